From an optimization exercise on the open Yosys and OpenROAD flow, aimed at small area; shortcuts taken in it are not production practice.
RTL that was checked went through simulation tests only; none was proved equivalent to the original.
The runs stand in the order in which they began. Some may have run side by side, so a run need not build on the results above it, and the first need not be the original design.
Not every run is shown, and edits may drop behaviour that the tests do not exercise.
Function not checked in run 4: the RTL went through the layout flow alone.
Power is estimated from default activity; no workload was simulated. The flow treats the clock pin as an ideal source, which a real chip does not have.

==> design/flow/design.v <==
`timescale 1ns / 1ps
`default_nettype none
package ptrf_pkg;
   localparam int PEER_SLOTS_DEFAULT = 8;
   localparam int MODE_W   = 2;
   localparam int MAC_W    = 48;
   localparam int MEMBER_W = 8;
   localparam int SEQ_W    = 32;
   localparam int STATUS_W = 3;
   localparam int SLOT_W   = 3;
   localparam logic [MODE_W-1:0] MODE_LEARN  = 2'd0;
   localparam logic [MODE_W-1:0] MODE_ACCEPT = 2'd1;
   localparam logic [MODE_W-1:0] MODE_LOOKUP = 2'd2;
   localparam logic [MODE_W-1:0] MODE_CLEAR  = 2'd3;
   localparam logic [STATUS_W-1:0] STATUS_OK          = 3'd0;
   localparam logic [STATUS_W-1:0] STATUS_MAC_REFUSED = 3'd1;
   localparam logic [STATUS_W-1:0] STATUS_UNKNOWN     = 3'd2;
   localparam logic [STATUS_W-1:0] STATUS_FULL        = 3'd3;
   localparam logic [STATUS_W-1:0] STATUS_STALE       = 3'd4;
   localparam logic [STATUS_W-1:0] STATUS_NO_MATCH    = 3'd5;
endpackage
`default_nettype wire
`timescale 1ns / 1ps
`default_nettype none
module ptrf_match (
   input  logic [ptrf_pkg::MAC_W-1:0]    op_mac,
   input  logic [ptrf_pkg::MEMBER_W-1:0] op_member,
   input  logic [ptrf_pkg::SEQ_W-1:0]    op_seq,
   input  logic [ptrf_pkg::MAC_W-1:0]    head_mac,
   input  logic [ptrf_pkg::MEMBER_W-1:0] head_member,
   input  logic [ptrf_pkg::SEQ_W-1:0]    head_seq,
   output logic                          mac_eq,
   output logic                          member_eq,
   output logic                          seq_le
);
   assign mac_eq    = (head_mac == op_mac);
   assign member_eq = (head_member == op_member);
   assign seq_le    = (op_seq <= head_seq);
endmodule
`default_nettype wire
`timescale 1ns / 1ps
`default_nettype none
module ptrf_store #(
   parameter int PEER_SLOTS = ptrf_pkg::PEER_SLOTS_DEFAULT
) (
   input  logic                          clock,
   input  logic                          wr_macmem,
   input  logic                          wr_seq,
   input  logic                          seq_zero,
   input  logic                          valid_set,
   input  logic                          valid_clr,
   input  logic [ptrf_pkg::MAC_W-1:0]    wr_mac,
   input  logic [ptrf_pkg::MEMBER_W-1:0] wr_member,
   input  logic [ptrf_pkg::SEQ_W-1:0]    wr_seq_data,
   output logic                          head_valid,
   output logic [ptrf_pkg::MAC_W-1:0]    head_mac,
   output logic [ptrf_pkg::MEMBER_W-1:0] head_member,
   output logic [ptrf_pkg::SEQ_W-1:0]    head_seq
);
   logic                          valid_ff  [PEER_SLOTS];
   logic [ptrf_pkg::MAC_W-1:0]    mac_ff    [PEER_SLOTS];
   logic [ptrf_pkg::MEMBER_W-1:0] member_ff [PEER_SLOTS];
   logic [ptrf_pkg::SEQ_W-1:0]    seq_ff    [PEER_SLOTS];
   assign head_valid  = valid_ff[0];
   assign head_mac    = mac_ff[0];
   assign head_member = member_ff[0];
   assign head_seq    = seq_ff[0];
   always_ff @(posedge clock) begin
      for (int i = 0; i < PEER_SLOTS - 1; i++) begin
         valid_ff[i]  <= valid_ff[i+1];
         mac_ff[i]    <= mac_ff[i+1];
         member_ff[i] <= member_ff[i+1];
         seq_ff[i]    <= seq_ff[i+1];
      end
      valid_ff[PEER_SLOTS-1]  <= (valid_ff[0] || valid_set) && !valid_clr;
      mac_ff[PEER_SLOTS-1]    <= wr_macmem ? wr_mac : mac_ff[0];
      member_ff[PEER_SLOTS-1] <= wr_macmem ? wr_member : member_ff[0];
      seq_ff[PEER_SLOTS-1]    <= wr_seq ? (seq_zero ? '0 : wr_seq_data) : seq_ff[0];
   end
endmodule
`default_nettype wire
`timescale 1ns / 1ps
`default_nettype none
module peer_table_replay_filter_top #(
   parameter int PEER_SLOTS = ptrf_pkg::PEER_SLOTS_DEFAULT
) (
   input  logic                          clock,
   input  logic                          reset,
   input  logic                          csr_write_enable,
   input  logic                          csr_write_data,
   input  logic                          req_valid,
   output logic                          req_stall,
   input  logic [ptrf_pkg::MODE_W-1:0]   req_mode,
   input  logic [ptrf_pkg::MAC_W-1:0]    req_peer_mac,
   input  logic [ptrf_pkg::MEMBER_W-1:0] req_member_id,
   input  logic [ptrf_pkg::SEQ_W-1:0]    req_sequence_req,
   input  logic                          req_reset_window,
   output logic                          rsp_valid,
   input  logic                          rsp_stall,
   output logic [ptrf_pkg::STATUS_W-1:0] rsp_status,
   output logic                          rsp_found,
   output logic [ptrf_pkg::SLOT_W-1:0]   rsp_slot,
   output logic [ptrf_pkg::MAC_W-1:0]    rsp_found_mac
);
   localparam int IDX_W = ptrf_pkg::SLOT_W;
   logic [IDX_W-1:0]              hidx_ff;
   logic                          init_ff;
   logic                          busy_ff;
   logic                          pass2_ff;
   logic                          provisioned_ff;
   logic                          pending_ff;
   logic [ptrf_pkg::STATUS_W-1:0] st_ff, st_in;
   logic                          fd_ff, fd_in;
   logic [IDX_W-1:0]              sl_ff;
   logic                          mo_ff, mo_in;
   logic                          head_valid;
   logic [ptrf_pkg::MAC_W-1:0]    head_mac;
   logic [ptrf_pkg::MEMBER_W-1:0] head_member;
   logic [ptrf_pkg::SEQ_W-1:0]    head_seq;
   logic                          mac_eq, member_eq, seq_le;
   logic last, active, done;
   logic wr_macmem, wr_seq, valid_set, valid_clr;
   assign last   = (hidx_ff == IDX_W'(PEER_SLOTS - 1));
   assign active = busy_ff ||
                   (req_valid && !pending_ff && !init_ff && (hidx_ff == '0));
   ptrf_store #(
      .PEER_SLOTS (PEER_SLOTS)
   ) u_store (
      .clock       (clock),
      .wr_macmem   (wr_macmem),
      .wr_seq      (wr_seq),
      .seq_zero    (init_ff),
      .valid_set   (valid_set),
      .valid_clr   (valid_clr),
      .wr_mac      (req_peer_mac),
      .wr_member   (req_member_id),
      .wr_seq_data (req_sequence_req),
      .head_valid  (head_valid),
      .head_mac    (head_mac),
      .head_member (head_member),
      .head_seq    (head_seq)
   );
   ptrf_match u_match (
      .op_mac      (req_peer_mac),
      .op_member   (req_member_id),
      .op_seq      (req_sequence_req),
      .head_mac    (head_mac),
      .head_member (head_member),
      .head_seq    (head_seq),
      .mac_eq      (mac_eq),
      .member_eq   (member_eq),
      .seq_le      (seq_le)
   );
   always_comb begin
      logic hit;
      done      = 1'b0;
      st_in     = ptrf_pkg::STATUS_OK;
      fd_in     = 1'b0;
      mo_in     = 1'b0;
      wr_macmem = 1'b0;
      wr_seq    = init_ff;
      valid_set = 1'b0;
      valid_clr = init_ff;
      hit       = 1'b0;
      case (req_mode)
         ptrf_pkg::MODE_LEARN: begin
            if (!pass2_ff) begin
               hit  = head_valid && (mac_eq || member_eq);
               done = hit || (last && provisioned_ff);
               if (hit) begin
                  fd_in = 1'b1;
                  if (provisioned_ff && !mac_eq) begin
                     st_in = ptrf_pkg::STATUS_MAC_REFUSED;
                  end else begin
                     wr_macmem = active;
                  end
               end else begin
                  st_in = ptrf_pkg::STATUS_UNKNOWN;
               end
            end else begin
               hit  = !head_valid;
               done = hit || last;
               if (hit) begin
                  fd_in     = 1'b1;
                  wr_macmem = active;
                  valid_set = active;
               end else begin
                  st_in = ptrf_pkg::STATUS_FULL;
               end
            end
         end
         ptrf_pkg::MODE_ACCEPT: begin
            hit  = head_valid && mac_eq;
            done = hit || last;
            if (hit) begin
               fd_in = 1'b1;
               if (!req_reset_window && seq_le) begin
                  st_in = ptrf_pkg::STATUS_STALE;
               end else begin
                  wr_seq = init_ff || active;
               end
            end else begin
               st_in = ptrf_pkg::STATUS_NO_MATCH;
            end
         end
         ptrf_pkg::MODE_LOOKUP: begin
            hit  = head_valid && member_eq;
            done = hit || last;
            if (hit) begin
               fd_in = 1'b1;
               mo_in = 1'b1;
            end else begin
               st_in = ptrf_pkg::STATUS_NO_MATCH;
            end
         end
         default: begin
            done      = last;
            valid_clr = init_ff || active;
         end
      endcase
   end
   assign req_stall = !(active && done);
   always_ff @(posedge clock) begin
      if (reset) begin
         hidx_ff        <= '0;
         init_ff        <= 1'b1;
         busy_ff        <= 1'b0;
         pass2_ff       <= 1'b0;
         provisioned_ff <= 1'b0;
         pending_ff     <= 1'b0;
      end else begin
         hidx_ff  <= hidx_ff + IDX_W'(1);
         init_ff  <= init_ff && !last;
         busy_ff  <= active && !done;
         pass2_ff <= active && !done && (pass2_ff || last);
         if (csr_write_enable) begin
            provisioned_ff <= csr_write_data;
         end
         if (pending_ff) begin
            pending_ff <= !rsp_valid;
         end else begin
            pending_ff <= active && done;
         end
      end
   end
   always_ff @(posedge clock) begin
      if (!pending_ff) begin
         st_ff <= st_in;
         fd_ff <= fd_in;
         sl_ff <= fd_in ? hidx_ff : '0;
         mo_ff <= mo_in;
      end
   end
   assign rsp_valid     = pending_ff && !rsp_stall && (!mo_ff || (hidx_ff == sl_ff));
   assign rsp_status    = st_ff;
   assign rsp_found     = fd_ff;
   assign rsp_slot      = sl_ff;
   assign rsp_found_mac = mo_ff ? head_mac : '0;
endmodule
`default_nettype wire
==> design/flow/run.sh <==
#!/bin/bash
# synth_recipe.tcl (not shown) runs the flow's synth.tcl, then flattens the netlist and writes it again
# the make line also repeats each setting of config.mk as NAME=value (left out here)
make -C /OpenROAD-flow-scripts/flow DESIGN_CONFIG=/design/flow/config.mk WORK_HOME=/design/flow/orfs CLKGATE_MAP_FILE= SYNTH_SCRIPT=/design/flow/synth_recipe.tcl finish
==> design/flow/config.mk <==
export PLATFORM = sky130hd
export DESIGN_NAME = peer_table_replay_filter_top
export DESIGN_NICKNAME = peer_table_replay_filter_top
export VERILOG_FILES = /design/flow/design.v
export SDC_FILE = /design/flow/constraint.sdc
export NUM_CORES = 4
export LEC_CHECK = 0
export CAP_MARGIN = 20
export CORE_MARGIN = 2
export CORE_UTILIZATION = 50
export SLEW_MARGIN = 20
==> design/flow/constraint.sdc <==
create_clock -name core_clock -period 5.0 [get_ports {clock}]
set_input_delay 1.0000 -clock core_clock [delete_from_list [all_inputs] [get_ports {clock}]]
set_output_delay 1.0000 -clock core_clock [all_outputs]
set_load 0.01 [all_outputs]
==> results.txt, run 1 <==
compound-cell area share of the yosys netlist=2.04%; syn avg cell area=15.1 um^2; first-pass GRT wire length=between 40 and 50 mm; mux cell area share after synthesis=under 10%; synth top area cells=dfxtp_1 (77%), mux2_1 (2.8%), xor2_1 (2.6%); Area Overhead vs Synth=23.2%; vias in the first global route=8850; Vert. Die Dim=about 200 um; DR vias=8695; routed len/inst=15.2 um; Synth Instances=~1200; share of layout cells above drive strength 1=9.40%; VDD IR max=between 0.2 and 0.3 mV; Slew Limit Fails=0; period utilisation layout=92.0%; Avg Vias per Cell=between 4 and 5; Synth Register Bits=728; Die ar.=between 30000 and 40000 um^2; final number of setup-violating endpoints=0; pin count of the biggest net entering global routing=67; residual overflow from global routing=0; slew margin rel.=between 30% and 40%; dpl hpwl=roughly 20 mm; CTS root buf=clkbuf_16; cell taking the most area after synthesis=dfxtp_1; total setup buffers inserted after CTS=0; Max-cap violations=0; initial antenna violation count=5; multi-input combinational cell area=between 3000 and 4000 um^2; Worst Path Arrival=about 3.6 ns; register area=around 15000 um^2; clk latency of the worst-skew pair=slightly below 0.6 ns; ys flop type=dfxtp_1; min-delay worst type=flip-flop to flip-flop; Max FO, Critical Path=5; Power Density=a little under 500 nW/um^2; post-synthesis adder-cell area fraction=2.62%; CTS clk-pin slew, worst paths=around 0.06 ns; Routability Congestion=0.806; unrepaired setup endpoints after global routing=no; Synth top area share=~77%; count of port buffers added during placement=153; Startpoint Class=input pin; hold violation count in the final report=0; Total GRT Usage=roughly 16%; crit path time final=about 4.6 ns; fin area=roughly 23000 um^2; Clock Sinks=728; XOR/XNOR Fraction of Synth Area=2.78%; yosys warns=6; clock skew=roughly 0.021 ns; Async S/R FF share, synth=0%; CTS tree=done; Seq/Total Area, Yosys=about four fifths; commonest cells after routing, fill and taps aside=dfxtp_1 (719), clkdlybuf4s50_1 (153), clkbuf_16 (72); DR iter-0 viols=350; CTS max path bufs=3; Core Footprint=36600 um^2; Setup Crit Path Kind=input pin to primary output; setup TNS=0 ns; number of flops mapped to enable cells by yosys=8; post-synthesis simple-gate area fraction=under 10%; Critical Path Sink Type=primary output; depth of the CTS H-tree=3; Worst Path Required=4.00 ns; Post-DRT Antenna Nets=0; Final nets=~1600; f_max=roughly 220 MHz; CTS Buf Count=between 60 and 70; Post-Syn Area=~19000 um^2; Starting Density=50.8%; Netlist cell types=between 40 and 50; Leakage=9.14 nW; total wire length=between 20 and 30 mm; First-pass DRT Iterations=6; placed cell area=about 21000 um^2; I/O Pins=around 150; commonest non-fill, non-tap cell in the layout=dfxtp_1; largest family of logic cells by synthesized area=simple AND/OR/NAND/NOR gates; post-CTS sizing=0; Syn Nets=around 1400; DRC viols=0; Layout fillers=between 2000 and 3000; Site Rows=70; Die W=around 200 um; placed insts=1837; status=no timing/DRC/antenna violations; Slew @ Worst Pin=0.913 ns; count of non-filler cells in the finished layout=approximately 2000; Post-CTS Hold Buffers=0
## layer usage
metal / part of all wire, % / track usage (%) / vias to the layer above
met5: 0.14 / 0 / -
met4: 2.6 / 6.35 / 6
met3: 5.2 / 4.89 / 62
met2: 42 / 23.5 / 162
met1: 50 / 21.9 / 4015
li1: - / - / 4450
## worst paths after layout
check                                        endpoint  cells past startpoint  slack, ns                  start
worst max-delay path                        req_stall                      9       0.40       req_peer_mac[11]
worst min-delay path            u_store.seq_ff[3][11]                      0       0.31  u_store.seq_ff[4][11]
worst max register to register  u_store.seq_ff[7][12]                      9       2.09  u_store.seq_ff[0][15]
worst min register to register  u_store.seq_ff[3][11]                      0       0.31  u_store.seq_ff[4][11]
## critical path, cell delays in order
cell             delay [ns]
clkdlybuf4s50_1        0.43
xor2_1                 0.21
nor4_1                 0.46
buf_4                  0.19
nand4_1                0.13
nor4_4                 0.33
a211o_1                0.25
o21ai_0                0.10
clkdlybuf4s50_1        0.50
## through the flow
| stage | total power (W) | hold WS (ns) | utilization, % | setup WS, ns |
|---|---|---|---|---|
| 2_1_floorplan | 0.00601 | 0.310 | - | 1.73 |
| 3_3_place_gp | 0.00613 | 0.309 | 56.4 | 0.285 |
| 3_5_place_dp | 0.00614 | 0.312 | 56.4 | 0.267 |
| 4_1_cts | 0.0112 | 0.310 | 62.6 | 0.259 |
| 5_1_grt | 0.0115 | 0.308 | 62.6 | 0.154 |
| 6_report | 0.0111 | 0.311 | 62.6 | 0.398 |
## where the power goes
group / switching (W) / leakage [nW] / internal [W]
clock network: 0.00205 / 1.12 / 0.00303
registers: 0.00000361 / 5.89 / 0.00581
logic: 0.0000825 / 2.13 / 0.000107
## area by class of cell
| class | count | area share (%) |
|---|---|---|
| multi-input cells | 437 | 15.9 |
| flip-flops and latches | 728 | 63.9 |
| clock buffers | 99 | 8.83 |
| clock inverters | 22 | 1.06 |
| inverters | 45 | 0.737 |
| well taps | 468 | 2.56 |
| repair buffers | 159 | 6.99 |
| diodes | 2 | 0.0218 |
## registers in the layout, summed over array words and instances, names as in the netlist
name,cells
st_ff,3
sl_ff,3
init_ff,1
provisioned_ff,1
u_store.valid_ff,8
hidx_ff,3
u_store.seq_ff,256
u_store.member_ff,64
pass2_ff,1
busy_ff,1
u_store.mac_ff,384
fd_ff,1
pending_ff,1
mo_ff,1
## synth_stat cells, types with 3 or more instances
cell type,n
dfxtp_1,720
xor2_1,56
and2_1,49
mux2_1,46
inv_1,45
ha_1,39
nand2b_1,36
mux2i_1,33
or2b_1,30
nor4_1,25
a21oi_1,19
nor2_1,14
clkbuf_1,11
mux2_2,10
nand3_1,10
buf_6,8
edfxtp_1,8
nand2_1,8
nand4_1,8
o21ai_0,7
a211oi_1,5
nor2b_1,4
a21o_1,3
nand4_2,3
nor3_1,3
o211ai_1,3
xnor2_1,3
## kinds of logic after synthesis
kind of cell    after synthesis
compound gates               52
xor+xnor                     59
fa+ha+maj                    39
buf+inv                      67
flops                       728
mux                          89
simple gates                198
==> inputs of run 2 (changes only) <==
--- a/design/flow/config.mk
+++ b/design/flow/config.mk
@@ -8,4 +8,5 @@
 export CAP_MARGIN = 20
 export CORE_MARGIN = 2
-export CORE_UTILIZATION = 50
+export CORE_UTILIZATION = 60
+export CTS_BUF_LIST = sky130_fd_sc_hd__clkbuf_4
 export SLEW_MARGIN = 20
==> run 2 against run 1 <==
  * Via count grew 7.6%
  * Design area shrank 1.1%
  * Highest routed layer unchanged
  * Critical endpoint unchanged
  * Flip-flop and latch count is the same
  * Hold slack lost 0.022 ns
  * Critical path type unchanged
==> results.txt, run 2 <==
status=no timing/DRC/antenna violations; I/O Pins=154 (unchanged); synth top area cells=dfxtp_1 (77%), mux2_1 (2.8%), xor2_1 (2.6%); Tot Pwr=0.0105 W (-5.7%); count leader, synth=dfxtp_1; DR iter-0 viols=381 (+8.9%); cell taking the most area after synthesis=dfxtp_1; compound-cell area share of the yosys netlist=2.04% (unchanged); CTS tree=done; Biggest register=u_store.mac_ff; Avg Vias per Cell=4.55 (+2.6%); CTS root buf=clkbuf_4; Async S/R FF share, synth=0% (unchanged); depth of the CTS H-tree=4 (+1); ys flop type=dfxtp_1; CTS Buf Count=164 (+140%); clk latency of the worst-skew pair=0.79 ns (+0.21 ns); Synth top area share=77.5% (unchanged); f_max=213 MHz (-1.8%); crit path time final=4.69 ns (+0.0854 ns); Die ar.=32400 um^2 (-16%); Layout fillers=2078 (-25%); max reg flops=384 (unchanged); routed len/inst=14.7 um (-3.2%); slew margin rel.=47.3% (+8.2 points); hold violation count in the final report=0 (unchanged); period utilisation layout=93.8% (+1.7 points); Max FO, Critical Path=5 (unchanged); syn avg cell area=15.1 um^2 (unchanged); final number of setup-violating endpoints=0 (unchanged); Core Footprint=30600 um^2 (-16%); Worst Path Arrival=3.69 ns (+0.09 ns); Syn Nets=1368 (unchanged); cell-internal power=0.00831 W (-7.1%); Area Overhead vs Synth=21.8%; CTS clk-pin slew, worst paths=0.06 ns (about the same); Routability Congestion=0.823 (+2.1%); Worst Path Required=4.00 ns (about the same); Power Density=462 nW/um^2 (-4.6%); commonest cells after routing, fill and taps aside=dfxtp_1 (719), clkbuf_4 (245), clkdlybuf4s50_1 (153); unrepaired setup endpoints after global routing=no; Switching Share=20.5% (+1.2 points); Max-cap violations=0 (unchanged); Post-Syn Area=18600 um^2 (unchanged); Site Rows=64 (-8.6%); total wire length=30.2 mm (+1.5%); initial antenna violation count=5 (unchanged); post-synthesis simple-gate area fraction=6.92% (unchanged); setup TNS=0 ns (unchanged); Post-DRT Antenna Nets=0 (unchanged); placed insts=1766 (-3.9%); Final nets=1672 (+6.1%); VDD IR max=0.330 mV (+23%); Slew @ Worst Pin=0.791 ns (-0.123 ns); Critical Path Sink Type=primary output; Setup Crit Path Kind=input pin to primary output; net switching power=0.00215 W (+0.39%); post-CTS sizing=0 (unchanged); Comb power frac=1.8% (about the same); Clock Sinks=728 (unchanged); Post-CTS Hold Buffers=0 (unchanged); biggest regs=u_store.mac_ff: 384 flops, u_store.seq_ff: 256 flops, u_store.member_ff: 64 flops; Netlist cell types=48 (unchanged); dpl hpwl=19.5 mm (-1.2%); clock network power share=42.6% (-3.2 points); commonest non-fill, non-tap cell in the layout=dfxtp_1; Leakage=9.27 nW (+1.4%); XOR/XNOR Fraction of Synth Area=2.78% (unchanged); pin count of the biggest net entering global routing=67 (unchanged); min-delay worst type=flip-flop to flip-flop; mux cell area share after synthesis=5.16% (unchanged); largest family of logic cells by synthesized area=simple AND/OR/NAND/NOR gates; DR vias=9352 (+7.6%); Startpoint Class=input pin; yosys warns=6 (unchanged); Flop pwr share=55.6% (+3.2 points); Die W=180 um (-8.5%); First-pass DRT Iterations=4 (-2); Vert. Die Dim=180 um (-8.5%); Synth Register Bits=728 (unchanged); first-pass GRT wire length=48.4 mm (+3.4%); Total GRT Usage=19.2% (+3.3 points); number of flops mapped to enable cells by yosys=8 (unchanged); CTS max path bufs=3 (unchanged); residual overflow from global routing=0 (unchanged); count of non-filler cells in the finished layout=2054 (+4.8%); Synth Instances=1232 (unchanged); Seq/Total Area, Yosys=78.8% (unchanged); post-synthesis adder-cell area fraction=2.62% (unchanged); Slew Limit Fails=0 (unchanged); top cells by count, synth=dfxtp_1 (720), xor2_1 (56), and2_1 (49); share of layout cells above drive strength 1=17.7% (+8.3 points); count of port buffers added during placement=153 (unchanged); Starting Density=60.8% (+10 points); clock skew=0.0504 ns (+0.0292 ns); total setup buffers inserted after CTS=0 (unchanged); DRC viols=0 (unchanged); vias in the first global route=9723 (+9.9%)
run 2: cell counts after synthesis:
Identical to the previous run, type by type.
run 2: area by class of cell:
cell class	instances	area [um^2]	area share, %
multi-input cells	437	3630	16.0
diodes	2	5.00	0.0221
clock inverters	41	260	1.15
flip-flops and latches	728	14700	64.7
well taps	396	495	2.19
repair buffers	160	1610	7.10
clock buffers	245	1840	8.11
inverters	45	169	0.745
run 2: cells by family after synthesis:
| logic type | Yosys count |
|---|---|
| and+or+nand+nor | 198 |
| AOI/OAI and AO/OA | 52 |
| muxes | 89 |
| adders and majority gates | 39 |
| DFF | 728 |
| buffers and inverters | 67 |
| xor gates and xnor gates | 59 |
run 2: per-layer routing:
layer | track usage, % | vias up | wire, um
met3 | 7.11 | 32 | 1560
met1 | 25.1 | 4367 | 14500
met4 | 7.61 | 6 | 369
met2 | 29.1 | 192 | 13800
met5 | 0 | - | 40
li1 | - | 4755 | -
run 2: worst paths after layout:
path	slack [ns]	cells past startpoint	from	end
worst max-delay path	0.31	8	req_peer_mac[46]	req_stall
worst min-delay path	0.29	0	u_store.seq_ff[1][1]	u_store.seq_ff[0][1]
worst max register to register	1.93	7	u_store.mac_ff[0][9]	u_store.mac_ff[7][21]
worst min register to register	0.29	0	u_store.seq_ff[1][1]	u_store.seq_ff[0][1]
run 2: power groups by stage:
| stage | Clock (W) | Sequential (W) | Combinational [W] |
|---|---|---|---|
| after detailed placement | 0 | 0.00595 | 0.000188 |
| after global placement | 0 | 0.00595 | 0.000186 |
| after global routing | 0.00494 | 0.00581 | 0.000207 |
| after floorplan | 0 | 0.00595 | 0.0000670 |
| final | 0.00446 | 0.00581 | 0.000188 |
| after CTS | 0.00463 | 0.00581 | 0.000189 |
run 2: critical path: stages:
cell and delay [ns]:
clkdlybuf4s50_1 0.45, xor2_1 0.20, nor4_1 0.37, nand4_1 0.29, nor4_4 0.49, a211o_1 0.27
o21ai_0 0.10, clkdlybuf4s50_1 0.50
run 2: per-stage QoR:
stage / hold slack (ns) / instance area (um^2) / util (%) / worst slack [ns]
2_1_floorplan: 0.310 / 18600 / - / 1.73
3_3_place_gp: 0.310 / 20600 / 67.2 / 0.374
3_5_place_dp: 0.312 / 20600 / 67.2 / 0.332
4_1_cts: 0.285 / 22700 / 74.1 / 0.336
5_1_grt: 0.299 / 22700 / 74.1 / 0.155
6_report: 0.289 / 22700 / 74.1 / 0.312
==> inputs of run 3 (changes only) <==
--- a/design/flow/config.mk
+++ b/design/flow/config.mk
@@ -8,5 +8,6 @@
 export CAP_MARGIN = 20
 export CORE_MARGIN = 2
-export CORE_UTILIZATION = 60
-export CTS_BUF_LIST = sky130_fd_sc_hd__clkbuf_4
+export CORE_UTILIZATION = 70
+export CTS_BUF_LIST = sky130_fd_sc_hd__clkbuf_2 sky130_fd_sc_hd__clkbuf_4 sky130_fd_sc_hd__clkbuf_8
+export CTS_CLUSTER_SIZE = 20
 export SLEW_MARGIN = 20
==> run 3 against run 2 <==
  * Maximum frequency shrank 4.0%
  * Wire length grew 13%
  * Still clean on timing, DRC and antenna
  * Clock skew shrank 0.017 ns
  * Via count shrank 0.18%
  * Sequential power is essentially flat
  * Hold slack gained 0.013 ns
==> results.txt, run 3 <==
Routability Congestion=0.858 (+4.3%); Synth top area share=77.5% (unchanged); dpl hpwl=20.0 mm (+2.4%); DRC viols=0 (unchanged); First-pass DRT Iterations=4 (unchanged); first-pass GRT wire length=53.8 mm (+11%); hold violation count in the final report=0 (unchanged); slew margin rel.=53.6% (+6.3 points); Starting Density=71.4% (+11 points); period utilisation layout=97.6% (+3.9 points); register area=14700 um^2 (about the same); Post-Syn Area=18600 um^2 (unchanged); Syn Nets=1368 (unchanged); total wire length=34.3 mm (+13%); Final nets=1602 (-4.2%); status=no timing/DRC/antenna violations; top cells by count, synth=dfxtp_1 (720), xor2_1 (56), and2_1 (49); residual overflow from global routing=0 (unchanged); Vert. Die Dim=167 um (-7.3%); min-delay worst type=flip-flop to flip-flop; post-CTS sizing=0 (unchanged); Seq/Total Area, Yosys=78.8% (unchanged); setup TNS=0 ns (unchanged); vias in the first global route=10039 (+3.3%); Max-cap violations=0 (unchanged); placed insts=1702 (-3.6%); CTS max path bufs=3 (unchanged); number of flops mapped to enable cells by yosys=8 (unchanged); initial antenna violation count=1 (-4); Power Density=477 nW/um^2 (+3.5%); Worst R2R Path Depth=7 (unchanged); Slew Limit Fails=0 (unchanged); hold_ws=0.302 ns (+0.0128 ns); Leakage=9.16 nW (-1.2%); Site Rows=59 (-7.8%); CTS clk-pin slew, worst paths=0.07 ns (about the same); CP peak stage delay=0.58 ns (+0.08 ns); Avg Vias per Cell=4.97 (+9.2%); Synth Instances=1232 (unchanged); crit path time final=4.88 ns (+0.193 ns); share of layout cells above drive strength 1=13.3% (-4.4 points); Post-DRT Antenna Nets=0 (unchanged); Netlist cell types=48 (unchanged); total setup buffers inserted after CTS=0 (unchanged); Max FO, Critical Path=5 (unchanged); clk latency of the worst-skew pair=0.62 ns (-0.17 ns); Worst Setup SP=req_peer_mac[42]; CTS Buf Count=97 (-41%); Post-CTS Hold Buffers=0 (unchanged); end of the critical path=req_stall; unrepaired setup endpoints after global routing=no; Die W=167 um (-7.3%); Final Core Density=86.8% (+13 points); final number of setup-violating endpoints=0 (unchanged); clock skew=0.0334 ns (-0.0170 ns); Core Footprint=26100 um^2 (-15%); yosys warns=6 (unchanged); CTS root buf=clkbuf_8; Area Overhead vs Synth=21.6%; synth top area cells=dfxtp_1 (77%), mux2_1 (2.8%), xor2_1 (2.6%); Slew @ Worst Pin=0.687 ns (-0.103 ns); CTS tree=done; CP Cell Sequence=clkdlybuf4s50_1 -> xor2_1 -> nor4_1 -> nand4_1 -> nor4_4 -> a211o_1 -> o21ai_0 -> clkdlybuf4s50_1; commonest non-fill, non-tap cell in the layout=dfxtp_1; syn avg cell area=15.1 um^2 (unchanged); VDD IR max=0.442 mV (+34%); Worst Path Arrival=3.88 ns (+0.19 ns); depth of the CTS H-tree=3 (-1); ys flop type=dfxtp_1; Hold Startpoint=u_store.mac_ff[1][11]; slowest cell on the critical path=nor4_1; pin count of the biggest net entering global routing=68 (+1.5%); max reg flops=384 (unchanged); Startpoint Class=input pin; Async S/R FF share, synth=0% (unchanged); DR iter-0 viols=479 (+26%); Biggest register=u_store.mac_ff; count of non-filler cells in the finished layout=1878 (-8.6%); Worst Path Required=4.00 ns (about the same); Total GRT Usage=25.1% (+5.9 points); Die ar.=27900 um^2 (-14%); count leader, synth=dfxtp_1; cell taking the most area after synthesis=dfxtp_1; Synth Register Bits=728 (unchanged); biggest regs=u_store.mac_ff: 384 flops, u_store.seq_ff: 256 flops, u_store.member_ff: 64 flops; Setup Crit Path Kind=input pin to primary output; I/O Pins=154 (unchanged); commonest cells after routing, fill and taps aside=dfxtp_1 (720), clkdlybuf4s50_1 (153), clkbuf_8 (121); Top cell by count, worst path=clkdlybuf4s50_1; Critical Path Sink Type=primary output; R2R Path End=u_store.mac_ff[7][22]; multi-input combinational cell area=3630 um^2 (unchanged); routed len/inst=18.3 um (+24%); DR vias=9335 (-0.18%); r2r startpoint=u_store.mac_ff[0][33]; count of port buffers added during placement=153 (unchanged); Layout fillers=1170 (-44%); setup slack, reg-to-reg=1.69 ns (-0.24 ns); f_max=205 MHz (-4.0%); Clock Sinks=728 (unchanged)
run 3: cell counts after synthesis:
Identical to the previous run, type by type.
run 3: cell type report:
type | count | area share (%)
diodes | 2 | 0.0221
inverters | 45 | 0.746
flip-flops and latches | 728 | 64.8
clock buffers | 148 | 8.25
multi-input cells | 437 | 16.1
well taps | 335 | 1.85
repair buffers | 157 | 6.95
clock inverters | 26 | 1.36
run 3: worst min path at each step:
stage | endpoint | depth (start not counted)
after global routing | u_store.seq_ff[5][6] | 0
after global placement | u_store.mac_ff[3][45] | 0
after CTS | u_store.mac_ff[0][11] | 0
final | u_store.mac_ff[0][11] | 0
after floorplan | u_store.mac_ff[0][0] | 0
after detailed placement | u_store.mac_ff[1][4] | 0
run 3: cell families (layout without fill, tap and decap cells):
logic type               count (synthesis)  in the layout  share of synthesized area, %
AO/OA/AOI/OAI                           52             52                          2.04
XOR/XNOR                                59             59                          2.78
adder cells (fa/ha/maj)                 39             39                          2.62
buffers and inverters                   67            376                          1.72
flip-flops                             728            728                          78.8
multiplexers                            89             89                          5.16
other                                    0              2                             0
AND/OR/NAND/NOR                        198            198                          6.92
run 3: metrics by stage:
step                      cell area (um^2)  setup slack, ns  power [W]
after CTS                            22600            0.163     0.0109
after detailed placement             20500            0.218    0.00613
after global placement               20500            0.233    0.00613
final                                22600            0.119     0.0108
after global routing                 22600           0.0612     0.0112
after floorplan                      18600             1.73    0.00601
run 3: layer usage:
layer / track usage, % / vias to the layer above / routed length, um
li1: - / 4513 / -
met2: 42.0 / 265 / 16800
met5: 0 / - / 0
met3: 5.89 / 57 / 1880
met1: 32.0 / 4500 / 14900
met4: 9.26 / 0 / 734
run 3: critical path: cells and delay by family:
family	cells	cell delay, ns
AO/OA/AOI/OAI	2	0.37
buffers and inverters	2	0.99
AND/OR/NAND/NOR	3	1.30
XOR/XNOR	1	0.21
run 3: power breakdown:
| group | total, W | internal [W] | switching (W) |
|---|---|---|---|
| combinational | 0.000196 | 0.000107 | 0.0000891 |
| clock | 0.00480 | 0.00271 | 0.00209 |
| sequential | 0.00582 | 0.00581 | 0.00000335 |
==> inputs of run 4 (changes only) <==
==> design/flow/design.v (replaced) <==
`timescale 1ns / 1ps
`default_nettype none
package ptrf_pkg;
   localparam int PEER_SLOTS_DEFAULT = 8;
   localparam int MODE_W   = 2;
   localparam int MAC_W    = 48;
   localparam int MEMBER_W = 8;
   localparam int SEQ_W    = 32;
   localparam int STATUS_W = 3;
   localparam int SLOT_W   = 3;
   localparam logic [MODE_W-1:0] MODE_LEARN  = 2'd0;
   localparam logic [MODE_W-1:0] MODE_ACCEPT = 2'd1;
   localparam logic [MODE_W-1:0] MODE_LOOKUP = 2'd2;
   localparam logic [MODE_W-1:0] MODE_CLEAR  = 2'd3;
   localparam logic [STATUS_W-1:0] STATUS_OK          = 3'd0;
   localparam logic [STATUS_W-1:0] STATUS_MAC_REFUSED = 3'd1;
   localparam logic [STATUS_W-1:0] STATUS_UNKNOWN     = 3'd2;
   localparam logic [STATUS_W-1:0] STATUS_FULL        = 3'd3;
   localparam logic [STATUS_W-1:0] STATUS_STALE       = 3'd4;
   localparam logic [STATUS_W-1:0] STATUS_NO_MATCH    = 3'd5;
endpackage
`default_nettype wire
`timescale 1ns / 1ps
`default_nettype none
module ptrf_match (
   input  logic clock,
   input  logic first,
   input  logic in_member,
   input  logic in_mac,
   input  logic in_seq,
   input  logic tap_bit,
   input  logic op_bit,
   output logic valid_now,
   output logic member_eq,
   output logic mac_eq,
   output logic seq_le
);
   logic valid_ff, member_eq_ff, mac_eq_ff, seq_le_ff;
   logic diff;
   assign diff = tap_bit ^ op_bit;
   always_ff @(posedge clock) begin
      if (first) begin
         valid_ff     <= tap_bit;
         member_eq_ff <= 1'b1;
         mac_eq_ff    <= 1'b1;
         seq_le_ff    <= 1'b1;
      end else begin
         if (in_member && diff) member_eq_ff <= 1'b0;
         if (in_mac && diff)    mac_eq_ff    <= 1'b0;
         if (in_seq && diff)    seq_le_ff    <= tap_bit;
      end
   end
   assign valid_now = valid_ff;
   assign member_eq = member_eq_ff;
   assign mac_eq    = mac_eq_ff;
   assign seq_le    = diff ? tap_bit : seq_le_ff;
endmodule
`default_nettype wire
`timescale 1ns / 1ps
`default_nettype none
module ptrf_store #(
   parameter int PEER_SLOTS = ptrf_pkg::PEER_SLOTS_DEFAULT,
   parameter int SLOT_BITS  = 89,
   parameter int WIN_LO     = 9,
   parameter int WIN_W      = ptrf_pkg::MAC_W
) (
   input  logic             clock,
   input  logic             wr_bit,
   output logic             head_bit,
   output logic             tap_bit,
   output logic [WIN_W-1:0] win
);
   localparam int RING = PEER_SLOTS * SLOT_BITS;
   logic [RING-1:0] ring_ff;
   always_ff @(posedge clock) begin
      ring_ff <= {wr_bit, ring_ff[RING-1:1]};
   end
   assign head_bit = ring_ff[0];
   assign tap_bit  = ring_ff[SLOT_BITS];
   assign win      = ring_ff[SLOT_BITS + WIN_W - 1 : SLOT_BITS];
endmodule
`default_nettype wire
`timescale 1ns / 1ps
`default_nettype none
module peer_table_replay_filter_top #(
   parameter int PEER_SLOTS = ptrf_pkg::PEER_SLOTS_DEFAULT
) (
   input  logic                          clock,
   input  logic                          reset,
   input  logic                          csr_write_enable,
   input  logic                          csr_write_data,
   input  logic                          req_valid,
   output logic                          req_stall,
   input  logic [ptrf_pkg::MODE_W-1:0]   req_mode,
   input  logic [ptrf_pkg::MAC_W-1:0]    req_peer_mac,
   input  logic [ptrf_pkg::MEMBER_W-1:0] req_member_id,
   input  logic [ptrf_pkg::SEQ_W-1:0]    req_sequence_req,
   input  logic                          req_reset_window,
   output logic                          rsp_valid,
   input  logic                          rsp_stall,
   output logic [ptrf_pkg::STATUS_W-1:0] rsp_status,
   output logic                          rsp_found,
   output logic [ptrf_pkg::SLOT_W-1:0]   rsp_slot,
   output logic [ptrf_pkg::MAC_W-1:0]    rsp_found_mac
);
   localparam int IDX_W     = ptrf_pkg::SLOT_W;
   localparam int MEM_LO    = 1;
   localparam int MAC_LO    = MEM_LO + ptrf_pkg::MEMBER_W;
   localparam int SEQ_LO    = MAC_LO + ptrf_pkg::MAC_W;
   localparam int SLOT_BITS = SEQ_LO + ptrf_pkg::SEQ_W;
   localparam int BIT_W     = $clog2(SLOT_BITS);
   logic [BIT_W-1:0]              bit_ff;
   logic [IDX_W-1:0]              slot_ff;
   logic                          init_ff;
   logic                          scan_ff;
   logic                          fin_ff;
   logic                          pass2_ff;
   logic                          provisioned_ff;
   logic                          pending_ff;
   logic [ptrf_pkg::STATUS_W-1:0] st_ff, st_in;
   logic                          fd_ff, fd_in;
   logic [IDX_W-1:0]              sl_ff;
   logic                          mo_n_ff, mo_in;
   logic                          head_bit, tap_bit, op_bit, st_bit, wr_bit;
   logic [ptrf_pkg::MAC_W-1:0]    win;
   logic [SLOT_BITS-1:0]          op_vec;
   logic                          first, last_bit, last_slot;
   logic                          in_member, in_mac, in_seq;
   logic                          valid_now, member_eq, mac_eq, seq_le;
   logic                          decide, done, start;
   logic                          wr_macmem, wr_seq, clr_valid;
   assign first     = (bit_ff == '0);
   assign last_bit  = (bit_ff == BIT_W'(SLOT_BITS - 1));
   assign last_slot = (slot_ff == IDX_W'(PEER_SLOTS - 1));
   assign in_member = (bit_ff >= BIT_W'(MEM_LO)) && (bit_ff < BIT_W'(MAC_LO));
   assign in_mac    = (bit_ff >= BIT_W'(MAC_LO)) && (bit_ff < BIT_W'(SEQ_LO));
   assign in_seq    = (bit_ff >= BIT_W'(SEQ_LO));
   assign op_vec = {req_sequence_req, req_peer_mac, req_member_id, 1'b0};
   assign op_bit = op_vec[bit_ff];
   assign st_bit = op_bit ^ in_mac;
   ptrf_store #(
      .PEER_SLOTS (PEER_SLOTS),
      .SLOT_BITS  (SLOT_BITS),
      .WIN_LO     (MAC_LO),
      .WIN_W      (ptrf_pkg::MAC_W)
   ) u_store (
      .clock    (clock),
      .wr_bit   (wr_bit),
      .head_bit (head_bit),
      .tap_bit  (tap_bit),
      .win      (win)
   );
   ptrf_match u_match (
      .clock     (clock),
      .first     (first),
      .in_member (in_member),
      .in_mac    (in_mac),
      .in_seq    (in_seq),
      .tap_bit   (tap_bit),
      .op_bit    (st_bit),
      .valid_now (valid_now),
      .member_eq (member_eq),
      .mac_eq    (mac_eq),
      .seq_le    (seq_le)
   );
   assign start  = req_valid && !pending_ff && !init_ff && !scan_ff && !fin_ff &&
                   first && (slot_ff == '0);
   assign decide = scan_ff && last_bit;
   always_comb begin
      logic hit;
      done  = 1'b0;
      st_in = ptrf_pkg::STATUS_OK;
      fd_in = 1'b0;
      mo_in = 1'b0;
      hit   = 1'b0;
      case (req_mode)
         ptrf_pkg::MODE_LEARN: begin
            if (!pass2_ff) begin
               hit  = valid_now && (mac_eq || member_eq);
               done = hit || (last_slot && provisioned_ff);
               if (hit) begin
                  fd_in = 1'b1;
                  if (provisioned_ff && !mac_eq) begin
                     st_in = ptrf_pkg::STATUS_MAC_REFUSED;
                  end
               end else begin
                  st_in = ptrf_pkg::STATUS_UNKNOWN;
               end
            end else begin
               hit  = !valid_now;
               done = hit || last_slot;
               if (hit) begin
                  fd_in = 1'b1;
               end else begin
                  st_in = ptrf_pkg::STATUS_FULL;
               end
            end
         end
         ptrf_pkg::MODE_ACCEPT: begin
            hit  = valid_now && mac_eq;
            done = hit || last_slot;
            if (hit) begin
               fd_in = 1'b1;
               if (!req_reset_window && seq_le) begin
                  st_in = ptrf_pkg::STATUS_STALE;
               end
            end else begin
               st_in = ptrf_pkg::STATUS_NO_MATCH;
            end
         end
         ptrf_pkg::MODE_LOOKUP: begin
            hit  = valid_now && member_eq;
            done = hit || last_slot;
            if (hit) begin
               fd_in = 1'b1;
               mo_in = 1'b1;
            end else begin
               st_in = ptrf_pkg::STATUS_NO_MATCH;
            end
         end
         default: begin
            done = last_slot;
         end
      endcase
   end
   assign wr_macmem = fin_ff && (req_mode == ptrf_pkg::MODE_LEARN) && fd_ff &&
                      (st_ff == ptrf_pkg::STATUS_OK);
   assign wr_seq    = fin_ff && (req_mode == ptrf_pkg::MODE_ACCEPT) && fd_ff &&
                      (st_ff == ptrf_pkg::STATUS_OK);
   assign clr_valid = scan_ff && (req_mode == ptrf_pkg::MODE_CLEAR);
   always_comb begin
      wr_bit = head_bit;
      if (init_ff) begin
         wr_bit = 1'b0;
      end else if (first) begin
         wr_bit = (head_bit || wr_macmem) && !clr_valid;
      end else if ((wr_macmem && (in_member || in_mac)) || (wr_seq && in_seq)) begin
         wr_bit = st_bit;
      end
   end
   assign req_stall = !(fin_ff && last_bit);
   always_ff @(posedge clock) begin
      if (reset) begin
         bit_ff         <= '0;
         slot_ff        <= '0;
         init_ff        <= 1'b1;
         scan_ff        <= 1'b0;
         fin_ff         <= 1'b0;
         pass2_ff       <= 1'b0;
         provisioned_ff <= 1'b0;
         pending_ff     <= 1'b0;
      end else begin
         if (last_bit) begin
            bit_ff  <= '0;
            slot_ff <= slot_ff + IDX_W'(1);
         end else begin
            bit_ff <= bit_ff + BIT_W'(1);
         end
         if (last_bit && last_slot) begin
            init_ff <= 1'b0;
         end
         if (start) begin
            scan_ff <= 1'b1;
         end else if (decide && done) begin
            scan_ff <= 1'b0;
            fin_ff  <= 1'b1;
         end else if (decide && last_slot) begin
            pass2_ff <= 1'b1;
         end
         if (fin_ff && last_bit) begin
            fin_ff   <= 1'b0;
            pass2_ff <= 1'b0;
         end
         if (csr_write_enable) begin
            provisioned_ff <= csr_write_data;
         end
         if (pending_ff) begin
            pending_ff <= !rsp_valid;
         end else begin
            pending_ff <= fin_ff && last_bit;
         end
      end
   end
   always_ff @(posedge clock) begin
      if (decide) begin
         st_ff <= st_in;
         fd_ff <= fd_in;
         sl_ff <= fd_in ? slot_ff : '0;
         mo_n_ff <= !mo_in;
      end
   end
   assign rsp_valid     = pending_ff && !rsp_stall &&
                          (mo_n_ff || ((slot_ff == sl_ff) && (bit_ff == BIT_W'(MAC_LO))));
   assign rsp_status    = st_ff;
   assign rsp_found     = fd_ff;
   assign rsp_slot      = sl_ff;
   assign rsp_found_mac = ~(win | {ptrf_pkg::MAC_W{mo_n_ff}});
endmodule
`default_nettype wire
==> design/flow/flow/run.sh (new file) <==
#!/bin/bash
# Standard ORFS layout, with port buffers of the smallest buffer cell and a
# clock tree of small buffers built without dummy loads. Each tool's output
# goes to a log here.
set -euo pipefail
export BUFFER_PORTS_ARGS="-buffer_cell sky130_fd_sc_hd__buf_1"
export CTS_ARGS="-sink_clustering_enable -repair_clock_nets -dont_use_dummy_load -buf_list sky130_fd_sc_hd__clkbuf_4 -sink_clustering_size 12 -sink_clustering_max_diameter 50"
bash standard.sh > standard.log 2>&1
==> design/flow/standard.sh (new file) <==
#!/bin/bash
# synth_recipe.tcl (not shown) runs the flow's synth.tcl, then flattens the netlist and writes it again
# the make line also repeats each setting of config.mk as NAME=value (left out here)
make -C /OpenROAD-flow-scripts/flow DESIGN_CONFIG=/design/flow/config.mk WORK_HOME=/design/flow/orfs CLKGATE_MAP_FILE= SYNTH_SCRIPT=/design/flow/synth_recipe.tcl "${@:-finish}"
--- a/design/flow/config.mk
+++ b/design/flow/config.mk
@@ -8,6 +8,4 @@
 export CAP_MARGIN = 20
 export CORE_MARGIN = 2
-export CORE_UTILIZATION = 70
-export CTS_BUF_LIST = sky130_fd_sc_hd__clkbuf_2 sky130_fd_sc_hd__clkbuf_4 sky130_fd_sc_hd__clkbuf_8
-export CTS_CLUSTER_SIZE = 20
+export CORE_UTILIZATION = 60
 export SLEW_MARGIN = 20
removed: design/flow/run.sh
==> run 4 against run 3 <==
  * Still clean
  * Critical path depth down 2
  * Total power down 23%
  * Worst setup slack better by 1.2 ns
  * Clock skew grew 0.067 ns
  * Sequential share of layout area rose by 16 points
  * Die area increased by 6.1%
  * Sequential power grew 2%
  * Global-route usage down 11 points
  * Flip-flop and latch count rose by 12
  * Cell count decreased by 15%
  * First-iteration DRC count is 35% lower
  * Critical path type is now flip-flop to primary output
  * Highest routed layer unchanged
==> results.txt, run 4 <==
multi-input combinational cell area=1860 um^2 (-49%); min-delay worst type=flip-flop to flip-flop; commonest non-fill, non-tap cell in the layout=dfxtp_1; Post-DRT Antenna Nets=0 (unchanged); max reg flops=712 (+85%); Post-Syn Area=16900 um^2 (-9.0%); Syn Nets=1124 (-18%); Final WS setup=1.31 ns (+1.19 ns); unrepaired setup endpoints after global routing=no; clock skew=0.101 ns (+0.0674 ns); Total GRT Usage=14.6% (-11 points); First-pass DRT Iterations=4 (unchanged); Synth Register Bits=740 (+1.6%); DR iter-0 viols=311 (-35%); CTS root buf=clkbuf_4; Post-CTS Hold Buffers=0 (unchanged); Layout fillers=2122 (+81%); Starting Density=61.0% (-10 points); I/O Pins=154 (unchanged); Die W=172 um (+3.0%); total setup buffers inserted after CTS=0 (unchanged); setup TNS=0 ns (unchanged); Biggest register=u_store.ring_ff; Die ar.=29600 um^2 (+6.1%); dpl ws=1.92 ns (+1.70 ns); Vert. Die Dim=172 um (+3.0%); CTS max path bufs=3 (unchanged); dpl hpwl=11.9 mm (-41%); register area=14900 um^2 (+1.7%); synth top area cells=dfxtp_1 (86%), nor2_1 (1.6%), edfxtp_1 (1.6%); Async S/R FF share, synth=0% (unchanged); Seq/Total Area, Yosys=88.0% (+9.2 points); Clock Sinks=740 (+1.6%); fin area=18400 um^2 (-19%); post-CTS sizing=0 (unchanged); Netlist cell types=64 (+33%); Area Overhead vs Synth=8.67%; Synth top area share=86.4% (+8.9 points); top cells by count, synth=dfxtp_1 (731), nor2_1 (73), nand2_1 (15); Worst Path Required=4.00 ns (about the same); clk latency of the worst-skew pair=0.67 ns (+0.05 ns); Max-cap violations=0 (unchanged); yosys warns=3 (-3); Slew @ Worst Pin=1.01 ns (+0.321 ns); total wire length=20.6 mm (-40%); Final nets=1331 (-17%); crit path time final=3.69 ns (-1.19 ns); Leakage=7.18 nW (-22%); commonest cells after routing, fill and taps aside=dfxtp_1 (730), buf_1 (153), nor2_1 (73); Slew Limit Fails=0 (unchanged); Max FO, Critical Path=34 (+29); Setup Crit Path Kind=flip-flop to primary output; Critical Path Sink Type=primary output; Power Density=450 nW/um^2 (-5.8%); count of non-filler cells in the finished layout=1600 (-15%); ys flop type=dfxtp_1; initial antenna violation count=1 (unchanged); syn avg cell area=16.7 um^2 (+10%); Site Rows=61 (+3.4%); placed insts=1527 (-10%); vias in the first global route=7015 (-30%); period utilisation layout=73.7% (-24 points); CTS clk-pin slew, worst paths=0.11 ns (+0.04 ns); Avg Vias per Cell=4.51 (-9.2%); f_max=271 MHz (+32%); residual overflow from global routing=0 (unchanged); VDD IR max=0.268 mV (-40%); Core Footprint=27800 um^2 (+6.6%); hold violation count in the final report=0 (unchanged); placed cell area=17900 um^2 (-13%); share of layout cells above drive strength 1=7.78% (-5.5 points); Startpoint Class=flip-flop; Routability Congestion=0.791 (-7.8%); pin count of the biggest net entering global routing=41 (-40%); DRC viols=0 (unchanged); final number of setup-violating endpoints=0 (unchanged); count of port buffers added during placement=153 (unchanged); Worst Path Arrival=2.69 ns (-1.19 ns); number of flops mapped to enable cells by yosys=9 (+1); DR vias=7219 (-23%); CTS tree=done; first-pass GRT wire length=33.9 mm (-37%); Synth Instances=1016 (-18%); Final Core Density=66.3% (-21 points); routed len/inst=12.9 um (-29%); count leader, synth=dfxtp_1; status=no timing/DRC/antenna violations; CTS Buf Count=72 (-26%); slew margin rel.=32.7% (-21 points); cell taking the most area after synthesis=dfxtp_1; depth of the CTS H-tree=3 (unchanged); biggest regs=u_store.ring_ff: 712 flops, bit_ff: 7 flops
==> run 4: cell count changes in the layout (fill, tap and decap cells not counted), moves of 28 or more <==
cell             previous run  this run
buf_1                       0       153
clkdlybuf4s50_1           153         0
clkbuf_8                  121         0
nor2_1                     14        73
xor2_1                     56         5
clkbuf_4                   27        72
and2_1                     49         5
mux2_1                     46         2
nand2b_1                   36         3
inv_1                      45        13
or2b_1                     30         0
ha_1                       39        11
==> run 4: per-stage QoR <==
step	hold WS [ns]	power, W
final	0.289	0.00828
after global routing	0.288	0.00868
after CTS	0.284	0.00841
after detailed placement	0.312	0.00620
after global placement	0.310	0.00620
after floorplan	0.310	0.00616
==> run 4: path summary, 6_finish.rpt <==
check	from	endpoint	slack [ns]	cells after the start
worst max-delay path	bit_ff[0]	rsp_valid	1.31	6
worst min-delay path	u_store.ring_ff[502]	u_store.ring_ff[501]	0.29	0
worst max register to register	bit_ff[1]	fin_ff	2.09	8
worst min register to register	u_store.ring_ff[502]	u_store.ring_ff[501]	0.29	0
==> run 4: layer usage <==
metal | track usage (%) | wire [um] | vias up
met1 | 22.0 | 11000 | 3330
met2 | 19.5 | 8120 | 168
met5 | 0 | 0 | -
met3 | 4.37 | 1060 | 44
met4 | 5.88 | 461 | 0
li1 | - | - | 3677
==> run 4: where the power goes <==
| group | switching [W] | internal (W) |
|---|---|---|
| logic | 0.0000560 | 0.0000765 |
| registers | 0.0000242 | 0.00591 |
| clock network | 0.00154 | 0.000670 |
==> run 4: logic make-up after synthesis <==
| logic type | share of synthesized area (%) |
|---|---|
| compound gates | 2.26 |
| buf+inv | 1.06 |
| xor+xnor | 0.414 |
| simple gates | 4.08 |
| flops | 88.0 |
| fa+ha+maj | 0.813 |
| mux | 3.38 |
==> run 4: layout make-up <==
type                            count  area share (%)
Timing Repair Buffer              154            3.16
Tap cell                          378            2.57
Sequential cell                   740            81.0
Antenna cell                        1          0.0136
Clock buffer                       72            2.94
Multi-Input combinational cell    242            10.1
Inverter                           13           0.265
==> run 4: worst max-delay path: stages, from the launching register on <==
cell and delay, ns:
dfxtp_2 0.90, ha_1 0.32, nand3_1 0.12, nor4_1 0.21
nor2_1 0.07, nor3b_1 0.24, buf_1 0.18
==> inputs of run 5 (changes only) <==
--- a/design/flow/design.v
+++ b/design/flow/design.v
@@ -25,5 +25,5 @@
 module ptrf_match (
    input  logic clock,
-   input  logic first,
+   input  logic restart,
    input  logic in_member,
    input  logic in_mac,
@@ -31,15 +31,13 @@
    input  logic tap_bit,
    input  logic op_bit,
-   output logic valid_now,
    output logic member_eq,
    output logic mac_eq,
    output logic seq_le
 );
-   logic valid_ff, member_eq_ff, mac_eq_ff, seq_le_ff;
+   logic member_eq_ff, mac_eq_ff, seq_le_ff;
    logic diff;
    assign diff = tap_bit ^ op_bit;
    always_ff @(posedge clock) begin
-      if (first) begin
-         valid_ff     <= tap_bit;
+      if (restart) begin
          member_eq_ff <= 1'b1;
          mac_eq_ff    <= 1'b1;
@@ -51,8 +49,7 @@
       end
    end
-   assign valid_now = valid_ff;
    assign member_eq = member_eq_ff;
    assign mac_eq    = mac_eq_ff;
-   assign seq_le    = diff ? tap_bit : seq_le_ff;
+   assign seq_le    = seq_le_ff;
 endmodule
 `default_nettype wire
@@ -62,5 +59,5 @@
    parameter int PEER_SLOTS = ptrf_pkg::PEER_SLOTS_DEFAULT,
    parameter int SLOT_BITS  = 89,
-   parameter int WIN_LO     = 9,
+   parameter int WIN_LO     = 8,
    parameter int WIN_W      = ptrf_pkg::MAC_W
 ) (
@@ -105,8 +102,9 @@
 );
    localparam int IDX_W     = ptrf_pkg::SLOT_W;
-   localparam int MEM_LO    = 1;
+   localparam int MEM_LO    = 0;
    localparam int MAC_LO    = MEM_LO + ptrf_pkg::MEMBER_W;
    localparam int SEQ_LO    = MAC_LO + ptrf_pkg::MAC_W;
-   localparam int SLOT_BITS = SEQ_LO + ptrf_pkg::SEQ_W;
+   localparam int VLD_BIT   = SEQ_LO + ptrf_pkg::SEQ_W;
+   localparam int SLOT_BITS = VLD_BIT + 1;
    localparam int BIT_W     = $clog2(SLOT_BITS);
    logic [BIT_W-1:0]              bit_ff;
@@ -127,5 +125,5 @@
    logic                          first, last_bit, last_slot;
    logic                          in_member, in_mac, in_seq;
-   logic                          valid_now, member_eq, mac_eq, seq_le;
+   logic                          member_eq, mac_eq, seq_le;
    logic                          decide, done, start;
    logic                          wr_macmem, wr_seq, clr_valid;
@@ -133,8 +131,8 @@
    assign last_bit  = (bit_ff == BIT_W'(SLOT_BITS - 1));
    assign last_slot = (slot_ff == IDX_W'(PEER_SLOTS - 1));
-   assign in_member = (bit_ff >= BIT_W'(MEM_LO)) && (bit_ff < BIT_W'(MAC_LO));
+   assign in_member = (bit_ff < BIT_W'(MAC_LO));
    assign in_mac    = (bit_ff >= BIT_W'(MAC_LO)) && (bit_ff < BIT_W'(SEQ_LO));
-   assign in_seq    = (bit_ff >= BIT_W'(SEQ_LO));
-   assign op_vec = {req_sequence_req, req_peer_mac, req_member_id, 1'b0};
+   assign in_seq    = (bit_ff >= BIT_W'(SEQ_LO)) && !last_bit;
+   assign op_vec = {1'b0, req_sequence_req, req_peer_mac, req_member_id};
    assign op_bit = op_vec[bit_ff];
    assign st_bit = op_bit ^ in_mac;
@@ -153,5 +151,5 @@
    ptrf_match u_match (
       .clock     (clock),
-      .first     (first),
+      .restart   (last_bit),
       .in_member (in_member),
       .in_mac    (in_mac),
@@ -159,5 +157,4 @@
       .tap_bit   (tap_bit),
       .op_bit    (st_bit),
-      .valid_now (valid_now),
       .member_eq (member_eq),
       .mac_eq    (mac_eq),
@@ -169,4 +166,6 @@
    always_comb begin
       logic hit;
+      logic valid_now;
+      valid_now = tap_bit;
       done  = 1'b0;
       st_in = ptrf_pkg::STATUS_OK;
@@ -233,5 +232,5 @@
       if (init_ff) begin
          wr_bit = 1'b0;
-      end else if (first) begin
+      end else if (last_bit) begin
          wr_bit = (head_bit || wr_macmem) && !clr_valid;
       end else if ((wr_macmem && (in_member || in_mac)) || (wr_seq && in_seq)) begin
==> design/flow/flow/run.sh (replaced) <==
#!/bin/bash
# Standard ORFS layout, with port buffers of the smallest buffer cell and a
# clock tree of small buffers built without dummy loads. Each tool's output
# goes to a log here.
set -euo pipefail
export BUFFER_PORTS_ARGS="-buffer_cell sky130_fd_sc_hd__buf_1"
export CTS_ARGS="-sink_clustering_enable -repair_clock_nets -dont_use_dummy_load -buf_list sky130_fd_sc_hd__clkbuf_8 -sink_clustering_size 24 -sink_clustering_max_diameter 50"
bash standard.sh > standard.log 2>&1
==> run 5 against run 4 <==
  * Still clean
  * Worst setup slack better by 0.33 ns
  * Synthesized cell count up 0.59%
  * Synthesized area down 0.27%
  * Non-clock buffer count up 2
  * Critical endpoint unchanged
  * Highest routed layer unchanged
==> results.txt, run 5 <==
min-delay worst type=flip-flop to flip-flop; first-pass GRT wire length=33.8 mm (-0.29%); crit path time final=3.36 ns (-0.330 ns); Routability Congestion=0.805 (+1.8%); unrepaired setup endpoints after global routing=no; total wire length=21.4 mm (+3.5%); Core Footprint=27800 um^2 (unchanged); Area Overhead vs Synth=9.05%; setup TNS=0 ns (unchanged); placed cell area=17800 um^2 (-0.11%); Layout fillers=2024 (-4.6%); Max FO, Critical Path=17 (-50%); max reg flops=712 (unchanged); slew margin rel.=49.3% (+17 points); vias in the first global route=6706 (-4.4%); Slew Limit Fails=0 (unchanged); Final nets=1308 (-1.7%); commonest non-fill, non-tap cell in the layout=dfxtp_1; fin area=18400 um^2 (about the same); period utilisation layout=67.1% (-6.6 points); Synth top area share=86.6% (+0.23 points); DR iter-0 viols=333 (+7.1%); Async S/R FF share, synth=0% (unchanged); Netlist cell types=58 (-9.4%); CTS max path bufs=3 (unchanged); CTS root buf=clkbuf_8; Worst Path Required=4.00 ns (about the same); CTS clk-pin slew, worst paths=0.11 ns (about the same); Setup Crit Path Kind=flip-flop to primary output; antenna cell count=0 (-1); VDD IR max=0.319 mV (+19%); Max-cap violations=0 (unchanged); yosys warns=3 (unchanged); Seq/Total Area, Yosys=88.0% (about the same); number of flops mapped to enable cells by yosys=8 (-1); f_max=298 MHz (+9.8%); count leader, synth=dfxtp_1; CTS Buf Count=42 (-42%); Die ar.=29500 um^2 (-0.26%); Syn Nets=1129 (+0.44%); CTS tree=done; Starting Density=60.8% (-0.16 points); Post-DRT Antenna Nets=0 (unchanged); Slew @ Worst Pin=0.761 ns (-0.248 ns); Post-Syn Area=16900 um^2 (-0.27%); residual overflow from global routing=0 (unchanged); count of port buffers added during placement=153 (unchanged); compound-cell area share of the yosys netlist=2.09% (-0.17 points); synth top area cells=dfxtp_1 (87%), mux4_1 (1.6%), nor2_1 (1.5%); I/O Pins=154 (unchanged); clock skew=0.0889 ns (-0.0119 ns); Synth Instances=1022 (+0.59%); hold violation count in the final report=0 (unchanged); Die W=172 um (-0.13%); Biggest register=u_store.ring_ff; final number of setup-violating endpoints=0 (unchanged); Critical Path Sink Type=primary output; routed len/inst=13.5 um (+5.1%); post-CTS sizing=0 (unchanged); top cells by count, synth=dfxtp_1 (731), nor2_1 (66), mux2i_1 (19); Worst Path Arrival=2.36 ns (-0.33 ns); Synth Register Bits=739 (-0.14%); largest family of logic cells by synthesized area=simple AND/OR/NAND/NOR gates; post-synthesis adder-cell area fraction=0.741% (-0.072 points); Vert. Die Dim=172 um (-0.13%); ys flop type=dfxtp_1; depth of the CTS H-tree=2 (-1); Site Rows=61 (unchanged); total setup buffers inserted after CTS=0 (unchanged); slowest cell on the critical path=dfxtp_1; Clock Sinks=739 (-0.14%); Startpoint Class=flip-flop; syn avg cell area=16.5 um^2 (-0.85%); share of layout cells above drive strength 1=4.84% (-2.9 points); Total GRT Usage=14.6% (about the same); CP peak stage delay=0.72 ns (-0.18 ns); commonest cells after routing, fill and taps aside=dfxtp_1 (730), buf_1 (153), nor2_1 (66); dpl hpwl=12.8 mm (+7.5%); Avg Vias per Cell=4.51 (-0.10%); Crit path buffers/inverters=2 (+1); mux cell area share after synthesis=3.48% (+0.098 points); clk latency of the worst-skew pair=0.59 ns (-0.08 ns); biggest regs=u_store.ring_ff: 712 flops, bit_ff: 7 flops; First-pass DRT Iterations=4 (unchanged); Leakage=7.10 nW (-1.0%); Post-CTS Hold Buffers=0 (unchanged); status=no timing/DRC/antenna violations; post-synthesis simple-gate area fraction=4.15% (+0.063 points); Power Density=452 nW/um^2 (+0.38%); cell taking the most area after synthesis=dfxtp_1; Crit path max-delay family=flip-flops; DR vias=7108 (-1.5%); XOR/XNOR Fraction of Synth Area=0.467% (+0.053 points); initial antenna violation count=0 (-1); DRC viols=0 (unchanged); CP Cell Sequence=inv_1 -> ha_1 -> nand2b_1 -> nor3_1 -> a41oi_1 -> nor3b_1 -> buf_1; pin count of the biggest net entering global routing=37 (-9.8%)
[run 5: through the flow]
stage          setup WS, ns  utilization, %  total power [W]  hold slack, ns  std cells
2_1_floorplan          2.15               -          0.00613           0.310       1022
3_3_place_gp           2.14            64.2          0.00616           0.310       1535
3_5_place_dp           2.12            64.2          0.00617           0.312       1535
4_1_cts                1.57            66.3          0.00840           0.249       1577
5_1_grt                1.44            66.3          0.00862           0.260       1577
6_report               1.64            66.3          0.00832           0.264       1577
[run 5: cell families after synthesis]
family	after synthesis
flops	739
simple gates	144
compound gates	48
mux	38
buf+inv	34
fa+ha+maj	10
xor+xnor	9
[run 5: routing by layer]
layer	global-route usage, %	routed length [um]	up-vias
met5	0	0	-
met4	5.55	564	0
met3	3.08	889	44
met2	20.1	8230	145
met1	22.6	11700	3268
li1	-	-	3651
[run 5: layout make-up]
class,count,area (um^2),share of cell area [%]
Clock buffer,42,578,3.14
Inverter,13,48.8,0.265
Multi-Input combinational cell,249,1850,10.0
Sequential cell,739,14900,80.7
Tap cell,378,473,2.57
Timing Repair Buffer,156,597,3.24
[run 5: final timing paths]
| check | from | to | slack, ns | cells after the start |
|---|---|---|---|---|
| max reg2reg | bit_ff[3] | pass2_ff | 2.37 | 7 |
| min reg2reg | u_store.ring_ff[631] | u_store.ring_ff[630] | 0.26 | 0 |
| max | bit_ff[1] | rsp_valid | 1.64 | 7 |
| min | u_store.ring_ff[631] | u_store.ring_ff[630] | 0.26 | 0 |
[run 5: power by group]
| group | total, W | internal, W | leakage (nW) | switching (W) |
|---|---|---|---|---|
| Combinational | 0.000122 | 0.0000667 | 0.832 | 0.0000548 |
| Sequential | 0.00591 | 0.00590 | 5.97 | 0.00000937 |
| Clock | 0.00229 | 0.000763 | 0.302 | 0.00153 |
| Total | 0.00832 | 0.00673 | 7.10 | 0.00159 |
==> inputs of run 6 (changes only) <==
==> design/flow/flow/run.sh (replaced) <==
#!/bin/bash
# Standard ORFS layout, with port buffers of the smallest buffer cell and a
# clock tree of small buffers built without dummy loads. Each tool's output
# goes to a log here.
set -euo pipefail
export BUFFER_PORTS_ARGS="-buffer_cell sky130_fd_sc_hd__buf_1"
export CTS_ARGS="-sink_clustering_enable -repair_clock_nets -dont_use_dummy_load -buf_list sky130_fd_sc_hd__clkbuf_16 -sink_clustering_size 30 -sink_clustering_max_diameter 80"
bash standard.sh > standard.log 2>&1
==> run 6 against run 5 <==
  * Total power is 3.0% higher
  * Sequential power about the same
  * Clock skew decreased by 0.010 ns
  * Die area unchanged
  * First-iteration DRC count shrank 13%
  * Global-route usage decreased by 0.33 points
  * Design area up 0.67%
  * Utilization rose by 0.44 points
  * Register-to-register slack worse by 0.11 ns
  * Flip-flop and latch count unchanged
  * Largest cell class unchanged
==> results.txt, run 6 <==
status=no timing/DRC/antenna violations; post-CTS sizing=0 (unchanged); Worst Path Required=4.00 ns (about the same); setup TNS=0 ns (unchanged); Async S/R FF share, synth=0% (unchanged); vias in the first global route=6611 (-1.4%); Die W=172 um (unchanged); biggest regs=u_store.ring_ff: 712 flops, bit_ff: 7 flops; VDD IR max=0.337 mV (+5.6%); number of flops mapped to enable cells by yosys=8 (unchanged); Comb power frac=1.4% (about the same); syn avg cell area=16.5 um^2 (unchanged); antenna cell count=0 (unchanged); final number of setup-violating endpoints=0 (unchanged); Layout fillers=1996 (-1.4%); Setup Crit Path Kind=flip-flop to primary output; Die ar.=29500 um^2 (unchanged); period utilisation layout=68.3% (+1.2 points); yosys warns=3 (unchanged); Core Footprint=27800 um^2 (unchanged); crit path time final=3.42 ns (+0.0613 ns); Vert. Die Dim=172 um (unchanged); M3 GR Usage=2.49% (-0.60 points); CTS Buf Count=28 (-33%); synth top area cells=dfxtp_1 (87%), mux4_1 (1.6%), nor2_1 (1.5%); met1 global-route usage=22.5% (-0.10 points); top cells by count, synth=dfxtp_1 (731), nor2_1 (66), mux2i_1 (19); unrepaired setup endpoints after global routing=no; Routability Congestion=0.805 (unchanged); CTS max path bufs=3 (unchanged); depth of the CTS H-tree=1 (-1); Synth Instances=1022 (unchanged); total wire length=21.1 mm (-1.2%); share of layout cells above drive strength 1=3.71% (-1.1 points); slowest cell on the critical path=dfxtp_1; dpl ws=2.12 ns (unchanged); slew margin rel.=50.2% (+0.87 points); first-pass GRT wire length=33.5 mm (-0.90%); Seq/Total Area, Yosys=88.0% (unchanged); Startpoint Class=flip-flop; Netlist cell types=58 (unchanged); Post-DRT Antenna Nets=0 (unchanged); Slew Limit Fails=0 (unchanged); f_max=293 MHz (-1.8%); Top Usage Layer GRT=met1; Site Rows=61 (unchanged); pin count of the biggest net entering global routing=37 (unchanged); Post-Syn Area=16900 um^2 (unchanged); DR iter-0 viols=289 (-13%); CP peak stage delay=0.73 ns (about the same); Area Overhead vs Synth=9.78%; CTS clk-pin slew, worst paths=0.11 ns (about the same); Final nets=1294 (-1.1%); First-pass DRT Iterations=4 (unchanged); CP Cell Sequence=inv_1 -> ha_1 -> nand2b_1 -> nor3_1 -> a41oi_1 -> nor3b_1 -> buf_1; Worst Path Arrival=2.42 ns (+0.06 ns); Flop pwr share=69.0% (-2.0 points); DR vias=7061 (-0.66%); GRT met2 Usage=20.2% (+0.16 points); Max FO, Critical Path=17 (unchanged); Avg Vias per Cell=4.52 (+0.23%); count leader, synth=dfxtp_1; Synth top area share=86.6% (unchanged); Synth Register Bits=739 (unchanged); clock skew=0.0786 ns (-0.0103 ns); hold violation count in the final report=0 (unchanged); Clock Sinks=739 (unchanged); hold_ws=0.255 ns (-0.00899 ns); I/O Pins=154 (unchanged); min-delay worst type=flip-flop to flip-flop; Total GRT Usage=14.3% (-0.33 points); net switching power=0.00160 W (+0.34%); CTS root buf=clkbuf_16; commonest non-fill, non-tap cell in the layout=dfxtp_1; clk latency of the worst-skew pair=0.59 ns (about the same); DRC viols=0 (unchanged); Critical Path Sink Type=primary output; count of port buffers added during placement=153 (unchanged); Biggest register=u_store.ring_ff; Post-CTS Hold Buffers=0 (unchanged); initial antenna violation count=0 (unchanged); Leakage=7.14 nW (+0.61%); routed len/inst=13.5 um (-0.34%); clock network power share=29.6% (+2.1 points); cell-internal power=0.00697 W (+3.6%); cell taking the most area after synthesis=dfxtp_1; ys flop type=dfxtp_1; placed cell area=17800 um^2 (unchanged); Starting Density=60.8% (unchanged); total setup buffers inserted after CTS=0 (unchanged); Power Density=462 nW/um^2 (+2.3%); Max-cap violations=0 (unchanged); Switching Share=18.6% (-0.49 points); Tot Pwr=0.00857 W (+3.0%); commonest cells after routing, fill and taps aside=dfxtp_1 (730), buf_1 (153), nor2_1 (66); Syn Nets=1129 (unchanged); Slew @ Worst Pin=0.748 ns (-0.0130 ns); max reg flops=712 (unchanged); Final WS setup=1.58 ns (-0.0613 ns); dpl hpwl=12.8 mm (unchanged); CTS tree=done; fin area=18500 um^2 (+0.67%); residual overflow from global routing=0 (unchanged)
-- run 6: layout make-up --
cell class | count | area [um^2] | share of cell area [%]
Clock buffer | 28 | 701 | 3.78
Inverter | 13 | 48.8 | 0.263
Multi-Input combinational cell | 249 | 1850 | 9.98
Sequential cell | 739 | 14900 | 80.2
Tap cell | 378 | 473 | 2.55
Timing Repair Buffer | 156 | 597 | 3.22
-- run 6: cell families after synthesis --
kind of cell	count (synthesis)	share of synthesized area, %
AO/OA/AOI/OAI	48	2.09
buffers and inverters	34	1.03
flip-flops	739	88.0
adder cells (fa/ha/maj)	10	0.741
multiplexers	38	3.48
XOR/XNOR	9	0.467
AND/OR/NAND/NOR	144	4.15
-- run 6: metal layers --
layer | vias to the layer above | share of wire, %
li1 | 3622 | -
met1 | 3268 | 54
met2 | 138 | 40
met3 | 33 | 4.2
met4 | 0 | 2.2
met5 | - | 0
-- run 6: power by group through the flow --
stage,clock (W),sequential (W),combinational [W]
2_1_floorplan,0,0.00604,0.0000895
3_3_place_gp,0,0.00604,0.000122
3_5_place_dp,0,0.00604,0.000123
4_1_cts,0.00262,0.00591,0.000123
5_1_grt,0.00281,0.00591,0.000136
6_report,0.00254,0.00591,0.000122
-- run 6: stage by stage --
step           std cells  utilization (%)
2_1_floorplan       1022                -
3_3_place_gp        1535             64.2
3_5_place_dp        1535             64.2
4_1_cts             1563             66.8
5_1_grt             1563             66.8
6_report            1563             66.8
-- run 6: critical path: cells and delay by family (launching register included) --
family / cells / cell delay [ns]
AO/OA/AOI/OAI: 1 / 0.26
adder cells (fa/ha/maj): 1 / 0.22
buffers and inverters: 2 / 0.32
flip-flops: 1 / 0.73
AND/OR/NAND/NOR: 3 / 0.35
-- run 6: final timing paths --
kind,start,to,slack (ns),depth (start not counted)
worst max register to register,bit_ff[3],fin_ff,2.26,7
worst min-delay path,u_store.ring_ff[631],u_store.ring_ff[630],0.26,0
worst min register to register,u_store.ring_ff[631],u_store.ring_ff[630],0.26,0
worst max-delay path,bit_ff[1],rsp_valid,1.58,7
==> inputs of run 7 (changes only) <==
==> design/flow/flow/run.sh (replaced) <==
#!/bin/bash
# Standard ORFS layout, with port buffers of the smallest buffer cell and a
# clock tree of small buffers built without dummy loads. Each tool's output
# goes to a log here.
set -euo pipefail
export BUFFER_PORTS_ARGS="-buffer_cell sky130_fd_sc_hd__buf_1"
export CTS_ARGS="-sink_clustering_enable -repair_clock_nets -dont_use_dummy_load -buf_list sky130_fd_sc_hd__clkbuf_8 -sink_clustering_size 20 -sink_clustering_max_diameter 80"
bash standard.sh > standard.log 2>&1
==> run 7 against run 6 <==
  * Still clean
  * Utilization decreased by 0.39 points
  * Register-to-register slack better by 0.07 ns
  * Maximum frequency is 1.4% higher
  * Critical path depth stayed put
  * First-iteration DRC count rose by 11%
  * Critical endpoint unchanged
  * Largest power group unchanged
  * Highest routed layer unchanged
==> results.txt, run 7 <==
status=no timing/DRC/antenna violations; Startpoint Class=flip-flop; share of layout cells above drive strength 1=4.92% (+1.2 points); antenna cell count=0 (unchanged); clock network power share=27.7% (-1.9 points); Slew @ Worst Pin=0.738 ns (-0.00970 ns); placed insts=1535 (unchanged); Critical Path Sink Type=primary output; placed cell area=17800 um^2 (unchanged); Power Density=452 nW/um^2 (-2.1%); clk latency of the worst-skew pair=0.58 ns (about the same); Crit path max-delay family=flip-flops; Routability Congestion=0.805 (unchanged); residual overflow from global routing=0 (unchanged); biggest regs=u_store.ring_ff: 712 flops, bit_ff: 7 flops; VDD IR max=0.323 mV (-4.0%); CTS clk-pin slew, worst paths=0.12 ns (about the same); Synth top area share=86.6% (unchanged); synth top area cells=dfxtp_1 (87%), mux4_1 (1.6%), nor2_1 (1.5%); Synth Register Bits=739 (unchanged); Avg Vias per Cell=4.52 (+0.16%); Die ar.=29500 um^2 (unchanged); Final nets=1309 (+1.2%); count of non-filler cells in the finished layout=1578 (+0.96%); Starting Density=60.8% (unchanged); CTS root buf=clkbuf_8; First-pass DRT Iterations=4 (unchanged); Netlist cell types=58 (unchanged); final number of setup-violating endpoints=0 (unchanged); Max-cap violations=0 (unchanged); DRC viols=0 (unchanged); total setup buffers inserted after CTS=0 (unchanged); Synth Instances=1022 (unchanged); unrepaired setup endpoints after global routing=no; Total GRT Usage=14.6% (+0.35 points); Syn Nets=1129 (unchanged); vias in the first global route=6804 (+2.9%); slew margin rel.=50.8% (+0.65 points); Switching Share=19.1% (+0.44 points); commonest non-fill, non-tap cell in the layout=dfxtp_1; CP Cell Sequence=inv_1 -> ha_1 -> nand2b_1 -> nor3_1 -> a41oi_1 -> nor3b_1 -> buf_1; Clock Sinks=739 (unchanged); total wire length=21.3 mm (+0.79%); count of port buffers added during placement=153 (unchanged); cell taking the most area after synthesis=dfxtp_1; Flop pwr share=70.9% (+1.9 points); count leader, synth=dfxtp_1; hold_ws=0.280 ns (+0.0248 ns); Setup Crit Path Kind=flip-flop to primary output; net switching power=0.00159 W (-0.42%); Seq/Total Area, Yosys=88.0% (unchanged); DR iter-0 viols=322 (+11%); I/O Pins=154 (unchanged); routed len/inst=13.5 um (-0.17%); Worst Path Arrival=2.37 ns (-0.05 ns); post-CTS sizing=0 (unchanged); Vert. Die Dim=172 um (unchanged); fin area=18400 um^2 (-0.59%); initial antenna violation count=0 (unchanged); Post-Syn Area=16900 um^2 (unchanged); Comb power frac=1.5% (about the same); Biggest register=u_store.ring_ff; cell-internal power=0.00674 W (-3.2%); syn avg cell area=16.5 um^2 (unchanged); Area Overhead vs Synth=9.13%; Worst Path Required=4.00 ns (about the same); f_max=297 MHz (+1.4%); CTS Buf Count=43 (+54%); number of flops mapped to enable cells by yosys=8 (unchanged); Async S/R FF share, synth=0% (unchanged); commonest cells after routing, fill and taps aside=dfxtp_1 (730), buf_1 (153), nor2_1 (66); yosys warns=3 (unchanged); hold violation count in the final report=0 (unchanged); top cells by count, synth=dfxtp_1 (731), nor2_1 (66), mux2i_1 (19); Post-CTS Hold Buffers=0 (unchanged); Post-DRT Antenna Nets=0 (unchanged); depth of the CTS H-tree=2 (+1); clock skew=0.0849 ns (+0.00634 ns); Final Core Density=66.4% (-0.39 points); CTS max path bufs=3 (unchanged); CTS tree=done; Max FO, Critical Path=17 (unchanged); dpl hpwl=12.8 mm (unchanged); crit path time final=3.37 ns (-0.0484 ns); slowest cell on the critical path=dfxtp_1; period utilisation layout=67.4% (-0.97 points); Core Footprint=27800 um^2 (unchanged); Leakage=7.11 nW (-0.50%); DR vias=7140 (+1.1%); pin count of the biggest net entering global routing=37 (unchanged); Site Rows=61 (unchanged); Die W=172 um (unchanged); first-pass GRT wire length=34.0 mm (+1.7%); Slew Limit Fails=0 (unchanged); setup TNS=0 ns (unchanged); CP peak stage delay=0.72 ns (about the same); ys flop type=dfxtp_1; max reg flops=712 (unchanged); Crit path buffers/inverters=2 (unchanged); min-delay worst type=flip-flop to flip-flop
-- run 7: stage by stage --
step / setup WS [ns] / power (W)
floorplan: 2.15 / 0.00613
global placement: 2.14 / 0.00616
detailed placement: 2.12 / 0.00617
CTS: 1.55 / 0.00845
global route: 1.42 / 0.00866
finish: 1.63 / 0.00833
-- run 7: cell type report --
| class | count | area, um^2 |
|---|---|---|
| flip-flops and latches | 739 | 14900 |
| fillers | 2011 | 9350 |
| multi-input cells | 249 | 1850 |
| repair buffers | 156 | 597 |
| clock buffers | 43 | 592 |
| well taps | 378 | 473 |
| inverters | 13 | 48.8 |
-- run 7: path summary, 6_finish.rpt --
check | start | end | slack, ns | cells past startpoint
setup / recovery | bit_ff[1] | rsp_valid | 1.63 | 7
hold / removal | u_store.ring_ff[632] | u_store.ring_ff[631] | 0.28 | 0
setup reg to reg | bit_ff[3] | fin_ff | 2.33 | 7
hold reg to reg | u_store.ring_ff[632] | u_store.ring_ff[631] | 0.28 | 0
-- run 7: logic make-up (layout without fill, tap and decap cells) --
| family | after synthesis | after routing | share of synthesized area, % |
|---|---|---|---|
| AOI/OAI and AO/OA | 48 | 48 | 2.09 |
| and+or+nand+nor | 144 | 144 | 4.15 |
| xor gates and xnor gates | 9 | 9 | 0.467 |
| muxes | 38 | 38 | 3.48 |
| DFF | 739 | 739 | 88.0 |
| buffers and inverters | 34 | 212 | 1.03 |
| adders and majority gates | 10 | 10 | 0.741 |
-- run 7: per-layer routing --
| layer | part of all wire [%] | global-route usage, % | vias up |
|---|---|---|---|
| met3 | 4.4 | 2.92 | 53 |
| li1 | - | - | 3647 |
| met5 | 0 | 0 | - |
| met2 | 40 | 20.4 | 157 |
| met1 | 53 | 22.5 | 3283 |
| met4 | 2.9 | 5.30 | 0 |
-- run 7: power by group through the flow --
stage	clock network (W)	logic, W	registers [W]
2_1_floorplan	0	0.0000895	0.00604
3_3_place_gp	0	0.000122	0.00604
3_5_place_dp	0	0.000123	0.00604
4_1_cts	0.00241	0.000123	0.00591
5_1_grt	0.00261	0.000136	0.00591
6_report	0.00230	0.000122	0.00591
==> inputs of run 8 (changes only) <==
--- a/design/flow/design.v
+++ b/design/flow/design.v
@@ -108,4 +108,5 @@
    localparam int SLOT_BITS = VLD_BIT + 1;
    localparam int BIT_W     = $clog2(SLOT_BITS);
+   localparam int OP_GROUPS = (SLOT_BITS - 1) / 8;
    logic [BIT_W-1:0]              bit_ff;
    logic [IDX_W-1:0]              slot_ff;
@@ -122,5 +123,7 @@
    logic                          head_bit, tap_bit, op_bit, st_bit, wr_bit;
    logic [ptrf_pkg::MAC_W-1:0]    win;
-   logic [SLOT_BITS-1:0]          op_vec;
+   logic [SLOT_BITS-2:0]          op_vec;
+   logic [7:0]                    sel_lo;
+   logic [OP_GROUPS:0]            sel_hi;
    logic                          first, last_bit, last_slot;
    logic                          in_member, in_mac, in_seq;
@@ -128,12 +131,26 @@
    logic                          decide, done, start;
    logic                          wr_macmem, wr_seq, clr_valid;
-   assign first     = (bit_ff == '0);
-   assign last_bit  = (bit_ff == BIT_W'(SLOT_BITS - 1));
+   always_comb begin
+      for (int i = 0; i < 8; i++) begin
+         sel_lo[i] = (bit_ff[2:0] == 3'(i));
+      end
+      for (int j = 0; j <= OP_GROUPS; j++) begin
+         sel_hi[j] = (bit_ff[BIT_W-1:3] == (BIT_W-3)'(j));
+      end
+   end
+   assign first     = sel_hi[0] && sel_lo[0];
+   assign last_bit  = sel_hi[OP_GROUPS];
    assign last_slot = (slot_ff == IDX_W'(PEER_SLOTS - 1));
-   assign in_member = (bit_ff < BIT_W'(MAC_LO));
-   assign in_mac    = (bit_ff >= BIT_W'(MAC_LO)) && (bit_ff < BIT_W'(SEQ_LO));
-   assign in_seq    = (bit_ff >= BIT_W'(SEQ_LO)) && !last_bit;
-   assign op_vec = {1'b0, req_sequence_req, req_peer_mac, req_member_id};
-   assign op_bit = op_vec[bit_ff];
+   assign in_member = sel_hi[0];
+   assign in_mac    = |sel_hi[SEQ_LO/8-1:MAC_LO/8];
+   assign in_seq    = |sel_hi[OP_GROUPS-1:SEQ_LO/8];
+   assign op_vec = {req_sequence_req, req_peer_mac, req_member_id};
+   always_comb begin
+      logic [OP_GROUPS-1:0] grp;
+      for (int j = 0; j < OP_GROUPS; j++) begin
+         grp[j] = |(op_vec[8*j +: 8] & sel_lo);
+      end
+      op_bit = |(grp & sel_hi[OP_GROUPS-1:0]);
+   end
    assign st_bit = op_bit ^ in_mac;
    ptrf_store #(
@@ -290,5 +307,5 @@
    end
    assign rsp_valid     = pending_ff && !rsp_stall &&
-                          (mo_n_ff || ((slot_ff == sl_ff) && (bit_ff == BIT_W'(MAC_LO))));
+                          (mo_n_ff || ((slot_ff == sl_ff) && sel_hi[MAC_LO/8] && sel_lo[0]));
    assign rsp_status    = st_ff;
    assign rsp_found     = fd_ff;
==> design/flow/flow/run.sh (replaced) <==
#!/bin/bash
# Standard ORFS layout, with port buffers of the smallest buffer cell and a
# clock tree of small buffers built without dummy loads. Each tool's output
# goes to a log here.
set -euo pipefail
export BUFFER_PORTS_ARGS="-buffer_cell sky130_fd_sc_hd__buf_1"
export CTS_ARGS="-sink_clustering_enable -repair_clock_nets -dont_use_dummy_load -buf_list sky130_fd_sc_hd__clkbuf_4 -sink_clustering_size 10 -sink_clustering_max_diameter 30"
bash standard.sh > standard.log 2>&1
==> run 8 against run 7 <==
  * Design area is 1.0% lower
  * Die area is 2.0% lower
  * Wire length hardly changed
  * Synthesized cell count is 0.39% higher
  * Largest power group unchanged
  * Highest routed layer unchanged
  * Combinational power is 11% higher
  * Still clean
  * Critical path depth stayed put
==> results.txt, run 8 <==
status=no timing/DRC/antenna violations; slew margin rel.=43.0% (-7.8 points); CTS max path bufs=3 (unchanged); synth top area cells=dfxtp_1 (88%), nor2_1 (1.7%), edfxtp_1 (1.5%); Routability Congestion=0.843 (+4.7%); XOR/XNOR Fraction of Synth Area=0.423% (-0.043 points); R2R Path End=u_match.mac_eq_ff; register area=14900 um^2 (about the same); min-delay worst type=flip-flop to flip-flop; number of flops mapped to enable cells by yosys=8 (unchanged); Final nets=1374 (+5.0%); commonest cells after routing, fill and taps aside=dfxtp_1 (731), buf_1 (153), clkbuf_4 (101); total setup buffers inserted after CTS=0 (unchanged); Flop pwr share=68.9% (-2.0 points); Site Rows=60 (-1.6%); count of port buffers added during placement=153 (unchanged); dpl hpwl=12.2 mm (-4.0%); Netlist cell types=51 (-12%); CTS root buf=clkbuf_4; max reg flops=712 (unchanged); hold violation count in the final report=0 (unchanged); Final Core Density=67.5% (+1.1 points); met1 global-route usage=23.3% (+0.75 points); r2r startpoint=bit_ff[0]; DR iter-0 viols=517 (+61%); Avg Vias per Cell=4.62 (+2.0%); mux cell area share after synthesis=0.310% (-3.2 points); net switching power=0.00168 W (+5.5%); Die ar.=28900 um^2 (-2.0%); Slew @ Worst Pin=0.856 ns (+0.118 ns); CTS clk-pin slew, worst paths=0.10 ns (-0.02 ns); biggest regs=u_store.ring_ff: 712 flops, bit_ff: 7 flops; period utilisation layout=76.0% (+8.6 points); Total GRT Usage=15.4% (+0.78 points); initial antenna violation count=1 (+1); Startpoint Class=flip-flop; cell taking the most area after synthesis=dfxtp_1; post-synthesis simple-gate area fraction=3.95% (-0.19 points); setup slack, reg-to-reg=1.94 ns (-0.39 ns); setup TNS=0 ns (unchanged); Biggest register=u_store.ring_ff; Starting Density=61.3% (+0.44 points); CTS Buf Count=101 (+130%); clock skew=0.0803 ns (-0.00466 ns); post-synthesis adder-cell area fraction=1.06% (+0.32 points); ys flop type=dfxtp_1; routed len/inst=13.3 um (-1.6%); Max FO, Critical Path=24 (+7); final number of setup-violating endpoints=0 (unchanged); syn avg cell area=16.1 um^2 (-2.4%); Seq/Total Area, Yosys=89.9% (+1.8 points); hold path depth=0 (unchanged); DR vias=7401 (+3.7%); Synth Instances=1026 (+0.39%); f_max=263 MHz (-11%); top cells by count, synth=dfxtp_1 (731), nor2_1 (74), nand2_1 (35); GRT met2 Usage=19.8% (-0.62 points); Worst Path Required=4.00 ns (about the same); depth of the CTS H-tree=3 (+1); pin count of the biggest net entering global routing=49 (+32%); post-CTS sizing=0 (unchanged); Async S/R FF share, synth=0% (unchanged); vias in the first global route=7194 (+5.7%); Post-Syn Area=16600 um^2 (-2.0%); Synth top area share=88.4% (+1.8 points); Core Footprint=27000 um^2 (-2.7%); VDD IR max=0.261 mV (-19%); Top Usage Layer GRT=met1; Vert. Die Dim=170 um (-0.99%); count leader, synth=dfxtp_1; commonest non-fill, non-tap cell in the layout=dfxtp_1; Post-DRT Antenna Nets=0 (unchanged); yosys warns=3 (unchanged); share of layout cells above drive strength 1=8.72% (+3.8 points); crit path time final=3.80 ns (+0.431 ns); total wire length=21.3 mm (about the same); Max-cap violations=0 (unchanged); CTS tree=done; compound-cell area share of the yosys netlist=3.57% (+1.5 points); Leakage=7.10 nW (-0.10%); Post-CTS Hold Buffers=0 (unchanged); Power Density=469 nW/um^2 (+3.8%); Switching Share=19.6% (+0.51 points); First-pass DRT Iterations=7 (+3); multi-input combinational cell area=1540 um^2 (-17%); unrepaired setup endpoints after global routing=no; Clock Sinks=739 (unchanged); I/O Pins=154 (unchanged); Critical Path Sink Type=primary output; first-pass GRT wire length=35.1 mm (+3.1%); clock network power share=29.5% (+1.8 points); Layout fillers=1968 (-2.1%); clk latency of the worst-skew pair=0.72 ns (+0.14 ns); Worst Path Arrival=2.80 ns (+0.43 ns); Hold Startpoint=u_store.ring_ff[204]; residual overflow from global routing=0 (unchanged); cell-internal power=0.00688 W (+2.1%); Syn Nets=1137 (+0.71%); Synth Register Bits=739 (unchanged); Die W=170 um (-0.99%); Slew Limit Fails=0 (unchanged); Setup Crit Path Kind=flip-flop to primary output; DRC viols=0 (unchanged); hold_ws=0.257 ns (-0.0228 ns); Worst Hold End=u_store.ring_ff[203]; M3 GR Usage=4.70% (+1.8 points); largest family of logic cells by synthesized area=simple AND/OR/NAND/NOR gates; Worst R2R Path Depth=10 (+3); Comb power frac=1.6% (about the same); Area Overhead vs Synth=10.2%
[run 8: cell count changes after synthesis, sizes merged, moves of 8 or more]
cell / change
mux4: -13
nand2: +20
a222oi: +21
mux2i: -15
nor2: +8
o21ai: +8
[run 8: cells by family after synthesis]
kind of cell	Yosys count
DFF	739
and+or+nand+nor	149
AOI/OAI and AO/OA	77
buffers and inverters	34
adders and majority gates	14
xor gates and xnor gates	8
muxes	5
[run 8: power by group through the flow]
stage          registers [W]  logic [W]  clock network (W)
4_1_cts              0.00590   0.000134            0.00267
2_1_floorplan        0.00603  0.0000873                  0
6_report             0.00590   0.000135            0.00253
5_1_grt              0.00590   0.000151            0.00291
3_5_place_dp         0.00603   0.000133                  0
3_3_place_gp         0.00603   0.000131                  0
[run 8: stage by stage]
stage                     instance area (um^2)  instances  power (W)  worst slack [ns]
after floorplan                          16600       1026    0.00612              2.32
after global placement                   17500       1501    0.00616              2.05
after detailed placement                 17500       1501    0.00617              1.91
after CTS                                18200       1602    0.00870              1.10
after global routing                     18200       1603    0.00896             0.859
final                                    18200       1603    0.00856              1.20
[run 8: cell type report]
class | instances | share of cell area [%]
antenna | 1 | 0.0137
sequential | 739 | 81.5
clock buffer | 101 | 4.16
tap | 341 | 2.34
multi-input combinational | 253 | 8.45
timing repair buffer | 156 | 3.27
inverter | 12 | 0.247
[run 8: how the worst max path moves through the flow]
stage / startpoint / to / slack, ns / cells after the start
2_1_floorplan: req_peer_mac[36] / u_match.mac_eq_ff / 2.32 / 8
3_3_place_gp: req_peer_mac[36] / u_match.mac_eq_ff / 2.05 / 9
6_report: bit_ff[0] / rsp_valid / 1.20 / 7
4_1_cts: bit_ff[0] / rsp_valid / 1.10 / 7
5_1_grt: bit_ff[0] / rsp_valid / 0.86 / 7
3_5_place_dp: bit_ff[0] / rsp_valid / 1.91 / 7
[run 8: layer usage]
layer,part of all wire (%),up-vias,wire length [um]
li1,-,3804,-
met3,5.2,48,1110
met2,38,202,8170
met4,2.5,0,537
met1,54,3347,11400
met5,0,-,0
[run 8: critical path, cell delays in order (launching register included)]
cell and delay [ns]:
dfxtp_1 0.36, inv_1 0.09, ha_1 0.72, nand3_1 0.15, nor3_1 0.20, a41oi_1 0.15, nor3b_1 0.26, buf_1 0.19
==> inputs of run 9 (changes only) <==
==> design/flow/flow/run.sh (replaced) <==
#!/bin/bash
# Standard ORFS layout, with port buffers of the smallest buffer cell and a
# clock tree of small buffers built without dummy loads. Each tool's output
# goes to a log here.
set -euo pipefail
export BUFFER_PORTS_ARGS="-buffer_cell sky130_fd_sc_hd__buf_1"
export CTS_ARGS="-sink_clustering_enable -repair_clock_nets -dont_use_dummy_load -buf_list sky130_fd_sc_hd__clkbuf_8 -sink_clustering_size 20 -sink_clustering_max_diameter 40"
bash standard.sh > standard.log 2>&1
==> run 9 against run 8 <==
  * Still clean
  * Wire length shrank 2.0%
  * Clock-buffer cell count shrank 50
  * Via count shrank 3.4%
  * Clock skew shrank 0.0089 ns
  * Register-to-register slack gained 0.05 ns
  * Sequential share of layout area grew 0.25 points
  * Clock power shrank 3%
==> results.txt, run 9 <==
status=no timing/DRC/antenna violations; CTS clk-pin slew, worst paths=0.10 ns (about the same); Max FO, Critical Path=24 (unchanged); Leakage=7.00 nW (-1.4%); Slew Limit Fails=0 (unchanged); CTS Buf Count=51 (-50%); CTS tree=done; placed cell area=17500 um^2 (unchanged); Clock Sinks=739 (unchanged); biggest regs=u_store.ring_ff: 712 flops, bit_ff: 7 flops; Post-Syn Area=16600 um^2 (unchanged); Starting Density=61.3% (unchanged); commonest cells after routing, fill and taps aside=dfxtp_1 (731), buf_1 (153), nor2_1 (74); fin area=18200 um^2 (-0.31%); hold_ws=0.262 ns (+0.00492 ns); Worst Path Required=4.00 ns (about the same); vias in the first global route=6734 (-6.4%); Area Overhead vs Synth=9.88%; setup slack, reg-to-reg=1.99 ns (+0.05 ns); ys flop type=dfxtp_1; net switching power=0.00161 W (-3.7%); initial antenna violation count=0 (-1); CTS root buf=clkbuf_8; total setup buffers inserted after CTS=0 (unchanged); clock skew=0.0713 ns (-0.00892 ns); routed len/inst=13.4 um (+1.2%); Seq/Total Area, Yosys=89.9% (unchanged); Post-CTS Hold Buffers=0 (unchanged); met1 global-route usage=23.4% (+0.11 points); final number of setup-violating endpoints=0 (unchanged); share of layout cells above drive strength 1=4.95% (-3.8 points); DRC viols=0 (unchanged); Worst Path Arrival=2.67 ns (-0.13 ns); Synth Register Bits=739 (unchanged); Die W=170 um (unchanged); VDD IR max=0.315 mV (+21%); CTS max path bufs=3 (unchanged); Netlist cell types=51 (unchanged); Switching Share=19.0% (-0.56 points); clk latency of the worst-skew pair=0.58 ns (-0.14 ns); top cells by count, synth=dfxtp_1 (731), nor2_1 (74), nand2_1 (35); Syn Nets=1137 (unchanged); post-CTS sizing=0 (unchanged); Core Footprint=27000 um^2 (unchanged); Setup Crit Path Kind=flip-flop to primary output; commonest non-fill, non-tap cell in the layout=dfxtp_1; Synth Instances=1026 (unchanged); hold violation count in the final report=0 (unchanged); Biggest register=u_store.ring_ff; Comb power frac=1.6% (about the same); Routability Congestion=0.843 (unchanged); Power Density=466 nW/um^2 (-0.57%); clock network power share=28.9% (-0.6 points); Die ar.=28900 um^2 (unchanged); Avg Vias per Cell=4.60 (-0.28%); cell taking the most area after synthesis=dfxtp_1; DR vias=7150 (-3.4%); cell-internal power=0.00687 W (-0.19%); unrepaired setup endpoints after global routing=no; syn avg cell area=16.1 um^2 (unchanged); First-pass DRT Iterations=6 (-1); count leader, synth=dfxtp_1; Vert. Die Dim=170 um (unchanged); f_max=272 MHz (+3.5%); Final nets=1324 (-3.6%); depth of the CTS H-tree=2 (-1); period utilisation layout=73.4% (-2.6 points); pin count of the biggest net entering global routing=49 (unchanged); Site Rows=60 (unchanged); number of flops mapped to enable cells by yosys=8 (unchanged); Post-DRT Antenna Nets=0 (unchanged); count of port buffers added during placement=153 (unchanged); dpl hpwl=12.2 mm (unchanged); M3 GR Usage=3.67% (-1.0 points); I/O Pins=154 (unchanged); slew margin rel.=44.6% (+1.6 points); first-pass GRT wire length=34.0 mm (-3.2%); Startpoint Class=flip-flop; Flop pwr share=69.5% (+0.6 points); synth top area cells=dfxtp_1 (88%), nor2_1 (1.7%), edfxtp_1 (1.5%); yosys warns=3 (unchanged); Top Usage Layer GRT=met1; Critical Path Sink Type=primary output; Synth top area share=88.4% (unchanged); Final Core Density=67.3% (-0.21 points); GRT met2 Usage=19.3% (-0.48 points); Total GRT Usage=14.8% (-0.57 points); total wire length=20.8 mm (-2.0%); Async S/R FF share, synth=0% (unchanged); max reg flops=712 (unchanged); Max-cap violations=0 (unchanged); crit path time final=3.67 ns (-0.129 ns); Slew @ Worst Pin=0.831 ns (-0.0243 ns); setup TNS=0 ns (unchanged); DR iter-0 viols=485 (-6.2%); Tot Pwr=0.00848 W (-0.87%); min-delay worst type=flip-flop to flip-flop; residual overflow from global routing=0 (unchanged)
[run 9: kinds of logic after synthesis]
family                   share of synthesized area, %
AO/OA/AOI/OAI                                    3.57
XOR/XNOR                                        0.423
adder cells (fa/ha/maj)                          1.06
buffers and inverters                           0.831
flip-flops                                       89.9
multiplexers                                    0.310
AND/OR/NAND/NOR                                  3.95
[run 9: final timing paths]
path | startpoint | to | cells after the start
worst min-delay path | u_store.ring_ff[78] | u_store.ring_ff[77] | 0
worst min register to register | u_store.ring_ff[78] | u_store.ring_ff[77] | 0
worst max register to register | bit_ff[0] | u_match.mac_eq_ff | 10
worst max-delay path | bit_ff[0] | rsp_valid | 7
[run 9: critical path, stage by stage (launching register included)]
cell	delay, ns
dfxtp_1	0.36
inv_1	0.09
ha_1	0.70
nand3_1	0.15
nor3_1	0.23
a41oi_1	0.15
nor3b_1	0.26
buf_1	0.19
[run 9: area by class of cell]
type,instances,area (um^2)
well taps,341,427
multi-input cells,253,1540
clock buffers,51,702
repair buffers,156,597
fillers,1943,8840
inverters,12,45.0
diodes,1,2.50
flip-flops and latches,739,14900
[run 9: stage by stage]
stage	setup slack (ns)	instances
after floorplan	2.32	1026
after global placement	2.05	1501
after detailed placement	1.91	1501
after CTS	1.28	1552
after global routing	1.05	1552
final	1.33	1553
[run 9: metal layers]
layer | vias to the layer above | part of all wire, %
met5 | - | 0
met4 | 0 | 3.1
met3 | 57 | 5.2
met2 | 178 | 37
met1 | 3251 | 54
li1 | 3664 | -
[run 9: power groups by stage]
stage          sequential, W  clock, W  combinational, W
6_report             0.00590   0.00245          0.000135
5_1_grt              0.00590   0.00279          0.000151
4_1_cts              0.00590   0.00258          0.000134
3_5_place_dp         0.00603         0          0.000133
3_3_place_gp         0.00603         0          0.000131
2_1_floorplan        0.00603         0         0.0000873
==> inputs of run 10 (changes only) <==
==> design/flow/flow/run.sh (replaced) <==
#!/bin/bash
# Standard ORFS layout, with port buffers of the smallest buffer cell and a
# clock tree of small buffers built without dummy loads. Each tool's output
# goes to a log here.
set -euo pipefail
export BUFFER_PORTS_ARGS="-buffer_cell sky130_fd_sc_hd__buf_1"
export CTS_ARGS="-sink_clustering_enable -repair_clock_nets -dont_use_dummy_load -buf_list sky130_fd_sc_hd__clkbuf_16 -sink_clustering_size 32 -sink_clustering_max_diameter 50"
bash standard.sh > standard.log 2>&1
--- a/design/flow/config.mk
+++ b/design/flow/config.mk
@@ -8,4 +8,5 @@
 export CAP_MARGIN = 20
 export CORE_MARGIN = 2
-export CORE_UTILIZATION = 60
+export CORE_UTILIZATION = 70
+export PLACE_DENSITY = 0.85
 export SLEW_MARGIN = 20
==> run 10 against run 9 <==
  * Still clean on timing, DRC and antenna
  * Utilization grew 11 points
  * Flip-flop and latch count is the same
  * Combinational power is essentially flat
  * Synthesized area is the same
  * Largest power group unchanged
==> results.txt, run 10 <==
status=no timing/DRC/antenna violations; crit path time final=3.65 ns (-0.0217 ns); Power Density=486 nW/um^2 (+4.3%); antenna cell count=0 (-1); Async S/R FF share, synth=0% (unchanged); Seq/Total Area, Yosys=89.9% (unchanged); post-CTS sizing=0 (unchanged); Tot Pwr=0.00891 W (+5.1%); hold violation count in the final report=0 (unchanged); Site Rows=56 (-6.7%); Startpoint Class=flip-flop; Synth Instances=1026 (unchanged); cell taking the most area after synthesis=dfxtp_1; Post-DRT Antenna Nets=0 (unchanged); biggest regs=u_store.ring_ff: 712 flops, bit_ff: 7 flops; Worst Path Required=4.00 ns (about the same); Slew Limit Fails=0 (unchanged); Synth Register Bits=739 (unchanged); commonest cells after routing, fill and taps aside=dfxtp_1 (731), buf_1 (153), nor2_1 (74); Post-CTS Hold Buffers=0 (unchanged); total wire length=25.3 mm (+21%); CTS clk-pin slew, worst paths=0.09 ns (about the same); CTS root buf=clkbuf_16; Synth top area share=88.4% (unchanged); depth of the CTS H-tree=2 (unchanged); Syn Nets=1137 (unchanged); synth top area cells=dfxtp_1 (88%), nor2_1 (1.7%), edfxtp_1 (1.5%); clk latency of the worst-skew pair=0.53 ns (-0.05 ns); clock skew=0.0706 ns (-0.000787 ns); CTS max path bufs=3 (unchanged); total setup buffers inserted after CTS=0 (unchanged); residual overflow from global routing=0 (unchanged); final number of setup-violating endpoints=0 (unchanged); max reg flops=712 (unchanged); Routability Congestion=0.872 (+3.5%); Die ar.=24900 um^2 (-14%); DRC viols=0 (unchanged); Leakage=7.06 nW (+0.85%); pin count of the biggest net entering global routing=49 (unchanged); dpl hpwl=13.8 mm (+13%); placed cell area=17400 um^2 (-0.20%); I/O Pins=154 (unchanged); placed insts=1478 (-1.5%); Max FO, Critical Path=24 (unchanged); first-pass GRT wire length=40.3 mm (+19%); Setup Crit Path Kind=flip-flop to primary output; Slew @ Worst Pin=0.812 ns (-0.0188 ns); Starting Density=70.9% (+9.7 points); ys flop type=dfxtp_1; count of port buffers added during placement=153 (unchanged); period utilisation layout=73.0% (-0.43 points); setup TNS=0 ns (unchanged); initial antenna violation count=0 (unchanged); fin area=18300 um^2 (+0.75%); CTS Buf Count=35 (-31%); Avg Vias per Cell=4.93 (+7.0%); Critical Path Sink Type=primary output; Max-cap violations=0 (unchanged); Clock Sinks=739 (unchanged); VDD IR max=0.340 mV (+7.9%); setup slack, reg-to-reg=1.69 ns (-0.30 ns); Total GRT Usage=21.1% (+6.3 points); Layout fillers=1276 (-34%); f_max=274 MHz (+0.60%); vias in the first global route=7602 (+13%); DR vias=7452 (+4.2%); commonest non-fill, non-tap cell in the layout=dfxtp_1; Core Footprint=23300 um^2 (-14%); end of the critical path=rsp_valid; slew margin rel.=45.8% (+1.3 points); share of layout cells above drive strength 1=3.60% (-1.4 points); Worst Setup SP=bit_ff[0]; CTS tree=done; Worst R2R Path Depth=10 (unchanged); Area Overhead vs Synth=10.7%; Worst Path Arrival=2.65 ns (-0.02 ns); Vert. Die Dim=158 um (-7.2%); unrepaired setup endpoints after global routing=no; R2R Path End=u_match.mac_eq_ff; hold_ws=0.278 ns (+0.0164 ns); DR iter-0 viols=579 (+19%); Die W=158 um (-7.2%); yosys warns=3 (unchanged); First-pass DRT Iterations=7 (+1); Final nets=1307 (-1.3%); count of non-filler cells in the finished layout=1513 (-2.6%); r2r startpoint=bit_ff[2]; routed len/inst=16.7 um (+24%); min-delay worst type=flip-flop to flip-flop; Post-Syn Area=16600 um^2 (unchanged); syn avg cell area=16.1 um^2 (unchanged); top cells by count, synth=dfxtp_1 (731), nor2_1 (74), nand2_1 (35); Netlist cell types=51 (unchanged); Biggest register=u_store.ring_ff; count leader, synth=dfxtp_1; number of flops mapped to enable cells by yosys=8 (unchanged)
run 10: logic make-up after synthesis:
kind of cell | synth area share [%]
XOR/XNOR | 0.423
flip-flops | 89.9
AO/OA/AOI/OAI | 3.57
AND/OR/NAND/NOR | 3.95
buffers and inverters | 0.831
adder cells (fa/ha/maj) | 1.06
multiplexers | 0.310
run 10: layout make-up:
type	count	area, um^2	area share [%]
inverters	12	45.0	0.246
clock buffers	35	876	4.78
repair buffers	155	589	3.22
well taps	319	399	2.18
flip-flops and latches	739	14900	81.2
multi-input cells	253	1540	8.41
run 10: power breakdown:
part	internal (W)	switching [W]
Sequential	0.00589	0.00000611
Clock	0.00126	0.00162
Combinational	0.0000618	0.0000704
Total	0.00722	0.00170
run 10: stage by stage:
step / util [%] / setup slack, ns
5_1_grt: 78.5 / 1.19
6_report: 78.5 / 1.35
4_1_cts: 78.5 / 1.42
3_5_place_dp: 74.8 / 1.75
2_1_floorplan: - / 2.32
3_3_place_gp: 74.8 / 1.89
run 10: critical path, stage by stage (launching register included):
cell	delay, ns
dfxtp_1	0.36
inv_1	0.09
ha_1	0.69
nand3_1	0.14
nor3_1	0.22
a41oi_1	0.15
nor3b_1	0.30
buf_1	0.20
run 10: worst min path at each step:
stage | startpoint | end | slack, ns | cells after the start
floorplan | u_store.ring_ff[1] | u_store.ring_ff[0] | 0.31 | 0
global placement | u_store.ring_ff[268] | u_store.ring_ff[267] | 0.31 | 0
detailed placement | u_store.ring_ff[14] | u_store.ring_ff[13] | 0.31 | 0
CTS | u_store.ring_ff[116] | u_store.ring_ff[115] | 0.27 | 0
global route | u_store.ring_ff[116] | u_store.ring_ff[115] | 0.26 | 0
finish | u_store.ring_ff[116] | u_store.ring_ff[115] | 0.28 | 0
run 10: per-layer routing:
metal | vias up | share of wire (%) | wire [um] | global-route usage (%)
met5 | - | 0 | 0 | 0
met4 | 0 | 2.4 | 603 | 7.01
met2 | 253 | 46 | 11600 | 33.3
li1 | 3642 | - | - | -
met3 | 61 | 5.5 | 1380 | 4.02
met1 | 3496 | 46 | 11700 | 29.8
==> inputs of run 11 (changes only) <==
==> design/flow/flow/run.sh (replaced) <==
#!/bin/bash
# Standard ORFS layout, with port buffers of the smallest buffer cell and a
# clock tree of small buffers built without dummy loads. Each tool's output
# goes to a log here.
set -euo pipefail
export BUFFER_PORTS_ARGS="-buffer_cell sky130_fd_sc_hd__buf_1"
export CTS_ARGS="-sink_clustering_enable -repair_clock_nets -dont_use_dummy_load -buf_list {sky130_fd_sc_hd__clkbuf_8 sky130_fd_sc_hd__clkbuf_16} -sink_clustering_size 26 -sink_clustering_max_diameter 45"
bash standard.sh > standard.log 2>&1
--- a/design/flow/config.mk
+++ b/design/flow/config.mk
@@ -8,5 +8,4 @@
 export CAP_MARGIN = 20
 export CORE_MARGIN = 2
-export CORE_UTILIZATION = 70
-export PLACE_DENSITY = 0.85
+export CORE_UTILIZATION = 60
 export SLEW_MARGIN = 20
==> run 11 against run 10 <==
  * Maximum frequency is 1.2% higher
  * Hold slack worse by 0.014 ns
  * Non-clock buffer count is 1 higher
  * Register-to-register slack better by 0.34 ns
  * Largest power group unchanged
  * Highest routed layer unchanged
==> results.txt, run 11 <==
status=no timing/DRC/antenna violations; Clock Sinks=739 (unchanged); fin area=18600 um^2 (+1.6%); placed insts=1501 (+1.6%); clk latency of the worst-skew pair=0.55 ns (+0.02 ns); Core Footprint=27000 um^2 (+16%); Final nets=1318 (+0.84%); count of non-filler cells in the finished layout=1547 (+2.2%); biggest regs=u_store.ring_ff: 712 flops, bit_ff: 7 flops; Post-Syn Area=16600 um^2 (unchanged); Slew @ Worst Pin=0.830 ns (+0.0178 ns); cell taking the most area after synthesis=dfxtp_1; DR vias=7102 (-4.7%); post-CTS sizing=0 (unchanged); setup TNS=0 ns (unchanged); synth top area cells=dfxtp_1 (88%), nor2_1 (1.7%), edfxtp_1 (1.5%); Slew Limit Fails=0 (unchanged); Startpoint Class=flip-flop; Worst Path Arrival=2.60 ns (-0.05 ns); multi-input combinational cell area=1540 um^2 (unchanged); Synth top area share=88.4% (unchanged); syn avg cell area=16.1 um^2 (unchanged); yosys warns=3 (unchanged); CTS tree=done; period utilisation layout=72.1% (-0.90 points); Setup Crit Path Kind=flip-flop to primary output; Crit path buffers/inverters=2 (unchanged); clock network power share=34.9% (+2.6 points); Async S/R FF share, synth=0% (unchanged); share of layout cells above drive strength 1=4.48% (+0.88 points); Area Overhead vs Synth=12.4%; Vert. Die Dim=170 um (+7.8%); Routability Congestion=0.843 (-3.4%); final number of setup-violating endpoints=0 (unchanged); CTS root buf=clkbuf_16; CTS Buf Count=45 (+29%); Syn Nets=1137 (unchanged); Netlist cell types=51 (unchanged); r2r startpoint=bit_ff[0]; f_max=277 MHz (+1.2%); Switching Share=18.5% (-0.52 points); max reg flops=712 (unchanged); vias in the first global route=6698 (-12%); VDD IR max=0.277 mV (-18%); Synth Register Bits=739 (unchanged); total setup buffers inserted after CTS=0 (unchanged); CP peak stage delay=0.70 ns (about the same); commonest non-fill, non-tap cell in the layout=dfxtp_1; Critical Path Sink Type=primary output; Biggest register=u_store.ring_ff; DRC viols=0 (unchanged); Total GRT Usage=15.0% (-6.1 points); Final Core Density=68.9% (-9.7 points); Flop pwr share=63.6% (-2.6 points); commonest cells after routing, fill and taps aside=dfxtp_1 (731), buf_1 (153), nor2_1 (74); first-pass GRT wire length=34.4 mm (-15%); clock skew=0.0674 ns (-0.00317 ns); Starting Density=61.3% (-9.7 points); Max-cap violations=0 (unchanged); min-delay worst type=flip-flop to flip-flop; crit path time final=3.60 ns (-0.0450 ns); Comb power frac=1.5% (about the same); Crit path max-delay family=adder cells; Avg Vias per Cell=4.59 (-6.8%); ys flop type=dfxtp_1; hold violation count in the final report=0 (unchanged); Site Rows=60 (+7.1%); net switching power=0.00172 W (+1.1%); Post-CTS Hold Buffers=0 (unchanged); residual overflow from global routing=0 (unchanged); Worst Path Required=4.00 ns (about the same); CTS clk-pin slew, worst paths=0.07 ns (-0.02 ns); unrepaired setup endpoints after global routing=no; I/O Pins=154 (unchanged); Post-DRT Antenna Nets=0 (unchanged); Worst Setup SP=bit_ff[0]; First-pass DRT Iterations=7 (unchanged); count leader, synth=dfxtp_1; total wire length=21.2 mm (-16%); CTS max path bufs=3 (unchanged); Leakage=7.19 nW (+1.8%); number of flops mapped to enable cells by yosys=8 (unchanged); slew margin rel.=44.7% (-1.2 points); count of port buffers added during placement=153 (unchanged); depth of the CTS H-tree=2 (unchanged); Synth Instances=1026 (unchanged); Power Density=498 nW/um^2 (+2.4%); pin count of the biggest net entering global routing=49 (unchanged); top cells by count, synth=dfxtp_1 (731), nor2_1 (74), nand2_1 (35); DR iter-0 viols=489 (-16%); dpl hpwl=12.2 mm (-11%); cell-internal power=0.00755 W (+4.6%); slowest cell on the critical path=ha_1; routed len/inst=13.7 um (-18%); register area=14900 um^2 (unchanged); Layout fillers=1894 (+48%); Max FO, Critical Path=24 (unchanged); Die ar.=28900 um^2 (+16%); Seq/Total Area, Yosys=89.9% (unchanged); placed cell area=17500 um^2 (+0.20%); Hold Startpoint=u_store.ring_ff[636]; CP Cell Sequence=inv_1 -> ha_1 -> nand3_1 -> nor3_1 -> a41oi_1 -> nor3b_1 -> buf_1; Die W=170 um (+7.8%); Tot Pwr=0.00927 W (+4.0%); initial antenna violation count=0 (unchanged)
[run 11: cell counts after synthesis]
No cell type changed its count.
[run 11: cell families after synthesis]
kind of cell             after synthesis  synth area share, %
AO/OA/AOI/OAI                         77                 3.57
XOR/XNOR                               8                0.423
adder cells (fa/ha/maj)               14                 1.06
buffers and inverters                 34                0.831
flip-flops                           739                 89.9
multiplexers                           5                0.310
AND/OR/NAND/NOR                      149                 3.95
[run 11: power groups by stage]
| stage | clock network, W | logic (W) | registers, W |
|---|---|---|---|
| detailed placement | 0 | 0.000133 | 0.00603 |
| global placement | 0 | 0.000131 | 0.00603 |
| floorplan | 0 | 0.0000873 | 0.00603 |
| finish | 0.00324 | 0.000135 | 0.00590 |
| global route | 0.00355 | 0.000151 | 0.00590 |
| CTS | 0.00333 | 0.000134 | 0.00590 |
[run 11: cell type report]
class | count | area share [%]
Sequential cell | 739 | 79.9
Antenna cell | 1 | 0.0134
Multi-Input combinational cell | 253 | 8.28
Tap cell | 341 | 2.29
Clock buffer | 45 | 6.05
Inverter | 12 | 0.242
Timing Repair Buffer | 156 | 3.21
[run 11: path summary, 6_finish.rpt]
path | endpoint | slack (ns) | cells after the start
hold / removal | u_store.ring_ff[635] | 0.26 | 0
hold reg to reg | u_store.ring_ff[635] | 0.26 | 0
setup reg to reg | u_match.mac_eq_ff | 2.03 | 10
setup / recovery | rsp_valid | 1.40 | 7
[run 11: layer usage]
layer | vias to the layer above | share of wire, % | global-route usage (%)
li1 | 3659 | - | -
met1 | 3230 | 55 | 23.6
met2 | 165 | 38 | 20.1
met3 | 48 | 5.0 | 3.53
met4 | 0 | 2.6 | 5.39
met5 | - | 0 | 0
[run 11: through the flow]
stage          setup WS, ns  hold WS, ns
6_report               1.40        0.265
5_1_grt                1.13        0.274
4_1_cts                1.37        0.269
3_5_place_dp           1.91        0.312
3_3_place_gp           2.05        0.310
2_1_floorplan          2.32        0.310
[run 11: worst register-to-register path, stage by stage, from the launching register on]
cell and delay [ns]:
dfxtp_1 0.40, inv_1 0.08, ha_1 0.49, a222oi_1 0.44
nand2_1 0.09, a222oi_1 0.39, o41ai_1 0.14, nor4_2 0.30
o221ai_2 0.18, xor2_1 0.19, o22a_1 0.17
==> inputs of run 12 (changes only) <==
==> design/flow/flow/run.sh (replaced) <==
#!/bin/bash
# Standard ORFS layout, with port buffers of the smallest buffer cell and a
# clock tree of small buffers built without dummy loads. Each tool's output
# goes to a log here.
set -euo pipefail
export BUFFER_PORTS_ARGS="-buffer_cell sky130_fd_sc_hd__buf_1"
export CTS_ARGS="-sink_clustering_enable -repair_clock_nets -dont_use_dummy_load -buf_list sky130_fd_sc_hd__clkbuf_8 -sink_clustering_size 22 -sink_clustering_max_diameter 45"
bash standard.sh > standard.log 2>&1
==> run 12 against run 11 <==
  * Global-route usage decreased by 0.26 points
  * Critical path type unchanged
  * Highest routed layer unchanged
  * Synthesized area unchanged
  * Design area down 2.6%
  * Non-clock buffer count did not move
  * Total power down 9.4%
  * Largest cell class unchanged
==> results.txt, run 12 <==
top cells by count, synth=dfxtp_1 (731), nor2_1 (74), nand2_1 (35); CTS max path bufs=3 (unchanged); vias in the first global route=6631 (-1.0%); Synth Register Bits=739 (unchanged); Max FO, Critical Path=24 (unchanged); Site Rows=60 (unchanged); hold violation count in the final report=0 (unchanged); compound-cell area share of the yosys netlist=3.57% (unchanged); hold path depth=0 (unchanged); Die ar.=28900 um^2 (unchanged); commonest cells after routing, fill and taps aside=dfxtp_1 (731), buf_1 (153), nor2_1 (74); Netlist cell types=51 (unchanged); pin count of the biggest net entering global routing=49 (unchanged); total setup buffers inserted after CTS=0 (unchanged); CTS tree=done; total wire length=20.9 mm (-1.5%); Avg Vias per Cell=4.57 (-0.49%); count of port buffers added during placement=153 (unchanged); ys flop type=dfxtp_1; period utilisation layout=73.1% (+1.0 points); Starting Density=61.3% (unchanged); Setup Crit Path Kind=flip-flop to primary output; DR vias=7072 (-0.42%); CTS Buf Count=46 (+2.2%); Vert. Die Dim=170 um (unchanged); Seq/Total Area, Yosys=89.9% (unchanged); Clock Sinks=739 (unchanged); Synth top area share=88.4% (unchanged); setup TNS=0 ns (unchanged); Worst R2R Path Depth=10 (unchanged); biggest regs=u_store.ring_ff: 712 flops, bit_ff: 7 flops; Worst Path Required=4.00 ns (about the same); clk latency of the worst-skew pair=0.58 ns (+0.03 ns); Post-CTS Hold Buffers=0 (unchanged); dpl hpwl=12.2 mm (unchanged); Synth Instances=1026 (unchanged); post-CTS sizing=0 (unchanged); max reg flops=712 (unchanged); Post-Syn Area=16600 um^2 (unchanged); post-synthesis simple-gate area fraction=3.95% (unchanged); CTS root buf=clkbuf_8; Die W=170 um (unchanged); Startpoint Class=flip-flop; Biggest register=u_store.ring_ff; Worst Path Arrival=2.65 ns (+0.05 ns); DRC viols=0 (unchanged); Routability Congestion=0.843 (unchanged); DR iter-0 viols=561 (+15%); slew margin rel.=42.3% (-2.4 points); commonest non-fill, non-tap cell in the layout=dfxtp_1; residual overflow from global routing=0 (unchanged); multi-input combinational cell area=1540 um^2 (unchanged); Max-cap violations=0 (unchanged); I/O Pins=154 (unchanged); Core Footprint=27000 um^2 (unchanged); largest family of logic cells by synthesized area=simple AND/OR/NAND/NOR gates; syn avg cell area=16.1 um^2 (unchanged); clock skew=0.0878 ns (+0.0204 ns); final number of setup-violating endpoints=0 (unchanged); yosys warns=3 (unchanged); register area=14900 um^2 (unchanged); Post-DRT Antenna Nets=0 (unchanged); Total GRT Usage=14.7% (-0.26 points); Slew Limit Fails=0 (unchanged); Final nets=1319 (+0.076%); XOR/XNOR Fraction of Synth Area=0.423% (unchanged); depth of the CTS H-tree=2 (unchanged); First-pass DRT Iterations=6 (-1); Power Density=463 nW/um^2 (-6.9%); mux cell area share after synthesis=0.310% (unchanged); min-delay worst type=flip-flop to flip-flop; Leakage=6.97 nW (-3.1%); routed len/inst=13.5 um (-1.6%); VDD IR max=0.353 mV (+27%); CTS clk-pin slew, worst paths=0.11 ns (+0.04 ns); crit path time final=3.65 ns (+0.0503 ns); count leader, synth=dfxtp_1; cell taking the most area after synthesis=dfxtp_1; number of flops mapped to enable cells by yosys=8 (unchanged); initial antenna violation count=0 (unchanged); Area Overhead vs Synth=9.46%; share of layout cells above drive strength 1=4.56% (+0.079 points); f_max=274 MHz (-1.4%); Critical Path Sink Type=primary output; first-pass GRT wire length=33.7 mm (-2.2%); Syn Nets=1137 (unchanged); unrepaired setup endpoints after global routing=no; synth top area cells=dfxtp_1 (88%), nor2_1 (1.7%), edfxtp_1 (1.5%); Slew @ Worst Pin=0.866 ns (+0.0356 ns); post-synthesis adder-cell area fraction=1.06% (unchanged); Tot Pwr=0.00840 W (-9.4%); status=no timing/DRC/antenna violations; Layout fillers=1965 (+3.7%); Async S/R FF share, synth=0% (unchanged)
run 12: cell counts after synthesis:
No cell type changed its count.
run 12: final timing paths:
check / from / end / slack (ns)
setup / recovery: bit_ff[0] / rsp_valid / 1.35
hold / removal: u_store.ring_ff[654] / u_store.ring_ff[653] / 0.23
setup reg to reg: bit_ff[0] / u_match.mac_eq_ff / 2.01
hold reg to reg: u_store.ring_ff[654] / u_store.ring_ff[653] / 0.23
run 12: final cells by class:
| type | instances | area share, % |
|---|---|---|
| sequential | 739 | 82.1 |
| multi-input combinational | 253 | 8.51 |
| clock buffer | 46 | 3.49 |
| timing repair buffer | 156 | 3.29 |
| tap | 341 | 2.35 |
| inverter | 12 | 0.249 |
| antenna | 1 | 0.0138 |
run 12: metal layers:
| layer | vias to the layer above | share of wire (%) | global-route usage, % |
|---|---|---|---|
| li1 | 3656 | - | - |
| met1 | 3194 | 55 | 23.3 |
| met2 | 168 | 37 | 19.2 |
| met3 | 54 | 5.2 | 3.74 |
| met4 | 0 | 2.8 | 5.76 |
| met5 | - | 0 | 0 |
run 12: power by group:
part           internal (W)  leakage (nW)  switching, W  total, W
combinational     0.0000625         0.680     0.0000724  0.000135
sequential          0.00590          5.96    0.00000308   0.00590
clock              0.000830         0.331       0.00153   0.00236
total               0.00679          6.97       0.00161   0.00840
run 12: through the flow:
stage          area [um^2]  setup slack (ns)  hold slack (ns)  util [%]  std cells
2_1_floorplan        16600              2.32            0.310         -       1026
3_3_place_gp         17500              2.05            0.310      64.7       1501
3_5_place_dp         17500              1.91            0.312      64.7       1501
4_1_cts              18100              1.33            0.226      67.0       1547
5_1_grt              18100              1.09            0.219      67.0       1547
6_report             18100              1.35            0.228      67.0       1548
run 12: cell families after synthesis:
logic type                 after synthesis
DFF                                    739
and+or+nand+nor                        149
AOI/OAI and AO/OA                       77
buffers and inverters                   34
adders and majority gates               14
xor gates and xnor gates                 8
muxes                                    5
run 12: critical path: stages, from the launching register on:
cell,delay [ns]
dfxtp_1,0.35
inv_1,0.09
ha_1,0.72
nand3_1,0.15
nor3_1,0.23
a41oi_1,0.15
nor3b_1,0.26
buf_1,0.19
==> inputs of run 13 (changes only) <==
==> design/flow/flow/run.sh (replaced) <==
#!/bin/bash
# Standard ORFS layout, with port buffers of the smallest buffer cell and a
# clock tree of small buffers built without dummy loads. Each tool's output
# goes to a log here.
set -euo pipefail
export BUFFER_PORTS_ARGS="-buffer_cell sky130_fd_sc_hd__buf_1"
export CTS_ARGS="-sink_clustering_enable -repair_clock_nets -dont_use_dummy_load -buf_list sky130_fd_sc_hd__clkbuf_8 -sink_clustering_size 24 -sink_clustering_max_diameter 45"
bash standard.sh > standard.log 2>&1
--- a/design/flow/config.mk
+++ b/design/flow/config.mk
@@ -9,3 +9,4 @@
 export CORE_MARGIN = 2
 export CORE_UTILIZATION = 60
+export PLACE_DENSITY = 0.75
 export SLEW_MARGIN = 20
==> run 13 against run 12 <==
  * Cell count down 0.19%
  * Clock skew down 0.0054 ns
  * Design area down 0.17%
  * Wire length up 5.7%
  * Global-route usage up 0.99 points
==> results.txt, run 13 <==
status=no timing/DRC/antenna violations; Leakage=6.95 nW (-0.21%); share of layout cells above drive strength 1=4.40% (-0.16 points); synth top area cells=dfxtp_1 (88%), nor2_1 (1.7%), edfxtp_1 (1.5%); placed insts=1501 (unchanged); vias in the first global route=7089 (+6.9%); routed len/inst=14.3 um (+5.9%); Syn Nets=1137 (unchanged); commonest non-fill, non-tap cell in the layout=dfxtp_1; slew margin rel.=32.4% (-9.9 points); Seq/Total Area, Yosys=89.9% (unchanged); Slew @ Worst Pin=1.01 ns (+0.148 ns); clk latency of the worst-skew pair=0.58 ns (about the same); yosys warns=3 (unchanged); period utilisation layout=74.4% (+1.4 points); pin count of the biggest net entering global routing=27 (-45%); CTS root buf=clkbuf_8; top cells by count, synth=dfxtp_1 (731), nor2_1 (74), nand2_1 (35); Crit path buffers/inverters=2 (unchanged); count of port buffers added during placement=153 (unchanged); initial antenna violation count=0 (unchanged); CTS tree=done; Routability Congestion=0.852 (+1.1%); CTS Buf Count=44 (-4.3%); Biggest register=u_store.ring_ff; Total GRT Usage=15.7% (+0.99 points); DR iter-0 viols=651 (+16%); slowest cell on the critical path=ha_1; antenna cell count=0 (-1); Critical Path Sink Type=primary output; Post-Syn Area=16600 um^2 (unchanged); VDD IR max=0.277 mV (-21%); Die W=170 um (unchanged); I/O Pins=154 (unchanged); Final nets=1317 (-0.15%); Startpoint Class=flip-flop; biggest regs=u_store.ring_ff: 712 flops, bit_ff: 7 flops; Slew Limit Fails=0 (unchanged); DRC viols=0 (unchanged); post-CTS sizing=0 (unchanged); count leader, synth=dfxtp_1; CTS clk-pin slew, worst paths=0.11 ns (about the same); First-pass DRT Iterations=8 (+2); CP peak stage delay=0.71 ns (about the same); dpl hpwl=13.3 mm (+8.8%); clock skew=0.0824 ns (-0.00539 ns); min-delay worst type=flip-flop to flip-flop; Max FO, Critical Path=24 (unchanged); Core Footprint=27000 um^2 (unchanged); Post-CTS Hold Buffers=0 (unchanged); Final WS setup=1.28 ns (-0.0681 ns); Site Rows=60 (unchanged); syn avg cell area=16.1 um^2 (unchanged); Max-cap violations=0 (unchanged); final number of setup-violating endpoints=0 (unchanged); Area Overhead vs Synth=9.28%; count of non-filler cells in the finished layout=1545 (-0.19%); Layout fillers=1879 (-4.4%); crit path time final=3.72 ns (+0.0681 ns); f_max=269 MHz (-1.8%); fin area=18100 um^2 (-0.17%); CP Cell Sequence=inv_1 -> ha_1 -> nand3_1 -> nor3_1 -> a41oi_1 -> nor3b_1 -> buf_1; Async S/R FF share, synth=0% (unchanged); depth of the CTS H-tree=2 (unchanged); total wire length=22.1 mm (+5.7%); placed cell area=17500 um^2 (unchanged); Synth Register Bits=739 (unchanged); Avg Vias per Cell=4.66 (+2.1%); residual overflow from global routing=0 (unchanged); DR vias=7205 (+1.9%); total setup buffers inserted after CTS=0 (unchanged); Netlist cell types=51 (unchanged); unrepaired setup endpoints after global routing=no; Setup Crit Path Kind=flip-flop to primary output; Power Density=463 nW/um^2 (-0.15%); first-pass GRT wire length=36.0 mm (+7.0%); Die ar.=28900 um^2 (unchanged); Crit path max-delay family=adder cells; Vert. Die Dim=170 um (unchanged); Synth Instances=1026 (unchanged); commonest cells after routing, fill and taps aside=dfxtp_1 (731), buf_1 (153), nor2_1 (74); Worst Path Arrival=2.72 ns (+0.07 ns); ys flop type=dfxtp_1; setup TNS=0 ns (unchanged); Post-DRT Antenna Nets=0 (unchanged); hold_ws=0.256 ns (+0.0285 ns); Worst Path Required=4.00 ns (about the same); Synth top area share=88.4% (unchanged); cell taking the most area after synthesis=dfxtp_1; number of flops mapped to enable cells by yosys=8 (unchanged); Starting Density=61.3% (unchanged); CTS max path bufs=3 (unchanged); dpl ws=1.85 ns (-0.0594 ns); max reg flops=712 (unchanged); hold violation count in the final report=0 (unchanged); Clock Sinks=739 (unchanged)
[run 13: cell types whose count changed in the layout (fill, tap and decap cells not counted), sizes merged]
cell	change
clkbuf	-2
diode	-1
[run 13: final timing paths]
| kind | start | end | slack [ns] | cells past startpoint |
|---|---|---|---|---|
| worst max-delay path | bit_ff[0] | rsp_valid | 1.28 | 7 |
| worst min-delay path | u_store.ring_ff[618] | u_store.ring_ff[617] | 0.26 | 0 |
| worst max register to register | bit_ff[0] | u_match.member_eq_ff | 2.06 | 10 |
| worst min register to register | u_store.ring_ff[618] | u_store.ring_ff[617] | 0.26 | 0 |
[run 13: worst reg2reg max path: cells and delay by family, from the launching register on]
kind            cells  cell delay, ns
compound gates      5            1.23
xor+xnor            1            0.22
fa+ha+maj           1            0.49
buf+inv             1            0.08
flops               1            0.40
simple gates        2            0.39
[run 13: cells by family after synthesis]
kind of cell	count (synthesis)	share of synthesized area (%)
flip-flops	739	89.9
multiplexers	5	0.310
buffers and inverters	34	0.831
AND/OR/NAND/NOR	149	3.95
adder cells (fa/ha/maj)	14	1.06
XOR/XNOR	8	0.423
AO/OA/AOI/OAI	77	3.57
[run 13: per-stage QoR]
| step | utilization [%] | total power (W) |
|---|---|---|
| 6_report | 66.9 | 0.00837 |
| 5_1_grt | 66.9 | 0.00869 |
| 4_1_cts | 66.9 | 0.00845 |
| 3_5_place_dp | 64.7 | 0.00617 |
| 3_3_place_gp | 64.7 | 0.00616 |
| 2_1_floorplan | - | 0.00612 |
[run 13: power breakdown]
group          switching [W]  total [W]  internal, W
Sequential        0.00000309    0.00590      0.00590
Clock                0.00154    0.00234     0.000797
Combinational      0.0000738   0.000136    0.0000625
[run 13: final cells by class]
class                           instances  area (um^2)  share of cell area, %
Tap cell                              341          427                   2.36
Inverter                               12         45.0                  0.249
Sequential cell                       739        14900                   82.2
Timing Repair Buffer                  156          597                   3.30
Clock buffer                           44          606                   3.35
Multi-Input combinational cell        253         1540                   8.52
[run 13: metal layers]
layer	track usage (%)	vias to the layer above	part of all wire [%]	wire, um
met3	3.44	57	6.1	1350
met1	24.2	3312	51	11400
met2	22.0	189	40	8820
li1	-	3647	-	-
met5	0	-	0	0
met4	5.46	0	2.5	549
==> inputs of run 14 (changes only) <==
--- a/design/flow/config.mk
+++ b/design/flow/config.mk
@@ -9,4 +9,3 @@
 export CORE_MARGIN = 2
 export CORE_UTILIZATION = 60
-export PLACE_DENSITY = 0.75
 export SLEW_MARGIN = 20
==> run 14 against run 13 <==
  * Highest routed layer unchanged
  * Critical endpoint unchanged
  * Hold slack worse by 0.0051 ns
  * Die area unchanged
  * Non-clock buffer count unchanged
  * Cell count up 0.13%
  * Synthesized area unchanged
  * Critical path depth unchanged
  * Flip-flop and latch count unchanged
  * Largest power group unchanged
  * Wire length down 5.6%
==> results.txt, run 14 <==
status=no timing/DRC/antenna violations; DRC viols=0 (unchanged); Async S/R FF share, synth=0% (unchanged); Area Overhead vs Synth=9.38% (about the same); crit path time final=3.67 ns (-0.0561 ns); register area=14900 um^2 (unchanged); Final nets=1318 (+0.076%); Biggest register=u_store.ring_ff; Hold Startpoint=u_store.ring_ff[638]; initial antenna violation count=0 (unchanged); Worst Hold End=u_store.ring_ff[637]; number of flops mapped to enable cells by yosys=8 (unchanged); Site Rows=60 (unchanged); met1 global-route usage=23.3% (-0.92 points); clock skew=0.0830 ns (+0.000578 ns); count leader, synth=dfxtp_1; total wire length=20.9 mm (-5.6%); Layout fillers=1964 (+4.5%); setup slack, reg-to-reg=2.01 ns (-0.05 ns); Setup Crit Path Kind=flip-flop to primary output; cell-internal power=0.00677 W (+0.24%); slew margin rel.=41.0% (+8.6 points); routed len/inst=13.5 um (-5.8%); Comb power frac=1.6% (about the same); final number of setup-violating endpoints=0 (unchanged); Switching Share=19.2% (-0.12 points); ys flop type=dfxtp_1; Leakage=6.96 nW (+0.10%); Worst Path Arrival=2.67 ns (-0.05 ns); XOR/XNOR Fraction of Synth Area=0.423% (unchanged); Seq/Total Area, Yosys=89.9% (unchanged); Slew Limit Fails=0 (unchanged); R2R Path End=u_match.mac_eq_ff; Worst Path Required=4.00 ns (about the same); setup TNS=0 ns (unchanged); Syn Nets=1137 (unchanged); Slew @ Worst Pin=0.885 ns (-0.129 ns); post-synthesis adder-cell area fraction=1.06% (unchanged); top cells by count, synth=dfxtp_1 (731), nor2_1 (74), nand2_1 (35); commonest non-fill, non-tap cell in the layout=dfxtp_1; M3 GR Usage=3.56% (+0.12 points); Power Density=463 nW/um^2 (about the same); f_max=273 MHz (+1.5%); post-synthesis simple-gate area fraction=3.95% (unchanged); dpl hpwl=12.2 mm (-8.1%); Starting Density=61.3% (unchanged); VDD IR max=0.263 mV (-5.1%); r2r startpoint=bit_ff[0]; slowest cell on the critical path=ha_1; Post-Syn Area=16600 um^2 (unchanged); share of layout cells above drive strength 1=4.48% (+0.079 points); fin area=18100 um^2 (about the same); CTS tree=done; unrepaired setup endpoints after global routing=no; CP Cell Sequence=inv_1 -> ha_1 -> nand3_1 -> nor3_1 -> a41oi_1 -> nor3b_1 -> buf_1; Vert. Die Dim=170 um (unchanged); commonest cells after routing, fill and taps aside=dfxtp_1 (731), buf_1 (153), nor2_1 (74); largest family of logic cells by synthesized area=simple AND/OR/NAND/NOR gates; compound-cell area share of the yosys netlist=3.57% (unchanged); biggest regs=u_store.ring_ff: 712 flops, bit_ff: 7 flops; Die W=170 um (unchanged); Die ar.=28900 um^2 (unchanged); Synth Instances=1026 (unchanged); pin count of the biggest net entering global routing=49 (+81%); hold violation count in the final report=0 (unchanged); Total GRT Usage=14.7% (-1.0 points); First-pass DRT Iterations=7 (-1); net switching power=0.00161 W (-0.52%); Post-CTS Hold Buffers=0 (unchanged); Post-DRT Antenna Nets=0 (unchanged); depth of the CTS H-tree=2 (unchanged); total setup buffers inserted after CTS=0 (unchanged); Core Footprint=27000 um^2 (unchanged); syn avg cell area=16.1 um^2 (unchanged); Flop pwr share=70.4% (about the same); first-pass GRT wire length=33.7 mm (-6.6%); CP peak stage delay=0.74 ns (+0.03 ns); GRT met2 Usage=19.2% (-2.8 points); Max FO, Critical Path=24 (unchanged); mux cell area share after synthesis=0.310% (unchanged); multi-input combinational cell area=1540 um^2 (unchanged); Clock Sinks=739 (unchanged); I/O Pins=154 (unchanged); residual overflow from global routing=0 (unchanged); Startpoint Class=flip-flop; hold path depth=0 (unchanged); max reg flops=712 (unchanged); yosys warns=3 (unchanged); DR iter-0 viols=536 (-18%); Critical Path Sink Type=primary output; count of port buffers added during placement=153 (unchanged); Synth Register Bits=739 (unchanged); synth top area cells=dfxtp_1 (88%), nor2_1 (1.7%), edfxtp_1 (1.5%); min-delay worst type=flip-flop to flip-flop; Avg Vias per Cell=4.55 (-2.5%); clock network power share=28.0% (about the same); CTS clk-pin slew, worst paths=0.11 ns (about the same); placed cell area=17500 um^2 (unchanged); cell taking the most area after synthesis=dfxtp_1; Routability Congestion=0.843 (-1.1%); post-CTS sizing=0 (unchanged); vias in the first global route=6610 (-6.8%); Max-cap violations=0 (unchanged); Synth top area share=88.4% (unchanged); period utilisation layout=73.3% (-1.1 points); Top Usage Layer GRT=met1; CTS Buf Count=45 (+2.3%); CTS max path bufs=3 (unchanged); clk latency of the worst-skew pair=0.58 ns (about the same); Netlist cell types=51 (unchanged); Worst R2R Path Depth=10 (unchanged); CTS root buf=clkbuf_8; DR vias=7036 (-2.3%)
==> run 14: worst max path at each step <==
stage               cells past startpoint  slack (ns)                 to              from
global route                            7        1.09          rsp_valid         bit_ff[0]
detailed placement                      7        1.91          rsp_valid         bit_ff[0]
finish                                  7        1.33          rsp_valid         bit_ff[0]
floorplan                               8        2.32  u_match.mac_eq_ff  req_peer_mac[36]
CTS                                     7        1.33          rsp_valid         bit_ff[0]
global placement                        9        2.05  u_match.mac_eq_ff  req_peer_mac[36]
==> run 14: final cells by class <==
type	count	area share, %
sequential	739	82.2
multi-input combinational	253	8.51
clock buffer	45	3.42
timing repair buffer	156	3.30
tap	341	2.36
inverter	12	0.249
antenna	1	0.0138
==> run 14: stage by stage <==
| step | util (%) | hold WS [ns] | setup slack [ns] | cells | total power (W) |
|---|---|---|---|---|---|
| floorplan | - | 0.310 | 2.32 | 1026 | 0.00612 |
| global placement | 64.7 | 0.310 | 2.05 | 1501 | 0.00616 |
| detailed placement | 64.7 | 0.312 | 1.91 | 1501 | 0.00617 |
| CTS | 67.0 | 0.245 | 1.33 | 1546 | 0.00847 |
| global route | 67.0 | 0.249 | 1.09 | 1546 | 0.00870 |
| finish | 67.0 | 0.251 | 1.33 | 1547 | 0.00838 |
==> run 14: critical path, delay by kind of cell, from the launching register on <==
| family | cells | cell delay [ns] |
|---|---|---|
| buffers and inverters | 2 | 0.28 |
| adders and majority gates | 1 | 0.74 |
| and+or+nand+nor | 3 | 0.64 |
| DFF | 1 | 0.35 |
| AOI/OAI and AO/OA | 1 | 0.15 |
==> run 14: cells by family after synthesis <==
logic type	Yosys count
AO/OA/AOI/OAI	77
multiplexers	5
flip-flops	739
AND/OR/NAND/NOR	149
buffers and inverters	34
XOR/XNOR	8
adder cells (fa/ha/maj)	14
==> run 14: metal layers <==
layer | part of all wire (%) | routed length [um]
met4 | 2.7 | 566
met1 | 55 | 11500
met3 | 5.3 | 1100
met2 | 37 | 7660
met5 | 0 | 0
==> run 14: power groups by stage <==
stage	registers [W]	logic (W)	clock network (W)
5_1_grt	0.00590	0.000151	0.00265
4_1_cts	0.00590	0.000134	0.00244
2_1_floorplan	0.00603	0.0000873	0
3_3_place_gp	0.00603	0.000131	0
6_report	0.00590	0.000135	0.00234
3_5_place_dp	0.00603	0.000133	0
==> inputs of run 15 (changes only) <==
==> design/flow/flow/run.sh (replaced) <==
#!/bin/bash
# Standard ORFS layout with three changes: the combinational cells of the
# standard synthesis are re-mapped for area by Yosys/ABC (flip-flops kept as
# the standard synthesis made them), port buffers use the smallest buffer
# cell, and the clock tree uses small buffers without dummy loads.
# Each tool's output goes to a log file here.
set -euo pipefail
export BUFFER_PORTS_ARGS="-buffer_cell sky130_fd_sc_hd__buf_1"
export CTS_ARGS="-sink_clustering_enable -repair_clock_nets -dont_use_dummy_load -buf_list sky130_fd_sc_hd__clkbuf_8 -sink_clustering_size 22 -sink_clustering_max_diameter 45"
R=orfs/results/${FLOW_PLATFORM}/peer_table_replay_filter_top/base
LIB=${FLOW_HOME}/platforms/${FLOW_PLATFORM}/lib/sky130_fd_sc_hd__tt_025C_1v80.lib
YOSYS=$(command -v yosys || echo "${FLOW_HOME}/../tools/install/yosys/bin/yosys")

bash standard.sh synth > standard_synth.log 2>&1
cp "$R/1_2_yosys.v" std_synth.v
sed -e "s#@LIB@#${LIB}#g" -e "s#@TOP@#${FLOW_TOP}#g" flow/remap.ys > remap.ys
"$YOSYS" -l remap.log -s remap.ys > /dev/null 2>&1
cp remapped.v "$R/1_2_yosys.v"
rm -f "$R/1_synth.odb" "$R/1_synth.sdc"
bash standard.sh > standard.log 2>&1
==> design/flow/flow/remap.ys (new file) <==
# Re-maps the combinational cells of the standard synthesis netlist for
# area; the flip-flops (cells, names and connections) are left untouched.
read_liberty -ignore_miss_func @LIB@
read_verilog std_synth.v
hierarchy -top @TOP@
setattr -mod -set keep_hierarchy 1 sky130_fd_sc_hd__dfxtp_1 sky130_fd_sc_hd__edfxtp_1
flatten
opt -purge
abc -liberty @LIB@ -dont_use sky130_fd_sc_hd__probe_p_8 -dont_use sky130_fd_sc_hd__probec_p_8 -dont_use sky130_fd_sc_hd__lpflow_bleeder_1 -dont_use sky130_fd_sc_hd__lpflow_clkbufkapwr_1 -dont_use sky130_fd_sc_hd__lpflow_clkbufkapwr_16 -dont_use sky130_fd_sc_hd__lpflow_clkbufkapwr_2 -dont_use sky130_fd_sc_hd__lpflow_clkbufkapwr_4 -dont_use sky130_fd_sc_hd__lpflow_clkbufkapwr_8 -dont_use sky130_fd_sc_hd__lpflow_clkinvkapwr_1 -dont_use sky130_fd_sc_hd__lpflow_clkinvkapwr_16 -dont_use sky130_fd_sc_hd__lpflow_clkinvkapwr_2 -dont_use sky130_fd_sc_hd__lpflow_clkinvkapwr_4 -dont_use sky130_fd_sc_hd__lpflow_clkinvkapwr_8 -dont_use sky130_fd_sc_hd__lpflow_decapkapwr_12 -dont_use sky130_fd_sc_hd__lpflow_decapkapwr_3 -dont_use sky130_fd_sc_hd__lpflow_decapkapwr_4 -dont_use sky130_fd_sc_hd__lpflow_decapkapwr_6 -dont_use sky130_fd_sc_hd__lpflow_decapkapwr_8 -dont_use sky130_fd_sc_hd__lpflow_inputiso0n_1 -dont_use sky130_fd_sc_hd__lpflow_inputiso0p_1 -dont_use sky130_fd_sc_hd__lpflow_inputiso1n_1 -dont_use sky130_fd_sc_hd__lpflow_inputiso1p_1 -dont_use sky130_fd_sc_hd__lpflow_inputisolatch_1 -dont_use sky130_fd_sc_hd__lpflow_isobufsrc_1 -dont_use sky130_fd_sc_hd__lpflow_isobufsrc_16 -dont_use sky130_fd_sc_hd__lpflow_isobufsrc_2 -dont_use sky130_fd_sc_hd__lpflow_isobufsrc_4 -dont_use sky130_fd_sc_hd__lpflow_isobufsrc_8 -dont_use sky130_fd_sc_hd__lpflow_isobufsrckapwr_16 -dont_use sky130_fd_sc_hd__lpflow_lsbuf_lh_hl_isowell_tap_1 -dont_use sky130_fd_sc_hd__lpflow_lsbuf_lh_hl_isowell_tap_2 -dont_use sky130_fd_sc_hd__lpflow_lsbuf_lh_hl_isowell_tap_4 -dont_use sky130_fd_sc_hd__lpflow_lsbuf_lh_isowell_4 -dont_use sky130_fd_sc_hd__lpflow_lsbuf_lh_isowell_tap_1 -dont_use sky130_fd_sc_hd__lpflow_lsbuf_lh_isowell_tap_2 -dont_use sky130_fd_sc_hd__lpflow_lsbuf_lh_isowell_tap_4 -dont_use sky130_fd_sc_hd__fill_1 -dont_use sky130_fd_sc_hd__fill_2 -dont_use sky130_fd_sc_hd__fill_4 -dont_use sky130_fd_sc_hd__fill_8  -script +strash;dch;map,-a;strash;dch;map,-a
opt_clean -purge
hilomap -singleton -hicell sky130_fd_sc_hd__conb_1 HI -locell sky130_fd_sc_hd__conb_1 LO
splitnets
opt_clean -purge
stat -liberty @LIB@
blackbox sky130_fd_sc_hd__dfxtp_1 sky130_fd_sc_hd__edfxtp_1
write_verilog -noattr -nohex -nodec remapped.v
==> run 15 against run 14 <==
  * Sequential share of layout area rose by 0.38 points
  * Global-route usage rose by 1.9 points
  * Utilization is 0.25 points higher
  * Synthesized area down 1.4%
  * Critical path type unchanged
  * Still clean
==> results.txt, run 15 <==
status=no timing/DRC/antenna violations; CTS clk-pin slew, worst paths=0.09 ns (-0.02 ns); min-delay worst type=flip-flop to flip-flop; initial antenna violation count=2 (+2); Worst R2R Path Depth=11 (+1); Hold Startpoint=u_store.ring_ff[644]; first-pass GRT wire length=37.0 mm (+9.9%); clock network power share=28.6% (+0.6 points); routed len/inst=14.7 um (+8.9%); depth of the CTS H-tree=2 (unchanged); CTS max path bufs=3 (unchanged); Startpoint Class=flip-flop; net switching power=0.00163 W (+1.8%); crit path time final=3.33 ns (-0.339 ns); Site Rows=60 (unchanged); Max FO, Critical Path=10 (-58%); CTS root buf=clkbuf_8; CTS Buf Count=48 (+6.7%); Slew Limit Fails=0 (unchanged); VDD IR max=0.311 mV (+18%); final number of setup-violating endpoints=0 (unchanged); slew margin rel.=30.7% (-10 points); Core Footprint=26800 um^2 (-0.83%); Leakage=6.94 nW (-0.33%); vias in the first global route=7233 (+9.4%); Switching Share=19.4% (+0.18 points); CTS tree=done; DRC viols=0 (unchanged); Die ar.=28500 um^2 (-1.4%); Slew @ Worst Pin=1.04 ns (+0.155 ns); max reg flops=712 (unchanged); Post-Syn Area=16300 um^2 (-1.4%); total wire length=23.3 mm (+12%); hold violation count in the final report=0 (unchanged); post-CTS sizing=0 (unchanged); Total GRT Usage=16.5% (+1.9 points); Routability Congestion=0.893 (+5.9%); Comb power frac=1.5% (about the same); cell-internal power=0.00681 W (+0.57%); Critical Path Sink Type=primary output; DR iter-0 viols=379 (-29%); Layout fillers=1918 (-2.3%); Flop pwr share=69.9% (-0.5 points); f_max=301 MHz (+10%); Biggest register=u_store.ring_ff; I/O Pins=154 (unchanged); Starting Density=60.9% (-0.36 points); commonest cells after routing, fill and taps aside=dfxtp_1 (731), buf_1 (153), nor2_1 (92); Post-CTS Hold Buffers=0 (unchanged); Vert. Die Dim=169 um (-0.69%); biggest regs=u_store.ring_ff: 712 flops, bit_ff: 7 flops; hold path depth=0 (unchanged); setup slack, reg-to-reg=1.72 ns (-0.29 ns); Final WS setup=1.67 ns (+0.339 ns); Syn Nets=1137 (unchanged); commonest non-fill, non-tap cell in the layout=dfxtp_1; Die W=169 um (-0.69%); Worst Path Arrival=2.33 ns (-0.34 ns); dpl hpwl=14.5 mm (+19%); count of port buffers added during placement=153 (unchanged); Final nets=1345 (+2.0%); R2R Path End=u_store.ring_ff[711]; Power Density=469 nW/um^2 (+1.3%); Setup Crit Path Kind=flip-flop to primary output; Clock Sinks=739 (unchanged); Avg Vias per Cell=4.59 (+1.0%); total setup buffers inserted after CTS=0 (unchanged); register area=14900 um^2 (unchanged); clock skew=0.0710 ns (-0.0120 ns); r2r startpoint=bit_ff[2]; setup TNS=0 ns (unchanged); clk latency of the worst-skew pair=0.58 ns (about the same); Post-DRT Antenna Nets=0 (unchanged); yosys warns=3 (unchanged); period utilisation layout=66.5% (-6.8 points); Area Overhead vs Synth=10.4%; fin area=18000 um^2 (-0.46%); share of layout cells above drive strength 1=4.41% (-0.067 points); Worst Setup SP=bit_ff[0]; DR vias=7301 (+3.8%); Worst Path Required=4.00 ns (about the same); syn avg cell area=15.7 um^2 (-2.7%); dpl ws=1.81 ns (-0.0942 ns); Max-cap violations=0 (unchanged); Worst Hold End=u_store.ring_ff[643]; placed cell area=17400 um^2 (-0.72%); unrepaired setup endpoints after global routing=no; residual overflow from global routing=0 (unchanged); pin count of the biggest net entering global routing=27 (-45%); multi-input combinational cell area=1310 um^2 (-15%); Synth Instances=1040 (+1.4%); First-pass DRT Iterations=5 (-2)
run 15: final cells by class:
cell class	count	area share, %
antenna	2	0.0278
sequential	739	82.5
tap	341	2.37
clock buffer	48	3.67
timing repair buffer	158	3.39
multi-input combinational	265	7.27
inverter	36	0.750
run 15: worst max-delay path by stage:
stage	end	slack, ns
after floorplan	rsp_valid	2.08
after global placement	u_store.ring_ff[711]	1.95
after detailed placement	u_store.ring_ff[711]	1.81
after CTS	rsp_valid	1.64
after global routing	u_store.ring_ff[711]	1.36
final	rsp_valid	1.67
run 15: stage by stage:
step	cells	total power, W	hold slack [ns]	utilization (%)
floorplan	1040	0.00610	0.310	-
global placement	1539	0.00617	0.311	64.8
detailed placement	1539	0.00616	0.312	64.8
CTS	1587	0.00854	0.278	67.2
global route	1589	0.00879	0.278	67.3
finish	1589	0.00845	0.271	67.3
run 15: power by group through the flow:
stage / Clock, W / Sequential (W) / Combinational [W]
floorplan: 0 / 0.00604 / 0.0000649
global placement: 0 / 0.00604 / 0.000128
detailed placement: 0 / 0.00604 / 0.000125
CTS: 0.00251 / 0.00590 / 0.000126
global route: 0.00275 / 0.00591 / 0.000140
finish: 0.00242 / 0.00590 / 0.000127
run 15: metal layers:
metal	GRT usage [%]	up-vias	share of wire [%]	wire length (um)
met2	24.1	233	41	9550
met3	4.56	47	6.7	1570
met4	6.97	0	2.7	627
met5	0	-	0	0
li1	-	3732	-	-
met1	23.5	3289	50	11600
run 15: worst max-delay path, cell delays in order (launching register included):
cell and delay (ns):
dfxtp_1 0.32, nor2_1 0.16, clkinv_1 0.33, nor4_1 0.36, a41oi_1 0.19, nor3_1 0.27, buf_1 0.19
==> inputs of run 16 (changes only) <==
--- a/design/flow/design.v
+++ b/design/flow/design.v
@@ -109,4 +109,6 @@
    localparam int BIT_W     = $clog2(SLOT_BITS);
    localparam int OP_GROUPS = (SLOT_BITS - 1) / 8;
+   localparam logic [ptrf_pkg::STATUS_W-1:0] CODE_CLEAR  = 3'd6;
+   localparam logic [ptrf_pkg::STATUS_W-1:0] CODE_LOOKUP = 3'd7;
    logic [BIT_W-1:0]              bit_ff;
    logic [IDX_W-1:0]              slot_ff;
@@ -117,8 +119,8 @@
    logic                          provisioned_ff;
    logic                          pending_ff;
-   logic [ptrf_pkg::STATUS_W-1:0] st_ff, st_in;
-   logic                          fd_ff, fd_in;
+   logic [ptrf_pkg::STATUS_W-1:0] code_ff, code_in;
+   logic                          fd_in;
    logic [IDX_W-1:0]              sl_ff;
-   logic                          mo_n_ff, mo_in;
+   logic                          found, mac_out;
    logic                          head_bit, tap_bit, op_bit, st_bit, wr_bit;
    logic [ptrf_pkg::MAC_W-1:0]    win;
@@ -186,7 +188,6 @@
       valid_now = tap_bit;
       done  = 1'b0;
-      st_in = ptrf_pkg::STATUS_OK;
-      fd_in = 1'b0;
-      mo_in = 1'b0;
+      code_in = ptrf_pkg::STATUS_OK;
+      fd_in   = 1'b0;
       hit   = 1'b0;
       case (req_mode)
@@ -198,8 +199,8 @@
                   fd_in = 1'b1;
                   if (provisioned_ff && !mac_eq) begin
-                     st_in = ptrf_pkg::STATUS_MAC_REFUSED;
+                     code_in = ptrf_pkg::STATUS_MAC_REFUSED;
                   end
                end else begin
-                  st_in = ptrf_pkg::STATUS_UNKNOWN;
+                  code_in = ptrf_pkg::STATUS_UNKNOWN;
                end
             end else begin
@@ -209,5 +210,5 @@
                   fd_in = 1'b1;
                end else begin
-                  st_in = ptrf_pkg::STATUS_FULL;
+                  code_in = ptrf_pkg::STATUS_FULL;
                end
             end
@@ -219,8 +220,8 @@
                fd_in = 1'b1;
                if (!req_reset_window && seq_le) begin
-                  st_in = ptrf_pkg::STATUS_STALE;
+                  code_in = ptrf_pkg::STATUS_STALE;
                end
             end else begin
-               st_in = ptrf_pkg::STATUS_NO_MATCH;
+               code_in = ptrf_pkg::STATUS_NO_MATCH;
             end
          end
@@ -229,19 +230,20 @@
             done = hit || last_slot;
             if (hit) begin
-               fd_in = 1'b1;
-               mo_in = 1'b1;
+               fd_in   = 1'b1;
+               code_in = CODE_LOOKUP;
             end else begin
-               st_in = ptrf_pkg::STATUS_NO_MATCH;
+               code_in = ptrf_pkg::STATUS_NO_MATCH;
             end
          end
          default: begin
-            done = last_slot;
+            done    = last_slot;
+            code_in = CODE_CLEAR;
          end
       endcase
    end
-   assign wr_macmem = fin_ff && (req_mode == ptrf_pkg::MODE_LEARN) && fd_ff &&
-                      (st_ff == ptrf_pkg::STATUS_OK);
-   assign wr_seq    = fin_ff && (req_mode == ptrf_pkg::MODE_ACCEPT) && fd_ff &&
-                      (st_ff == ptrf_pkg::STATUS_OK);
+   assign wr_macmem = fin_ff && (req_mode == ptrf_pkg::MODE_LEARN) &&
+                      (code_ff == ptrf_pkg::STATUS_OK);
+   assign wr_seq    = fin_ff && (req_mode == ptrf_pkg::MODE_ACCEPT) &&
+                      (code_ff == ptrf_pkg::STATUS_OK);
    assign clr_valid = scan_ff && (req_mode == ptrf_pkg::MODE_CLEAR);
    always_comb begin
@@ -300,16 +302,18 @@
    always_ff @(posedge clock) begin
       if (decide) begin
-         st_ff <= st_in;
-         fd_ff <= fd_in;
-         sl_ff <= fd_in ? slot_ff : '0;
-         mo_n_ff <= !mo_in;
+         code_ff <= code_in;
+         sl_ff   <= fd_in ? slot_ff : '0;
       end
    end
    assign rsp_valid     = pending_ff && !rsp_stall &&
-                          (mo_n_ff || ((slot_ff == sl_ff) && sel_hi[MAC_LO/8] && sel_lo[0]));
-   assign rsp_status    = st_ff;
-   assign rsp_found     = fd_ff;
+                          (!mac_out || ((slot_ff == sl_ff) && sel_hi[MAC_LO/8] && sel_lo[0]));
+   assign mac_out       = (code_ff == CODE_LOOKUP);
+   assign found         = (code_ff == ptrf_pkg::STATUS_OK) || (code_ff == CODE_LOOKUP) ||
+                          (code_ff == ptrf_pkg::STATUS_MAC_REFUSED) ||
+                          (code_ff == ptrf_pkg::STATUS_STALE);
+   assign rsp_status    = (code_ff[2] && code_ff[1]) ? ptrf_pkg::STATUS_OK : code_ff;
+   assign rsp_found     = found;
    assign rsp_slot      = sl_ff;
-   assign rsp_found_mac = ~(win | {ptrf_pkg::MAC_W{mo_n_ff}});
+   assign rsp_found_mac = ~(win | {ptrf_pkg::MAC_W{!mac_out}});
 endmodule
 `default_nettype wire
==> design/flow/flow/remap.ys (replaced) <==
# Re-maps the combinational cells of the standard synthesis netlist for
# area; the flip-flops (cells, names and connections) are left untouched.
read_liberty -ignore_miss_func @LIB@
read_verilog std_synth.v
hierarchy -top @TOP@
setattr -mod -set keep_hierarchy 1 sky130_fd_sc_hd__dfxtp_1 sky130_fd_sc_hd__edfxtp_1
flatten
opt -purge
abc -liberty @LIB@ -dont_use sky130_fd_sc_hd__probe_p_8 -dont_use sky130_fd_sc_hd__probec_p_8 -dont_use sky130_fd_sc_hd__lpflow_bleeder_1 -dont_use sky130_fd_sc_hd__lpflow_clkbufkapwr_1 -dont_use sky130_fd_sc_hd__lpflow_clkbufkapwr_16 -dont_use sky130_fd_sc_hd__lpflow_clkbufkapwr_2 -dont_use sky130_fd_sc_hd__lpflow_clkbufkapwr_4 -dont_use sky130_fd_sc_hd__lpflow_clkbufkapwr_8 -dont_use sky130_fd_sc_hd__lpflow_clkinvkapwr_1 -dont_use sky130_fd_sc_hd__lpflow_clkinvkapwr_16 -dont_use sky130_fd_sc_hd__lpflow_clkinvkapwr_2 -dont_use sky130_fd_sc_hd__lpflow_clkinvkapwr_4 -dont_use sky130_fd_sc_hd__lpflow_clkinvkapwr_8 -dont_use sky130_fd_sc_hd__lpflow_decapkapwr_12 -dont_use sky130_fd_sc_hd__lpflow_decapkapwr_3 -dont_use sky130_fd_sc_hd__lpflow_decapkapwr_4 -dont_use sky130_fd_sc_hd__lpflow_decapkapwr_6 -dont_use sky130_fd_sc_hd__lpflow_decapkapwr_8 -dont_use sky130_fd_sc_hd__lpflow_inputiso0n_1 -dont_use sky130_fd_sc_hd__lpflow_inputiso0p_1 -dont_use sky130_fd_sc_hd__lpflow_inputiso1n_1 -dont_use sky130_fd_sc_hd__lpflow_inputiso1p_1 -dont_use sky130_fd_sc_hd__lpflow_inputisolatch_1 -dont_use sky130_fd_sc_hd__lpflow_isobufsrc_1 -dont_use sky130_fd_sc_hd__lpflow_isobufsrc_16 -dont_use sky130_fd_sc_hd__lpflow_isobufsrc_2 -dont_use sky130_fd_sc_hd__lpflow_isobufsrc_4 -dont_use sky130_fd_sc_hd__lpflow_isobufsrc_8 -dont_use sky130_fd_sc_hd__lpflow_isobufsrckapwr_16 -dont_use sky130_fd_sc_hd__lpflow_lsbuf_lh_hl_isowell_tap_1 -dont_use sky130_fd_sc_hd__lpflow_lsbuf_lh_hl_isowell_tap_2 -dont_use sky130_fd_sc_hd__lpflow_lsbuf_lh_hl_isowell_tap_4 -dont_use sky130_fd_sc_hd__lpflow_lsbuf_lh_isowell_4 -dont_use sky130_fd_sc_hd__lpflow_lsbuf_lh_isowell_tap_1 -dont_use sky130_fd_sc_hd__lpflow_lsbuf_lh_isowell_tap_2 -dont_use sky130_fd_sc_hd__lpflow_lsbuf_lh_isowell_tap_4 -dont_use sky130_fd_sc_hd__fill_1 -dont_use sky130_fd_sc_hd__fill_2 -dont_use sky130_fd_sc_hd__fill_4 -dont_use sky130_fd_sc_hd__fill_8  -script +strash;dch;map,-a;strash;dch;map,-a;strash;dch;map,-a
opt_clean -purge
hilomap -singleton -hicell sky130_fd_sc_hd__conb_1 HI -locell sky130_fd_sc_hd__conb_1 LO
splitnets
opt_clean -purge
stat -liberty @LIB@
blackbox sky130_fd_sc_hd__dfxtp_1 sky130_fd_sc_hd__edfxtp_1
write_verilog -noattr -nohex -nodec remapped.v
==> run 16 against run 15 <==
  * Still clean
  * Die area down 0.25%
  * Maximum frequency shrank 3.5%
  * Total power is 1.1% lower
  * Clock skew rose by 0.015 ns
  * Synthesized area decreased by 0.25%
  * Largest power group unchanged
  * Highest routed layer unchanged
==> results.txt, run 16 <==
Syn Nets=1134 (-0.26%); Vert. Die Dim=169 um (-0.12%); post-CTS sizing=0 (unchanged); initial antenna violation count=0 (-2); Core Footprint=26800 um^2 (unchanged); M3 GR Usage=3.60% (-0.96 points); Total GRT Usage=15.1% (-1.4 points); syn avg cell area=15.7 um^2 (about the same); Avg Vias per Cell=4.62 (+0.56%); GRT met2 Usage=21.0% (-3.1 points); biggest regs=u_store.ring_ff: 712 flops, bit_ff: 7 flops; setup TNS=0 ns (unchanged); Die ar.=28500 um^2 (-0.25%); Post-CTS Hold Buffers=0 (unchanged); DR vias=7305 (+0.055%); f_max=290 MHz (-3.5%); total setup buffers inserted after CTS=0 (unchanged); antenna cell count=0 (-2); hold violation count in the final report=0 (unchanged); period utilisation layout=69.0% (+2.4 points); clk latency of the worst-skew pair=0.58 ns (about the same); CTS root buf=clkbuf_8; Post-DRT Antenna Nets=0 (unchanged); CTS tree=done; Clock Sinks=737 (-0.27%); unrepaired setup endpoints after global routing=no; min-delay worst type=flip-flop to flip-flop; Layout fillers=1963 (+2.3%); First-pass DRT Iterations=5 (unchanged); share of layout cells above drive strength 1=4.27% (-0.14 points); dpl hpwl=12.7 mm (-13%); Post-Syn Area=16300 um^2 (-0.25%); residual overflow from global routing=0 (unchanged); placed cell area=17300 um^2 (-0.28%); slowest cell on the critical path=dfxtp_1; Slew @ Worst Pin=0.877 ns (-0.163 ns); status=no timing/DRC/antenna violations; routed len/inst=13.6 um (-7.5%); commonest non-fill, non-tap cell in the layout=dfxtp_1; Worst Path Required=4.00 ns (about the same); Worst Path Arrival=2.45 ns (+0.12 ns); Slew Limit Fails=0 (unchanged); hold_ws=0.261 ns (-0.0109 ns); Final nets=1339 (-0.45%); Site Rows=60 (unchanged); final number of setup-violating endpoints=0 (unchanged); I/O Pins=154 (unchanged); yosys warns=3 (unchanged); vias in the first global route=7199 (-0.47%); DR iter-0 viols=348 (-8.2%); max reg flops=712 (unchanged); CTS clk-pin slew, worst paths=0.12 ns (+0.03 ns); Final Core Density=66.9% (-0.30 points); Setup Crit Path Kind=flip-flop to primary output; Leakage=7.03 nW (+1.3%); Crit path buffers/inverters=3 (+1); Synth Instances=1037 (-0.29%); Power Density=466 nW/um^2 (-0.65%); placed insts=1535 (-0.26%); VDD IR max=0.335 mV (+7.8%); slew margin rel.=41.3% (+11 points); DRC viols=0 (unchanged); Max FO, Critical Path=8 (-2); depth of the CTS H-tree=2 (unchanged); Crit path max-delay family=simple AND/OR/NAND/NOR gates; crit path time final=3.45 ns (+0.121 ns); Starting Density=60.7% (-0.15 points); count of non-filler cells in the finished layout=1581 (-0.50%); Routability Congestion=0.921 (+3.2%); fin area=17900 um^2 (-0.45%); Startpoint Class=flip-flop; CP Cell Sequence=clkinv_1 -> nor2_1 -> clkinv_1 -> nor2_1 -> nand2_1 -> buf_1; Max-cap violations=0 (unchanged); met1 global-route usage=23.0% (-0.49 points); count of port buffers added during placement=153 (unchanged); total wire length=21.5 mm (-8.0%); CP peak stage delay=0.51 ns (+0.15 ns); Biggest register=u_store.ring_ff; CTS Buf Count=46 (-4.2%); Critical Path Sink Type=primary output; pin count of the biggest net entering global routing=51 (+89%); CTS max path bufs=3 (unchanged); clock skew=0.0855 ns (+0.0145 ns); commonest cells after routing, fill and taps aside=dfxtp_1 (731), buf_1 (153), nor2_1 (98); first-pass GRT wire length=34.8 mm (-5.9%); Area Overhead vs Synth=10.2%; Die W=169 um (-0.12%); Top Usage Layer GRT=met1
-- run 16: per-stage QoR --
stage          setup WS [ns]  total power [W]
2_1_floorplan           2.13          0.00607
3_3_place_gp            1.86          0.00613
3_5_place_dp            1.70          0.00613
4_1_cts                 1.54          0.00846
5_1_grt                 1.28          0.00870
6_report                1.55          0.00835
-- run 16: area by class of cell --
| type | count | area, um^2 | share of cell area, % |
|---|---|---|---|
| well taps | 341 | 427 | 2.38 |
| flip-flops and latches | 737 | 14800 | 82.6 |
| clock buffers | 46 | 633 | 3.53 |
| inverters | 38 | 143 | 0.795 |
| repair buffers | 157 | 604 | 3.37 |
| multi-input cells | 262 | 1320 | 7.36 |
-- run 16: worst paths after layout --
| kind | startpoint | to | slack [ns] | depth (start not counted) |
|---|---|---|---|---|
| worst max-delay path | bit_ff[3] | req_stall | 1.55 | 6 |
| worst min-delay path | u_store.ring_ff[463] | u_store.ring_ff[462] | 0.26 | 0 |
| worst max register to register | bit_ff[1] | u_store.ring_ff[711] | 1.56 | 12 |
| worst min register to register | u_store.ring_ff[463] | u_store.ring_ff[462] | 0.26 | 0 |
-- run 16: per-layer routing --
layer	up-vias	wire (um)
li1	3721	-
met3	62	1240
met5	-	0
met4	0	657
met2	193	8380
met1	3329	11200
-- run 16: where the power goes --
group | switching [W] | internal, W | total [W]
combinational | 0.0000662 | 0.0000458 | 0.000112
clock | 0.00153 | 0.000831 | 0.00236
sequential | 0.00000558 | 0.00588 | 0.00588
total | 0.00160 | 0.00675 | 0.00835
==> inputs of run 17 (changes only) <==
--- a/design/flow/config.mk
+++ b/design/flow/config.mk
@@ -9,3 +9,5 @@
 export CORE_MARGIN = 2
 export CORE_UTILIZATION = 60
+export GPL_ROUTABILITY_DRIVEN = 0
+export GPL_TIMING_DRIVEN = 0
 export SLEW_MARGIN = 20
==> run 17 against run 16 <==
  * Die area did not move
  * Global-route usage is 0.45 points lower
  * Hold slack improved by 0.018 ns
  * Flip-flop and latch count unchanged
  * Synthesized cell count unchanged
  * Sequential power hardly changed
  * Still clean
  * Utilization shrank 0.079 points
  * Critical path type unchanged
  * Wire length down 1.6%
  * Design area is 0.12% lower
==> results.txt, run 17 <==
Leakage=7.02 nW (-0.18%); min-delay worst type=flip-flop to flip-flop; Starting Density=60.7% (unchanged); antenna cell count=0 (unchanged); First-pass DRT Iterations=4 (-1); Layout fillers=1982 (+0.97%); Biggest register=u_store.ring_ff; commonest non-fill, non-tap cell in the layout=dfxtp_1; DRC viols=0 (unchanged); setup TNS=0 ns (unchanged); Site Rows=60 (unchanged); clk latency of the worst-skew pair=0.56 ns (-0.02 ns); Vert. Die Dim=169 um (unchanged); status=no timing/DRC/antenna violations; first-pass GRT wire length=33.7 mm (-3.3%); Setup Crit Path Kind=flip-flop to primary output; final number of setup-violating endpoints=0 (unchanged); depth of the CTS H-tree=2 (unchanged); Critical Path Sink Type=primary output; pin count of the biggest net entering global routing=51 (unchanged); hold violation count in the final report=0 (unchanged); post-CTS sizing=0 (unchanged); Hold Startpoint=u_store.ring_ff[459]; dpl hpwl=12.7 mm (+0.20%); Slew Limit Fails=0 (unchanged); unrepaired setup endpoints after global routing=no; dpl ws=1.25 ns (-0.452 ns); Area Overhead vs Synth=10.1%; Die W=169 um (unchanged); Clock Sinks=737 (unchanged); share of layout cells above drive strength 1=4.12% (-0.15 points); CTS max path bufs=3 (unchanged); count of port buffers added during placement=153 (unchanged); Worst Path Required=4.00 ns (about the same); commonest cells after routing, fill and taps aside=dfxtp_1 (731), buf_1 (153), nor2_1 (98); Startpoint Class=flip-flop; CTS Buf Count=46 (unchanged); yosys warns=3 (unchanged); Slew @ Worst Pin=1.02 ns (+0.142 ns); I/O Pins=154 (unchanged); total setup buffers inserted after CTS=0 (unchanged); vias in the first global route=6854 (-4.8%); Final WS setup=1.08 ns (-0.471 ns); Core Footprint=26800 um^2 (unchanged); Avg Vias per Cell=4.60 (-0.34%); period utilisation layout=78.4% (+9.4 points); routed len/inst=13.4 um (-1.4%); crit path time final=3.92 ns (+0.471 ns); Power Density=465 nW/um^2 (about the same); VDD IR max=0.307 mV (-8.1%); Worst Hold End=u_store.ring_ff[458]; initial antenna violation count=0 (unchanged); Total GRT Usage=14.7% (-0.45 points); Worst R2R Path Depth=10 (-2); slew margin rel.=31.8% (-9.5 points); f_max=255 MHz (-12%); hold path depth=0 (unchanged); DR iter-0 viols=424 (+22%); clock skew=0.0700 ns (-0.0155 ns); Post-DRT Antenna Nets=0 (unchanged); Die ar.=28500 um^2 (unchanged); Synth Instances=1037 (unchanged); setup slack, reg-to-reg=1.16 ns (-0.40 ns); Max-cap violations=0 (unchanged); Worst Path Arrival=2.92 ns (+0.47 ns); Syn Nets=1134 (unchanged); residual overflow from global routing=0 (unchanged); R2R Path End=u_store.ring_ff[711]; biggest regs=u_store.ring_ff: 712 flops, bit_ff: 7 flops; CTS clk-pin slew, worst paths=0.11 ns (about the same); Post-Syn Area=16300 um^2 (unchanged); DR vias=7266 (-0.53%); max reg flops=712 (unchanged); total wire length=21.1 mm (-1.6%); Max FO, Critical Path=15 (+7); CTS tree=done; Final nets=1336 (-0.22%); r2r startpoint=bit_ff[2]; syn avg cell area=15.7 um^2 (unchanged); Post-CTS Hold Buffers=0 (unchanged); CTS root buf=clkbuf_8
==> run 17: cell count changes in the layout (fill, tap and decap cells not counted), sizes merged <==
| cell | previous run | this run |
|---|---|---|
| buf | 157 | 154 |
==> run 17: worst max-delay path by stage <==
stage,endpoint,depth (start not counted),from
after floorplan,rsp_valid,5,code_ff[2]
after global placement,u_store.ring_ff[711],10,bit_ff[2]
after detailed placement,u_store.ring_ff[711],10,bit_ff[2]
after CTS,rsp_valid,6,bit_ff[0]
after global routing,rsp_valid,6,bit_ff[0]
final,rsp_valid,6,bit_ff[0]
==> run 17: critical path, cell delays in order (launching register included) <==
cell and delay, ns:
dfxtp_1 0.35, nor2_1 0.80, clkinv_1 0.39, nor2_1 0.31, a31oi_1 0.13, nor3b_1 0.27, buf_1 0.18
==> run 17: cell type report <==
class | count | area (um^2) | area share (%)
tap | 341 | 427 | 2.38
timing repair buffer | 154 | 582 | 3.25
clock buffer | 46 | 633 | 3.53
multi-input combinational | 262 | 1320 | 7.37
inverter | 38 | 144 | 0.803
sequential | 737 | 14800 | 82.7
==> run 17: routing by layer <==
layer | global-route usage, % | share of wire [%] | vias up
met2 | 20.3 | 38 | 181
met4 | 5.40 | 2.6 | 0
met3 | 3.41 | 5.7 | 51
met1 | 22.6 | 53 | 3314
met5 | 0 | 0 | -
li1 | - | - | 3720
==> run 17: through the flow <==
| step | area, um^2 | instances | hold WS [ns] | utilization (%) | total power [W] |
|---|---|---|---|---|---|
| final | 17900 | 1578 | 0.278 | 66.9 | 0.00834 |
| after global routing | 17900 | 1578 | 0.274 | 66.9 | 0.00867 |
| after CTS | 17900 | 1577 | 0.259 | 66.8 | 0.00844 |
| after detailed placement | 17300 | 1531 | 0.312 | 64.5 | 0.00612 |
| after global placement | 17300 | 1531 | 0.311 | 64.5 | 0.00612 |
| after floorplan | 16300 | 1037 | 0.310 | - | 0.00607 |
==> run 17: report_power, final <==
group | switching (W) | internal (W) | leakage, nW | total (W)
Clock | 0.00152 | 0.000831 | 0.331 | 0.00235
Sequential | 0.00000553 | 0.00588 | 5.94 | 0.00588
Combinational | 0.0000636 | 0.0000444 | 0.749 | 0.000108
Total | 0.00159 | 0.00675 | 7.02 | 0.00834
==> inputs of run 18 (changes only) <==
--- a/design/flow/config.mk
+++ b/design/flow/config.mk
@@ -9,5 +9,4 @@
 export CORE_MARGIN = 2
 export CORE_UTILIZATION = 60
-export GPL_ROUTABILITY_DRIVEN = 0
 export GPL_TIMING_DRIVEN = 0
 export SLEW_MARGIN = 20
==> run 18 against run 17 <==
  * Register-to-register slack worse by 0.09 ns
  * Utilization is 0.079 points lower
  * Via count is 0.50% lower
  * Synthesized cell count stayed put
  * Sequential power hardly changed
  * Total power is 0.15% lower
  * Global-route usage is 0.32 points higher
  * Design area is 0.12% lower
  * Combinational power hardly changed
  * Maximum frequency is 1.8% lower
  * Sequential share of layout area is 0.098 points higher
==> results.txt, run 18 <==
Post-Syn Area=16300 um^2 (unchanged); biggest regs=u_store.ring_ff: 712 flops, bit_ff: 7 flops; Max-cap violations=0 (unchanged); Total GRT Usage=15.0% (+0.32 points); CP Cell Sequence=nor2_1 -> clkinv_1 -> nor2_1 -> a31oi_1 -> nor3b_1 -> buf_1; Layout fillers=1985 (+0.15%); Max FO, Critical Path=15 (unchanged); Power Density=465 nW/um^2 (about the same); Post-CTS Hold Buffers=0 (unchanged); Syn Nets=1134 (unchanged); count of non-filler cells in the finished layout=1576 (-0.13%); Die ar.=28500 um^2 (unchanged); VDD IR max=0.335 mV (+8.9%); Area Overhead vs Synth=9.96%; Worst Path Arrival=2.99 ns (+0.07 ns); CTS root buf=clkbuf_8; Final nets=1334 (-0.15%); Routability Congestion=between 0.8 and 0.9; min-delay worst type=flip-flop to flip-flop; dpl hpwl=12.5 mm (-1.3%); DR vias=7230 (-0.50%); setup TNS=0 ns (unchanged); Vert. Die Dim=169 um (unchanged); unrepaired setup endpoints after global routing=no; clk latency of the worst-skew pair=0.57 ns (about the same); Core Footprint=26800 um^2 (unchanged); Worst Path Required=4.00 ns (about the same); routed len/inst=13.4 um (about the same); placed insts=1531 (unchanged); yosys warns=3 (unchanged); max reg flops=712 (unchanged); post-CTS sizing=0 (unchanged); Worst Hold End=u_store.ring_ff[638]; Hold Startpoint=u_store.ring_ff[639]; CTS max path bufs=3 (unchanged); I/O Pins=154 (unchanged); Setup Crit Path Kind=flip-flop to primary output; count of port buffers added during placement=153 (unchanged); commonest non-fill, non-tap cell in the layout=dfxtp_1; multi-input combinational cell area=1320 um^2 (unchanged); total setup buffers inserted after CTS=0 (unchanged); period utilisation layout=79.8% (+1.4 points); f_max=251 MHz (-1.8%); residual overflow from global routing=0 (unchanged); initial antenna violation count=0 (unchanged); commonest cells after routing, fill and taps aside=dfxtp_1 (731), buf_1 (153), nor2_1 (98); CTS clk-pin slew, worst paths=0.11 ns (about the same); depth of the CTS H-tree=2 (unchanged); fin area=17900 um^2 (-0.12%); Slew Limit Fails=0 (unchanged); Leakage=7.00 nW (-0.18%); Biggest register=u_store.ring_ff; total wire length=21.1 mm (-0.22%); DRC viols=0 (unchanged); CTS tree=done; hold path depth=0 (unchanged); crit path time final=3.99 ns (+0.0723 ns); r2r startpoint=bit_ff[2]; CP peak stage delay=0.82 ns (+0.02 ns); Clock Sinks=737 (unchanged); register area=14800 um^2 (unchanged); Starting Density=60.7% (unchanged); Site Rows=60 (unchanged); share of layout cells above drive strength 1=3.97% (-0.16 points); antenna cell count=0 (unchanged); final number of setup-violating endpoints=0 (unchanged); R2R Path End=u_store.ring_ff[711]; slowest cell on the critical path=nor2_1; CTS Buf Count=45 (-2.2%); Critical Path Sink Type=primary output; placed cell area=17300 um^2 (unchanged); Worst R2R Path Depth=10 (unchanged); Die W=169 um (unchanged); Post-DRT Antenna Nets=0 (unchanged); slew margin rel.=28.6% (-3.2 points); syn avg cell area=15.7 um^2 (unchanged); Synth Instances=1037 (unchanged); hold violation count in the final report=0 (unchanged); Top cell by count, worst path=nor2_1; First-pass DRT Iterations=6 (+2); Startpoint Class=flip-flop; status=no timing/DRC/antenna violations; pin count of the biggest net entering global routing=51 (unchanged); clock skew=0.0611 ns (-0.00888 ns); vias in the first global route=6948 (+1.4%); first-pass GRT wire length=34.6 mm (+2.6%); setup slack, reg-to-reg=1.07 ns (-0.09 ns); DR iter-0 viols=429 (+1.2%); Avg Vias per Cell=4.59 (-0.37%); Slew @ Worst Pin=1.07 ns (+0.0477 ns)
==> run 18: layer usage <==
metal	wire (um)	share of wire, %	GRT usage (%)	up-vias
met5	0	0	0	-
met4	531	2.5	5.28	0
met3	1120	5.3	3.74	48
met2	8120	39	20.4	155
met1	11300	54	23.3	3315
li1	-	-	-	3712
==> run 18: where the power goes <==
part	leakage (nW)	internal [W]	total [W]	switching, W
clock	0.324	0.000814	0.00234	0.00152
combinational	0.744	0.0000438	0.000107	0.0000634
sequential	5.94	0.00588	0.00588	0.00000559
total	7.00	0.00674	0.00833	0.00159
==> run 18: critical path: cells and delay by family, from the launching register on <==
kind                   cells  cell delay [ns]
buffers and inverters      2             0.57
DFF                        1             0.36
and+or+nand+nor            3             1.41
AOI/OAI and AO/OA          1             0.13
==> run 18: worst max-delay path by stage <==
stage / startpoint / endpoint / slack [ns] / cells after the start
3_3_place_gp: bit_ff[2] / u_store.ring_ff[711] / 0.94 / 10
5_1_grt: bit_ff[2] / u_store.ring_ff[711] / 0.70 / 10
3_5_place_dp: bit_ff[2] / u_store.ring_ff[711] / 1.21 / 10
6_report: bit_ff[0] / rsp_valid / 1.01 / 6
2_1_floorplan: code_ff[2] / rsp_valid / 2.13 / 5
4_1_cts: bit_ff[0] / rsp_valid / 1.01 / 6
==> run 18: area by class of cell <==
cell class | count | share of cell area [%]
sequential | 737 | 82.8
multi-input combinational | 262 | 7.38
clock buffer | 45 | 3.46
timing repair buffer | 153 | 3.21
tap | 341 | 2.38
inverter | 38 | 0.804
==> run 18: metrics by stage <==
stage	total power, W	hold WS, ns	utilization, %	setup slack [ns]
floorplan	0.00607	0.310	-	2.13
global placement	0.00612	0.310	64.5	0.944
detailed placement	0.00612	0.312	64.5	1.21
CTS	0.00843	0.256	66.8	1.01
global route	0.00866	0.266	66.8	0.699
finish	0.00833	0.264	66.8	1.01
==> inputs of run 19 (changes only) <==
--- a/design/flow/flow/run.sh
+++ b/design/flow/flow/run.sh
@@ -7,5 +7,5 @@
 set -euo pipefail
 export BUFFER_PORTS_ARGS="-buffer_cell sky130_fd_sc_hd__buf_1"
-export CTS_ARGS="-sink_clustering_enable -repair_clock_nets -dont_use_dummy_load -buf_list sky130_fd_sc_hd__clkbuf_8 -sink_clustering_size 22 -sink_clustering_max_diameter 45"
+export CTS_ARGS="-sink_clustering_enable -repair_clock_nets -dont_use_dummy_load -buf_list sky130_fd_sc_hd__clkbuf_8 -sink_clustering_size 21 -sink_clustering_max_diameter 40"
 R=orfs/results/${FLOW_PLATFORM}/peer_table_replay_filter_top/base
 LIB=${FLOW_HOME}/platforms/${FLOW_PLATFORM}/lib/sky130_fd_sc_hd__tt_025C_1v80.lib
==> run 19 against run 18 <==
  * Critical path depth is the same
  * Maximum frequency is 0.65% higher
  * Clock power increased by 4%
  * Sequential power is essentially flat
  * Design area rose by 0.38%
  * Sequential share of layout area shrank 0.32 points
  * Synthesized cell count did not move
  * Utilization up 0.26 points
  * Hold slack worse by 0.024 ns
  * Non-clock buffer count stayed put
  * Global-route usage rose by 0.057 points
  * Combinational power is essentially flat
  * Critical path type unchanged
  * Largest power group unchanged
==> results.txt, run 19 <==
status=no timing/DRC/antenna violations; Die ar.=28500 um^2 (unchanged); Post-Syn Area=16300 um^2 (unchanged); total setup buffers inserted after CTS=0 (unchanged); hold violation count in the final report=0 (unchanged); Slew @ Worst Pin=1.06 ns (-0.00452 ns); setup TNS=0 ns (unchanged); antenna cell count=0 (unchanged); Area Overhead vs Synth=10.4%; clock network power share=28.9% (+0.8 points); period utilisation layout=79.3% (-0.52 points); dpl ws=1.21 ns (unchanged); multi-input combinational cell area=1320 um^2 (unchanged); f_max=252 MHz (+0.65%); pin count of the biggest net entering global routing=51 (unchanged); CTS root buf=clkbuf_8; biggest regs=u_store.ring_ff: 712 flops, bit_ff: 7 flops; Worst R2R Path Depth=10 (unchanged); Post-CTS Hold Buffers=0 (unchanged); depth of the CTS H-tree=2 (unchanged); min-delay worst type=flip-flop to flip-flop; Core Footprint=26800 um^2 (unchanged); syn avg cell area=15.7 um^2 (unchanged); Max-cap violations=0 (unchanged); M3 GR Usage=3.65% (-0.094 points); I/O Pins=154 (unchanged); final number of setup-violating endpoints=0 (unchanged); Comb power frac=1.3% (about the same); Avg Vias per Cell=4.60 (+0.26%); Power Density=469 nW/um^2 (+0.79%); GRT met2 Usage=20.3% (-0.036 points); first-pass GRT wire length=34.7 mm (+0.30%); residual overflow from global routing=0 (unchanged); Leakage=7.04 nW (+0.51%); CTS max path bufs=3 (unchanged); crit path time final=3.97 ns (-0.0259 ns); hold path depth=0 (unchanged); cell-internal power=0.00682 W (+1.2%); Layout fillers=1982 (-0.15%); DR vias=7272 (+0.58%); Final nets=1339 (+0.37%); total wire length=21.1 mm (about the same); Worst Hold End=u_store.ring_ff[696]; Max FO, Critical Path=15 (unchanged); max reg flops=712 (unchanged); Flop pwr share=69.8% (-0.8 points); Slew Limit Fails=0 (unchanged); commonest non-fill, non-tap cell in the layout=dfxtp_1; Biggest register=u_store.ring_ff; Starting Density=60.7% (unchanged); DR iter-0 viols=387 (-9.8%); Clock Sinks=737 (unchanged); register area=14800 um^2 (unchanged); Total GRT Usage=15.1% (+0.057 points); Tot Pwr=0.00843 W (+1.2%); slew margin rel.=28.9% (+0.30 points); Switching Share=19.1% (-0.057 points); Post-DRT Antenna Nets=0 (unchanged); vias in the first global route=7000 (+0.75%); setup slack, reg-to-reg=1.08 ns (about the same); Top Usage Layer GRT=met1; Synth Instances=1037 (unchanged); Critical Path Sink Type=primary output; routed len/inst=13.3 um (-0.22%); CTS clk-pin slew, worst paths=0.11 ns (about the same); R2R Path End=u_store.ring_ff[711]; First-pass DRT Iterations=4 (-2); met1 global-route usage=23.5% (+0.21 points); initial antenna violation count=0 (unchanged); r2r startpoint=bit_ff[2]; Vert. Die Dim=169 um (unchanged); clk latency of the worst-skew pair=0.59 ns (+0.02 ns); commonest cells after routing, fill and taps aside=dfxtp_1 (731), buf_1 (153), nor2_1 (98); Routability Congestion=0.872 (unchanged); dpl hpwl=12.5 mm (unchanged); count of port buffers added during placement=153 (unchanged); Worst Path Arrival=2.97 ns (-0.02 ns); Worst Path Required=4.00 ns (about the same); Final WS setup=1.03 ns (+0.0259 ns); VDD IR max=0.300 mV (-10%); Hold Startpoint=u_store.ring_ff[697]; CTS tree=done; net switching power=0.00161 W (+0.87%); Die W=169 um (unchanged); share of layout cells above drive strength 1=4.35% (+0.39 points); yosys warns=3 (unchanged); Site Rows=60 (unchanged); unrepaired setup endpoints after global routing=no; DRC viols=0 (unchanged); CTS Buf Count=50 (+11%); Setup Crit Path Kind=flip-flop to primary output; post-CTS sizing=0 (unchanged); Syn Nets=1134 (unchanged); Startpoint Class=flip-flop; clock skew=0.0899 ns (+0.0288 ns)
-- run 19: worst max path at each step --
stage,end,slack [ns],start,cells after the start
after floorplan,rsp_valid,2.13,code_ff[2],5
after global placement,u_store.ring_ff[711],0.94,bit_ff[2],10
after detailed placement,u_store.ring_ff[711],1.21,bit_ff[2],10
after CTS,rsp_valid,1.02,bit_ff[0],6
after global routing,u_store.ring_ff[711],0.70,bit_ff[2],10
final,rsp_valid,1.03,bit_ff[0],6
-- run 19: power by group through the flow --
stage          clock, W  sequential [W]  combinational [W]
3_3_place_gp          0         0.00602           0.000104
5_1_grt         0.00277         0.00589           0.000119
3_5_place_dp          0         0.00602           0.000105
2_1_floorplan         0         0.00602          0.0000567
6_report        0.00244         0.00588           0.000107
4_1_cts         0.00254         0.00588           0.000106
-- run 19: metrics by stage --
step	area, um^2	hold WS (ns)	instances	utilization (%)
after floorplan	16300	0.310	1037	-
after global placement	17300	0.310	1531	64.5
after detailed placement	17300	0.312	1531	64.5
after CTS	18000	0.234	1581	67.0
after global routing	18000	0.240	1581	67.0
final	18000	0.241	1581	67.0
-- run 19: metal layers --
layer	part of all wire, %	vias to the layer above
li1	-	3726
met4	2.2	0
met1	53	3336
met5	0	-
met3	5.5	43
met2	39	167
-- run 19: final cells by class --
type	instances	area share, %
Tap cell	341	2.37
Timing Repair Buffer	153	3.20
Multi-Input combinational cell	262	7.35
Clock buffer	50	3.83
Inverter	38	0.801
Sequential cell	737	82.4
-- run 19: critical path: stages, from the launching register on --
cell and delay, ns:
dfxtp_1 0.36, nor2_1 0.81, clkinv_1 0.39, nor2_1 0.32
a31oi_1 0.13, nor3b_1 0.27, buf_1 0.18
==> inputs of run 20 (changes only) <==
--- a/design/flow/flow/run.sh
+++ b/design/flow/flow/run.sh
@@ -7,5 +7,5 @@
 set -euo pipefail
 export BUFFER_PORTS_ARGS="-buffer_cell sky130_fd_sc_hd__buf_1"
-export CTS_ARGS="-sink_clustering_enable -repair_clock_nets -dont_use_dummy_load -buf_list sky130_fd_sc_hd__clkbuf_8 -sink_clustering_size 21 -sink_clustering_max_diameter 40"
+export CTS_ARGS="-sink_clustering_enable -repair_clock_nets -dont_use_dummy_load -buf_list sky130_fd_sc_hd__clkbuf_8 -sink_clustering_size 23 -sink_clustering_max_diameter 42"
 R=orfs/results/${FLOW_PLATFORM}/peer_table_replay_filter_top/base
 LIB=${FLOW_HOME}/platforms/${FLOW_PLATFORM}/lib/sky130_fd_sc_hd__tt_025C_1v80.lib
==> run 20 against run 19 <==
  * Register-to-register slack gained 0.04 ns
  * Hold slack better by 0.027 ns
  * Clock power is 3% lower
  * Via count is 0.52% lower
  * Sequential power about the same
  * Critical endpoint unchanged
  * Largest cell class unchanged
==> results.txt, run 20 <==
CTS tree=done; max reg flops=712 (unchanged); count of port buffers added during placement=153 (unchanged); Worst Path Required=4.00 ns (about the same); R2R Path End=u_store.ring_ff[711]; Starting Density=60.7% (unchanged); Biggest register=u_store.ring_ff; Critical Path Sink Type=primary output; commonest cells after routing, fill and taps aside=dfxtp_1 (731), buf_1 (153), nor2_1 (98); First-pass DRT Iterations=5 (+1); Total GRT Usage=15.0% (-0.088 points); r2r startpoint=bit_ff[2]; Die ar.=28500 um^2 (unchanged); Synth Instances=1037 (unchanged); I/O Pins=154 (unchanged); Core Footprint=26800 um^2 (unchanged); multi-input combinational cell area=1320 um^2 (unchanged); Vert. Die Dim=169 um (unchanged); residual overflow from global routing=0 (unchanged); Final nets=1336 (-0.22%); hold path depth=0 (unchanged); Startpoint Class=flip-flop; Layout fillers=1977 (-0.25%); Final WS setup=1.03 ns (-0.000600 ns); Syn Nets=1134 (unchanged); post-CTS sizing=0 (unchanged); CTS root buf=clkbuf_8; fin area=17900 um^2 (-0.23%); Routability Congestion=0.872 (unchanged); unrepaired setup endpoints after global routing=no; biggest regs=u_store.ring_ff: 712 flops, bit_ff: 7 flops; pin count of the biggest net entering global routing=51 (unchanged); dpl ws=1.21 ns (unchanged); Area Overhead vs Synth=10.1%; antenna cell count=0 (unchanged); setup slack, reg-to-reg=1.12 ns (+0.04 ns); CTS max path bufs=3 (unchanged); Setup Crit Path Kind=flip-flop to primary output; register area=14800 um^2 (unchanged); crit path time final=3.97 ns (+0.000600 ns); routed len/inst=13.3 um (about the same); Max FO, Critical Path=15 (unchanged); Worst R2R Path Depth=10 (unchanged); commonest non-fill, non-tap cell in the layout=dfxtp_1; Die W=169 um (unchanged); total setup buffers inserted after CTS=0 (unchanged); VDD IR max=0.290 mV (-3.2%); DRC viols=0 (unchanged); syn avg cell area=15.7 um^2 (unchanged); clk latency of the worst-skew pair=0.55 ns (-0.04 ns); DR vias=7234 (-0.52%); clock skew=0.0695 ns (-0.0204 ns); Clock Sinks=737 (unchanged); f_max=252 MHz (about the same); Slew Limit Fails=0 (unchanged); slew margin rel.=27.4% (-1.5 points); Power Density=467 nW/um^2 (-0.50%); share of layout cells above drive strength 1=4.12% (-0.23 points); Slew @ Worst Pin=1.09 ns (+0.0228 ns); status=no timing/DRC/antenna violations; placed cell area=17300 um^2 (unchanged); CTS Buf Count=47 (-6.0%); Worst Path Arrival=2.97 ns (about the same); hold violation count in the final report=0 (unchanged); Site Rows=60 (unchanged); Post-Syn Area=16300 um^2 (unchanged); period utilisation layout=79.3% (about the same); Post-CTS Hold Buffers=0 (unchanged); min-delay worst type=flip-flop to flip-flop; DR iter-0 viols=469 (+21%); depth of the CTS H-tree=2 (unchanged); Max-cap violations=0 (unchanged); Avg Vias per Cell=4.58 (-0.33%); hold_ws=0.268 ns (+0.0266 ns); first-pass GRT wire length=34.5 mm (-0.42%); initial antenna violation count=0 (unchanged); Post-DRT Antenna Nets=0 (unchanged); total wire length=21.0 mm (-0.23%); dpl hpwl=12.5 mm (unchanged); Hold Startpoint=u_store.ring_ff[113]; Worst Hold End=u_store.ring_ff[112]; CTS clk-pin slew, worst paths=0.11 ns (about the same); vias in the first global route=6960 (-0.57%); Leakage=7.02 nW (-0.31%); final number of setup-violating endpoints=0 (unchanged); setup TNS=0 ns (unchanged); yosys warns=3 (unchanged)
run 20: cell count changes in the layout (fill, tap and decap cells not counted):
cell	change
clkbuf_8	-3
run 20: metrics by stage:
stage	power, W	utilization, %	instances
floorplan	0.00607	-	1037
global placement	0.00612	64.5	1531
detailed placement	0.00612	64.5	1531
CTS	0.00847	66.9	1578
global route	0.00870	66.9	1578
finish	0.00836	66.9	1578
run 20: cell type report:
| class | count | share of cell area (%) |
|---|---|---|
| Sequential cell | 737 | 82.6 |
| Multi-Input combinational cell | 262 | 7.37 |
| Clock buffer | 47 | 3.61 |
| Timing Repair Buffer | 153 | 3.20 |
| Tap cell | 341 | 2.38 |
| Inverter | 38 | 0.803 |
run 20: report_power, final:
part           internal, W  switching [W]
clock             0.000848        0.00153
combinational    0.0000438      0.0000632
sequential         0.00588     0.00000566
total              0.00677        0.00160
run 20: metal layers:
metal	part of all wire (%)	GRT usage [%]	vias to the layer above
met5	0	0	-
met2	39	20.7	161
li1	-	-	3718
met4	2.2	5.06	0
met3	5.1	3.67	44
met1	53	23.0	3311
run 20: worst max-delay path by stage:
stage | start | to | slack, ns | cells past startpoint
6_report | bit_ff[0] | rsp_valid | 1.03 | 6
4_1_cts | bit_ff[0] | rsp_valid | 1.00 | 6
3_5_place_dp | bit_ff[2] | u_store.ring_ff[711] | 1.21 | 10
2_1_floorplan | code_ff[2] | rsp_valid | 2.13 | 5
5_1_grt | bit_ff[2] | u_store.ring_ff[711] | 0.70 | 10
3_3_place_gp | bit_ff[2] | u_store.ring_ff[711] | 0.94 | 10
run 20: worst max-delay path: stages (launching register included):
cell and delay (ns):
dfxtp_1 0.36, nor2_1 0.79, clkinv_1 0.39, nor2_1 0.32
a31oi_1 0.13, nor3b_1 0.27, buf_1 0.18
==> inputs of run 21 (changes only) <==
--- a/design/flow/flow/run.sh
+++ b/design/flow/flow/run.sh
@@ -7,5 +7,5 @@
 set -euo pipefail
 export BUFFER_PORTS_ARGS="-buffer_cell sky130_fd_sc_hd__buf_1"
-export CTS_ARGS="-sink_clustering_enable -repair_clock_nets -dont_use_dummy_load -buf_list sky130_fd_sc_hd__clkbuf_8 -sink_clustering_size 23 -sink_clustering_max_diameter 42"
+export CTS_ARGS="-sink_clustering_enable -repair_clock_nets -dont_use_dummy_load -buf_list sky130_fd_sc_hd__clkbuf_8 -sink_clustering_size 22 -sink_clustering_max_diameter 45"
 R=orfs/results/${FLOW_PLATFORM}/peer_table_replay_filter_top/base
 LIB=${FLOW_HOME}/platforms/${FLOW_PLATFORM}/lib/sky130_fd_sc_hd__tt_025C_1v80.lib
--- a/design/flow/config.mk
+++ b/design/flow/config.mk
@@ -8,5 +8,5 @@
 export CAP_MARGIN = 20
 export CORE_MARGIN = 2
-export CORE_UTILIZATION = 60
+export CORE_UTILIZATION = 50
 export GPL_TIMING_DRIVEN = 0
 export SLEW_MARGIN = 20
==> run 21 against run 20 <==
  * Still clean
  * Flip-flop and latch count stayed put
  * Utilization decreased by 11 points
  * First-iteration DRC count shrank 26%
  * Die area up 20%
  * Clock-buffer cell count stayed put
  * Combinational power about the same
  * Sequential share of layout area fell by 0.59 points
  * Design area rose by 0.72%
  * Hold slack improved by 0.013 ns
  * Critical path type unchanged
  * Highest routed layer unchanged
==> results.txt, run 21 <==
Post-Syn Area=16300 um^2 (unchanged); clock skew=0.0557 ns (-0.0138 ns); I/O Pins=154 (unchanged); CTS clk-pin slew, worst paths=0.10 ns (about the same); dpl hpwl=12.7 mm (+1.4%); Worst Path Required=4.00 ns (about the same); fin area=18100 um^2 (+0.72%); Routability Congestion=0.903 (+3.5%); min-delay worst type=flip-flop to flip-flop; syn avg cell area=15.7 um^2 (unchanged); Site Rows=66 (+10%); slowest cell on the critical path=nor2_1; Leakage=7.02 nW (about the same); Final nets=1336 (unchanged); placed cell area=17400 um^2 (+0.73%); residual overflow from global routing=0 (unchanged); slew margin rel.=31.2% (+3.8 points); Post-DRT Antenna Nets=0 (unchanged); Top cell by count, worst path=nor2_1; CP peak stage delay=0.81 ns (+0.02 ns); commonest non-fill, non-tap cell in the layout=dfxtp_1; total setup buffers inserted after CTS=0 (unchanged); commonest cells after routing, fill and taps aside=dfxtp_1 (731), buf_1 (153), nor2_1 (97); Syn Nets=1134 (unchanged); Worst Path Arrival=3.03 ns (+0.06 ns); biggest regs=u_store.ring_ff: 712 flops, bit_ff: 7 flops; Biggest register=u_store.ring_ff; DR iter-0 viols=347 (-26%); Max FO, Critical Path=15 (unchanged); total wire length=21.4 mm (+1.7%); first-pass GRT wire length=35.1 mm (+1.6%); pin count of the biggest net entering global routing=51 (unchanged); instance count on the critical path=6 (unchanged); depth of the CTS H-tree=2 (unchanged); Total GRT Usage=12.8% (-2.2 points); Critical Path Sink Type=primary output; setup TNS=0 ns (unchanged); CTS root buf=clkbuf_8; Slew Limit Fails=0 (unchanged); DR vias=7323 (+1.2%); Area Overhead vs Synth=10.9%; Crit path max-delay family=simple AND/OR/NAND/NOR gates; Setup Crit Path Kind=flip-flop to primary output; unrepaired setup endpoints after global routing=no; vias in the first global route=7118 (+2.3%); period utilisation layout=80.7% (+1.4 points); Worst R2R Path Depth=10 (unchanged); yosys warns=3 (unchanged); initial antenna violation count=0 (unchanged); post-CTS sizing=0 (unchanged); Avg Vias per Cell=4.36 (-4.9%); Post-CTS Hold Buffers=0 (unchanged); DRC viols=0 (unchanged); status=no timing/DRC/antenna violations; Clock Sinks=737 (unchanged); hold path depth=0 (unchanged); f_max=248 MHz (-1.7%); count of port buffers added during placement=153 (unchanged); routed len/inst=12.8 um (-4.4%); Slew @ Worst Pin=1.03 ns (-0.0570 ns); Die ar.=34000 um^2 (+20%); crit path time final=4.03 ns (+0.0681 ns); CP Cell Sequence=nor2_1 -> clkinv_1 -> nor2_1 -> a31oi_1 -> nor3b_1 -> buf_1; Startpoint Class=flip-flop; clk latency of the worst-skew pair=0.58 ns (+0.03 ns); max reg flops=712 (unchanged); count of non-filler cells in the finished layout=1679 (+6.4%); final number of setup-violating endpoints=0 (unchanged); VDD IR max=0.196 mV (-32%); hold violation count in the final report=0 (unchanged); Max-cap violations=0 (unchanged); share of layout cells above drive strength 1=4.20% (+0.081 points); CTS Buf Count=47 (unchanged); CTS max path bufs=3 (unchanged); First-pass DRT Iterations=5 (unchanged); Vert. Die Dim=184 um (+9.3%); CTS tree=done; placed insts=1632 (+6.6%); Synth Instances=1037 (unchanged); Crit path buffers/inverters=2 (unchanged); Tot Pwr=0.00838 W (+0.16%); Starting Density=50.4% (-10 points); antenna cell count=0 (unchanged); Die W=184 um (+9.3%); Power Density=464 nW/um^2 (-0.56%); Core Footprint=32300 um^2 (+20%)
==> run 21: per-stage QoR <==
stage / util [%] / hold slack [ns] / setup slack, ns
finish: 55.9 / 0.281 / 0.966
global route: 55.9 / 0.286 / 0.675
CTS: 55.9 / 0.266 / 0.984
detailed placement: 53.9 / 0.312 / 1.13
global placement: 53.9 / 0.312 / 1.18
floorplan: - / 0.310 / 2.13
==> run 21: path summary, 6_finish.rpt <==
path,from,end,slack (ns)
min reg2reg,u_store.ring_ff[217],u_store.ring_ff[216],0.28
min,u_store.ring_ff[217],u_store.ring_ff[216],0.28
max reg2reg,bit_ff[2],u_store.ring_ff[711],1.08
max,bit_ff[0],rsp_valid,0.97
==> run 21: where the power goes <==
part	internal (W)	leakage [nW]	switching [W]
Sequential	0.00588	5.94	0.00000556
Clock	0.000848	0.338	0.00154
Combinational	0.0000438	0.744	0.0000648
==> run 21: area by class of cell <==
| type | instances | area [um^2] |
|---|---|---|
| repair buffers | 153 | 574 |
| multi-input cells | 262 | 1320 |
| fillers | 2619 | 14200 |
| flip-flops and latches | 737 | 14800 |
| well taps | 442 | 553 |
| inverters | 38 | 144 |
| clock buffers | 47 | 647 |
==> run 21: per-layer routing <==
metal | global-route usage [%] | vias to the layer above | part of all wire, % | wire, um
met5 | 0 | - | 0 | 0
met4 | 4.51 | 0 | 2.9 | 611
met3 | 2.77 | 64 | 5.4 | 1170
met2 | 17.0 | 178 | 37 | 7970
met1 | 20.3 | 3358 | 54 | 11700
li1 | - | 3723 | - | -
==> inputs of run 22 (changes only) <==
--- a/design/flow/flow/run.sh
+++ b/design/flow/flow/run.sh
@@ -7,5 +7,5 @@
 set -euo pipefail
 export BUFFER_PORTS_ARGS="-buffer_cell sky130_fd_sc_hd__buf_1"
-export CTS_ARGS="-sink_clustering_enable -repair_clock_nets -dont_use_dummy_load -buf_list sky130_fd_sc_hd__clkbuf_8 -sink_clustering_size 22 -sink_clustering_max_diameter 45"
+export CTS_ARGS="-sink_clustering_enable -repair_clock_nets -dont_use_dummy_load -buf_list sky130_fd_sc_hd__clkbuf_8 -sink_clustering_size 20 -sink_clustering_max_diameter 40"
 R=orfs/results/${FLOW_PLATFORM}/peer_table_replay_filter_top/base
 LIB=${FLOW_HOME}/platforms/${FLOW_PLATFORM}/lib/sky130_fd_sc_hd__tt_025C_1v80.lib
--- a/design/flow/config.mk
+++ b/design/flow/config.mk
@@ -8,5 +8,5 @@
 export CAP_MARGIN = 20
 export CORE_MARGIN = 2
-export CORE_UTILIZATION = 50
+export CORE_UTILIZATION = 70
 export GPL_TIMING_DRIVEN = 0
 export SLEW_MARGIN = 20
==> run 22 against run 21 <==
  * Sequential share of layout area rose by 0.79 points
  * First-iteration DRC count rose by 20%
  * Synthesized cell count did not move
  * Combinational power barely moved
  * Die area fell by 28%
  * Critical path type unchanged
==> results.txt, run 22 <==
Worst Path Required=4.00 ns (about the same); depth of the CTS H-tree=2 (unchanged); dpl ws=1.31 ns (+0.171 ns); Worst R2R Path Depth=10 (unchanged); Slew Limit Fails=0 (unchanged); Post-CTS Hold Buffers=0 (unchanged); slew margin rel.=28.5% (-2.7 points); syn avg cell area=15.7 um^2 (unchanged); CTS max path bufs=3 (unchanged); biggest regs=u_store.ring_ff: 712 flops, bit_ff: 7 flops; Final WS setup=0.982 ns (+0.0163 ns); residual overflow from global routing=0 (unchanged); period utilisation layout=80.4% (-0.33 points); count of port buffers added during placement=153 (unchanged); setup slack, reg-to-reg=1.17 ns (+0.09 ns); Final Core Density=78.8% (+23 points); Routability Congestion=0.939 (+4.0%); Max FO, Critical Path=15 (unchanged); Post-DRT Antenna Nets=0 (unchanged); share of layout cells above drive strength 1=4.28% (+0.074 points); Post-Syn Area=16300 um^2 (unchanged); DRC viols=0 (unchanged); routed len/inst=15.7 um (+24%); antenna cell count=0 (unchanged); vias in the first global route=7549 (+6.1%); post-CTS sizing=0 (unchanged); I/O Pins=154 (unchanged); min-delay worst type=flip-flop to flip-flop; initial antenna violation count=3 (+3); Starting Density=71.7% (+21 points); CTS root buf=clkbuf_8; max reg flops=712 (unchanged); Slew @ Worst Pin=1.07 ns (+0.0401 ns); Site Rows=55 (-17%); First-pass DRT Iterations=5 (unchanged); Hold Startpoint=u_store.ring_ff[130]; first-pass GRT wire length=37.9 mm (+8.0%); pin count of the biggest net entering global routing=51 (unchanged); unrepaired setup endpoints after global routing=no; crit path time final=4.02 ns (-0.0163 ns); DR iter-0 viols=415 (+20%); CTS tree=done; CTS Buf Count=49 (+4.3%); Max-cap violations=0 (unchanged); Synth Instances=1037 (unchanged); setup TNS=0 ns (unchanged); Leakage=7.03 nW (+0.21%); hold violation count in the final report=0 (unchanged); clk latency of the worst-skew pair=0.58 ns (about the same); Die ar.=24500 um^2 (-28%); Biggest register=u_store.ring_ff; hold path depth=0 (unchanged); Syn Nets=1134 (unchanged); Area Overhead vs Synth=9.87%; placed cell area=17200 um^2 (-1.1%); Layout fillers=1233 (-53%); f_max=249 MHz (+0.41%); total wire length=24.0 mm (+12%); Startpoint Class=flip-flop; Final nets=1338 (+0.15%); clock skew=0.0687 ns (+0.0129 ns); Die W=156 um (-15%); total setup buffers inserted after CTS=0 (unchanged); Vert. Die Dim=156 um (-15%); Total GRT Usage=20.0% (+7.2 points); r2r startpoint=bit_ff[2]; hold_ws=0.269 ns (-0.0120 ns); fin area=17900 um^2 (-0.95%); DR vias=7428 (+1.4%); Avg Vias per Cell=4.87 (+12%); final number of setup-violating endpoints=0 (unchanged); CTS clk-pin slew, worst paths=0.11 ns (about the same); Power Density=471 nW/um^2 (+1.5%); commonest cells after routing, fill and taps aside=dfxtp_1 (731), buf_1 (153), nor2_1 (98); Clock Sinks=737 (unchanged); commonest non-fill, non-tap cell in the layout=dfxtp_1; Worst Hold End=u_store.ring_ff[129]; dpl hpwl=15.3 mm (+20%); yosys warns=3 (unchanged); Core Footprint=22700 um^2 (-30%); status=no timing/DRC/antenna violations; R2R Path End=u_store.ring_ff[711]; Setup Crit Path Kind=flip-flop to primary output; Critical Path Sink Type=primary output; Worst Path Arrival=3.02 ns (about the same); VDD IR max=0.340 mV (+73%)
## run 22: report_power, final
| part | internal, W | total, W | switching (W) |
|---|---|---|---|
| Sequential | 0.00588 | 0.00588 | 0.00000544 |
| Combinational | 0.0000438 | 0.000107 | 0.0000631 |
| Clock | 0.000881 | 0.00243 | 0.00155 |
## run 22: worst max-delay path by stage
stage | from | end
global placement | bit_ff[2] | u_store.ring_ff[711]
finish | bit_ff[0] | rsp_valid
detailed placement | bit_ff[2] | u_store.ring_ff[711]
global route | bit_ff[2] | u_store.ring_ff[711]
floorplan | code_ff[2] | rsp_valid
CTS | bit_ff[0] | rsp_valid
## run 22: metal layers
metal | track usage, % | wire (um)
met3 | 4.49 | 1420
met2 | 30.4 | 10500
met1 | 28.7 | 11500
met4 | 6.95 | 591
met5 | 0 | 0
## run 22: final cells by class
class	instances	area [um^2]	share of cell area, %
timing repair buffer	153	574	3.21
clock buffer	49	674	3.77
inverter	38	144	0.805
tap	285	357	1.99
multi-input combinational	262	1320	7.39
sequential	737	14800	82.8
## run 22: critical path, cell delays in order (launching register included)
cell      delay [ns]
dfxtp_1         0.39
nor2_1          0.77
clkinv_1        0.39
nor2_1          0.32
a31oi_1         0.14
nor3b_1         0.26
buf_1           0.18
## run 22: through the flow
step	cells	total power (W)
CTS	1524	0.00848
global route	1524	0.00869
floorplan	1037	0.00607
finish	1524	0.00842
detailed placement	1475	0.00612
global placement	1475	0.00612
==> inputs of run 23 (changes only) <==
--- a/design/flow/flow/run.sh
+++ b/design/flow/flow/run.sh
@@ -7,5 +7,5 @@
 set -euo pipefail
 export BUFFER_PORTS_ARGS="-buffer_cell sky130_fd_sc_hd__buf_1"
-export CTS_ARGS="-sink_clustering_enable -repair_clock_nets -dont_use_dummy_load -buf_list sky130_fd_sc_hd__clkbuf_8 -sink_clustering_size 20 -sink_clustering_max_diameter 40"
+export CTS_ARGS="-sink_clustering_enable -repair_clock_nets -dont_use_dummy_load -buf_list sky130_fd_sc_hd__clkbuf_8 -sink_clustering_size 22 -sink_clustering_max_diameter 45"
 R=orfs/results/${FLOW_PLATFORM}/peer_table_replay_filter_top/base
 LIB=${FLOW_HOME}/platforms/${FLOW_PLATFORM}/lib/sky130_fd_sc_hd__tt_025C_1v80.lib
--- a/design/flow/config.mk
+++ b/design/flow/config.mk
@@ -8,5 +8,5 @@
 export CAP_MARGIN = 20
 export CORE_MARGIN = 2
-export CORE_UTILIZATION = 70
+export CORE_UTILIZATION = 65
 export GPL_TIMING_DRIVEN = 0
 export SLEW_MARGIN = 20
==> run 23 against run 22 <==
  * Critical path depth unchanged
  * Worst setup slack improved by 0.061 ns
  * Highest routed layer unchanged
  * Global-route usage fell by 3.3 points
  * Clock power decreased by 4%
  * Via count down 1.4%
  * Clock-buffer cell count shrank 5
==> results.txt, run 23 <==
M3 GR Usage=3.80% (-0.68 points); Post-CTS Hold Buffers=0 (unchanged); residual overflow from global routing=0 (unchanged); yosys warns=3 (unchanged); VDD IR max=0.358 mV (+5.2%); Final nets=1333 (-0.37%); DRC viols=0 (unchanged); Avg Vias per Cell=4.70 (-3.6%); DR iter-0 viols=441 (+6.3%); Crit path buffers/inverters=2 (unchanged); biggest regs=u_store.ring_ff: 712 flops, bit_ff: 7 flops; setup TNS=0 ns (unchanged); CP Cell Sequence=nor2_1 -> clkinv_1 -> nor2_1 -> a31oi_1 -> nor3b_1 -> buf_1; dpl hpwl=12.9 mm (-15%); total setup buffers inserted after CTS=0 (unchanged); Final WS setup=1.04 ns (+0.0608 ns); Synth Instances=1037 (unchanged); routed len/inst=14.0 um (-11%); vias in the first global route=7016 (-7.1%); Critical Path Sink Type=primary output; commonest cells after routing, fill and taps aside=dfxtp_1 (731), buf_1 (153), nor2_1 (98); initial antenna violation count=0 (-3); Core Footprint=24500 um^2 (+7.7%); Slew @ Worst Pin=1.01 ns (-0.0615 ns); CTS clk-pin slew, worst paths=0.12 ns (about the same); Post-DRT Antenna Nets=0 (unchanged); commonest non-fill, non-tap cell in the layout=dfxtp_1; R2R Path End=u_store.ring_ff[711]; Vert. Die Dim=162 um (+3.7%); clock skew=0.0481 ns (-0.0206 ns); min-delay worst type=flip-flop to flip-flop; CTS Buf Count=44 (-10%); instance count on the critical path=6 (unchanged); r2r startpoint=bit_ff[2]; final number of setup-violating endpoints=0 (unchanged); f_max=253 MHz (+1.5%); Crit path max-delay family=simple AND/OR/NAND/NOR gates; Die ar.=26300 um^2 (+7.5%); total wire length=21.7 mm (-9.4%); setup slack, reg-to-reg=1.16 ns (about the same); met1 global-route usage=25.7% (-3.1 points); share of layout cells above drive strength 1=3.89% (-0.39 points); Setup Crit Path Kind=flip-flop to primary output; Total GRT Usage=16.7% (-3.3 points); CP peak stage delay=0.78 ns (about the same); CTS max path bufs=3 (unchanged); Biggest register=u_store.ring_ff; Power Density=466 nW/um^2 (-1.1%); CTS tree=done; Leakage=7.00 nW (-0.51%); Routability Congestion=0.885 (-5.7%); hold violation count in the final report=0 (unchanged); Starting Density=66.5% (-5.1 points); Worst Setup SP=bit_ff[0]; unrepaired setup endpoints after global routing=no; syn avg cell area=15.7 um^2 (unchanged); count of port buffers added during placement=153 (unchanged); Clock Sinks=737 (unchanged); Worst Path Required=4.00 ns (about the same); Top cell by count, worst path=nor2_1; crit path time final=3.96 ns (-0.0608 ns); Worst R2R Path Depth=10 (unchanged); Worst Path Arrival=2.96 ns (-0.06 ns); Top Usage Layer GRT=met1; slowest cell on the critical path=nor2_1; Die W=162 um (+3.7%); clk latency of the worst-skew pair=0.56 ns (-0.02 ns); max reg flops=712 (unchanged); DR vias=7321 (-1.4%); Max-cap violations=0 (unchanged); first-pass GRT wire length=35.0 mm (-7.5%); Area Overhead vs Synth=9.75%; I/O Pins=154 (unchanged); period utilisation layout=79.1% (-1.2 points); antenna cell count=0 (unchanged); Post-Syn Area=16300 um^2 (unchanged); CTS root buf=clkbuf_8; end of the critical path=rsp_valid; Slew Limit Fails=0 (unchanged); pin count of the biggest net entering global routing=51 (unchanged); status=no timing/DRC/antenna violations; post-CTS sizing=0 (unchanged); Site Rows=57 (+3.6%); Max FO, Critical Path=15 (unchanged); Tot Pwr=0.00832 W (-1.2%); Syn Nets=1134 (unchanged); GRT met2 Usage=23.3% (-7.1 points); Startpoint Class=flip-flop; First-pass DRT Iterations=5 (unchanged); depth of the CTS H-tree=2 (unchanged); slew margin rel.=32.6% (+4.1 points); dpl ws=1.24 ns (-0.0685 ns)
## run 23: cell types whose count changed in the layout (fill, tap and decap cells not counted)
cell      previous run  this run
clkbuf_8            49        44
## run 23: routing by layer
metal	share of wire, %	vias to the layer above
li1	-	3706
met1	52	3361
met2	40	193
met3	5.3	61
met4	2.8	0
met5	0	-
## run 23: power by group
group / switching (W) / total, W / leakage [nW] / internal (W)
combinational: 0.0000639 / 0.000108 / 0.744 / 0.0000437
sequential: 0.00000565 / 0.00588 / 5.94 / 0.00588
clock: 0.00153 / 0.00233 / 0.316 / 0.000798
total: 0.00160 / 0.00832 / 7.00 / 0.00672
## run 23: final cells by class
| class | count | area [um^2] |
|---|---|---|
| sequential | 737 | 14800 |
| fill | 1572 | 6600 |
| multi-input combinational | 262 | 1320 |
| clock buffer | 44 | 606 |
| timing repair buffer | 153 | 574 |
| tap | 324 | 405 |
| inverter | 38 | 144 |
## run 23: how the worst min path moves through the flow
stage	slack, ns	cells past startpoint	start	endpoint
global route	0.30	0	u_store.ring_ff[510]	u_store.ring_ff[509]
finish	0.29	0	u_store.ring_ff[649]	u_store.ring_ff[648]
global placement	0.31	0	u_store.ring_ff[272]	u_store.ring_ff[271]
CTS	0.30	0	u_store.ring_ff[649]	u_store.ring_ff[648]
detailed placement	0.31	0	u_store.ring_ff[166]	u_store.ring_ff[165]
floorplan	0.31	0	u_store.ring_ff[1]	u_store.ring_ff[0]
## run 23: through the flow
stage,util [%],cells,hold slack [ns],cell area [um^2]
final,73.0,1558,0.295,17900
after floorplan,-,1037,0.310,16300
after CTS,73.0,1558,0.298,17900
after detailed placement,70.6,1514,0.312,17300
after global placement,70.5,1514,0.311,17300
after global routing,73.0,1558,0.297,17900

## port drivers added, routing unchanged
The results above use ideal ports. As a check the final layouts listed here were re-extracted and re-timed, cells and wires unchanged.
Step 1: set_driving_cell puts a clkbuf_16 on clock and a buf_2 on each other input, an assumption about the parent block.
Step 2 moves the port delays by t, midway between the first and last clock arrival at a register: inputs arrive t later, outputs are due t later. That takes back most of the time a late clock gives input paths.
Slacks: ideal / step 1 / step 2; pairs: ideal / step 1.
run | t (ns) | setup WS [ns] | hold WS [ns] | clock arrival spread, ns | cell pins on the clock port's net
run 1 | 0.617 | 0.398 / 0.378 / 0.378 | 0.311 / 0.311 / 0.311 | 0.021 / 0.021 | 1
run 2 | 0.814 | 0.312 / 0.291 / 0.291 | 0.289 / 0.289 / 0.289 | 0.053 / 0.053 | 1
run 3 | 0.645 | 0.119 / 0.097 / 0.097 | 0.302 / 0.302 / 0.302 | 0.036 / 0.036 | 1
run 4 | 0.681 | 1.314 / 1.271 / 1.952 | 0.289 / 0.289 / 0.289 | 0.129 / 0.130 | 1
run 5 | 0.592 | 1.644 / 1.598 / 2.099 | 0.264 / 0.264 / 0.264 | 0.098 / 0.098 | 1
run 6 | 0.600 | 1.583 / 1.534 / 2.091 | 0.255 / 0.255 / 0.255 | 0.078 / 0.078 | 1
run 7 | 0.585 | 1.631 / 1.586 / 2.117 | 0.280 / 0.280 / 0.280 | 0.086 / 0.087 | 1
run 8 | 0.711 | 1.201 / 1.158 / 1.869 | 0.257 / 0.257 / 0.257 | 0.110 / 0.110 | 1
run 9 | 0.585 | 1.329 / 1.284 / 1.869 | 0.262 / 0.262 / 0.262 | 0.115 / 0.115 | 1
run 10 | 0.549 | 1.351 / 1.301 / 1.686 | 0.278 / 0.278 / 0.278 | 0.087 / 0.088 | 1
run 11 | 0.557 | 1.396 / 1.347 / 1.905 | 0.265 / 0.265 / 0.265 | 0.091 / 0.091 | 1
run 12 | 0.580 | 1.346 / 1.302 / 1.881 | 0.228 / 0.228 / 0.228 | 0.132 / 0.131 | 1
run 13 | 0.584 | 1.278 / 1.236 / 1.819 | 0.256 / 0.256 / 0.256 | 0.093 / 0.093 | 1
run 14 | 0.578 | 1.334 / 1.289 / 1.867 | 0.251 / 0.251 / 0.251 | 0.122 / 0.122 | 1
run 15 | 0.593 | 1.673 / 1.627 / 1.723 | 0.271 / 0.271 / 0.271 | 0.099 / 0.098 | 1
run 16 | 0.588 | 1.552 / 1.511 / 1.564 | 0.261 / 0.261 / 0.261 | 0.099 / 0.098 | 1
run 17 | 0.576 | 1.081 / 1.039 / 1.164 | 0.278 / 0.278 / 0.278 | 0.090 / 0.091 | 1
run 18 | 0.585 | 1.008 / 0.967 / 1.074 | 0.264 / 0.264 / 0.264 | 0.069 / 0.069 | 1
run 19 | 0.568 | 1.034 / 0.992 / 1.083 | 0.241 / 0.241 / 0.241 | 0.123 / 0.123 | 1
run 20 | 0.576 | 1.034 / 0.991 / 1.116 | 0.268 / 0.268 / 0.268 | 0.095 / 0.095 | 1
run 21 | 0.588 | 0.966 / 0.921 / 1.083 | 0.281 / 0.281 / 0.281 | 0.071 / 0.072 | 1
run 22 | 0.589 | 0.982 / 0.939 / 1.169 | 0.269 / 0.269 / 0.269 | 0.084 / 0.084 | 1
run 23 | 0.592 | 1.043 / 1.001 / 1.162 | 0.295 / 0.295 / 0.295 | 0.079 / 0.079 | 1
After both steps setup and hold are still met in every run listed. For run 3, which loses most, drivers alone change the setup slack by -0.022 ns; drivers and shift together by -0.022 ns.
